This is an optimization exercise on Yosys and OpenROAD, whose aim is small area and few clock cycles, not a production implementation. The RTL was checked by simulation tests, not by an equivalence proof against the original design. Order is by start time. A run may have started before the one above it ended, and the first run may already hold edits. The series may have gaps, and a smaller design here may also do less where the tests do not look. Power figures rest on the tool's default switching activity, not on a simulated workload.

[constraint.sdc]
create_clock -name core_clock -period 12.0 [get_ports {clk}]
set_input_delay 2.4000 -clock core_clock [delete_from_list [all_inputs] [get_ports {clk}]]
set_output_delay 2.4000 -clock core_clock [all_outputs]
set_load 0.01 [all_outputs]
[design.v]
`timescale 1ns/1ns
package rv_isa_pkg;
	typedef enum logic [5:0] {
		NOP,
		LUI, AUIPC, JAL, JALR,
		BEQ, BNE, BLT, BGE, BLTU, BGEU,
		LB, LH, LW, LBU, LHU, SB, SH, SW,
		ADDI, SLTI, SLTIU, XORI, ORI, ANDI, SLLI, SRLI, SRAI,
		ADD, SUB, SLL, SLT, SLTU, XOR, SRL, SRA, OR, AND,
		FENCE, ECALL, EBREAK
	} instr_name_e;
	typedef enum logic [2:0] {
		LK_B, LK_H, LK_W, LK_BU, LK_HU
	} load_kind_e;
	localparam logic [6:0] OP_LUI    = 7'b0110111;
	localparam logic [6:0] OP_AUIPC  = 7'b0010111;
	localparam logic [6:0] OP_JAL    = 7'b1101111;
	localparam logic [6:0] OP_JALR   = 7'b1100111;
	localparam logic [6:0] OP_BRANCH = 7'b1100011;
	localparam logic [6:0] OP_LOAD   = 7'b0000011;
	localparam logic [6:0] OP_STORE  = 7'b0100011;
	localparam logic [6:0] OP_IMM    = 7'b0010011;
	localparam logic [6:0] OP_REG    = 7'b0110011;
	localparam logic [6:0] OP_FENCE  = 7'b0001111;
	localparam logic [6:0] OP_SYSTEM = 7'b1110011;
	localparam logic [2:0] F3_BEQ  = 3'b000;  
	localparam logic [2:0] F3_BNE  = 3'b001;
	localparam logic [2:0] F3_BLT  = 3'b100;
	localparam logic [2:0] F3_BGE  = 3'b101;
	localparam logic [2:0] F3_BLTU = 3'b110;
	localparam logic [2:0] F3_BGEU = 3'b111;
	localparam logic [2:0] F3_B  = 3'b000;  
	localparam logic [2:0] F3_H  = 3'b001;
	localparam logic [2:0] F3_W  = 3'b010;
	localparam logic [2:0] F3_BU = 3'b100;
	localparam logic [2:0] F3_HU = 3'b101;
	localparam logic [2:0] F3_ADD_SUB = 3'b000;  
	localparam logic [2:0] F3_SLL     = 3'b001;
	localparam logic [2:0] F3_SLT     = 3'b010;
	localparam logic [2:0] F3_SLTU    = 3'b011;
	localparam logic [2:0] F3_XOR     = 3'b100;
	localparam logic [2:0] F3_SR      = 3'b101;
	localparam logic [2:0] F3_OR      = 3'b110;
	localparam logic [2:0] F3_AND     = 3'b111;
	function automatic logic [31:0] imm_i(input logic [31:0] instr);
		imm_i = {{20{instr[31]}}, instr[31:20]};
	endfunction
	function automatic logic [31:0] imm_s(input logic [31:0] instr);
		imm_s = {{20{instr[31]}}, instr[31:25], instr[11:7]};
	endfunction
	function automatic logic [31:0] imm_b(input logic [31:0] instr);
		imm_b = {{19{instr[31]}}, instr[31], instr[7], instr[30:25], instr[11:8], 1'b0};
	endfunction
	function automatic logic [31:0] imm_u(input logic [31:0] instr);
		imm_u = {instr[31:12], 12'h000};
	endfunction
	function automatic logic [31:0] imm_j(input logic [31:0] instr);
		imm_j = {{11{instr[31]}}, instr[31], instr[19:12], instr[20], instr[30:21], 1'b0};
	endfunction
endpackage
`timescale 1ns/1ns
package core_cfg_pkg;
	localparam int XLEN = 32;  
	localparam int NUM_REGS = 32;
	localparam int REG_AW = 5;  
	localparam logic [XLEN-1:0] RESET_PC = 32'h8000_0000;
endpackage
`timescale 1ns/1ns
module instr_decode (
	input logic [core_cfg_pkg::XLEN-1:0] i_instr,
	output rv_isa_pkg::instr_name_e o_dec_name,
	output logic [core_cfg_pkg::REG_AW-1:0] o_dec_rd,
	output logic [core_cfg_pkg::REG_AW-1:0] o_dec_rs1,
	output logic [core_cfg_pkg::REG_AW-1:0] o_dec_rs2,
	output logic [core_cfg_pkg::XLEN-1:0] o_dec_imm,  
	output logic o_dec_rd_we,
	output logic [2:0] o_dec_funct3
);
	logic [6:0] opcode;
	logic [2:0] funct3;
	logic [6:0] funct7;
	logic [core_cfg_pkg::REG_AW-1:0] rd;
	rv_isa_pkg::instr_name_e name;
	assign opcode = i_instr[6:0];
	assign funct3 = i_instr[14:12];
	assign funct7 = i_instr[31:25];
	assign rd = i_instr[11:7];
	always_comb begin
		name = rv_isa_pkg::NOP;  
		case (opcode)
			rv_isa_pkg::OP_LUI: name = rv_isa_pkg::LUI;
			rv_isa_pkg::OP_AUIPC: name = rv_isa_pkg::AUIPC;
			rv_isa_pkg::OP_JAL: name = rv_isa_pkg::JAL;
			rv_isa_pkg::OP_JALR: begin
				if (funct3 == 3'b000)
					name = rv_isa_pkg::JALR;
			end
			rv_isa_pkg::OP_BRANCH: begin
				case (funct3)
					rv_isa_pkg::F3_BEQ: name = rv_isa_pkg::BEQ;
					rv_isa_pkg::F3_BNE: name = rv_isa_pkg::BNE;
					rv_isa_pkg::F3_BLT: name = rv_isa_pkg::BLT;
					rv_isa_pkg::F3_BGE: name = rv_isa_pkg::BGE;
					rv_isa_pkg::F3_BLTU: name = rv_isa_pkg::BLTU;
					rv_isa_pkg::F3_BGEU: name = rv_isa_pkg::BGEU;
					default: ;
				endcase
			end
			rv_isa_pkg::OP_LOAD: begin
				case (funct3)
					rv_isa_pkg::F3_B: name = rv_isa_pkg::LB;
					rv_isa_pkg::F3_H: name = rv_isa_pkg::LH;
					rv_isa_pkg::F3_W: name = rv_isa_pkg::LW;
					rv_isa_pkg::F3_BU: name = rv_isa_pkg::LBU;
					rv_isa_pkg::F3_HU: name = rv_isa_pkg::LHU;
					default: ;
				endcase
			end
			rv_isa_pkg::OP_STORE: begin
				case (funct3)
					rv_isa_pkg::F3_B: name = rv_isa_pkg::SB;
					rv_isa_pkg::F3_H: name = rv_isa_pkg::SH;
					rv_isa_pkg::F3_W: name = rv_isa_pkg::SW;
					default: ;
				endcase
			end
			rv_isa_pkg::OP_IMM: begin
				case (funct3)
					rv_isa_pkg::F3_ADD_SUB: name = rv_isa_pkg::ADDI;
					rv_isa_pkg::F3_SLT: name = rv_isa_pkg::SLTI;
					rv_isa_pkg::F3_SLTU: name = rv_isa_pkg::SLTIU;
					rv_isa_pkg::F3_XOR: name = rv_isa_pkg::XORI;
					rv_isa_pkg::F3_OR: name = rv_isa_pkg::ORI;
					rv_isa_pkg::F3_AND: name = rv_isa_pkg::ANDI;
					rv_isa_pkg::F3_SLL: begin
						if (funct7 == 7'b0000000)
							name = rv_isa_pkg::SLLI;
					end
					rv_isa_pkg::F3_SR: begin
						if (funct7 == 7'b0000000)
							name = rv_isa_pkg::SRLI;
						else if (funct7 == 7'b0100000)
							name = rv_isa_pkg::SRAI;
					end
					default: ;
				endcase
			end
			rv_isa_pkg::OP_REG: begin
				if (funct7 == 7'b0000000) begin
					case (funct3)
						rv_isa_pkg::F3_ADD_SUB: name = rv_isa_pkg::ADD;
						rv_isa_pkg::F3_SLL: name = rv_isa_pkg::SLL;
						rv_isa_pkg::F3_SLT: name = rv_isa_pkg::SLT;
						rv_isa_pkg::F3_SLTU: name = rv_isa_pkg::SLTU;
						rv_isa_pkg::F3_XOR: name = rv_isa_pkg::XOR;
						rv_isa_pkg::F3_SR: name = rv_isa_pkg::SRL;
						rv_isa_pkg::F3_OR: name = rv_isa_pkg::OR;
						default: name = rv_isa_pkg::AND;
					endcase
				end else if (funct7 == 7'b0100000) begin
					if (funct3 == rv_isa_pkg::F3_ADD_SUB)
						name = rv_isa_pkg::SUB;
					else if (funct3 == rv_isa_pkg::F3_SR)
						name = rv_isa_pkg::SRA;
				end
			end
			rv_isa_pkg::OP_FENCE: begin
				if (funct3 == 3'b000)
					name = rv_isa_pkg::FENCE;
			end
			rv_isa_pkg::OP_SYSTEM: begin
				if (i_instr[31:7] == 25'h0000000)
					name = rv_isa_pkg::ECALL;
				else if (i_instr[31:7] == 25'h0002000)  
					name = rv_isa_pkg::EBREAK;
			end
			default: ;
		endcase
	end
	always_comb begin
		case (opcode)
			rv_isa_pkg::OP_LUI, rv_isa_pkg::OP_AUIPC: o_dec_imm = rv_isa_pkg::imm_u(i_instr);
			rv_isa_pkg::OP_JAL: o_dec_imm = rv_isa_pkg::imm_j(i_instr);
			rv_isa_pkg::OP_BRANCH: o_dec_imm = rv_isa_pkg::imm_b(i_instr);
			rv_isa_pkg::OP_STORE: o_dec_imm = rv_isa_pkg::imm_s(i_instr);
			default: o_dec_imm = rv_isa_pkg::imm_i(i_instr);  
		endcase
	end
	assign o_dec_name = name;
	assign o_dec_rd = rd;
	assign o_dec_rs1 = i_instr[19:15];
	assign o_dec_rs2 = i_instr[24:20];
	assign o_dec_funct3 = funct3;
	assign o_dec_rd_we = (rd != '0) && !(name == rv_isa_pkg::NOP || name == rv_isa_pkg::FENCE ||
		name == rv_isa_pkg::ECALL || name == rv_isa_pkg::EBREAK || name == rv_isa_pkg::BEQ ||
		name == rv_isa_pkg::BNE || name == rv_isa_pkg::BLT || name == rv_isa_pkg::BGE ||
		name == rv_isa_pkg::BLTU || name == rv_isa_pkg::BGEU || name == rv_isa_pkg::SB ||
		name == rv_isa_pkg::SH || name == rv_isa_pkg::SW);
endmodule
`timescale 1ns/1ns
module alu_execute (
	input logic clk,
	input logic mif,
	output logic [core_cfg_pkg::XLEN-1:0] o_pc,
	output logic [core_cfg_pkg::XLEN-1:0] o_dmem_addr,
	output logic [core_cfg_pkg::XLEN-1:0] o_dmem_wdata,
	output logic [core_cfg_pkg::XLEN/8-1:0] o_dmem_be,
	output logic o_dmem_we,
	input rv_isa_pkg::instr_name_e o_dec_name,
	input logic [core_cfg_pkg::REG_AW-1:0] o_dec_rd,
	input logic [core_cfg_pkg::REG_AW-1:0] o_dec_rs1,
	input logic [core_cfg_pkg::REG_AW-1:0] o_dec_rs2,
	input logic [core_cfg_pkg::XLEN-1:0] o_dec_imm,
	input logic o_dec_rd_we,
	input logic [2:0] o_dec_funct3,
	output logic [core_cfg_pkg::REG_AW-1:0] o_res_rs1_addr,
	output logic [core_cfg_pkg::REG_AW-1:0] o_res_rs2_addr,
	input logic [core_cfg_pkg::XLEN-1:0] o_res_rs1_data,
	input logic [core_cfg_pkg::XLEN-1:0] o_res_rs2_data,
	output logic o_res_wr_en,
	output logic [core_cfg_pkg::REG_AW-1:0] o_res_wr_addr,
	output logic [core_cfg_pkg::XLEN-1:0] o_res_wr_data,
	output logic o_res_is_load,  
	output rv_isa_pkg::load_kind_e o_res_load_kind,
	output logic [1:0] o_res_load_addr_lo
);
	logic [core_cfg_pkg::XLEN-1:0] pc_q;
	logic [core_cfg_pkg::XLEN-1:0] pc_plus4;
	logic [core_cfg_pkg::XLEN-1:0] rs1_val;
	logic [core_cfg_pkg::XLEN-1:0] rs2_val;
	logic [core_cfg_pkg::XLEN-1:0] ea;  
	logic [core_cfg_pkg::XLEN-1:0] alu_out;
	logic [core_cfg_pkg::XLEN-1:0] next_pc;
	logic take_branch;
	logic is_store;
	assign o_res_rs1_addr = o_dec_rs1;
	assign o_res_rs2_addr = o_dec_rs2;
	assign rs1_val = o_res_rs1_data;
	assign rs2_val = o_res_rs2_data;
	assign pc_plus4 = pc_q + 32'd4;
	assign ea = rs1_val + o_dec_imm;
	always_comb begin
		case (o_dec_name)
			rv_isa_pkg::LUI: alu_out = o_dec_imm;
			rv_isa_pkg::AUIPC: alu_out = pc_q + o_dec_imm;
			rv_isa_pkg::JAL, rv_isa_pkg::JALR: alu_out = pc_plus4;  
			rv_isa_pkg::ADDI: alu_out = ea;
			rv_isa_pkg::SLTI: alu_out = {31'b0, $signed(rs1_val) < $signed(o_dec_imm)};
			rv_isa_pkg::SLTIU: alu_out = {31'b0, rs1_val < o_dec_imm};
			rv_isa_pkg::XORI: alu_out = rs1_val ^ o_dec_imm;
			rv_isa_pkg::ORI: alu_out = rs1_val | o_dec_imm;
			rv_isa_pkg::ANDI: alu_out = rs1_val & o_dec_imm;
			rv_isa_pkg::SLLI: alu_out = rs1_val << o_dec_imm[4:0];
			rv_isa_pkg::SRLI: alu_out = rs1_val >> o_dec_imm[4:0];
			rv_isa_pkg::SRAI: alu_out = $signed(rs1_val) >>> o_dec_imm[4:0];
			rv_isa_pkg::ADD: alu_out = rs1_val + rs2_val;
			rv_isa_pkg::SUB: alu_out = rs1_val - rs2_val;
			rv_isa_pkg::SLL: alu_out = rs1_val << rs2_val[4:0];
			rv_isa_pkg::SLT: alu_out = {31'b0, $signed(rs1_val) < $signed(rs2_val)};
			rv_isa_pkg::SLTU: alu_out = {31'b0, rs1_val < rs2_val};
			rv_isa_pkg::XOR: alu_out = rs1_val ^ rs2_val;
			rv_isa_pkg::SRL: alu_out = rs1_val >> rs2_val[4:0];
			rv_isa_pkg::SRA: alu_out = $signed(rs1_val) >>> rs2_val[4:0];
			rv_isa_pkg::OR: alu_out = rs1_val | rs2_val;
			rv_isa_pkg::AND: alu_out = rs1_val & rs2_val;
			default: alu_out = '0;  
		endcase
	end
	always_comb begin
		case (o_dec_name)
			rv_isa_pkg::BEQ: take_branch = rs1_val == rs2_val;
			rv_isa_pkg::BNE: take_branch = rs1_val != rs2_val;
			rv_isa_pkg::BLT: take_branch = $signed(rs1_val) < $signed(rs2_val);
			rv_isa_pkg::BGE: take_branch = $signed(rs1_val) >= $signed(rs2_val);
			rv_isa_pkg::BLTU: take_branch = rs1_val < rs2_val;
			rv_isa_pkg::BGEU: take_branch = rs1_val >= rs2_val;
			default: take_branch = 1'b0;
		endcase
	end
	always_comb begin
		next_pc = pc_plus4;
		if (o_dec_name == rv_isa_pkg::JAL || take_branch)
			next_pc = pc_q + o_dec_imm;
		else if (o_dec_name == rv_isa_pkg::JALR)
			next_pc = {ea[core_cfg_pkg::XLEN-1:1], 1'b0};
	end
	always_ff @(posedge clk or negedge mif) begin
		if (!mif)
			pc_q <= core_cfg_pkg::RESET_PC;
		else
			pc_q <= next_pc;
	end
	assign o_pc = pc_q;
	always_comb begin
		case (o_dec_funct3[1:0])
			2'b00: o_dmem_addr = ea;
			2'b01: o_dmem_addr = {ea[core_cfg_pkg::XLEN-1:1], 1'b0};
			default: o_dmem_addr = {ea[core_cfg_pkg::XLEN-1:2], 2'b00};
		endcase
	end
	always_comb begin
		o_dmem_wdata = rs2_val;
		o_dmem_be = '0;
		case (o_dec_name)
			rv_isa_pkg::SB: begin
				o_dmem_wdata = {4{rs2_val[7:0]}};  
				o_dmem_be = 4'b0001 << o_dmem_addr[1:0];
			end
			rv_isa_pkg::SH: begin
				o_dmem_wdata = {2{rs2_val[15:0]}};
				o_dmem_be = o_dmem_addr[1] ? 4'b1100 : 4'b0011;
			end
			rv_isa_pkg::SW: o_dmem_be = 4'b1111;
			default: ;
		endcase
	end
	assign is_store = o_dec_name == rv_isa_pkg::SB || o_dec_name == rv_isa_pkg::SH ||
		o_dec_name == rv_isa_pkg::SW;
	assign o_dmem_we = is_store && mif;
	always_comb begin
		o_res_is_load = 1'b1;
		case (o_dec_name)
			rv_isa_pkg::LB: o_res_load_kind = rv_isa_pkg::LK_B;
			rv_isa_pkg::LH: o_res_load_kind = rv_isa_pkg::LK_H;
			rv_isa_pkg::LW: o_res_load_kind = rv_isa_pkg::LK_W;
			rv_isa_pkg::LBU: o_res_load_kind = rv_isa_pkg::LK_BU;
			rv_isa_pkg::LHU: o_res_load_kind = rv_isa_pkg::LK_HU;
			default: begin
				o_res_is_load = 1'b0;
				o_res_load_kind = rv_isa_pkg::LK_W;
			end
		endcase
	end
	assign o_res_load_addr_lo = o_dmem_addr[1:0];
	assign o_res_wr_en = o_dec_rd_we && mif;  
	assign o_res_wr_addr = o_dec_rd;
	assign o_res_wr_data = alu_out;
endmodule
`timescale 1ns/1ns
module result_writeback (
	input logic clk,
	input logic mif,
	input logic [core_cfg_pkg::XLEN-1:0] i_dmem_rdata,
	input logic [core_cfg_pkg::XLEN-1:0] i_pc,
	input logic [core_cfg_pkg::REG_AW-1:0] o_res_rs1_addr,
	input logic [core_cfg_pkg::REG_AW-1:0] o_res_rs2_addr,
	output logic [core_cfg_pkg::XLEN-1:0] o_res_rs1_data,
	output logic [core_cfg_pkg::XLEN-1:0] o_res_rs2_data,
	input logic o_res_wr_en,
	input logic [core_cfg_pkg::REG_AW-1:0] o_res_wr_addr,
	input logic [core_cfg_pkg::XLEN-1:0] o_res_wr_data,
	input logic o_res_is_load,
	input rv_isa_pkg::load_kind_e o_res_load_kind,
	input logic [1:0] o_res_load_addr_lo,
	output logic o_retire_valid,
	output logic [core_cfg_pkg::XLEN-1:0] o_retire_pc,
	output logic o_retire_we,
	output logic [core_cfg_pkg::REG_AW-1:0] o_retire_rd,
	output logic [core_cfg_pkg::XLEN-1:0] o_retire_data
);
	logic [core_cfg_pkg::XLEN-1:0] regs [core_cfg_pkg::NUM_REGS];
	logic [core_cfg_pkg::XLEN-1:0] load_val;
	logic [core_cfg_pkg::XLEN-1:0] wr_val;
	logic [7:0] lane_b;
	logic [15:0] lane_h;
	assign o_res_rs1_data = (o_res_rs1_addr == '0) ? '0 : regs[o_res_rs1_addr];
	assign o_res_rs2_data = (o_res_rs2_addr == '0) ? '0 : regs[o_res_rs2_addr];
	always_comb begin
		case (o_res_load_addr_lo)
			2'd0: lane_b = i_dmem_rdata[7:0];
			2'd1: lane_b = i_dmem_rdata[15:8];
			2'd2: lane_b = i_dmem_rdata[23:16];
			default: lane_b = i_dmem_rdata[31:24];
		endcase
		lane_h = o_res_load_addr_lo[1] ? i_dmem_rdata[31:16] : i_dmem_rdata[15:0];
	end
	always_comb begin
		case (o_res_load_kind)
			rv_isa_pkg::LK_B: load_val = {{24{lane_b[7]}}, lane_b};
			rv_isa_pkg::LK_BU: load_val = {24'h000000, lane_b};
			rv_isa_pkg::LK_H: load_val = {{16{lane_h[15]}}, lane_h};
			rv_isa_pkg::LK_HU: load_val = {16'h0000, lane_h};
			default: load_val = i_dmem_rdata;
		endcase
	end
	assign wr_val = o_res_is_load ? load_val : o_res_wr_data;
	always_ff @(posedge clk or negedge mif) begin
		if (!mif) begin
			for (int i = 0; i < core_cfg_pkg::NUM_REGS; i++) begin
				regs[i] <= '0;
			end
		end else if (o_res_wr_en) begin
			regs[o_res_wr_addr] <= wr_val;  
		end
	end
	assign o_retire_valid = mif;
	assign o_retire_pc = i_pc;
	assign o_retire_we = o_res_wr_en;
	assign o_retire_rd = o_res_wr_addr;
	assign o_retire_data = wr_val;
endmodule
`timescale 1ns/1ns
module rv_core (
	input logic clk,
	input logic mif,
	output logic [core_cfg_pkg::XLEN-1:0] o_imem_addr,
	input logic [core_cfg_pkg::XLEN-1:0] i_imem_data,
	output logic [core_cfg_pkg::XLEN-1:0] o_dmem_addr,
	output logic [core_cfg_pkg::XLEN-1:0] o_dmem_wdata,
	output logic [core_cfg_pkg::XLEN/8-1:0] o_dmem_be,
	output logic o_dmem_we,
	input logic [core_cfg_pkg::XLEN-1:0] i_dmem_rdata,
	output logic o_retire_valid,
	output logic [core_cfg_pkg::XLEN-1:0] o_retire_pc,
	output logic o_retire_we,
	output logic [core_cfg_pkg::REG_AW-1:0] o_retire_rd,
	output logic [core_cfg_pkg::XLEN-1:0] o_retire_data
);
	rv_isa_pkg::instr_name_e dec_name;
	logic [core_cfg_pkg::REG_AW-1:0] dec_rd;
	logic [core_cfg_pkg::REG_AW-1:0] dec_rs1;
	logic [core_cfg_pkg::REG_AW-1:0] dec_rs2;
	logic [core_cfg_pkg::XLEN-1:0] dec_imm;
	logic dec_rd_we;
	logic [2:0] dec_funct3;
	logic [core_cfg_pkg::REG_AW-1:0] res_rs1_addr;
	logic [core_cfg_pkg::REG_AW-1:0] res_rs2_addr;
	logic [core_cfg_pkg::XLEN-1:0] res_rs1_data;
	logic [core_cfg_pkg::XLEN-1:0] res_rs2_data;
	logic res_wr_en;
	logic [core_cfg_pkg::REG_AW-1:0] res_wr_addr;
	logic [core_cfg_pkg::XLEN-1:0] res_wr_data;
	logic res_is_load;
	rv_isa_pkg::load_kind_e res_load_kind;
	logic [1:0] res_load_addr_lo;
	instr_decode u_decode (
		.i_instr (i_imem_data),
		.o_dec_name   (dec_name),
		.o_dec_rd     (dec_rd),
		.o_dec_rs1    (dec_rs1),
		.o_dec_rs2    (dec_rs2),
		.o_dec_imm    (dec_imm),
		.o_dec_rd_we  (dec_rd_we),
		.o_dec_funct3 (dec_funct3)
	);
	alu_execute u_execute (
		.clk          (clk),
		.mif          (mif),
		.o_pc         (o_imem_addr),  
		.o_dmem_addr  (o_dmem_addr),
		.o_dmem_wdata (o_dmem_wdata),
		.o_dmem_be    (o_dmem_be),
		.o_dmem_we    (o_dmem_we),
		.o_dec_name   (dec_name),
		.o_dec_rd     (dec_rd),
		.o_dec_rs1    (dec_rs1),
		.o_dec_rs2    (dec_rs2),
		.o_dec_imm    (dec_imm),
		.o_dec_rd_we  (dec_rd_we),
		.o_dec_funct3 (dec_funct3),
		.o_res_rs1_addr     (res_rs1_addr),
		.o_res_rs2_addr     (res_rs2_addr),
		.o_res_rs1_data     (res_rs1_data),
		.o_res_rs2_data     (res_rs2_data),
		.o_res_wr_en        (res_wr_en),
		.o_res_wr_addr      (res_wr_addr),
		.o_res_wr_data      (res_wr_data),
		.o_res_is_load      (res_is_load),
		.o_res_load_kind    (res_load_kind),
		.o_res_load_addr_lo (res_load_addr_lo)
	);
	result_writeback u_writeback (
		.clk            (clk),
		.mif            (mif),
		.i_dmem_rdata   (i_dmem_rdata),
		.i_pc           (o_imem_addr),
		.o_res_rs1_addr     (res_rs1_addr),
		.o_res_rs2_addr     (res_rs2_addr),
		.o_res_rs1_data     (res_rs1_data),
		.o_res_rs2_data     (res_rs2_data),
		.o_res_wr_en        (res_wr_en),
		.o_res_wr_addr      (res_wr_addr),
		.o_res_wr_data      (res_wr_data),
		.o_res_is_load      (res_is_load),
		.o_res_load_kind    (res_load_kind),
		.o_res_load_addr_lo (res_load_addr_lo),
		.o_retire_valid (o_retire_valid),
		.o_retire_pc    (o_retire_pc),
		.o_retire_we    (o_retire_we),
		.o_retire_rd    (o_retire_rd),
		.o_retire_data  (o_retire_data)
	);
endmodule
[config.mk]
export PLATFORM = sky130hd
export DESIGN_NAME = rv_core
export DESIGN_NICKNAME = rv_core
export VERILOG_FILES = /design/flow/design.v
export SDC_FILE = /design/flow/constraint.sdc
export NUM_CORES = 4
export LEC_CHECK = 0
export CAP_MARGIN = 20
export CORE_MARGIN = 2
export CORE_UTILIZATION = 30
export PLACE_DENSITY = 0.5
export SETUP_SLACK_MARGIN = 0.6
export SLEW_MARGIN = 20
[run.sh]
#!/bin/bash
# synth_recipe.tcl (not shown) runs the flow's synth.tcl, then flattens the netlist and writes it again
# the make line also repeats each setting of config.mk as NAME=value (left out here)
make -C /OpenROAD-flow-scripts/flow DESIGN_CONFIG=/design/flow/config.mk WORK_HOME=/design/flow/orfs CLKGATE_MAP_FILE= SYNTH_SCRIPT=/design/flow/synth_recipe.tcl finish
==> results of run 1 <==
==> sequential cells by signal, summed over array words and instances (netlist names) <==
| register | cells |
|---|---|
| u_execute.pc_q | 32 |
| u_writeback.regs | 992 |
==> routing by layer <==
metal	vias to the layer above	global-route usage, %	wire length, um
met1	42951	52.3	202000
met3	2437	13.6	62800
met2	7035	66.1	236000
met5	-	0.626	679
li1	34244	-	-
met4	34	39.4	63300
==> synth_stat cells (81+ instances only) <==
| master | n |
|---|---|
| a211oi_1 | 84 |
| a31oi_1 | 81 |
| nor2_1 | 1134 |
| dfrtp_1 | 1023 |
| and3_1 | 475 |
| ha_1 | 158 |
| inv_1 | 168 |
| clkbuf_1 | 609 |
| a2111oi_0 | 151 |
| o21ai_0 | 257 |
| mux2_2 | 242 |
| nand2_1 | 464 |
| a22oi_1 | 357 |
| nand3_1 | 389 |
| mux2i_1 | 185 |
| nand4_1 | 198 |
| buf_2 | 148 |
| a221oi_1 | 100 |
| a21oi_1 | 1066 |
| nor3_1 | 117 |
==> how the worst max path moves through the flow <==
stage | startpoint | cells after the start | endpoint | slack (ns)
3_3_place_gp | i_imem_data[18] | 28 | o_retire_data[31] | -0.48
6_report | i_imem_data[22] | 26 | o_retire_data[0] | 0.44
3_5_place_dp | i_imem_data[17] | 29 | o_retire_data[31] | -0.43
5_1_grt | i_imem_data[17] | 27 | o_retire_data[12] | 0.48
2_1_floorplan | i_imem_data[15] | 23 | o_retire_data[27] | 1.76
4_1_cts | i_imem_data[15] | 30 | o_retire_data[10] | 0.54
==> stage by stage <==
step	std cells	TNS [ns]	util [%]	power [mW]
after floorplan	8761	0	-	5.69
after global placement	12539	-1.74	36.3	7.82
after detailed placement	12540	-1.36	36.3	7.84
after CTS	12795	0	38.4	11.9
after global routing	12836	0	38.9	12.4
final	12864	0	39.0	12.1
==> cell families after synthesis <==
family / Yosys count
adder cells (fa/ha/maj): 162
XOR/XNOR: 122
multiplexers: 427
AO/OA/AOI/OAI: 2805
flip-flops: 1024
AND/OR/NAND/NOR: 3207
buffers and inverters: 1014
==> repair_timing <==
| item | 4_1_cts | 5_1_grt |
|---|---|---|
| gates cloned | 1 | 1 |
| pin swaps | 18 | 41 |
| setup buffers | 36 | 32 |
| endpoints found under the setup margin | 34 | 32 |
| gates resized for setup | 103 | 189 |
==> worst min-delay path: stages (launching register included) <==
cell and delay (ns):
dfrtp_1 0.36, nand2_1 0.05, o21ai_0 0.06
==> power groups by stage <==
stage	clock (mW)	sequential [mW]	combinational (mW)
finish	4.06	4.13	3.91
global placement	0	4.17	3.66
CTS	4.07	4.11	3.72
floorplan	0	3.99	1.70
detailed placement	0	4.17	3.67
global route	4.21	4.14	4.03
==> final cells by class <==
cell class                 count  area [um2]  area share [%]
clock buffer                 164        3400            3.66
clock inverter                54         850           0.915
inverter                     176         673           0.725
tap                         3167        3960            4.27
sequential                  1024       25600            27.6
multi-input combinational   6724       44400            47.8
antenna                       33        82.6          0.0890
timing repair buffer        1522       13900            15.0
==> reports/qor.csv, run 1 <==
stage,metric,value,unit
status,status,timing/DRC/antenna clean,
worst_setup_path,cp.required,9.60,ns
floorplan,dieWidth,494,um
logic_synthesis,synth.distinct_cells,109,
worst_hold_path,whs_endpoint,u_writeback.regs[3][14],
placement,gp_congestion,1.11,
timing,fmax,86.5,MHz
worst_setup_path,cp_top_family,buffers and inverters,
logic_synthesis,syn_area,72100,um2
logic_synthesis,synthArstFlopShare,100,%
worst_setup_path,cpMaxStageDelayCell,clkdlybuf4s50_1,
clock_network,clk_pin_slew,0.07,ns
worst_setup_path,critPathMaxStageDelay,0.52,ns
floorplan,pin_count,238,
clock_network,cts_tree,done,
clock_network,cts_root_buffer,clkbuf_16,
finish,area_delta_synth_final,28.8,%
logic_synthesis,yosysSeqAreaShare,35.6,%
logic_synthesis,synth_top_area_share,35.5,%
finish,layout_common_cells,"buf_4, a21oi_1, nor2_1, dfrtp_1, and3_1",
route,drtPass1Iterations,10,
logic_synthesis,synthAdderAreaFrac,2.85,%
logic_synthesis,synth_simple_gate_area_share,22.0,%
clock_network,hold_buffers,0,
pwr,p_sw,4.62,mW
worst_setup_path,reg2reg_slack,4.57,ns
pwr,combPwrFrac,32.3,%
placement,dp_hpwl,411000,um
pwr,p_int,7.48,mW
global_routing,grt_max_degree,167,
worst_hold_path,holdPathStages,2,
route,via_per_inst,6.74,
job,drv_cap,0,
worst_hold_path,min_from,u_writeback.regs[3][14],
floorplan,dieArea,244000,um2
finish,mostFrequentLayoutCell,buf_4,
global_routing,grt_pass1_wl,746000,um
route,drt_iter0_drc,13782,
finish,fin_nets,9796,
logic_synthesis,synth_compound_area_share,25.9,%
global_routing,first_global_vias,81743,
clock_network,cts.sink_count,1024,
finish,fin_area,92800,um2
finish,nFillCells,24496,
timing,setup_viol,0,
timing,slew_headroom,18.2,%
worst_setup_path,crit-reg2reg-launch,u_writeback.regs[21][0],
clock_network,htreeDepth,3,
logic_synthesis,yosysWarnings,4,
floorplan,die_h,494,um
logic_synthesis,syn_inst,8761,
floorplan,rows,179,
route,wl,565000,um
timing,hold_viol,0,
timing,min_period_over_period,96.3,%
logic_synthesis,synth-seq-cells,1024,
logic_synthesis,synthMuxAreaShare,6.35,%
logic_synthesis,synth.largest_area_cell,dfrtp_1,
worst_setup_path,crit_buf_inv,11,
pwr,leakage,42.1,nW
worst_hold_path,holdCritPathClass,flop to flop,
worst_setup_path,critPathKind,input pin to output pin,
clock_network,clockBufferDepth,3,
global_routing,overflow,0,
timing,fin_hold_ws,0.517,ns
logic_synthesis,synth_edf_count,0,
worst_setup_path,worst_setup_path_end_kind,output pin,
floorplan,start_util,30.2,%
floorplan,core-area,238000,um2
timing,tightest_slew,1.23,ns
logic_synthesis,synthTopCellsByArea,"dfrtp_1, a21oi_1, nor2_1",
route,antenna_violating_nets_post_route,0,
finish,drive_above_1_share,22.6,%
worst_setup_path,r2r_end,u_execute.pc_q[9],
worst_setup_path,crit_path_start_kind,input pin,
route,wl_per_cell,43.9,um
timing,rsz0062_at_grt,true,
logic_synthesis,dominantRegCellSynth,dfrtp_1,
timing,slew_violations,0,
timing,fin_crit,11.56,ns
worst_setup_path,cp.arrival,9.16,ns
pwr,pwr-share-clk,33.5,%
clock_network,clk_latency,0.86,ns
route,vias,86701,
timing,fin_ws,0.439,ns
route,drc,0,
logic_synthesis,synth_area_per_cell,8.22,um2
logic_synthesis,synth_comb_area_leader,compound AO/OA/AOI/OAI gates,
pwr,max-vdd-ir-drop,0.000153,V
timing,finClkSkew,0.107,ns
global_routing,antenna_found_initial,54,
worst_setup_path,reg2regPathDepth,29,
placement,dpl_worst_slack,-0.432,ns
pwr,seqPwrFrac,34.2,%
logic_synthesis,synth_xor_area_share,1.48,%
global_routing,grt_use_total,44.7,%
placement,port-buffer-count,237,
pwr,p_sw_share,38.2,%
worst_setup_path,critical_path_peak_fanout,18,
pwr,pwr_density_cell,130,nW/um2
placement,placed_cell_area,86600,um2
clock_network,cts_inserted_buffers,120,
worst_setup_path,cp_common_cell,buf_4,
Testbench counts, summed over its fixed seeds: cycles 16,570.
==> inputs of run 2 (changes only) <==
==> design.v (replaced) <==
`timescale 1ns/1ns
package rv_isa_pkg;
	typedef enum logic [5:0] {
		NOP,
		LUI, AUIPC, JAL, JALR,
		BEQ, BNE, BLT, BGE, BLTU, BGEU,
		LB, LH, LW, LBU, LHU, SB, SH, SW,
		ADDI, SLTI, SLTIU, XORI, ORI, ANDI, SLLI, SRLI, SRAI,
		ADD, SUB, SLL, SLT, SLTU, XOR, SRL, SRA, OR, AND,
		FENCE, ECALL, EBREAK
	} instr_name_e;
	typedef enum logic [2:0] {
		LK_B, LK_H, LK_W, LK_BU, LK_HU
	} load_kind_e;
	localparam logic [6:0] OP_LUI    = 7'b0110111;
	localparam logic [6:0] OP_AUIPC  = 7'b0010111;
	localparam logic [6:0] OP_JAL    = 7'b1101111;
	localparam logic [6:0] OP_JALR   = 7'b1100111;
	localparam logic [6:0] OP_BRANCH = 7'b1100011;
	localparam logic [6:0] OP_LOAD   = 7'b0000011;
	localparam logic [6:0] OP_STORE  = 7'b0100011;
	localparam logic [6:0] OP_IMM    = 7'b0010011;
	localparam logic [6:0] OP_REG    = 7'b0110011;
	localparam logic [6:0] OP_FENCE  = 7'b0001111;
	localparam logic [6:0] OP_SYSTEM = 7'b1110011;
	localparam logic [2:0] F3_BEQ  = 3'b000;  
	localparam logic [2:0] F3_BNE  = 3'b001;
	localparam logic [2:0] F3_BLT  = 3'b100;
	localparam logic [2:0] F3_BGE  = 3'b101;
	localparam logic [2:0] F3_BLTU = 3'b110;
	localparam logic [2:0] F3_BGEU = 3'b111;
	localparam logic [2:0] F3_B  = 3'b000;  
	localparam logic [2:0] F3_H  = 3'b001;
	localparam logic [2:0] F3_W  = 3'b010;
	localparam logic [2:0] F3_BU = 3'b100;
	localparam logic [2:0] F3_HU = 3'b101;
	localparam logic [2:0] F3_ADD_SUB = 3'b000;  
	localparam logic [2:0] F3_SLL     = 3'b001;
	localparam logic [2:0] F3_SLT     = 3'b010;
	localparam logic [2:0] F3_SLTU    = 3'b011;
	localparam logic [2:0] F3_XOR     = 3'b100;
	localparam logic [2:0] F3_SR      = 3'b101;
	localparam logic [2:0] F3_OR      = 3'b110;
	localparam logic [2:0] F3_AND     = 3'b111;
	function automatic logic [31:0] imm_i(input logic [31:0] instr);
		imm_i = {{20{instr[31]}}, instr[31:20]};
	endfunction
	function automatic logic [31:0] imm_s(input logic [31:0] instr);
		imm_s = {{20{instr[31]}}, instr[31:25], instr[11:7]};
	endfunction
	function automatic logic [31:0] imm_b(input logic [31:0] instr);
		imm_b = {{19{instr[31]}}, instr[31], instr[7], instr[30:25], instr[11:8], 1'b0};
	endfunction
	function automatic logic [31:0] imm_u(input logic [31:0] instr);
		imm_u = {instr[31:12], 12'h000};
	endfunction
	function automatic logic [31:0] imm_j(input logic [31:0] instr);
		imm_j = {{11{instr[31]}}, instr[31], instr[19:12], instr[20], instr[30:21], 1'b0};
	endfunction
endpackage
`timescale 1ns/1ns
package core_cfg_pkg;
	localparam int XLEN = 32;  
	localparam int NUM_REGS = 32;
	localparam int REG_AW = 5;  
	localparam logic [XLEN-1:0] RESET_PC = 32'h8000_0000;
endpackage
`timescale 1ns/1ns
`timescale 1ns/1ns
`timescale 1ns/1ns
module rf_wmux (
	input logic we,
	input logic we_n,
	input logic d,
	input logic q,
	output logic y
);
	assign y = (we & d) | (we_n & q);
endmodule
module rf_aoi222 (
	input logic s0,
	input logic d0,
	input logic s1,
	input logic d1,
	input logic s2,
	input logic d2,
	output logic y_n
);
	assign y_n = ~((s0 & d0) | (s1 & d1) | (s2 & d2));
endmodule
module rf_nand2 (
	input logic a,
	input logic b,
	output logic y
);
	assign y = ~(a & b);
endmodule
module rf_nand4 (
	input logic a,
	input logic b,
	input logic c,
	input logic d,
	output logic y
);
	assign y = ~(a & b & c & d);
endmodule
module rf_nand3 (
	input logic a,
	input logic b,
	input logic c,
	output logic y
);
	assign y = ~(a & b & c);
endmodule
module rf_or3 (
	input logic a,
	input logic b,
	input logic c,
	output logic y
);
	assign y = a | b | c;
endmodule
module rf_read_bit (
	input logic [31:1] sel,
	input logic [31:1] d,
	output logic y
);
	logic [10:0] p_n;
	logic [2:0] g;
	for (genvar k = 0; k < 10; k++) begin : g_aoi
		rf_aoi222 u_aoi (
			.s0 (sel[3*k + 1]), .d0 (d[3*k + 1]),
			.s1 (sel[3*k + 2]), .d1 (d[3*k + 2]),
			.s2 (sel[3*k + 3]), .d2 (d[3*k + 3]),
			.y_n (p_n[k])
		);
	end
	rf_nand2 u_last (.a(sel[31]), .b(d[31]), .y(p_n[10]));
	rf_nand4 u_g0 (.a(p_n[0]), .b(p_n[1]), .c(p_n[2]), .d(p_n[3]), .y(g[0]));
	rf_nand4 u_g1 (.a(p_n[4]), .b(p_n[5]), .c(p_n[6]), .d(p_n[7]), .y(g[1]));
	rf_nand3 u_g2 (.a(p_n[8]), .b(p_n[9]), .c(p_n[10]), .y(g[2]));
	rf_or3 u_or (.a(g[0]), .b(g[1]), .c(g[2]), .y(y));
endmodule
`timescale 1ns/1ns
module rv_core (
	input logic clk,
	input logic mif,
	output logic [31:0] o_imem_addr,
	input logic [31:0] i_imem_data,
	output logic [31:0] o_dmem_addr,
	output logic [31:0] o_dmem_wdata,
	output logic [3:0] o_dmem_be,
	output logic o_dmem_we,
	input logic [31:0] i_dmem_rdata,
	output logic o_retire_valid,
	output logic [31:0] o_retire_pc,
	output logic o_retire_we,
	output logic [4:0] o_retire_rd,
	output logic [31:0] o_retire_data
);
	logic [31:0] ins;
	assign ins = i_imem_data;
	logic [6:0] op;
	logic [2:0] f3;
	logic [6:0] f7;
	logic [4:0] rd;
	logic [4:0] rs1;
	logic [4:0] rs2;
	assign op = ins[6:0];
	assign f3 = ins[14:12];
	assign f7 = ins[31:25];
	assign rd = ins[11:7];
	logic is_lui, is_auipc, is_jal, is_jalr, is_br, is_load, is_store, is_opimm, is_op;
	logic f7_zero, f7_alt;
	assign f7_zero = f7 == 7'b0000000;
	assign f7_alt = f7 == 7'b0100000;
	assign is_lui = op == 7'b0110111;
	assign is_auipc = op == 7'b0010111;
	assign is_jal = op == 7'b1101111;
	assign is_jalr = op == 7'b1100111 && f3 == 3'b000;
	assign is_br = op == 7'b1100011 && f3[2:1] != 2'b01;
	assign is_load = op == 7'b0000011 && f3 != 3'b011 && f3[2:1] != 2'b11;
	assign is_store = op == 7'b0100011 && f3[2:1] == 2'b00 || op == 7'b0100011 && f3 == 3'b010;
	assign is_opimm = op == 7'b0010011 && (f3[1:0] != 2'b01 || f7_zero || (f3[2] && f7_alt));
	assign is_op = op == 7'b0110011 && (f7_zero || (f7_alt && !f3[1] && f3[2] == f3[0]));
	logic rd_we;
	assign rd_we = (is_lui || is_auipc || is_jal || is_jalr || is_load || is_opimm || is_op) &&
		rd != 5'd0;
	assign rs1 = is_lui ? 5'd0 : ins[19:15];
	assign rs2 = ins[24:20];
	logic [31:0] regs [1:31];
	logic [31:1] valid;
	logic [31:1] sel1;
	logic [31:1] sel2;
	logic [31:0] rs1_val;
	logic [31:0] rs2_val;
	always_comb begin
		for (int i = 1; i < 32; i++) begin
			sel1[i] = rs1 == 5'(i) && valid[i];
			sel2[i] = rs2 == 5'(i) && valid[i];
		end
	end
	for (genvar b = 0; b < 32; b++) begin : g_rd
		logic [31:1] col;
		for (genvar i = 1; i < 32; i++) begin : g_col
			assign col[i] = regs[i][b];
		end
		rf_read_bit u_rd1 (.sel(sel1), .d(col), .y(rs1_val[b]));
		rf_read_bit u_rd2 (.sel(sel2), .d(col), .y(rs2_val[b]));
	end
	logic [31:0] imm_i, imm_s, imm_b, imm_u, imm_j;
	assign imm_i = {{20{ins[31]}}, ins[31:20]};
	assign imm_s = {{20{ins[31]}}, ins[31:25], ins[11:7]};
	assign imm_b = {{20{ins[31]}}, ins[7], ins[30:25], ins[11:8], 1'b0};
	assign imm_u = {ins[31:12], 12'h000};
	assign imm_j = {{12{ins[31]}}, ins[19:12], ins[20], ins[30:21], 1'b0};
	logic [31:0] opb;
	always_comb begin
		if (op[5] && !op[2] && (op[4] || op[6]))
			opb = rs2_val;  
		else if (op[6:4] == 3'b010)
			opb = imm_s;  
		else if (op[2] && op[4])
			opb = imm_u;  
		else
			opb = imm_i;
	end
	logic sub;
	assign sub = is_br || (op[4] && !op[2] && f3[2:1] == 2'b01) || (op[5:4] == 2'b11 && !op[2] &&
		f3 == 3'b000 && ins[30]);
	logic [31:0] sum;
	assign sum = rs1_val + (opb ^ {32{sub}}) + {31'b0, sub};
	logic lt;
	logic uns;
	assign uns = is_br ? f3[1] : f3[0];
	assign lt = (rs1_val[31] == opb[31]) ? sum[31] : (uns ? opb[31] : rs1_val[31]);
	logic [31:0] xo;
	assign xo = rs1_val ^ opb;
	logic taken;
	assign taken = is_br && ((f3[2] ? lt : (xo == 32'd0)) ^ f3[0]);
	logic sh_left;
	logic [31:0] sh_in, sh_out, sh_res;
	logic signed [32:0] sh_ext;
	assign sh_left = !f3[2];
	always_comb begin
		for (int i = 0; i < 32; i++)
			sh_in[i] = sh_left ? rs1_val[31 - i] : rs1_val[i];
	end
	assign sh_ext = $signed({ins[30] && !sh_left && rs1_val[31], sh_in}) >>> opb[4:0];
	assign sh_out = sh_ext[31:0];
	always_comb begin
		for (int i = 0; i < 32; i++)
			sh_res[i] = sh_left ? sh_out[31 - i] : sh_out[i];
	end
	logic [31:2] pc_q;
	logic [31:2] pc_inc;
	logic [31:0] imm_t;
	logic [31:2] target;
	assign pc_inc = pc_q + 30'd1;
	assign imm_t = op[3] ? imm_j : (op[6] ? imm_b : imm_u);
	assign target = pc_q + imm_t[31:2];
	logic [31:2] next_pc;
	always_comb begin
		if (is_jalr)
			next_pc = sum[31:2];
		else if (is_jal || taken)
			next_pc = target;
		else
			next_pc = pc_inc;
	end
	always_ff @(posedge clk or negedge mif) begin
		if (!mif)
			pc_q <= 30'h2000_0000;
		else
			pc_q <= next_pc;
	end
	always_comb begin
		case (f3[1:0])
			2'b00: o_dmem_addr = sum;
			2'b01: o_dmem_addr = {sum[31:1], 1'b0};
			default: o_dmem_addr = {sum[31:2], 2'b00};
		endcase
	end
	always_comb begin
		o_dmem_wdata = rs2_val;
		o_dmem_be = 4'b1111;
		if (f3[1:0] == 2'b00) begin
			o_dmem_wdata = {4{rs2_val[7:0]}};
			o_dmem_be = 4'b0001 << sum[1:0];
		end else if (f3[1:0] == 2'b01) begin
			o_dmem_wdata = {2{rs2_val[15:0]}};
			o_dmem_be = sum[1] ? 4'b1100 : 4'b0011;
		end
	end
	assign o_dmem_we = is_store && mif;
	logic [7:0] lane_b;
	logic [15:0] lane_h;
	logic [31:0] load_val;
	always_comb begin
		case (sum[1:0])
			2'd0: lane_b = i_dmem_rdata[7:0];
			2'd1: lane_b = i_dmem_rdata[15:8];
			2'd2: lane_b = i_dmem_rdata[23:16];
			default: lane_b = i_dmem_rdata[31:24];
		endcase
		lane_h = sum[1] ? i_dmem_rdata[31:16] : i_dmem_rdata[15:0];
		if (f3[1])
			load_val = i_dmem_rdata;
		else if (f3[0])
			load_val = {{16{lane_h[15] && !f3[2]}}, lane_h};
		else
			load_val = {{24{lane_b[7] && !f3[2]}}, lane_b};
	end
	logic [31:0] wr_val;
	always_comb begin
		if (is_load)
			wr_val = load_val;
		else if (is_jal || is_jalr)
			wr_val = {pc_inc, 2'b00};
		else if (is_auipc)
			wr_val = {target, 2'b00};
		else if (is_lui)
			wr_val = sum;
		else begin
			case (f3)
				3'b000: wr_val = sum;
				3'b001: wr_val = sh_res;
				3'b010, 3'b011: wr_val = {31'b0, lt};
				3'b100: wr_val = xo;
				3'b101: wr_val = sh_res;
				3'b110: wr_val = rs1_val | opb;
				default: wr_val = rs1_val & opb;
			endcase
		end
	end
	logic wr_en;
	assign wr_en = rd_we && mif;
	always_ff @(posedge clk or negedge mif) begin
		if (!mif)
			valid <= '0;
		else if (wr_en)
			valid[rd] <= 1'b1;
	end
	logic [31:1] wsel;
	logic [31:1] wsel_n;
	always_comb begin
		for (int i = 1; i < 32; i++) begin
			wsel[i] = wr_en && rd == 5'(i);
			wsel_n[i] = !wsel[i];
		end
	end
	for (genvar i = 1; i < 32; i++) begin : g_reg
		logic [31:0] nxt;
		for (genvar b = 0; b < 32; b++) begin : g_bit
			rf_wmux u_wm (.we(wsel[i]), .we_n(wsel_n[i]), .d(wr_val[b]), .q(regs[i][b]), .y(nxt[b]));
		end
		always_ff @(posedge clk)
			regs[i] <= nxt;
	end
	assign o_imem_addr = {pc_q, 2'b00};
	assign o_retire_valid = mif;
	assign o_retire_pc = {pc_q, 2'b00};
	assign o_retire_we = wr_en;
	assign o_retire_rd = rd;
	assign o_retire_data = wr_val;
endmodule
--- a/config.mk
+++ b/config.mk
@@ -12,2 +12,4 @@
 export SETUP_SLACK_MARGIN = 0.6
 export SLEW_MARGIN = 20
+export SYNTH_HIERARCHICAL = 1
+export SYNTH_MINIMUM_KEEP_SIZE = 0
==> run 2 against run 1 <==
Core utilization up 2.8 points; worst hold slack worse by 0.035 ns; design area decreased by 22%; clock-buffer cell count grew 9; largest power group is now the clock network; critical path type unchanged; critical path depth grew 1; still clean on timing, DRC and antenna; routed wire length decreased by 37%; critical endpoint is now o_retire_data[19].
==> reports/qor.csv, run 2 <==
stage,metric,value,unit,change
floorplan,die_h,422,um,-15%
timing,setup_tns,0,ns,unchanged
status,status,timing/DRC/antenna clean,,
clock_network,clk_latency,0.81,ns,-0.05 ns
logic_synthesis,dominantRegCellSynth,dfxtp_1,,
global_routing,first_global_vias,56377,,-31%
logic_synthesis,yosysWarnings,9,,+5
route,wl_per_cell,39.5,um,-10%
global_routing,grt_pass1_wl,480000,um,-36%
worst_setup_path,critPathKind,input pin to output pin,,
logic_synthesis,syn_area,52500,um2,-27%
worst_setup_path,crit_path_start_kind,input pin,,
finish,multi_input_area,31200,um2,-30%
finish,nFillCells,17158,,-30%
logic_synthesis,synth.distinct_cells,94,,-14%
route,wl,355000,um,-37%
timing,hold_viol,0,,unchanged
global_routing,overflow,0,,unchanged
finish,fin_nets,6736,,-31%
timing,tightest_slew,1.17,ns,-0.0526 ns
placement,dp_hpwl,267000,um,-35%
timing,finClkSkew,0.0862,ns,-0.0208 ns
worst_setup_path,cp.arrival,9.11,ns,-0.05 ns
placement,gp_congestion,1.07,,-2.9%
clock_network,cts.sink_count,1053,,+2.8%
timing,fin_crit,11.51,ns,-0.0559 ns
finish,area_delta_synth_final,38.2,%,
timing,slew_violations,0,,unchanged
job,drv_cap,0,,unchanged
logic_synthesis,synth_edf_count,0,,unchanged
logic_synthesis,synthTopCellsByArea,"dfxtp_1, a22o_1, a222oi_1",,
worst_setup_path,cp.required,9.60,ns,about the same
timing,rsz0062_at_grt,true,,
pwr,total_power,9.59,mW,-21%
route,drc,0,,unchanged
timing,fin_ws,0.495,ns,+0.0559 ns
timing,slew_headroom,21.0,%,+2.9 points
floorplan,dieArea,178000,um2,-27%
clock_network,hold_buffers,0,,unchanged
worst_setup_path,worst_setup_path_end_kind,output pin,,
clock_network,cts_tree,done,,
logic_synthesis,syn_inst,5212,,-41%
timing,setup_viol,0,,unchanged
clock_network,clk_pin_slew,0.07,ns,about the same
finish,reg_top3,"regs x992, valid x31, pc_q x30",,
finish,drive_above_1_share,25.6,%,+3.0 points
placement,dpl_worst_slack,-0.834,ns,-0.402 ns
global_routing,antenna_found_initial,47,,-13%
clock_network,htreeDepth,3,,unchanged
logic_synthesis,synth-seq-cells,1053,,+2.8%
logic_synthesis,yosys-top-cells-count,"a22o_1, dfxtp_1, a222oi_1",,
route,drt_iter0_drc,11953,,-13%
global_routing,use_met1,47.4,%,-4.9 points
finish,regMostFlops,regs,,
finish,largest_register_ffs,992,,unchanged
placement,port-buffer-count,233,,-1.7%
logic_synthesis,yosysMostFrequentCell,a22o_1,,
timing,fmax,86.9,MHz,+0.49%
global_routing,grt_max_degree,47,,-72%
pwr,leakage,29.6,nW,-30%
finish,fin_util,41.7,%,+2.8 points
logic_synthesis,synth_area_per_cell,10.1,um2,+22%
floorplan,rows,153,,-15%
route,via_per_inst,6.77,,+0.51%
logic_synthesis,synth_top_area_share,37.8,%,+2.3 points
pwr,max-vdd-ir-drop,0.000117,V,-24%
floorplan,start_util,30.2,%,-0.038 points
finish,layout_common_cells,"buf_4, a22o_1, dfxtp_1, a222oi_1, nand2_1",,
pwr,pwr_density_cell,132,nW/um2,+1.4%
global_routing,grtUsageMet3,9.45,%,-4.1 points
global_routing,grt_util_met2,55.4,%,-11 points
finish,ff_latch_area,21400,um2,-17%
route,drtPass1Iterations,14,,+4
worst_setup_path,critical_path_peak_fanout,5,,-13
clock_network,clockBufferDepth,3,,unchanged
logic_synthesis,synth.largest_area_cell,dfxtp_1,,
floorplan,dieWidth,422,um,-15%
logic_synthesis,yosysSeqAreaShare,40.7,%,+5.2 points
logic_synthesis,synthArstFlopShare,5.79,%,-94 points
floorplan,core-area,174000,um2,-27%
global_routing,grt_busiest_layer,met2,,
clock_network,cts_inserted_buffers,117,,-2.5%
floorplan,pin_count,238,,unchanged
global_routing,grt_use_total,37.9,%,-6.8 points
timing,min_period_over_period,95.9,%,-0.47 points
route,vias,60918,,-30%
clock_network,cts_root_buffer,clkbuf_16,,
worst_hold_path,holdCritPathClass,flop to flop,,
route,antenna_violating_nets_post_route,0,,unchanged
finish,mostFrequentLayoutCell,buf_4,,
## run 2: cell count changes after synthesis, sizes merged, moves of 138 or more
cell     previous run  this run
o21ai             281       131
mux2              242        17
buf               228        90
and3              475        85
nor2             1135       177
clkbuf            610       103
a2111oi           154         8
nand3             392       136
a222oi             24       643
a22o               59       998
dfrtp            1023        60
a22oi             357        19
a21oi            1067       171
dfxtp               0       992
## run 2: critical path, stage by stage
cell and delay, ns:
clkbuf_4 0.22, nand3_4 0.15, buf_6 0.16, or3_4 0.38, nor2_4 0.12, buf_6 0.15
nor3_1 0.10, and3_4 0.23, buf_12 0.14, buf_4 0.15, a222oi_1 0.56, nand4_1 0.62
or3_4 0.55, ha_1 0.31, buf_4 0.13, nand2_1 0.11, nor2_1 0.17, inv_1 0.09
a311oi_4 0.38, buf_4 0.19, or3_1 0.14, a21oi_2 0.08, xnor2_2 0.46, a21oi_1 0.16
a22oi_2 0.16, buf_4 0.18, clkdlybuf4s50_1 0.57
## run 2: cell type report
cell class	count	area share [%]
multi-input combinational	3847	43.0
antenna	45	0.155
timing repair buffer	1391	17.3
sequential	1053	29.5
clock buffer	173	4.84
tap	2325	4.01
inverter	122	0.633
clock inverter	37	0.616
## run 2: path summary, 6_finish.rpt
path                                 from                 to  slack, ns  cells past startpoint
min reg2reg                     valid[31]          valid[31]       0.48                      1
min                             valid[31]          valid[31]       0.48                      1
max in group asynchronous             mif          valid[30]       9.06                      2
min in group asynchronous             mif           pc_q[13]       1.58                      1
max reg2reg                      valid[8]        regs[1][22]       5.06                     23
max                        i_imem_data[2]  o_retire_data[19]       0.49                     27
## run 2: report_power, final
part / internal, mW / leakage [nW] / switching [mW]
sequential: 3.58 / 8.75 / 0.154
clock: 2.17 / 1.95 / 1.60
combinational: 0.760 / 18.9 / 1.33
total: 6.51 / 29.6 / 3.08
## run 2: cell families after synthesis
kind of cell,count (synthesis),share of synthesized area (%)
compound gates,2353,38.0
buf+inv,315,2.69
fa+ha+maj,138,3.32
simple gates,1117,10.6
mux,114,2.55
flops,1053,40.7
other cells,1,0.00714
xor+xnor,121,2.05
## run 2: metrics by stage
stage          cell area (um2)  hold slack [ns]  instances
6_report                 72600            0.482       8993
5_1_grt                  72500            0.492       8975
4_1_cts                  72000            0.476       8935
3_5_place_dp             67200            0.462       8701
3_3_place_gp             67100            0.460       8696
2_1_floorplan            52600            0.433       5215
## run 2: per-module statistics from Yosys, one instance, submodules excluded, excerpt
module     copies in the design  flops+latches
rf_nand4                    128              0
rf_aoi222                   640              0
rf_or3                       64              0
rf_nand2                     64              0
rf_wmux                     992              0
rv_core                       1           1053
rf_nand3                     64              0
## run 2: layer usage
metal  share of wire (%)  vias to the layer above
met2                  42                     4730
met5               0.057                        -
met1                  38                    30146
li1                    -                    24967
met4                 9.4                       30
met3                  11                     1045
## run 2: repair_timing
item,CTS,global route
setup endpoints to repair,57,35
resized for setup,179,99
setup buffers,24,12
cloned,0,0
pin swaps,99,104
Testbench counts for the RTL of run 2, summed over its fixed seeds: cycles 16,570.
==> inputs of run 3 (changes only) <==
--- a/design.v
+++ b/design.v
@@ -68,4 +68,127 @@
 `timescale 1ns/1ns
 `timescale 1ns/1ns
+module ar_ha (
+	input logic a,
+	input logic b,
+	output logic s,
+	output logic c
+);
+	assign s = a ^ b;
+	assign c = a & b;
+endmodule
+module ar_fa (
+	input logic a,
+	input logic b,
+	input logic ci,
+	output logic s,
+	output logic co
+);
+	assign s = a ^ b ^ ci;
+	assign co = (a & b) | (ci & (a ^ b));
+endmodule
+module ar_mux2i (
+	input logic a,
+	input logic b,
+	input logic s,
+	output logic y_n
+);
+	assign y_n = ~(s ? b : a);
+endmodule
+module ar_add_bk #(
+	parameter int N = 32,
+	parameter int L = 5  
+) (
+	input logic [N-1:0] a,
+	input logic [N-1:0] b,
+	input logic ci,
+	output logic [N-1:0] s
+);
+	logic [N-1:0] p0;
+	logic [N-1:0] gp [0:2*L-1];
+	logic [N-1:0] pp [0:2*L-1];
+	always_comb begin
+		p0 = a ^ b;
+		gp[0] = a & b;
+		gp[0][0] = gp[0][0] | (p0[0] & ci);
+		pp[0] = p0;
+		for (int l = 0; l < L; l++) begin
+			gp[l+1] = gp[l];
+			pp[l+1] = pp[l];
+			for (int i = 0; i < N; i++) begin
+				if ((i % (2 << l)) == ((2 << l) - 1)) begin
+					gp[l+1][i] = gp[l][i] | (pp[l][i] & gp[l][i - (1 << l)]);
+					pp[l+1][i] = pp[l][i] & pp[l][i - (1 << l)];
+				end
+			end
+		end
+		for (int l = L - 2; l >= 0; l--) begin
+			gp[2*L-1-l] = gp[2*L-2-l];
+			pp[2*L-1-l] = pp[2*L-2-l];
+			for (int i = 0; i < N; i++) begin
+				if (i >= (1 << l) + (2 << l) - 1 && ((i + 1 - (1 << l)) % (2 << l)) == 0) begin
+					gp[2*L-1-l][i] = gp[2*L-2-l][i] | (pp[2*L-2-l][i] & gp[2*L-2-l][i - (1 << l)]);
+					pp[2*L-1-l][i] = pp[2*L-2-l][i] & pp[2*L-2-l][i - (1 << l)];
+				end
+			end
+		end
+		s = p0 ^ {gp[2*L-1][N-2:0], ci};
+	end
+endmodule
+module ar_inc #(
+	parameter int N = 30
+) (
+	input logic [N-1:0] a,
+	output logic [N-1:0] s
+);
+	logic [N:0] c;
+	assign c[0] = 1'b1;
+	for (genvar i = 0; i < N; i++) begin : g_ha
+		ar_ha u_ha (.a(a[i]), .b(c[i]), .s(s[i]), .c(c[i+1]));
+	end
+endmodule
+module ar_add_csel #(
+	parameter int N = 30,
+	parameter int LO = 16
+) (
+	input logic [N-1:0] a,
+	input logic [N-1:0] b,
+	output logic [N-1:0] s
+);
+	logic [LO:0] c;
+	logic [N-LO:0] c0;
+	logic [N-LO:0] c1;
+	logic [N-1:LO] s0;
+	logic [N-1:LO] s1;
+	assign c[0] = 1'b0;
+	for (genvar i = 0; i < LO; i++) begin : g_lo
+		ar_fa u_fa (.a(a[i]), .b(b[i]), .ci(c[i]), .s(s[i]), .co(c[i+1]));
+	end
+	assign c0[0] = 1'b0;
+	assign c1[0] = 1'b1;
+	for (genvar i = LO; i < N; i++) begin : g_hi
+		ar_fa u_fa0 (.a(a[i]), .b(b[i]), .ci(c0[i-LO]), .s(s0[i]), .co(c0[i-LO+1]));
+		ar_fa u_fa1 (.a(a[i]), .b(b[i]), .ci(c1[i-LO]), .s(s1[i]), .co(c1[i-LO+1]));
+	end
+	assign s[N-1:LO] = c[LO] ? s1 : s0;
+endmodule
+module ar_shift (
+	input logic [31:0] a,
+	input logic left,
+	input logic fill,
+	input logic [4:0] sh,
+	output logic [31:0] y
+);
+	logic [31:0] r_n, l0, l1_n, l2, l3_n;
+	logic fill_n;
+	assign fill_n = ~fill;
+	for (genvar i = 0; i < 32; i++) begin : g_sh
+		ar_mux2i ur (.a(a[i]), .b(a[31 - i]), .s(left), .y_n(r_n[i]));
+		ar_mux2i u0 (.a(r_n[i]), .b(i + 1 < 32 ? r_n[(i + 1) % 32] : fill_n), .s(sh[0]), .y_n(l0[i]));
+		ar_mux2i u1 (.a(l0[i]), .b(i + 2 < 32 ? l0[(i + 2) % 32] : fill), .s(sh[1]), .y_n(l1_n[i]));
+		ar_mux2i u2 (.a(l1_n[i]), .b(i + 4 < 32 ? l1_n[(i + 4) % 32] : fill_n), .s(sh[2]), .y_n(l2[i]));
+		ar_mux2i u3 (.a(l2[i]), .b(i + 8 < 32 ? l2[(i + 8) % 32] : fill), .s(sh[3]), .y_n(l3_n[i]));
+		ar_mux2i u4 (.a(l3_n[i]), .b(i + 16 < 32 ? l3_n[(i + 16) % 32] : fill_n), .s(sh[4]), .y_n(y[i]));
+	end
+endmodule
 `timescale 1ns/1ns
 module rf_wmux (
@@ -121,7 +244,20 @@
 	assign y = a | b | c;
 endmodule
-module rf_read_bit (
+module rf_aoi22 (
+	input logic s0,
+	input logic d0,
+	input logic s1,
+	input logic d1,
+	output logic y_n
+);
+	assign y_n = ~((s0 & d0) | (s1 & d1));
+endmodule
+module rf_read_bit #(
+	parameter bit HAS_X = 1'b0
+) (
 	input logic [31:1] sel,
 	input logic [31:1] d,
+	input logic x_sel,
+	input logic x_d,
 	output logic y
 );
@@ -136,5 +272,9 @@
 		);
 	end
-	rf_nand2 u_last (.a(sel[31]), .b(d[31]), .y(p_n[10]));
+	if (HAS_X) begin : g_x
+		rf_aoi22 u_last (.s0(sel[31]), .d0(d[31]), .s1(x_sel), .d1(x_d), .y_n(p_n[10]));
+	end else begin : g_nx
+		rf_nand2 u_last (.a(sel[31]), .b(d[31]), .y(p_n[10]));
+	end
 	rf_nand4 u_g0 (.a(p_n[0]), .b(p_n[1]), .c(p_n[2]), .d(p_n[3]), .y(g[0]));
 	rf_nand4 u_g1 (.a(p_n[4]), .b(p_n[5]), .c(p_n[6]), .d(p_n[7]), .y(g[1]));
@@ -187,5 +327,5 @@
 	assign rd_we = (is_lui || is_auipc || is_jal || is_jalr || is_load || is_opimm || is_op) &&
 		rd != 5'd0;
-	assign rs1 = is_lui ? 5'd0 : ins[19:15];
+	assign rs1 = op[2] && op[4] ? 5'd0 : ins[19:15];
 	assign rs2 = ins[24:20];
 	logic [31:0] regs [1:31];
@@ -195,4 +335,5 @@
 	logic [31:0] rs1_val;
 	logic [31:0] rs2_val;
+	logic [31:0] pc_full;
 	always_comb begin
 		for (int i = 1; i < 32; i++) begin
@@ -206,6 +347,7 @@
 			assign col[i] = regs[i][b];
 		end
-		rf_read_bit u_rd1 (.sel(sel1), .d(col), .y(rs1_val[b]));
-		rf_read_bit u_rd2 (.sel(sel2), .d(col), .y(rs2_val[b]));
+		rf_read_bit #(.HAS_X(1'b1)) u_rd1 (.sel(sel1), .d(col), .x_sel(is_auipc), .x_d(pc_full[b]),
+			.y(rs1_val[b]));
+		rf_read_bit u_rd2 (.sel(sel2), .d(col), .x_sel(1'b0), .x_d(1'b0), .y(rs2_val[b]));
 	end
 	logic [31:0] imm_i, imm_s, imm_b, imm_u, imm_j;
@@ -230,5 +372,5 @@
 		f3 == 3'b000 && ins[30]);
 	logic [31:0] sum;
-	assign sum = rs1_val + (opb ^ {32{sub}}) + {31'b0, sub};
+	ar_add_bk #(.N(32)) u_add (.a(rs1_val), .b(opb ^ {32{sub}}), .ci(sub), .s(sum));
 	logic lt;
 	logic uns;
@@ -240,13 +382,8 @@
 	assign taken = is_br && ((f3[2] ? lt : (xo == 32'd0)) ^ f3[0]);
 	logic sh_left;
-	logic [31:0] sh_in, sh_out, sh_res;
-	logic signed [32:0] sh_ext;
+	logic [31:0] sh_out, sh_res;
 	assign sh_left = !f3[2];
-	always_comb begin
-		for (int i = 0; i < 32; i++)
-			sh_in[i] = sh_left ? rs1_val[31 - i] : rs1_val[i];
-	end
-	assign sh_ext = $signed({ins[30] && !sh_left && rs1_val[31], sh_in}) >>> opb[4:0];
-	assign sh_out = sh_ext[31:0];
+	ar_shift u_shift (.a(rs1_val), .left(sh_left), .fill(ins[30] && !sh_left && rs1_val[31]),
+		.sh(opb[4:0]), .y(sh_out));
 	always_comb begin
 		for (int i = 0; i < 32; i++)
@@ -257,7 +394,7 @@
 	logic [31:0] imm_t;
 	logic [31:2] target;
-	assign pc_inc = pc_q + 30'd1;
-	assign imm_t = op[3] ? imm_j : (op[6] ? imm_b : imm_u);
-	assign target = pc_q + imm_t[31:2];
+	ar_inc #(.N(30)) u_inc (.a(pc_q), .s(pc_inc));
+	assign imm_t = op[3] ? imm_j : imm_b;
+	ar_add_csel #(.N(30), .LO(16)) u_target (.a(pc_q), .b(imm_t[31:2]), .s(target));
 	logic [31:2] next_pc;
 	always_comb begin
@@ -318,7 +455,5 @@
 		else if (is_jal || is_jalr)
 			wr_val = {pc_inc, 2'b00};
-		else if (is_auipc)
-			wr_val = {target, 2'b00};
-		else if (is_lui)
+		else if (is_lui || is_auipc)
 			wr_val = sum;
 		else begin
@@ -358,4 +493,5 @@
 			regs[i] <= nxt;
 	end
+	assign pc_full = {pc_q, 2'b00};
 	assign o_imem_addr = {pc_q, 2'b00};
 	assign o_retire_valid = mif;
--- a/config.mk
+++ b/config.mk
@@ -8,7 +8,8 @@
 export CAP_MARGIN = 20
 export CORE_MARGIN = 2
-export CORE_UTILIZATION = 30
-export PLACE_DENSITY = 0.5
-export SETUP_SLACK_MARGIN = 0.6
+export CORE_UTILIZATION = 50
+export CTS_BUF_LIST = sky130_fd_sc_hd__clkbuf_8
+export PLACE_DENSITY = 0.65
+export SETUP_SLACK_MARGIN = 0
 export SLEW_MARGIN = 20
 export SYNTH_HIERARCHICAL = 1
==> run 3 against run 2 <==
The layout now fails its checks (negative setup slack); sequential share of layout area grew 4.6 points; non-clock buffer count fell by 724; final cell count fell by 22%; fmax down 4.6%; die area shrank 41%; critical path depth fell by 1; first-iteration DRC count grew 3.9%; sequential cell count unchanged; worst hold slack worse by 0.0056 ns; clock power down 12%; clock-buffer cell count up 40.
==> reports/qor.csv, run 3 <==
stage,metric,value,unit,change
status,status,failed layout checks,,
status,so.violations,negative setup slack,,
pwr,p_int,5.89,mW,-9.6%
worst_setup_path,cp.arrival,9.67,ns,+0.56 ns
floorplan,pin_count,238,,unchanged
job,drv_cap,0,,unchanged
finish,reg_top3,"regs x992, valid x31, pc_q x30",,
global_routing,overflow,0,,unchanged
worst_setup_path,cp_common_cell,buf_4,,
worst_setup_path,cp_top_family,compound AO/OA/AOI/OAI gates,,
floorplan,dieArea,106000,um2,-41%
pwr,p_sw_share,30.3,%,-1.8 points
logic_synthesis,yosysWarnings,12,,+3
clock_network,cts_inserted_buffers,172,,+47%
worst_setup_path,worst_setup_path_end_kind,output pin,,
timing,fin_crit,12.07,ns,+0.561 ns
worst_hold_path,holdCritPathClass,flop to flop,,
finish,drive_above_1_share,16.6,%,-9.0 points
finish,largest_register_ffs,992,,unchanged
route,wl_per_cell,39.2,um,-0.71%
worst_setup_path,cp.required,9.60,ns,about the same
global_routing,grt_pass1_wl,380000,um,-21%
worst_hold_path,min_from,valid[13],,
logic_synthesis,syn_area,51600,um2,-1.6%
worst_setup_path,reg2reg_slack,3.24,ns,-1.82 ns
pwr,pwr-share-clk,39.3,%,about the same
logic_synthesis,synth_top_area_share,38.5,%,+0.63 points
finish,fin_nets,5732,,-15%
floorplan,start_util,50.6,%,+20 points
logic_synthesis,yosysSeqAreaShare,41.4,%,+0.68 points
worst_setup_path,crit_path_start_kind,input pin,,
worst_setup_path,crit_buf_inv,7,,-3
clock_network,clk_latency,0.91,ns,+0.10 ns
logic_synthesis,synth.distinct_cells,82,,-13%
timing,fin_ws,-0.0661,ns,-0.561 ns
worst_setup_path,critPathMaxStageDelay,0.63,ns,about the same
route,via_per_inst,7.84,,+16%
placement,dpl_worst_slack,-0.0497,ns,+0.785 ns
finish,layout_common_cells,"a22o_1, dfxtp_1, a222oi_1, buf_4, nand2_1",,
pwr,p_sw,2.56,mW,-17%
clock_network,cts_root_buffer,clkbuf_8,,
global_routing,antenna_found_initial,36,,-23%
pwr,total_power,8.45,mW,-12%
placement,placed_cell_area,59000,um2,-12%
worst_setup_path,reg2regPathDepth,19,,-17%
worst_setup_path,cpMaxStageDelayCell,clkdlybuf4s50_1,,
worst_setup_path,r2r_end,pc_q[25],,
pwr,max-vdd-ir-drop,0.000112,V,-4.5%
logic_synthesis,synth.largest_area_cell,dfxtp_1,,
clock_network,hold_buffers,0,,unchanged
clock_network,cts.sink_count,1053,,unchanged
placement,port-buffer-count,233,,unchanged
floorplan,rows,117,,-24%
worst_hold_path,holdPathStages,1,,unchanged
pwr,seqPwrFrac,44.7,%,+5.8 points
logic_synthesis,synth-seq-cells,1053,,unchanged
worst_setup_path,critPathKind,input pin to output pin,,
finish,area_delta_synth_final,21.5,%,
logic_synthesis,synthTopCellsByArea,"dfxtp_1, a22o_1, a222oi_1",,
route,vias,54805,,-10%
timing,slew_violations,0,,unchanged
worst_setup_path,crit-reg2reg-launch,pc_q[2],,
floorplan,die_h,325,um,-23%
pwr,leakage,25.7,nW,-13%
timing,finClkSkew,0.0538,ns,-0.0325 ns
timing,fmax,82.9,MHz,-4.6%
logic_synthesis,synthArstFlopShare,5.79,%,unchanged
global_routing,first_global_vias,49900,,-11%
timing,slew_headroom,26.0,%,+4.9 points
timing,tightest_slew,1.11,ns,-0.0658 ns
timing,setup_viol,1,,+1
route,drt_iter0_drc,12425,,+3.9%
route,drtPass1Iterations,13,,-1
route,antenna_violating_nets_post_route,0,,unchanged
route,drc,0,,unchanged
logic_synthesis,synth_edf_count,0,,unchanged
clock_network,htreeDepth,4,,+1
global_routing,grt_max_degree,62,,+32%
worst_hold_path,whs_endpoint,valid[13],,
placement,dp_hpwl,187000,um,-30%
route,wl,274000,um,-23%
logic_synthesis,syn_inst,4781,,-8.3%
clock_network,cts_tree,done,,
timing,min_period_over_period,101,%,+4.7 points
floorplan,dieWidth,325,um,-23%
placement,gp_congestion,1.13,,+4.8%
timing,hold_viol,0,,unchanged
floorplan,core-area,102000,um2,-41%
logic_synthesis,yosys-top-cells-count,"a22o_1, dfxtp_1, a222oi_1",,
global_routing,grt_use_total,49.3,%,+11 points
finish,fin_area,62700,um2,-14%
logic_synthesis,synth_area_per_cell,10.8,um2,+7.2%
pwr,combPwrFrac,16.0,%,-5.7 points
finish,regMostFlops,regs,,
logic_synthesis,dominantRegCellSynth,dfxtp_1,,
clock_network,clk_pin_slew,0.06,ns,about the same
clock_network,clockBufferDepth,3,,unchanged
worst_setup_path,critical_path_peak_fanout,15,,+10
pwr,pwr_density_cell,135,nW/um2,+1.8%
-- run 3: how the worst max path moves through the flow --
stage / depth (start not counted) / startpoint / to / slack [ns]
2_1_floorplan: 23 / i_imem_data[4] / o_retire_data[3] / 0.18
3_3_place_gp: 28 / i_imem_data[23] / o_retire_data[0] / -0.1
3_5_place_dp: 28 / i_imem_data[23] / o_retire_data[0] / -0.05
4_1_cts: 26 / i_imem_data[23] / o_retire_data[0] / 0.006
5_1_grt: 26 / i_imem_data[2] / o_retire_data[0] / -0.03
6_report: 26 / i_imem_data[2] / o_retire_data[0] / -0.07
-- run 3: cell families (layout without fill, tap and decap cells) --
logic type	count (synthesis)	after routing	synth area share (%)
compound gates	2092	2092	35.5
xor+xnor	53	53	0.899
fa+ha+maj	197	197	5.66
buf+inv	320	1135	2.81
flops	1053	1053	41.4
mux	270	270	5.83
other cells	4	31	0.0291
simple gates	792	792	7.88
-- run 3: metal layers --
layer	wire length (um)	share of wire (%)	global-route usage, %	vias up
li1	-	-	-	21884
met1	99400	36	63.7	26480
met2	107000	39	68.4	5234
met3	43900	16	18.7	1179
met4	23300	8.5	31.8	28
met5	300	0.11	1.27	-
-- run 3: per-stage QoR --
stage | hold slack, ns | util (%) | setup TNS (ns) | std cells
2_1_floorplan | 0.433 | - | 0 | 4787
3_3_place_gp | 0.472 | 57.8 | -0.109 | 6663
4_1_cts | 0.475 | 61.4 | 0 | 6970
5_1_grt | 0.502 | 61.4 | -0.0252 | 6973
3_5_place_dp | 0.463 | 57.8 | -0.0497 | 6663
6_report | 0.476 | 61.5 | -0.0661 | 6991
-- run 3: timing repair --
action,CTS,global route
pin swaps,0,10
setup endpoints to repair,2,18
endpoints found under the hold margin,0,0
setup buffers,0,0
resized for setup,7,20
-- run 3: layout make-up --
class                   count  area, um2
repair buffers            667       5980
fillers                  8757      39300
diodes                     21       52.6
clock buffers             213       2930
well taps                1368       1710
flip-flops and latches   1053      21400
multi-input cells        3414      29400
clock inverters            94        668
inverters                 161        604
-- run 3: per-module statistics from Yosys, one instance, submodules excluded, excerpt --
| module | flip-flops and latches | times used | cells inside |
|---|---|---|---|
| ar_fa | 0 | 44 | 1 |
| ar_ha | 0 | 30 | 1 |
| rf_nand2 | 0 | 32 | 1 |
| rf_or3 | 0 | 64 | 1 |
| rf_wmux | 0 | 992 | 1 |
| rv_core | 1053 | 1 | 2397 |
| ar_shift | 0 | 1 | 1 |
| rf_nand3 | 0 | 64 | 1 |
| rf_aoi222 | 0 | 640 | 1 |
| rf_aoi22 | 0 | 32 | 1 |
| rf_nand4 | 0 | 128 | 1 |
| ar_mux2i | 0 | 192 | 1 |
-- run 3: worst reg2reg max path, cell delays in order, from the launching register on --
cell and delay [ns]:
dfrtp_1 0.60, fa_1 0.52, fa_1 0.41, fa_1 0.44, fa_1 0.55, fa_1 0.44
fa_1 0.41, fa_1 0.40, fa_1 0.41, fa_1 0.39, fa_1 0.40, fa_1 0.39
fa_1 0.39, fa_1 0.45, fa_1 0.55, fa_1 0.45, fa_1 0.75, mux2_2 0.45
o21ai_1 0.11, o211ai_2 0.10
-- run 3: power groups by stage --
stage	Combinational (mW)	Sequential, mW	Clock [mW]
detailed placement	1.30	3.84	0
CTS	1.30	3.77	3.31
global placement	1.28	3.84	0
finish	1.35	3.78	3.32
global route	1.41	3.78	3.47
floorplan	0.680	3.77	0
Testbench counts for the RTL of run 3, summed over its fixed seeds: cycles 16,570.
==> inputs of run 4 (changes only) <==
==> flow/run.sh (new file) <==
#!/bin/bash
# The standard layout, with smaller port buffers and a power (downsizing) recovery pass after
# global routing. standard.sh's make output goes to standard.log; ORFS keeps each step's log.
set -e
export BUFFER_PORTS_ARGS="-buffer_cell sky130_fd_sc_hd__buf_1"
export RECOVER_POWER=100
bash standard.sh > standard.log 2>&1
==> standard.sh (new file) <==
#!/bin/bash
# synth_recipe.tcl (not shown) runs the flow's synth.tcl, then flattens the netlist and writes it again
# the make line also repeats each setting of config.mk as NAME=value (left out here)
make -C /OpenROAD-flow-scripts/flow DESIGN_CONFIG=/design/flow/config.mk WORK_HOME=/design/flow/orfs CLKGATE_MAP_FILE= SYNTH_SCRIPT=/design/flow/synth_recipe.tcl "${@:-finish}"
removed: run.sh
==> run 4 against run 3 <==
Fails layout checks on max-capacitance violations, max-slew violations, negative setup slack; sequential power about the same; clock-buffer cell count up 13; highest routed layer unchanged; first-iteration DRC count up 2.7%; die area unchanged; register-to-register slack worse by 0.91 ns; core utilization down 3.3 points; critical endpoint is now o_retire_data[17]; synthesized cell count unchanged; design area down 5.4%; largest power group unchanged; non-clock buffer count down 156; final cell count down 2.0%; critical path type unchanged; global-route usage down 1.0 points; sequential cell count unchanged.
==> reports/qor.csv, run 4 <==
stage,metric,value,unit,change
timing,tightest_slew,3.35,ns,+2.24 ns
worst_setup_path,cp.arrival,9.82,ns,+0.15 ns
clock_network,clk_latency,0.92,ns,about the same
route,drc,0,,unchanged
status,status,failed layout checks,,
finish,layout_common_cells,"a22o_1, dfxtp_1, a222oi_1, nand2_1, clkbuf_8",,
worst_setup_path,startpoint,i_imem_data[24],,
route,vias,53907,,-1.6%
placement,placed_cell_area,56000,um2,-5.0%
placement,dpl_worst_slack,0.147,ns,+0.197 ns
worst_setup_path,reg2regPathDepth,20,,+1
finish,area_delta_synth_final,14.9,%,
finish,fin_nets,5578,,-2.7%
worst_setup_path,cp.required,9.60,ns,about the same
clock_network,hold_buffers,0,,unchanged
global_routing,antenna_found_initial,34,,-5.6%
placement,gp_congestion,1.09,,-3.1%
finish,drive_above_1_share,11.7,%,-4.8 points
global_routing,grt_max_degree,62,,unchanged
job,drv_cap,64,,+64
worst_setup_path,reg2reg_slack,2.33,ns,-0.91 ns
floorplan,die_h,325,um,unchanged
clock_network,cts_root_buffer,clkbuf_8,,
finish,fin_area,59300,um2,-5.4%
worst_hold_path,holdCritPathClass,flop to flop,,
pwr,p_sw,2.55,mW,-0.41%
status,so.violations,"max-capacitance violations, max-slew violations, negative setup slack",,
placement,port-buffer-count,233,,unchanged
worst_setup_path,critPathKind,input pin to output pin,,
route,via_per_inst,7.87,,+0.39%
global_routing,use_met1,62.3,%,-1.4 points
worst_setup_path,path_depth,22,,-15%
global_routing,grt_busiest_layer,met2,,
placement,placed_cells,6506,,-2.4%
floorplan,dieWidth,325,um,unchanged
timing,fin_crit,12.22,ns,+0.155 ns
worst_setup_path,critPathMaxStageDelay,0.98,ns,+0.35 ns
global_routing,grt_pass1_wl,372000,um,-2.0%
floorplan,start_util,50.6,%,unchanged
floorplan,core-area,102000,um2,unchanged
clock_network,cts.sink_count,1053,,unchanged
timing,fmax,81.8,MHz,-1.3%
worst_setup_path,cpMaxStageDelayCell,a21oi_1,,
pwr,combPwrFrac,13.5,%,-2.5 points
logic_synthesis,dominantRegCellSynth,dfxtp_1,,
finish,largest_register_ffs,992,,unchanged
finish,reg_top3,"regs x992, valid x31, pc_q x30",,
logic_synthesis,yosysWarnings,12,,unchanged
route,drtPass1Iterations,14,,+1
global_routing,grt_util_met2,67.2,%,-1.3 points
global_routing,grtUsageMet3,17.8,%,-0.89 points
timing,min_period_over_period,102,%,+1.3 points
clock_network,clockBufferDepth,3,,unchanged
logic_synthesis,syn_area,51600,um2,unchanged
pwr,p_int,5.82,mW,-1.2%
timing,hold_viol,0,,unchanged
pwr,pwr-share-clk,41.2,%,+1.9 points
timing,setup_tns,-0.549,ns,-0.483 ns
finish,regMostFlops,regs,,
route,drt_iter0_drc,12763,,+2.7%
logic_synthesis,synth_area_per_cell,10.8,um2,unchanged
timing,slew_violations,1946,,+1946
worst_setup_path,setup.worst_path.end,o_retire_data[17],,
timing,rsz0062_at_grt,false,,
finish,layout.cells.non_filler,6850,,-2.0%
global_routing,grt_use_total,48.3,%,-1.0 points
logic_synthesis,synthArstFlopShare,5.79,%,unchanged
clock_network,htreeDepth,4,,unchanged
timing,fin_ws,-0.221,ns,-0.155 ns
route,wl,270000,um,-1.7%
pwr,max-vdd-ir-drop,0.000106,V,-4.8%
floorplan,pin_count,238,,unchanged
timing,setup_viol,4,,+3
worst_setup_path,r2r_end,pc_q[21],,
clock_network,cts_inserted_buffers,174,,+1.2%
worst_setup_path,critical_path_peak_fanout,23,,+8
worst_setup_path,crit_chain,clkbuf_1 -> nor2b_1 -> and3_1 -> buf_4 -> a222oi_1 -> nand4_1 -> clkbuf_1 -> or3_1 -> a21oi_1 -> xnor2_1 -> ha_1 -> a21oi_1 -> o211ai_2 -> a41oi_2 -> nand2_1 -> fa_1 -> xor2_1 -> a22oi_1 -> nand2_1 -> o21ai_0 -> a21oi_1 -> buf_1,,
worst_setup_path,cp_top_family,compound AO/OA/AOI/OAI gates,,
floorplan,rows,117,,unchanged
logic_synthesis,synth.largest_area_cell,dfxtp_1,,
logic_synthesis,synthTopCellsByArea,"dfxtp_1, a22o_1, a222oi_1",,
pwr,pwr_density_cell,141,nW/um2,+4.7%
logic_synthesis,syn_inst,4781,,unchanged
global_routing,overflow,0,,unchanged
timing,finClkSkew,0.0437,ns,-0.0101 ns
clock_network,cts_tree,done,,
logic_synthesis,yosysSeqAreaShare,41.4,%,unchanged
logic_synthesis,yosys-top-cells-count,"a22o_1, dfxtp_1, a222oi_1",,
route,wl_per_cell,39.3,um,+0.34%
worst_setup_path,crit_buf_inv,4,,-3
timing,slew_headroom,-123,%,-150 points
pwr,leakage,23.9,nW,-7.0%
worst_setup_path,worst_setup_path_end_kind,output pin,,
logic_synthesis,synth_top_area_share,38.5,%,unchanged
logic_synthesis,synth.distinct_cells,82,,unchanged
worst_setup_path,cp_common_cell,a21oi_1,,
logic_synthesis,synth-seq-cells,1053,,unchanged
worst_setup_path,crit_path_start_kind,input pin,,
logic_synthesis,synth_edf_count,0,,unchanged
pwr,seqPwrFrac,45.2,%,+0.5 points
route,antenna_violating_nets_post_route,0,,unchanged
worst_setup_path,crit-reg2reg-launch,valid[7],,
floorplan,dieArea,106000,um2,unchanged
placement,dp_hpwl,183000,um,-2.0%
pwr,p_sw_share,30.5,%,+0.17 points
global_routing,first_global_vias,49017,,-1.8%
clock_network,clk_pin_slew,0.06,ns,about the same
==> run 4: cell counts after synthesis <==
No cell type changed its count.
==> run 4: repair_timing <==
| action | CTS | global route |
|---|---|---|
| endpoints found under the setup margin | 0 | 9 |
| resized for setup | 0 | 6 |
| endpoints found under the hold margin | 0 | 0 |
| setup buffers | 0 | 1 |
==> run 4: kinds of logic after synthesis <==
family | after synthesis | synth area share (%)
AO/OA/AOI/OAI | 2092 | 35.5
flip-flops | 1053 | 41.4
AND/OR/NAND/NOR | 792 | 7.88
buffers and inverters | 320 | 2.81
multiplexers | 270 | 5.83
adder cells (fa/ha/maj) | 197 | 5.66
XOR/XNOR | 53 | 0.899
other | 4 | 0.0291
==> run 4: cell type report <==
class | instances | area [um2]
clock inverters | 96 | 676
well taps | 1368 | 1710
flip-flops and latches | 1053 | 21400
repair buffers | 511 | 2700
multi-input cells | 3414 | 29100
diodes | 21 | 52.6
clock buffers | 226 | 3110
inverters | 161 | 608
fillers | 9062 | 42700
==> run 4: through the flow <==
stage               hold slack (ns)  utilization (%)  total power, mW
floorplan                     0.433                -             4.45
global placement              0.447             54.9             4.94
detailed placement            0.452             54.9             4.95
CTS                           0.465             58.6             8.33
global route                  0.489             58.1             8.56
finish                        0.469             58.2             8.37
==> run 4: worst min path at each step <==
stage              start         to  cells past startpoint
2_1_floorplan  valid[10]  valid[10]                      1
3_3_place_gp   valid[12]  valid[12]                      1
3_5_place_dp    valid[3]   valid[3]                      1
4_1_cts         valid[3]   valid[3]                      1
5_1_grt         valid[2]   valid[2]                      1
6_report        valid[3]   valid[3]                      1
==> run 4: routing by layer <==
layer | vias to the layer above | part of all wire, %
met4 | 34 | 8.3
met2 | 5133 | 39
met1 | 26088 | 36
met3 | 1055 | 16
li1 | 21597 | -
met5 | - | 0.082
==> run 4: power groups by stage <==
| stage | Combinational [mW] | Clock (mW) | Sequential [mW] |
|---|---|---|---|
| 2_1_floorplan | 0.680 | 0 | 3.77 |
| 3_3_place_gp | 1.09 | 0 | 3.85 |
| 3_5_place_dp | 1.11 | 0 | 3.85 |
| 4_1_cts | 1.11 | 3.45 | 3.77 |
| 5_1_grt | 1.19 | 3.59 | 3.78 |
| 6_report | 1.13 | 3.45 | 3.78 |
==> run 4: Yosys stat by module, one instance, submodules excluded, a selection <==
| module | cells inside | area (um2) | flops+latches | times used |
|---|---|---|---|---|
| ar_ha | 1 | 12.5 | 0 | 30 |
| ar_mux2i | 1 | 10.0 | 0 | 192 |
| ar_shift | 1 | 3.75 | 0 | 1 |
| rf_aoi22 | 1 | 12.5 | 0 | 32 |
| rf_nand2 | 1 | 3.75 | 0 | 32 |
| rf_nand3 | 1 | 5.00 | 0 | 64 |
| rf_nand4 | 1 | 6.26 | 0 | 128 |
| rf_or3 | 1 | 6.26 | 0 | 64 |
| rf_wmux | 1 | 8.76 | 0 | 992 |
| rv_core | 2397 | 29800 | 1053 | 1 |
==> inputs of run 5 (changes only) <==
--- a/design.v
+++ b/design.v
@@ -282,4 +282,71 @@
 	rf_or3 u_or (.a(g[0]), .b(g[1]), .c(g[2]), .y(y));
 endmodule
+module rf_dec (
+	input logic [4:0] idx,
+	input logic en,
+	input logic [31:1] valid,
+	output logic [31:1] sel
+);
+	logic [3:0] lo;
+	logic [7:0] hi;
+	always_comb begin
+		for (int a = 0; a < 4; a++)
+			lo[a] = idx[1:0] == 2'(a);
+		for (int h = 0; h < 8; h++)
+			hi[h] = en && idx[4:2] == 3'(h);
+		for (int i = 1; i < 32; i++)
+			sel[i] = lo[i % 4] && hi[i / 4] && valid[i];
+	end
+endmodule
+module rf_wdec (
+	input logic [4:0] idx,
+	input logic en,
+	output logic [31:1] sel,
+	output logic [31:1] sel_n
+);
+	logic [3:0] lo;
+	logic [7:0] hi;
+	always_comb begin
+		for (int a = 0; a < 4; a++)
+			lo[a] = idx[1:0] == 2'(a);
+		for (int h = 0; h < 8; h++)
+			hi[h] = en && idx[4:2] == 3'(h);
+		for (int i = 1; i < 32; i++) begin
+			sel[i] = lo[i % 4] && hi[i / 4];
+			sel_n[i] = !sel[i];
+		end
+	end
+endmodule
+module wb_bit #(
+	parameter bit HAS_LT = 1'b0
+) (
+	input logic s_sum,
+	input logic d_sum,
+	input logic s_shr,
+	input logic d_shr,
+	input logic s_shl,
+	input logic d_shl,
+	input logic s_x,
+	input logic d_x,
+	input logic s_a,
+	input logic d_a,
+	input logic s_link,
+	input logic d_link,
+	input logic s_ld,
+	input logic d_ld,
+	input logic s_lt,
+	input logic d_lt,
+	output logic y
+);
+	logic p0_n, p1_n, p2_n;
+	rf_aoi222 u_p0 (.s0(s_sum), .d0(d_sum), .s1(s_shr), .d1(d_shr), .s2(s_shl), .d2(d_shl), .y_n(p0_n));
+	rf_aoi222 u_p1 (.s0(s_x), .d0(d_x), .s1(s_a), .d1(d_a), .s2(s_link), .d2(d_link), .y_n(p1_n));
+	if (HAS_LT) begin : g_lt
+		rf_aoi22 u_p2 (.s0(s_ld), .d0(d_ld), .s1(s_lt), .d1(d_lt), .y_n(p2_n));
+	end else begin : g_nlt
+		rf_nand2 u_p2 (.a(s_ld), .b(d_ld), .y(p2_n));
+	end
+	rf_nand3 u_or (.a(p0_n), .b(p1_n), .c(p2_n), .y(y));
+endmodule
 `timescale 1ns/1ns
 module rv_core (
@@ -305,6 +372,4 @@
 	logic [6:0] f7;
 	logic [4:0] rd;
-	logic [4:0] rs1;
-	logic [4:0] rs2;
 	assign op = ins[6:0];
 	assign f3 = ins[14:12];
@@ -321,5 +386,5 @@
 	assign is_br = op == 7'b1100011 && f3[2:1] != 2'b01;
 	assign is_load = op == 7'b0000011 && f3 != 3'b011 && f3[2:1] != 2'b11;
-	assign is_store = op == 7'b0100011 && f3[2:1] == 2'b00 || op == 7'b0100011 && f3 == 3'b010;
+	assign is_store = op == 7'b0100011 && (f3[2:1] == 2'b00 || f3 == 3'b010);
 	assign is_opimm = op == 7'b0010011 && (f3[1:0] != 2'b01 || f7_zero || (f3[2] && f7_alt));
 	assign is_op = op == 7'b0110011 && (f7_zero || (f7_alt && !f3[1] && f3[2] == f3[0]));
@@ -327,6 +392,9 @@
 	assign rd_we = (is_lui || is_auipc || is_jal || is_jalr || is_load || is_opimm || is_op) &&
 		rd != 5'd0;
-	assign rs1 = op[2] && op[4] ? 5'd0 : ins[19:15];
-	assign rs2 = ins[24:20];
+	logic c_alu, c_upper, c_link, c_load;
+	assign c_alu = op[4] && !op[6] && !op[2];  
+	assign c_upper = op[4] && !op[6] && op[2];  
+	assign c_link = op[6] && op[2];  
+	assign c_load = !op[6] && !op[5] && !op[4];
 	logic [31:0] regs [1:31];
 	logic [31:1] valid;
@@ -336,10 +404,6 @@
 	logic [31:0] rs2_val;
 	logic [31:0] pc_full;
-	always_comb begin
-		for (int i = 1; i < 32; i++) begin
-			sel1[i] = rs1 == 5'(i) && valid[i];
-			sel2[i] = rs2 == 5'(i) && valid[i];
-		end
-	end
+	rf_dec u_dec1 (.idx(ins[19:15]), .en(!c_upper), .valid(valid), .sel(sel1));
+	rf_dec u_dec2 (.idx(ins[24:20]), .en(1'b1), .valid(valid), .sel(sel2));
 	for (genvar b = 0; b < 32; b++) begin : g_rd
 		logic [31:1] col;
@@ -372,5 +436,5 @@
 		f3 == 3'b000 && ins[30]);
 	logic [31:0] sum;
-	ar_add_bk #(.N(32)) u_add (.a(rs1_val), .b(opb ^ {32{sub}}), .ci(sub), .s(sum));
+	ar_add_bk #(.N(32), .L(5)) u_add (.a(rs1_val), .b(opb ^ {32{sub}}), .ci(sub), .s(sum));
 	logic lt;
 	logic uns;
@@ -378,15 +442,18 @@
 	assign lt = (rs1_val[31] == opb[31]) ? sum[31] : (uns ? opb[31] : rs1_val[31]);
 	logic [31:0] xo;
-	assign xo = rs1_val ^ opb;
+	logic [31:0] an;
+	for (genvar b = 0; b < 32; b++) begin : g_log
+		ar_ha u_ha (.a(rs1_val[b]), .b(opb[b]), .s(xo[b]), .c(an[b]));
+	end
 	logic taken;
 	assign taken = is_br && ((f3[2] ? lt : (xo == 32'd0)) ^ f3[0]);
 	logic sh_left;
-	logic [31:0] sh_out, sh_res;
+	logic [31:0] sh_out;
+	logic [31:0] sh_rev;
 	assign sh_left = !f3[2];
 	ar_shift u_shift (.a(rs1_val), .left(sh_left), .fill(ins[30] && !sh_left && rs1_val[31]),
 		.sh(opb[4:0]), .y(sh_out));
-	always_comb begin
-		for (int i = 0; i < 32; i++)
-			sh_res[i] = sh_left ? sh_out[31 - i] : sh_out[i];
+	for (genvar b = 0; b < 32; b++) begin : g_rev
+		assign sh_rev[b] = sh_out[31 - b];
 	end
 	logic [31:2] pc_q;
@@ -449,23 +516,24 @@
 			load_val = {{24{lane_b[7] && !f3[2]}}, lane_b};
 	end
+	logic s_sum, s_shr, s_shl, s_x, s_a, s_lt;
+	assign s_sum = c_upper || (c_alu && f3 == 3'b000);
+	assign s_shr = c_alu && f3 == 3'b101;
+	assign s_shl = c_alu && f3 == 3'b001;
+	assign s_x = c_alu && f3[2] && !f3[0];  
+	assign s_a = c_alu && f3[2] && f3[1];  
+	assign s_lt = c_alu && f3[2:1] == 2'b01;
 	logic [31:0] wr_val;
-	always_comb begin
-		if (is_load)
-			wr_val = load_val;
-		else if (is_jal || is_jalr)
-			wr_val = {pc_inc, 2'b00};
-		else if (is_lui || is_auipc)
-			wr_val = sum;
-		else begin
-			case (f3)
-				3'b000: wr_val = sum;
-				3'b001: wr_val = sh_res;
-				3'b010, 3'b011: wr_val = {31'b0, lt};
-				3'b100: wr_val = xo;
-				3'b101: wr_val = sh_res;
-				3'b110: wr_val = rs1_val | opb;
-				default: wr_val = rs1_val & opb;
-			endcase
-		end
+	for (genvar b = 0; b < 32; b++) begin : g_wb
+		wb_bit #(.HAS_LT(b == 0)) u_wb (
+			.s_sum(s_sum), .d_sum(sum[b]),
+			.s_shr(s_shr), .d_shr(sh_out[b]),
+			.s_shl(s_shl), .d_shl(sh_rev[b]),
+			.s_x(s_x), .d_x(xo[b]),
+			.s_a(s_a), .d_a(an[b]),
+			.s_link(c_link), .d_link(b >= 2 ? pc_inc[b < 2 ? 2 : b] : 1'b0),
+			.s_ld(c_load), .d_ld(load_val[b]),
+			.s_lt(s_lt), .d_lt(lt),
+			.y(wr_val[b])
+		);
 	end
 	logic wr_en;
@@ -479,10 +547,5 @@
 	logic [31:1] wsel;
 	logic [31:1] wsel_n;
-	always_comb begin
-		for (int i = 1; i < 32; i++) begin
-			wsel[i] = wr_en && rd == 5'(i);
-			wsel_n[i] = !wsel[i];
-		end
-	end
+	rf_wdec u_wdec (.idx(rd), .en(wr_en), .sel(wsel), .sel_n(wsel_n));
 	for (genvar i = 1; i < 32; i++) begin : g_reg
 		logic [31:0] nxt;
==> flow/run.sh (replaced) <==
#!/bin/bash
# The standard layout (standard.sh), with plain buf_2 cells as the port buffers instead of the
# delay cells buffer_ports picks by default. make's output goes to standard.log; ORFS keeps each
# step's own log under orfs/logs.
set -e
export BUFFER_PORTS_ARGS="-buffer_cell sky130_fd_sc_hd__buf_2"
bash standard.sh > standard.log 2>&1
--- a/config.mk
+++ b/config.mk
@@ -9,7 +9,9 @@
 export CORE_MARGIN = 2
 export CORE_UTILIZATION = 50
-export CTS_BUF_LIST = sky130_fd_sc_hd__clkbuf_8
+export CTS_BUF_LIST = sky130_fd_sc_hd__clkbuf_16
+export CTS_CLUSTER_DIAMETER = 100
+export CTS_CLUSTER_SIZE = 30
 export PLACE_DENSITY = 0.65
-export SETUP_SLACK_MARGIN = 0
+export SETUP_SLACK_MARGIN = 0.2
 export SLEW_MARGIN = 20
 export SYNTH_HIERARCHICAL = 1
==> run 5 against run 4 <==
The run now finishes clean; non-clock buffer count is 15 lower; clock-buffer cell count is 181 lower; sequential share of layout area is 1.4 points higher; first-iteration DRC count is 4.8% higher; synthesized cell count is 4.3% lower; sequential cell count stayed put; design area is 3.8% lower; critical endpoint is now o_retire_data[25].
==> reports/qor.csv, run 5 <==
stage,metric,value,unit,change
floorplan,rows,116,,-0.85%
route,vias,53371,,-0.99%
route,antenna_violating_nets_post_route,0,,unchanged
pwr,p_sw,2.81,mW,+10%
logic_synthesis,synth.largest_area_cell,dfxtp_1,,
logic_synthesis,synthTopCellsByArea,"dfxtp_1, a22o_1, a222oi_1",,
clock_network,htreeDepth,2,,-2
worst_setup_path,crit_chain,buf_2 -> and2_1 -> nand2b_1 -> buf_4 -> and4bb_2 -> and3_1 -> a222oi_1 -> nand4_1 -> or3_1 -> ha_1 -> a21o_1 -> a21o_1 -> a21oi_1 -> o221ai_1 -> o21ai_1 -> inv_1 -> fa_1 -> xor2_1 -> a222oi_1 -> nand3_2 -> buf_2,,
job,drv_cap,0,,-100%
finish,largest_register_ffs,992,,unchanged
finish,fin_nets,5228,,-6.3%
timing,setup_viol,0,,-4
floorplan,core-area,100000,um2,-1.7%
pwr,combPwrFrac,25.8,%,+12 points
timing,setup_tns,0,ns,+0.549 ns
clock_network,cts.sink_count,1053,,unchanged
clock_network,cts_inserted_buffers,45,,-74%
placement,dp_hpwl,183000,um,about the same
timing,fin_crit,11.46,ns,-0.760 ns
clock_network,hold_buffers,0,,unchanged
pwr,p_int,5.01,mW,-14%
global_routing,antenna_found_initial,42,,+24%
placement,port-buffer-count,233,,unchanged
pwr,leakage,22.2,nW,-7.2%
worst_setup_path,critPathMaxStageDelay,0.65,ns,-0.33 ns
global_routing,grt_pass1_wl,372000,um,-0.16%
worst_setup_path,critPathKind,input pin to output pin,,
route,drc,0,,unchanged
timing,min_period_over_period,95.5,%,-6.3 points
timing,slew_violations,0,,-100%
finish,area_delta_synth_final,12.6,%,
logic_synthesis,synth-seq-cells,1053,,unchanged
timing,rsz0062_at_grt,false,,
floorplan,die_h,322,um,-0.91%
global_routing,grt_max_degree,49,,-21%
finish,multi_input_area,29000,um2,-0.21%
finish,regMostFlops,regs,,
worst_setup_path,worst_setup_path_end_kind,output pin,,
finish,reg_top3,"regs x992, valid x31, pc_q x30",,
route,wl_per_cell,42.1,um,+6.9%
floorplan,start_util,50.5,%,-0.065 points
worst_hold_path,holdCritPathClass,flop to flop,,
worst_setup_path,crit_path_start_kind,input pin,,
timing,finClkSkew,0.0539,ns,+0.0102 ns
pwr,max-vdd-ir-drop,0.000146,V,+37%
status,status,timing/DRC/antenna clean,,
worst_setup_path,cp.required,9.60,ns,about the same
clock_network,cts_resized,0,,unchanged
route,via_per_inst,8.35,,+6.1%
pwr,p_sw_share,35.9,%,+5.4 points
pwr,seqPwrFrac,48.7,%,+3.5 points
logic_synthesis,yosysMostFrequentCell,a22o_1,,
route,wl,269000,um,-0.23%
logic_synthesis,dominantRegCellSynth,dfxtp_1,,
finish,layout.cells.non_filler,6391,,-6.7%
clock_network,clk_pin_slew,0.11,ns,+0.05 ns
route,drtPass1Iterations,15,,+1
timing,hold_viol,0,,unchanged
worst_setup_path,critical_path_peak_fanout,18,,-22%
global_routing,grt_use_total,49.5,%,+1.2 points
logic_synthesis,syn_area,50700,um2,-1.8%
timing,fin_hold_ws,0.492,ns,+0.0226 ns
logic_synthesis,synth_area_per_cell,11.1,um2,+2.6%
logic_synthesis,syn_inst,4576,,-4.3%
finish,mostFrequentLayoutCell,a22o_1,,
clock_network,cts_tree,done,,
logic_synthesis,synth_edf_count,0,,unchanged
placement,gp_congestion,1.11,,+1.8%
placement,placed_cells,6301,,-3.2%
logic_synthesis,yosys-top-cells-count,"a22o_1, dfxtp_1, a222oi_1",,
finish,fin_util,56.9,%,-1.2 points
global_routing,first_global_vias,47720,,-2.6%
finish,layout_common_cells,"a22o_1, dfxtp_1, a222oi_1, buf_4, buf_2",,
pwr,pwr-share-clk,25.5,%,-16 points
timing,slew_headroom,18.9,%,+140 points
floorplan,pin_count,238,,unchanged
logic_synthesis,synth_top_area_share,39.2,%,+0.72 points
worst_setup_path,cpMaxStageDelayCell,or3_1,,
global_routing,overflow,0,,unchanged
route,drt_iter0_drc,13377,,+4.8%
clock_network,post-cts-setup-buffers,0,,unchanged
finish,ff_latch_area,21400,um2,unchanged
floorplan,dieArea,104000,um2,-1.8%
logic_synthesis,yosysWarnings,14,,+2
pwr,total_power,7.82,mW,-6.5%
worst_setup_path,crit_buf_inv,4,,unchanged
floorplan,dieWidth,322,um,-0.91%
finish,drive_above_1_share,15.1,%,+3.3 points
clock_network,clk_latency,0.74,ns,-0.18 ns
timing,tightest_slew,1.21,ns,-2.14 ns
worst_setup_path,cp_top_family,simple AND/OR/NAND/NOR gates,,
logic_synthesis,yosysSeqAreaShare,42.2,%,+0.77 points
timing,fmax,87.2,MHz,+6.6%
logic_synthesis,synthArstFlopShare,5.79,%,unchanged
pwr,pwr_density_cell,137,nW/um2,-2.8%
finish,nFillCells,8745,,-3.5%
clock_network,clockBufferDepth,3,,unchanged
clock_network,cts_root_buffer,clkbuf_16,,
logic_synthesis,synth.distinct_cells,81,,-1.2%
worst_setup_path,cp.arrival,9.06,ns,-0.76 ns
-- run 5: Yosys stat by module, one instance, submodules excluded, a selection --
module / flip-flops and latches / copies in the design / cells inside
ar_fa: 0 / 44 / 1
ar_ha: 0 / 62 / 1
ar_mux2i: 0 / 192 / 1
ar_shift: 0 / 1 / 1
rf_aoi22: 0 / 33 / 1
rf_aoi222: 0 / 704 / 1
rf_dec: 0 / 2 / 43
rf_nand2: 0 / 63 / 1
rf_nand3: 0 / 96 / 1
rf_nand4: 0 / 128 / 1
rf_or3: 0 / 64 / 1
rf_wdec: 0 / 1 / 96
rf_wmux: 0 / 992 / 1
rv_core: 1053 / 1 / 1850
-- run 5: stage by stage --
step / setup slack, ns / area, um2
3_3_place_gp: 0.883 / 55400
6_report: 0.539 / 57100
2_1_floorplan: 0.570 / 50700
4_1_cts: 0.809 / 56800
3_5_place_dp: 0.836 / 55400
5_1_grt: 0.507 / 57100
-- run 5: area by class of cell --
| cell class | count | area share, % |
|---|---|---|
| Clock inverter | 17 | 0.462 |
| Inverter | 37 | 0.243 |
| Antenna cell | 17 | 0.0745 |
| Timing Repair Buffer | 496 | 5.94 |
| Tap cell | 1357 | 2.97 |
| Clock buffer | 45 | 1.97 |
| Sequential cell | 1053 | 37.5 |
| Multi-Input combinational cell | 3369 | 50.9 |
-- run 5: cells by family after synthesis --
family | synth area share, %
muxes | 4.84
adders and majority gates | 4.85
AOI/OAI and AO/OA | 36.8
buffers and inverters | 1.64
other | 0.0370
and+or+nand+nor | 8.76
DFF | 42.2
xor gates and xnor gates | 0.899
-- run 5: power groups by stage --
stage,Sequential [mW],Combinational [mW],Clock [mW]
2_1_floorplan,3.80,1.10,0
3_3_place_gp,3.87,1.88,0
3_5_place_dp,3.87,1.90,0
4_1_cts,3.79,1.90,1.97
5_1_grt,3.81,2.08,2.09
6_report,3.81,2.02,1.99
-- run 5: per-layer routing --
metal,up-vias,share of wire [%],GRT usage [%]
li1,21057,-,-
met1,25911,36,63.5
met2,5180,40,69.6
met3,1185,16,18.6
met4,38,8.3,31.8
met5,-,0.099,1.30
-- run 5: path summary, 6_finish.rpt --
| check | cells after the start | slack (ns) | startpoint | end |
|---|---|---|---|---|
| min in group asynchronous | 1 | 1.56 | mif | pc_q[8] |
| max | 21 | 0.54 | i_imem_data[4] | o_retire_data[25] |
| min reg2reg | 1 | 0.49 | valid[25] | valid[25] |
| max in group asynchronous | 2 | 9.33 | mif | valid[27] |
| min | 1 | 0.49 | valid[25] | valid[25] |
| max reg2reg | 19 | 2.71 | pc_q[2] | pc_q[30] |
Testbench counts for the RTL of run 5, summed over its fixed seeds: cycles 16,570.
==> inputs of run 6 (changes only) <==
--- a/design.v
+++ b/design.v
@@ -102,5 +102,7 @@
 	input logic [N-1:0] b,
 	input logic ci,
-	output logic [N-1:0] s
+	output logic [N-1:0] s,
+	output logic [N-1:0] p,  
+	output logic [N-1:0] g  
 );
 	logic [N-1:0] p0;
@@ -134,4 +136,6 @@
 		s = p0 ^ {gp[2*L-1][N-2:0], ci};
 	end
+	assign p = p0;
+	assign g = a & b;
 endmodule
 module ar_inc #(
@@ -147,4 +151,48 @@
 	end
 endmodule
+module ar_dec #(
+	parameter int N = 19
+) (
+	input logic [N-1:0] a,
+	output logic [N-1:0] s
+);
+	logic [N:0] bw;
+	always_comb begin
+		bw[0] = 1'b1;
+		for (int i = 0; i < N; i++) begin
+			s[i] = a[i] ^ bw[i];
+			bw[i+1] = !a[i] && bw[i];
+		end
+	end
+endmodule
+module ar_add_rip #(
+	parameter int N = 11
+) (
+	input logic [N-1:0] a,
+	input logic [N-1:0] b,
+	output logic [N-1:0] s,
+	output logic co
+);
+	logic [N:0] c;
+	assign c[0] = 1'b0;
+	for (genvar i = 0; i < N; i++) begin : g_fa
+		ar_fa u_fa (.a(a[i]), .b(b[i]), .ci(c[i]), .s(s[i]), .co(c[i+1]));
+	end
+	assign co = c[N];
+endmodule
+module ar_inc_co #(
+	parameter int N = 11
+) (
+	input logic [N-1:0] a,
+	output logic [N-1:0] s,
+	output logic co
+);
+	logic [N:0] c;
+	assign c[0] = 1'b1;
+	for (genvar i = 0; i < N; i++) begin : g_ha
+		ar_ha u_ha (.a(a[i]), .b(c[i]), .s(s[i]), .c(c[i+1]));
+	end
+	assign co = c[N];
+endmodule
 module ar_add_csel #(
 	parameter int N = 30,
@@ -404,5 +452,9 @@
 	logic [31:0] rs2_val;
 	logic [31:0] pc_full;
-	rf_dec u_dec1 (.idx(ins[19:15]), .en(!c_upper), .valid(valid), .sel(sel1));
+	logic jal_like;
+	logic rd_pc;
+	assign jal_like = op[6] && op[3] && op[2];
+	assign rd_pc = op[2] && ((op[4] && !op[6] && !op[5]) || jal_like);
+	rf_dec u_dec1 (.idx(ins[19:15]), .en(!c_upper && !jal_like), .valid(valid), .sel(sel1));
 	rf_dec u_dec2 (.idx(ins[24:20]), .en(1'b1), .valid(valid), .sel(sel2));
 	for (genvar b = 0; b < 32; b++) begin : g_rd
@@ -411,5 +463,5 @@
 			assign col[i] = regs[i][b];
 		end
-		rf_read_bit #(.HAS_X(1'b1)) u_rd1 (.sel(sel1), .d(col), .x_sel(is_auipc), .x_d(pc_full[b]),
+		rf_read_bit #(.HAS_X(1'b1)) u_rd1 (.sel(sel1), .d(col), .x_sel(rd_pc), .x_d(pc_full[b]),
 			.y(rs1_val[b]));
 		rf_read_bit u_rd2 (.sel(sel2), .d(col), .x_sel(1'b0), .x_d(1'b0), .y(rs2_val[b]));
@@ -429,4 +481,6 @@
 		else if (op[2] && op[4])
 			opb = imm_u;  
+		else if (jal_like)
+			opb = imm_j;  
 		else
 			opb = imm_i;
@@ -436,16 +490,14 @@
 		f3 == 3'b000 && ins[30]);
 	logic [31:0] sum;
-	ar_add_bk #(.N(32), .L(5)) u_add (.a(rs1_val), .b(opb ^ {32{sub}}), .ci(sub), .s(sum));
+	logic [31:0] xo;
+	logic [31:0] an;
+	ar_add_bk #(.N(32), .L(5)) u_add (.a(rs1_val), .b(opb ^ {32{sub}}), .ci(sub), .s(sum), .p(xo),
+		.g(an));
 	logic lt;
 	logic uns;
 	assign uns = is_br ? f3[1] : f3[0];
 	assign lt = (rs1_val[31] == opb[31]) ? sum[31] : (uns ? opb[31] : rs1_val[31]);
-	logic [31:0] xo;
-	logic [31:0] an;
-	for (genvar b = 0; b < 32; b++) begin : g_log
-		ar_ha u_ha (.a(rs1_val[b]), .b(opb[b]), .s(xo[b]), .c(an[b]));
-	end
 	logic taken;
-	assign taken = is_br && ((f3[2] ? lt : (xo == 32'd0)) ^ f3[0]);
+	assign taken = is_br && ((f3[2] ? lt : (&xo)) ^ f3[0]);
 	logic sh_left;
 	logic [31:0] sh_out;
@@ -458,16 +510,33 @@
 	end
 	logic [31:2] pc_q;
+	logic [12:2] lo_inc;
+	logic lo_cy;
+	logic [31:13] hi_inc;
+	logic [31:13] hi_dec;
+	logic [12:2] bt_lo;
+	logic bt_cy;
+	logic [31:13] seq_hi;
+	logic [31:13] bt_hi;
 	logic [31:2] pc_inc;
-	logic [31:0] imm_t;
-	logic [31:2] target;
-	ar_inc #(.N(30)) u_inc (.a(pc_q), .s(pc_inc));
-	assign imm_t = op[3] ? imm_j : imm_b;
-	ar_add_csel #(.N(30), .LO(16)) u_target (.a(pc_q), .b(imm_t[31:2]), .s(target));
+	ar_inc_co #(.N(11)) u_lo_inc (.a(pc_q[12:2]), .s(lo_inc), .co(lo_cy));
+	ar_inc #(.N(19)) u_hi_inc (.a(pc_q[31:13]), .s(hi_inc));
+	ar_dec #(.N(19)) u_hi_dec (.a(pc_q[31:13]), .s(hi_dec));
+	ar_add_rip #(.N(11)) u_bt_lo (.a(pc_q[12:2]), .b(imm_b[12:2]), .s(bt_lo), .co(bt_cy));
+	assign seq_hi = lo_cy ? hi_inc : pc_q[31:13];
+	always_comb begin
+		if (bt_cy && !imm_b[31])
+			bt_hi = hi_inc;
+		else if (!bt_cy && imm_b[31])
+			bt_hi = hi_dec;
+		else
+			bt_hi = pc_q[31:13];
+	end
+	assign pc_inc = {seq_hi, lo_inc};
 	logic [31:2] next_pc;
 	always_comb begin
-		if (is_jalr)
+		if (is_jalr || is_jal)
 			next_pc = sum[31:2];
-		else if (is_jal || taken)
-			next_pc = target;
+		else if (taken)
+			next_pc = {bt_hi, bt_lo};
 		else
 			next_pc = pc_inc;
--- a/config.mk
+++ b/config.mk
@@ -10,8 +10,8 @@
 export CORE_UTILIZATION = 50
 export CTS_BUF_LIST = sky130_fd_sc_hd__clkbuf_16
-export CTS_CLUSTER_DIAMETER = 100
-export CTS_CLUSTER_SIZE = 30
+export CTS_CLUSTER_DIAMETER = 90
+export CTS_CLUSTER_SIZE = 25
 export PLACE_DENSITY = 0.65
-export SETUP_SLACK_MARGIN = 0.2
+export SETUP_SLACK_MARGIN = 0.1
 export SLEW_MARGIN = 20
 export SYNTH_HIERARCHICAL = 1
==> run 6 against run 5 <==
The layout now fails its checks (negative setup slack); area after synthesis is 2.4% lower; register-to-register slack better by 0.84 ns; combinational power fell by 28%; non-clock buffer count decreased by 10; largest cell class unchanged; first-iteration DRC count up 0.31%; global-route usage shrank 0.56 points; worst hold slack gained 0.015 ns; critical path depth unchanged.
==> reports/qor.csv, run 6 <==
stage,metric,value,unit,change
floorplan,start_util,50.3,%,-0.21 points
pwr,p_int,4.85,mW,-3.2%
route,drtPass1Iterations,15,,unchanged
finish,fin_util,56.8,%,-0.12 points
pwr,p_sw,2.42,mW,-14%
worst_setup_path,cp_top_family,simple AND/OR/NAND/NOR gates,,
timing,hold_viol,0,,unchanged
timing,fin_crit,12.03,ns,+0.565 ns
logic_synthesis,synth_edf_count,0,,unchanged
clock_network,clockBufferDepth,3,,unchanged
timing,rsz0062_at_grt,false,,
worst_setup_path,critical_path_peak_fanout,30,,+12
logic_synthesis,synthTopCellsByArea,"dfxtp_1, a22o_1, a222oi_1",,
worst_hold_path,min_from,regs[8][23],,
global_routing,grt_use_total,49.0,%,-0.56 points
finish,drive_above_1_share,15.3,%,+0.19 points
timing,tightest_slew,1.26,ns,+0.0482 ns
timing,slew_violations,0,,unchanged
worst_setup_path,crit_path_start_kind,input pin,,
clock_network,cts_root_buffer,clkbuf_16,,
status,so.violations,negative setup slack,,
logic_synthesis,yosysWarnings,15,,+1
clock_network,cts_inserted_buffers,51,,+13%
timing,setup_viol,1,,+1
global_routing,grt_pass1_wl,362000,um,-2.8%
logic_synthesis,yosysSeqAreaShare,43.2,%,+1.0 points
global_routing,antenna_found_initial,45,,+7.1%
worst_hold_path,holdPathStages,1,,unchanged
placement,dpl_worst_slack,0.545,ns,-0.292 ns
global_routing,grt_max_degree,50,,+2.0%
timing,finClkSkew,0.0341,ns,-0.0197 ns
clock_network,cts_resized,0,,unchanged
worst_setup_path,crit-reg2reg-launch,valid[22],,
floorplan,core-area,98300,um2,-2.0%
clock_network,clk_latency,0.72,ns,-0.02 ns
clock_network,cts.sink_count,1053,,unchanged
worst_setup_path,critPathMaxStageDelay,0.99,ns,+0.34 ns
clock_network,clk_pin_slew,0.10,ns,about the same
pwr,pwr-share-clk,28.6,%,+3.1 points
finish,area_delta_synth_final,12.9,%,
logic_synthesis,synthArstFlopShare,5.79,%,unchanged
worst_setup_path,critPathKind,input pin to output pin,,
route,vias,51627,,-3.3%
worst_setup_path,reg2regPathDepth,31,,+12
worst_setup_path,cpMaxStageDelayCell,or3_1,,
route,via_per_inst,8.30,,-0.59%
finish,fin_nets,5083,,-2.8%
worst_setup_path,cp_common_cell,mux2i_1,,
logic_synthesis,synth.largest_area_cell,dfxtp_1,,
timing,fin_ws,-0.0269,ns,-0.565 ns
floorplan,die_h,319,um,-1.2%
worst_setup_path,worst_setup_path_end_kind,output pin,,
logic_synthesis,syn_area,49500,um2,-2.4%
finish,layout_common_cells,"a22o_1, dfxtp_1, a222oi_1, buf_2, buf_4",,
logic_synthesis,synth_top_area_share,40.2,%,+0.97 points
job,drv_cap,0,,unchanged
logic_synthesis,syn_inst,4468,,-2.4%
clock_network,cts_tree,done,,
floorplan,dieWidth,319,um,-1.2%
global_routing,overflow,0,,unchanged
worst_hold_path,holdCritPathClass,flop to flop,,
route,drc,0,,unchanged
pwr,pwr_density_cell,130,nW/um2,-4.9%
worst_setup_path,crit_buf_inv,5,,+1
status,status,failed layout checks,,
floorplan,dieArea,101000,um2,-2.4%
logic_synthesis,dominantRegCellSynth,dfxtp_1,,
route,wl_per_cell,42.1,um,about the same
worst_setup_path,reg2reg_slack,3.55,ns,+0.84 ns
timing,fmax,83.1,MHz,-4.7%
worst_setup_path,cp.arrival,9.63,ns,+0.57 ns
worst_setup_path,r2r_end,pc_q[16],,
route,antenna_violating_nets_post_route,0,,unchanged
clock_network,htreeDepth,2,,unchanged
timing,slew_headroom,15.7,%,-3.2 points
clock_network,hold_buffers,0,,unchanged
logic_synthesis,synth.distinct_cells,84,,+3.7%
pwr,seqPwrFrac,51.4,%,+2.7 points
logic_synthesis,synth_area_per_cell,11.1,um2,about the same
logic_synthesis,synth-seq-cells,1053,,unchanged
worst_hold_path,whs_endpoint,regs[8][23],,
placement,dp_hpwl,181000,um,-1.1%
pwr,max-vdd-ir-drop,0.000128,V,-12%
route,wl,262000,um,-2.6%
timing,fin_hold_ws,0.507,ns,+0.0149 ns
floorplan,rows,115,,-0.86%
floorplan,pin_count,238,,unchanged
pwr,p_sw_share,33.3,%,-2.6 points
logic_synthesis,yosys-top-cells-count,"a22o_1, dfxtp_1, a222oi_1",,
worst_setup_path,cp.required,9.60,ns,about the same
worst_setup_path,crit_chain,buf_2 -> nand2b_1 -> nand2_1 -> nand2_1 -> buf_4 -> and4bb_2 -> and3_1 -> buf_4 -> a222oi_1 -> nand4_1 -> or3_1 -> mux2i_1 -> buf_4 -> mux2i_1 -> mux2i_1 -> mux2i_1 -> mux2i_1 -> mux2i_1 -> a222oi_1 -> nand3_2 -> buf_2,,
finish,regMostFlops,regs,,
clock_network,post-cts-setup-buffers,0,,unchanged
global_routing,first_global_vias,45899,,-3.8%
timing,min_period_over_period,100,%,+4.7 points
placement,port-buffer-count,233,,unchanged
finish,largest_register_ffs,992,,unchanged
finish,reg_top3,"regs x992, valid x31, pc_q x30",,
pwr,leakage,22.4,nW,+1.0%
pwr,combPwrFrac,20.0,%,-5.8 points
placement,gp_congestion,1.12,,+0.71%
route,drt_iter0_drc,13419,,+0.31%
run 6: through the flow:
stage,TNS [ns],cells,total power [mW],instance area (um2)
after floorplan,0,4482,4.50,49500
after global placement,0,6123,5.18,54000
after detailed placement,0,6126,5.18,54100
after CTS,0,6193,7.18,55600
after global routing,0,6205,7.41,55800
final,-0.0269,6219,7.27,55800
run 6: cell type report:
type | count | area, um2
Multi-Input combinational cell | 3245 | 27700
Fill cell | 8592 | 42500
Antenna cell | 17 | 42.5
Inverter | 64 | 240
Sequential cell | 1053 | 21400
Clock inverter | 16 | 216
Timing Repair Buffer | 486 | 3390
Tap cell | 1287 | 1610
Clock buffer | 51 | 1280
run 6: routing by layer:
layer / track usage (%) / up-vias / part of all wire [%]
met5: 0 / - / 0.11
met4: 31.1 / 38 / 8.3
met3: 20.8 / 1036 / 16
met2: 67.0 / 4771 / 39
met1: 62.9 / 25309 / 36
li1: - / 20473 / -
run 6: cells by family (layout without fill, tap and decap cells):
family / after synthesis / in the layout / share of synthesized area [%]
compound gates: 1983 / 1983 / 36.1
flops: 1053 / 1053 / 43.2
simple gates: 803 / 803 / 8.78
mux: 271 / 271 / 5.62
buf+inv: 184 / 617 / 1.90
fa+ha+maj: 116 / 116 / 3.36
xor+xnor: 53 / 53 / 0.939
other cells: 5 / 36 / 0.0380
run 6: worst max path at each step:
stage                                from                end  depth (start not counted)
after floorplan           i_imem_data[23]  o_retire_data[27]                         23
after global placement     i_imem_data[6]   o_retire_data[0]                         21
after detailed placement   i_imem_data[6]   o_retire_data[0]                         21
after CTS                  i_imem_data[6]   o_retire_data[0]                         21
after global routing       i_imem_data[6]   o_retire_data[0]                         26
final                      i_imem_data[6]   o_retire_data[0]                         21
run 6: power by group through the flow:
stage	sequential, mW	combinational (mW)	clock, mW
after CTS	3.72	1.38	2.07
after detailed placement	3.80	1.38	0
after global placement	3.80	1.38	0
final	3.74	1.46	2.08
after global routing	3.73	1.49	2.19
after floorplan	3.73	0.763	0
run 6: Yosys stat by module, one instance, submodules excluded, a selection:
module | times used | flip-flops and latches | cells
rv_core | 1 | 1053 | 1776
ar_shift | 1 | 0 | 1
ar_ha | 30 | 0 | 1
ar_mux2i | 192 | 0 | 1
rf_aoi222 | 704 | 0 | 1
rf_wmux | 992 | 0 | 1
rf_nand3 | 96 | 0 | 1
rf_wdec | 1 | 0 | 96
rf_or3 | 64 | 0 | 1
run 6: worst register-to-register path, delay by kind of cell, from the launching register on:
family / cells / cell delay (ns)
adder cells (fa/ha/maj): 3 / 1.00
multiplexers: 1 / 0.31
AO/OA/AOI/OAI: 12 / 3.53
XOR/XNOR: 2 / 0.32
buffers and inverters: 6 / 1.04
flip-flops: 1 / 0.47
AND/OR/NAND/NOR: 7 / 1.63
Testbench counts for the RTL of run 6, summed over its fixed seeds: cycles 16,570.
==> inputs of run 7 (changes only) <==
==> flow/run.sh (replaced) <==
#!/bin/bash
# The standard layout (standard.sh), with plain buf_1 cells as the port buffers instead of the
# delay cells buffer_ports picks by default. make's output goes to standard.log; ORFS keeps each
# step's own log under orfs/logs.
set -e
export BUFFER_PORTS_ARGS="-buffer_cell sky130_fd_sc_hd__buf_1"
bash standard.sh > standard.log 2>&1
--- a/config.mk
+++ b/config.mk
@@ -6,13 +6,13 @@
 export NUM_CORES = 4
 export LEC_CHECK = 0
-export CAP_MARGIN = 20
+export CAP_MARGIN = 10
 export CORE_MARGIN = 2
-export CORE_UTILIZATION = 50
+export CORE_UTILIZATION = 55
 export CTS_BUF_LIST = sky130_fd_sc_hd__clkbuf_16
 export CTS_CLUSTER_DIAMETER = 90
 export CTS_CLUSTER_SIZE = 25
-export PLACE_DENSITY = 0.65
+export PLACE_DENSITY = 0.7
 export SETUP_SLACK_MARGIN = 0.1
-export SLEW_MARGIN = 20
+export SLEW_MARGIN = 10
 export SYNTH_HIERARCHICAL = 1
 export SYNTH_MINIMUM_KEEP_SIZE = 0
==> run 7 against run 6 <==
Still fails the layout checks on negative setup slack; fmax shrank 1.5%; sequential cell count is the same; via count grew 1.2%; sequential power about the same; first-iteration DRC count increased by 0.92%; clock power is 3% lower; worst hold slack lost 0.0033 ns; total power down 1.6%; die area decreased by 9.0%; routed wire length fell by 1.9%; global-route usage increased by 3.6 points; critical path type unchanged; largest cell class unchanged; largest power group unchanged; highest routed layer unchanged.
==> reports/qor.csv, run 7 <==
stage,metric,value,unit,change
route,vias,52241,,+1.2%
worst_setup_path,worst_setup_path_end_kind,output pin,,
floorplan,core-area,88800,um2,-9.7%
worst_hold_path,holdCritPathClass,flop to flop,,
global_routing,grt_use_total,52.6,%,+3.6 points
status,so.violations,negative setup slack,,
timing,fin_ws,-0.210,ns,-0.184 ns
timing,rsz0062_at_grt,false,,
clock_network,post-cts-setup-buffers,0,,unchanged
route,drt_iter0_drc,13542,,+0.92%
finish,fin_area,55100,um2,-1.3%
logic_synthesis,yosysSeqAreaShare,43.2,%,unchanged
logic_synthesis,synth.largest_area_cell,dfxtp_1,,
route,via_per_inst,8.56,,+3.1%
placement,placed_cell_area,53600,um2,-0.97%
route,wl_per_cell,42.1,um,about the same
clock_network,cts.sink_count,1053,,unchanged
floorplan,dieWidth,304,um,-4.6%
floorplan,pin_count,238,,unchanged
global_routing,overflow,0,,unchanged
clock_network,clk_latency,0.71,ns,about the same
global_routing,first_global_vias,46435,,+1.2%
timing,hold_viol,0,,unchanged
timing,setup_viol,3,,+2
global_routing,antenna_found_initial,39,,-13%
clock_network,cts_resized,0,,unchanged
worst_setup_path,cpMaxStageDelayCell,or3_1,,
clock_network,clockBufferDepth,3,,unchanged
worst_setup_path,crit_chain,buf_1 -> nand2_1 -> nand2_1 -> nand2_1 -> and4bb_2 -> and3_1 -> buf_4 -> a222oi_1 -> nand4_1 -> or3_1 -> mux2i_1 -> mux2i_1 -> mux2i_1 -> mux2i_1 -> mux2i_1 -> mux2i_1 -> a222oi_1 -> nand3_2 -> buf_1,,
pwr,pwr_density_cell,130,nW/um2,-0.25%
worst_setup_path,critPathKind,input pin to output pin,,
worst_setup_path,crit_path_start_kind,input pin,,
worst_setup_path,path_depth,19,,-9.5%
worst_setup_path,cp.arrival,9.81,ns,+0.18 ns
logic_synthesis,synth.distinct_cells,84,,unchanged
timing,tightest_slew,1.35,ns,+0.0863 ns
route,drc,0,,unchanged
route,wl,257000,um,-1.9%
worst_setup_path,crit_buf_inv,3,,-2
finish,drive_above_1_share,10.4,%,-4.9 points
worst_setup_path,critPathMaxStageDelay,1.01,ns,+0.02 ns
route,antenna_violating_nets_post_route,0,,unchanged
logic_synthesis,dominantRegCellSynth,dfxtp_1,,
logic_synthesis,syn_area,49500,um2,unchanged
worst_setup_path,critical_path_peak_fanout,13,,-57%
timing,min_period_over_period,102,%,+1.5 points
job,drv_cap,0,,unchanged
logic_synthesis,synth-seq-cells,1053,,unchanged
clock_network,cts_inserted_buffers,51,,unchanged
floorplan,rows,109,,-5.2%
clock_network,htreeDepth,2,,unchanged
clock_network,clk_pin_slew,0.10,ns,about the same
logic_synthesis,synth_area_per_cell,11.1,um2,unchanged
finish,fin_nets,5084,,+0.020%
clock_network,hold_buffers,0,,unchanged
logic_synthesis,synthArstFlopShare,5.79,%,unchanged
worst_setup_path,cp_common_cell,mux2i_1,,
finish,reg_top3,"regs x992, valid x31, pc_q x30",,
floorplan,dieArea,92300,um2,-9.0%
global_routing,grt_pass1_wl,356000,um,-1.4%
logic_synthesis,synthTopCellsByArea,"dfxtp_1, a22o_1, a222oi_1",,
floorplan,start_util,55.7,%,+5.4 points
worst_setup_path,cp_top_family,simple AND/OR/NAND/NOR gates,,
finish,largest_register_ffs,992,,unchanged
timing,finClkSkew,0.0576,ns,+0.0235 ns
placement,port-buffer-count,233,,unchanged
timing,fin_crit,12.21,ns,+0.184 ns
placement,dp_hpwl,175000,um,-3.2%
floorplan,die_h,304,um,-4.6%
worst_hold_path,holdPathStages,1,,unchanged
worst_setup_path,reg2regPathDepth,28,,-9.7%
placement,dpl_worst_slack,0.446,ns,-0.0982 ns
finish,layout_common_cells,"a22o_1, dfxtp_1, a222oi_1, buf_4, buf_1",,
placement,gp_congestion,1.10,,-1.3%
logic_synthesis,synth_edf_count,0,,unchanged
worst_setup_path,cp.required,9.60,ns,about the same
timing,slew_headroom,9.96,%,-5.8 points
finish,area_delta_synth_final,11.4,%,
logic_synthesis,yosys-top-cells-count,"a22o_1, dfxtp_1, a222oi_1",,
logic_synthesis,yosysWarnings,15,,unchanged
status,status,failed layout checks,,
timing,slew_violations,0,,unchanged
clock_network,cts_root_buffer,clkbuf_16,,
logic_synthesis,synth_top_area_share,40.2,%,unchanged
timing,fmax,81.9,MHz,-1.5%
global_routing,grt_max_degree,67,,+34%
pwr,leakage,21.5,nW,-3.9%
finish,regMostFlops,regs,,
clock_network,cts_tree,done,,
route,drtPass1Iterations,22,,+7
pwr,max-vdd-ir-drop,0.000163,V,+27%
logic_synthesis,syn_inst,4468,,unchanged
[run 7: cell types whose count changed in the layout (fill, tap and decap cells not counted), moves of 7 or more]
| cell | delta |
|---|---|
| nor2_4 | -7 |
| buf_1 | +231 |
| buf_16 | -7 |
| nand3_1 | +7 |
| buf_2 | -232 |
| buf_4 | +15 |
| nand3_2 | -7 |
[run 7: final cells by class]
class / count / area (um2)
Clock inverter: 16 / 193
Tap cell: 1165 / 1460
Fill cell: 7449 / 33700
Clock buffer: 51 / 1280
Antenna cell: 21 / 52.6
Multi-Input combinational cell: 3245 / 27600
Timing Repair Buffer: 487 / 2890
Sequential cell: 1053 / 21400
Inverter: 64 / 240
[run 7: Yosys stat by module, one instance, submodules excluded, excerpt]
module     flops+latches  cells inside
rf_or3                 0             1
ar_mux2i               0             1
rf_aoi22               0             1
rv_core             1053          1776
ar_fa                  0             1
ar_ha                  0             1
rf_dec                 0            43
ar_shift               0             1
rf_nand2               0             1
rf_nand3               0             1
rf_nand4               0             1
rf_aoi222              0             1
rf_wdec                0            96
rf_wmux                0             1
[run 7: worst paths after layout]
kind                                     to  slack [ns]           start
min in group asynchronous          pc_q[20]        1.74             mif
setup / recovery           o_retire_data[6]       -0.21  i_imem_data[3]
max in group asynchronous         valid[29]        9.12             mif
hold / removal                  regs[29][6]        0.50     regs[29][6]
hold reg to reg                 regs[29][6]        0.50     regs[29][6]
setup reg to reg                   pc_q[28]        4.07       valid[22]
[run 7: routing by layer]
layer,vias up,global-route usage (%),share of wire (%)
met5,-,0,0.12
met4,44,35.2,9.0
met3,1225,22.6,18
met2,5391,70.7,38
met1,25073,67.9,35
li1,20508,-,-
[run 7: power by group]
part	internal [mW]	total, mW	switching (mW)
combinational	0.421	1.41	0.984
sequential	3.56	3.74	0.180
clock	0.796	2.01	1.22
total	4.78	7.16	2.38
[run 7: worst register-to-register path: cells and delay by family (launching register included)]
kind / cells / cell delay, ns
AO/OA/AOI/OAI: 12 / 3.74
XOR/XNOR: 2 / 0.32
adder cells (fa/ha/maj): 3 / 1.00
buffers and inverters: 3 / 0.34
flip-flops: 1 / 0.47
multiplexers: 1 / 0.31
AND/OR/NAND/NOR: 7 / 1.68
[run 7: through the flow]
stage / hold slack, ns / util [%] / std cells / total power, mW / setup TNS (ns)
2_1_floorplan: 0.433 / - / 4482 / 4.50 / 0
3_3_place_gp: 0.473 / 60.3 / 6014 / 5.12 / 0
3_5_place_dp: 0.476 / 60.3 / 6014 / 5.13 / 0
4_1_cts: 0.505 / 62.0 / 6081 / 7.04 / 0
5_1_grt: 0.518 / 62.0 / 6082 / 7.28 / 0
6_report: 0.503 / 62.0 / 6102 / 7.16 / -0.504
[run 7: logic make-up after synthesis]
kind of cell	share of synthesized area (%)
buf+inv	1.90
flops	43.2
other cells	0.0380
simple gates	8.78
fa+ha+maj	3.36
compound gates	36.1
xor+xnor	0.939
mux	5.62
==> inputs of run 8 (changes only) <==
==> flow/run.sh (replaced) <==
#!/bin/bash
# The standard layout (standard.sh), with plain buf_2 cells as the port buffers instead of the
# delay cells buffer_ports picks by default. make's output goes to standard.log; ORFS keeps each
# step's own log under orfs/logs.
set -e
export BUFFER_PORTS_ARGS="-buffer_cell sky130_fd_sc_hd__buf_2"
bash standard.sh > standard.log 2>&1
==> config.mk (replaced) <==
export PLATFORM = sky130hd
export DESIGN_NAME = rv_core
export DESIGN_NICKNAME = rv_core
export VERILOG_FILES = /design/flow/design.v
export SDC_FILE = /design/flow/constraint.sdc
export NUM_CORES = 4
export LEC_CHECK = 0
export CAP_MARGIN = 20
export CORE_MARGIN = 2
export CORE_UTILIZATION = 50
export CTS_BUF_LIST = sky130_fd_sc_hd__clkbuf_16
export CTS_CLUSTER_DIAMETER = 90
export CTS_CLUSTER_SIZE = 25
export PLACE_DENSITY = 0.65
export SETUP_SLACK_MARGIN = 0.3
export SLEW_MARGIN = 20
export SYNTH_HIERARCHICAL = 1
export SYNTH_MINIMUM_KEEP_SIZE = 0
==> run 8 against run 7 <==
Now clean on timing, DRC and antenna; synthesized cell count did not move; total power rose by 2.1%; worst setup slack improved by 0.45 ns; fmax rose by 3.9%; via count fell by 1.1%; routed wire length rose by 2.6%; largest cell class unchanged; design area rose by 1.4%; global-route usage fell by 3.3 points.
==> reports/qor.csv, run 8 <==
stage,metric,value,unit,change
global_routing,grt_max_degree,45,,-33%
floorplan,pin_count,238,,unchanged
route,drc,0,,unchanged
timing,finClkSkew,0.0248,ns,-0.0328 ns
finish,ff_latch_area,21400,um2,unchanged
route,wl,263000,um,+2.6%
pwr,max-vdd-ir-drop,0.000118,V,-28%
logic_synthesis,synthTopCellsByArea,"dfxtp_1, a22o_1, a222oi_1",,
clock_network,cts_inserted_buffers,51,,unchanged
worst_setup_path,critical_path_peak_fanout,15,,+2
timing,min_period_over_period,98.0,%,-3.8 points
finish,multi_input_area,27700,um2,+0.21%
worst_setup_path,crit_chain,buf_2 -> and2_0 -> and3_1 -> buf_4 -> buf_4 -> a222oi_1 -> nand4_1 -> or3_4 -> a21oi_1 -> xor2_1 -> ha_1 -> o21a_1 -> o211ai_1 -> nor4_1 -> o31a_1 -> o21ai_2 -> inv_2 -> a31o_1 -> fa_1 -> xor2_1 -> a222oi_1 -> nand3_2 -> buf_2,,
worst_hold_path,holdCritPathClass,flop to flop,,
logic_synthesis,synth_area_per_cell,11.1,um2,unchanged
route,drt_iter0_drc,13177,,-2.7%
placement,dp_hpwl,182000,um,+3.9%
worst_setup_path,worst_setup_path_end_kind,output pin,,
timing,tightest_slew,1.24,ns,-0.107 ns
logic_synthesis,synth_edf_count,0,,unchanged
finish,layout_common_cells,"a22o_1, dfxtp_1, a222oi_1, buf_4, buf_2",,
placement,gp_congestion,1.10,,about the same
timing,fin_hold_ws,0.506,ns,+0.00260 ns
finish,nFillCells,8635,,+16%
timing,setup_viol,0,,-3
logic_synthesis,syn_inst,4468,,unchanged
logic_synthesis,syn_area,49500,um2,unchanged
finish,largest_register_ffs,992,,unchanged
worst_setup_path,crit_buf_inv,5,,+2
worst_setup_path,critPathKind,input pin to output pin,,
placement,port-buffer-count,233,,unchanged
finish,reg_top3,"regs x992, valid x31, pc_q x30",,
global_routing,grt_use_total,49.4,%,-3.3 points
finish,regMostFlops,regs,,
worst_setup_path,cp.required,9.60,ns,about the same
timing,rsz0062_at_grt,false,,
timing,hold_viol,0,,unchanged
finish,fin_nets,5091,,+0.14%
clock_network,cts_root_buffer,clkbuf_16,,
floorplan,rows,115,,+5.5%
clock_network,htreeDepth,2,,unchanged
global_routing,grt_pass1_wl,364000,um,+2.2%
route,drtPass1Iterations,13,,-41%
logic_synthesis,synth_top_area_share,40.2,%,unchanged
logic_synthesis,dominantRegCellSynth,dfxtp_1,,
global_routing,first_global_vias,45964,,-1.0%
route,via_per_inst,8.28,,-3.3%
timing,slew_headroom,16.4,%,+6.5 points
logic_synthesis,yosysWarnings,15,,unchanged
pwr,leakage,22.5,nW,+4.4%
logic_synthesis,yosysSeqAreaShare,43.2,%,unchanged
route,vias,51644,,-1.1%
logic_synthesis,synth.distinct_cells,84,,unchanged
clock_network,cts_tree,done,,
job,drv_cap,0,,unchanged
timing,slew_violations,0,,unchanged
worst_setup_path,critPathMaxStageDelay,0.61,ns,-0.40 ns
floorplan,dieArea,101000,um2,+9.9%
timing,fin_crit,11.76,ns,-0.455 ns
floorplan,core-area,98300,um2,+11%
clock_network,clockBufferDepth,3,,unchanged
timing,fmax,85.1,MHz,+3.9%
floorplan,dieWidth,319,um,+4.8%
timing,setup_tns,0,ns,+0.504 ns
finish,fin_util,56.8,%,-5.2 points
route,antenna_violating_nets_post_route,0,,unchanged
pwr,pwr_density_cell,131,nW/um2,+0.67%
clock_network,clk_latency,0.71,ns,about the same
status,status,timing/DRC/antenna clean,,
worst_setup_path,cpMaxStageDelayCell,or3_4,,
logic_synthesis,synth-seq-cells,1053,,unchanged
logic_synthesis,yosys-top-cells-count,"a22o_1, dfxtp_1, a222oi_1",,
logic_synthesis,synth.largest_area_cell,dfxtp_1,,
clock_network,clk_pin_slew,0.09,ns,about the same
logic_synthesis,synthArstFlopShare,5.79,%,unchanged
route,wl_per_cell,42.2,um,+0.37%
floorplan,die_h,319,um,+4.8%
finish,area_delta_synth_final,13.0,%,
global_routing,antenna_found_initial,43,,+10%
floorplan,start_util,50.3,%,-5.4 points
clock_network,cts.sink_count,1053,,unchanged
worst_setup_path,crit_path_start_kind,input pin,,
worst_setup_path,cp_top_family,simple AND/OR/NAND/NOR gates,,
worst_setup_path,cp.arrival,9.36,ns,-0.45 ns
finish,drive_above_1_share,15.5,%,+5.2 points
global_routing,overflow,0,,unchanged
==> run 8: worst register-to-register path, delay by kind of cell, from the launching register on <==
kind,cells,cell delay (ns)
AOI/OAI and AO/OA,12,3.57
and+or+nand+nor,7,1.54
muxes,1,0.30
xor gates and xnor gates,2,0.35
adders and majority gates,3,1.01
buffers and inverters,5,0.96
DFF,1,0.51
==> run 8: final cells by class <==
class,instances,share of cell area [%]
sequential,1053,38.3
tap,1287,2.88
timing repair buffer,494,6.00
inverter,64,0.430
clock buffer,52,2.33
antenna,21,0.0941
multi-input combinational,3245,49.5
clock inverter,19,0.477
==> run 8: through the flow <==
stage | instances | area (um2) | worst slack (ns) | total power [mW]
floorplan | 4482 | 49500 | 0.423 | 4.50
global placement | 6133 | 54000 | 0.452 | 5.17
detailed placement | 6136 | 54100 | 0.297 | 5.17
CTS | 6207 | 55600 | 0.500 | 7.20
global route | 6217 | 55800 | 0.324 | 7.44
finish | 6235 | 55900 | 0.245 | 7.31
==> run 8: per-layer routing <==
metal,GRT usage [%],vias up,share of wire (%)
li1,-,20514,-
met5,0.567,-,0.10
met1,64.8,25015,37
met3,20.3,1009,17
met4,28.8,34,8.0
met2,67.4,5072,38
==> run 8: report_power, final <==
part	switching, mW	internal [mW]	total [mW]
Clock	1.24	0.888	2.12
Combinational	0.986	0.448	1.43
Sequential	0.191	3.56	3.75
==> run 8: path summary, 6_finish.rpt <==
check / from / endpoint / slack, ns / cells after the start
max: i_imem_data[20] / o_retire_data[27] / 0.24 / 23
min: regs[23][20] / regs[23][20] / 0.51 / 1
max reg2reg: valid[4] / pc_q[26] / 3.62 / 30
min reg2reg: regs[23][20] / regs[23][20] / 0.51 / 1
max in group asynchronous: mif / pc_q[31] / 9.41 / 2
min in group asynchronous: mif / valid[18] / 1.75 / 1
==> run 8: logic make-up (layout without fill, tap and decap cells) <==
| family | after synthesis | after routing | share of synthesized area (%) |
|---|---|---|---|
| xor gates and xnor gates | 53 | 53 | 0.939 |
| AOI/OAI and AO/OA | 1983 | 1983 | 36.1 |
| buffers and inverters | 184 | 629 | 1.90 |
| and+or+nand+nor | 803 | 803 | 8.78 |
| DFF | 1053 | 1053 | 43.2 |
| muxes | 271 | 271 | 5.62 |
| adders and majority gates | 116 | 116 | 3.36 |
| other | 5 | 40 | 0.0380 |
==> run 8: per-module statistics from Yosys, one instance, submodules excluded, excerpt <==
module / cells / times used / cell area (um2) / flip-flops and latches
rf_or3: 1 / 64 / 6.26 / 0
rf_nand4: 1 / 128 / 6.26 / 0
rf_wmux: 1 / 992 / 8.76 / 0
rf_nand2: 1 / 63 / 3.75 / 0
rf_wdec: 96 / 1 / 488 / 0
rf_aoi222: 1 / 704 / 10.0 / 0
ar_ha: 1 / 30 / 12.5 / 0
ar_mux2i: 1 / 192 / 10.0 / 0
rf_nand3: 1 / 96 / 5.00 / 0
ar_fa: 1 / 11 / 20.0 / 0
rv_core: 1776 / 1 / 26100 / 1053
ar_shift: 1 / 1 / 3.75 / 0
==> run 8: timing repair <==
action                     4_1_cts  5_1_grt
setup buffers                    0        0
pin swaps                        0        2
hold buffers                     0        0
setup endpoints to repair        1        2
gates resized for setup          1        5
==> inputs of run 9 (changes only) <==
--- a/design.v
+++ b/design.v
@@ -455,6 +455,6 @@
 	logic rd_pc;
 	assign jal_like = op[6] && op[3] && op[2];
-	assign rd_pc = op[2] && ((op[4] && !op[6] && !op[5]) || jal_like);
-	rf_dec u_dec1 (.idx(ins[19:15]), .en(!c_upper && !jal_like), .valid(valid), .sel(sel1));
+	assign rd_pc = op[2] && (op[3] || (op[4] && !op[5]));
+	rf_dec u_dec1 (.idx(ins[19:15]), .en(!(op[2] && (op[3] || op[4]))), .valid(valid), .sel(sel1));
 	rf_dec u_dec2 (.idx(ins[24:20]), .en(1'b1), .valid(valid), .sel(sel2));
 	for (genvar b = 0; b < 32; b++) begin : g_rd
--- a/config.mk
+++ b/config.mk
@@ -13,5 +13,5 @@
 export CTS_CLUSTER_SIZE = 25
 export PLACE_DENSITY = 0.65
-export SETUP_SLACK_MARGIN = 0.3
+export SETUP_SLACK_MARGIN = 0.2
 export SLEW_MARGIN = 20
 export SYNTH_HIERARCHICAL = 1
==> run 9 against run 8 <==
Still clean; worst setup slack better by 0.16 ns; sequential power about the same; clock skew up 0.027 ns; final cell count down 0.27%; non-clock buffer count down 53; via count up 0.12%; fmax up 1.3%; clock-buffer cell count unchanged; sequential share of layout area up 0.22 points; sequential cell count unchanged; combinational power up 15%; register-to-register slack better by 0.36 ns; critical path type unchanged; largest power group unchanged.
==> reports/qor.csv, run 9 <==
stage,metric,value,unit,change
timing,fmax,86.2,MHz,+1.3%
pwr,total_power,7.49,mW,+2.5%
finish,largest_register_ffs,992,,unchanged
placement,placed_cell_area,53800,um2,-0.48%
logic_synthesis,synth.largest_area_cell,dfxtp_1,,
floorplan,dieWidth,319,um,+0.13%
finish,fin_area,55500,um2,-0.58%
worst_setup_path,cp.arrival,9.20,ns,-0.16 ns
pwr,pwr_density_cell,135,nW/um2,+3.1%
worst_setup_path,reg2reg_slack,3.98,ns,+0.36 ns
finish,fin_util,56.5,%,-0.33 points
logic_synthesis,yosysMostFrequentCell,a22o_1,,
global_routing,antenna_found_initial,42,,-2.3%
route,vias,51705,,+0.12%
worst_setup_path,critical_path_peak_fanout,24,,+9
global_routing,grt_use_total,48.0,%,-1.3 points
finish,area_delta_synth_final,12.0,%,
timing,setup_tns,0,ns,unchanged
finish,drive_above_1_share,14.1,%,-1.4 points
timing,setup_viol,0,,unchanged
timing,fin_crit,11.60,ns,-0.156 ns
logic_synthesis,syn_area,49600,um2,+0.27%
timing,tightest_slew,1.22,ns,-0.0182 ns
job,drv_cap,0,,unchanged
route,drtPass1Iterations,17,,+4
logic_synthesis,yosys-top-cells-count,"a22o_1, dfxtp_1, a222oi_1",,
worst_setup_path,crit-reg2reg-launch,valid[19],,
placement,gp_congestion,1.07,,-3.2%
worst_hold_path,holdCritPathClass,flop to flop,,
worst_setup_path,critPathKind,input pin to output pin,,
logic_synthesis,synthArstFlopShare,5.79,%,unchanged
timing,slew_headroom,18.2,%,+1.8 points
logic_synthesis,synth_area_per_cell,11.0,um2,-0.60%
worst_setup_path,r2r_end,pc_q[26],,
floorplan,pin_count,238,,unchanged
logic_synthesis,syn_inst,4507,,+0.87%
logic_synthesis,yosysWarnings,15,,unchanged
worst_setup_path,cp.required,9.60,ns,about the same
global_routing,first_global_vias,45661,,-0.66%
route,wl,258000,um,-2.1%
clock_network,cts.sink_count,1053,,unchanged
floorplan,die_h,319,um,+0.13%
worst_setup_path,reg2regPathDepth,25,,-17%
worst_setup_path,crit_path_start_kind,input pin,,
global_routing,overflow,0,,unchanged
clock_network,cts_resized,0,,-1
logic_synthesis,yosysSeqAreaShare,43.1,%,-0.11 points
route,drt_iter0_drc,13949,,+5.9%
global_routing,grt_max_degree,65,,+44%
clock_network,clockBufferDepth,3,,unchanged
route,wl_per_cell,41.5,um,-1.8%
finish,layout_common_cells,"a22o_1, dfxtp_1, a222oi_1, mux2i_1, buf_2",,
finish,reg_top3,"regs x992, valid x31, pc_q x30",,
worst_setup_path,setup.worst_path.end,o_retire_data[0],,
clock_network,hold_buffers,0,,unchanged
clock_network,htreeDepth,2,,unchanged
placement,port-buffer-count,233,,unchanged
floorplan,core-area,98300,um2,unchanged
timing,hold_viol,0,,unchanged
logic_synthesis,synth_top_area_share,40.0,%,-0.11 points
logic_synthesis,synth.distinct_cells,84,,unchanged
timing,min_period_over_period,96.7,%,-1.3 points
finish,regMostFlops,regs,,
clock_network,clk_latency,0.73,ns,+0.02 ns
pwr,leakage,22.1,nW,-1.7%
placement,dp_hpwl,174000,um,-4.6%
finish,nFillCells,8669,,+0.39%
logic_synthesis,synthTopCellsByArea,"dfxtp_1, a22o_1, a222oi_1",,
clock_network,cts_inserted_buffers,51,,unchanged
floorplan,dieArea,102000,um2,+0.26%
clock_network,post-cts-setup-buffers,0,,unchanged
finish,fin_nets,5077,,-0.27%
logic_synthesis,synth_edf_count,0,,unchanged
worst_setup_path,worst_setup_path_end_kind,output pin,,
clock_network,cts_tree,done,,
worst_hold_path,holdPathStages,1,,unchanged
pwr,max-vdd-ir-drop,0.000132,V,+11%
route,drc,0,,unchanged
global_routing,grt_pass1_wl,356000,um,-2.2%
logic_synthesis,dominantRegCellSynth,dfxtp_1,,
logic_synthesis,synth-seq-cells,1053,,unchanged
route,via_per_inst,8.32,,+0.39%
route,antenna_violating_nets_post_route,0,,unchanged
floorplan,rows,115,,unchanged
floorplan,start_util,50.5,%,+0.13 points
timing,slew_violations,0,,unchanged
clock_network,cts_root_buffer,clkbuf_16,,
timing,rsz0062_at_grt,false,,
clock_network,clk_pin_slew,0.10,ns,about the same
status,status,timing/DRC/antenna clean,,
timing,finClkSkew,0.0521,ns,+0.0273 ns
finish,mostFrequentLayoutCell,a22o_1,,
worst_setup_path,startpoint,i_imem_data[3],,
-- run 9: cell count changes after synthesis, moves of 9 or more --
cell      previous run  this run
a21o_1              38        10
nor2_1              83        73
and2_1               6        19
o21ai_0             56        76
a22oi_2             43        33
mux2i_1            221       248
o21bai_1             4        34
a22oi_1             15         6
or3_1               66        82
mux2_2              49        26
inv_1               63        83
o21ai_1             29        13
-- run 9: critical path: stages --
cell and delay [ns]:
buf_2 0.20, o21ai_1 0.11, buf_4 0.19, and4bb_2 0.28
and3_2 0.50, buf_4 0.33, a222oi_1 0.45, nand4_1 0.56
or3_1 0.76, ha_1 0.47, a21o_1 0.23, a31oi_1 0.22
nor2_1 0.09, o31a_1 0.33, o21ai_2 0.18, o31ai_1 0.16
fa_1 0.40, xor2_1 0.19, o221a_2 0.25, a22oi_2 0.15
nand3_2 0.40, buf_2 0.31
-- run 9: logic make-up (layout without fill, tap and decap cells) --
| logic type | after synthesis | after routing | share of synthesized area (%) |
|---|---|---|---|
| AO/OA/AOI/OAI | 1981 | 1981 | 35.9 |
| XOR/XNOR | 53 | 53 | 0.936 |
| adder cells (fa/ha/maj) | 116 | 116 | 3.35 |
| buffers and inverters | 204 | 595 | 2.02 |
| flip-flops | 1053 | 1053 | 43.1 |
| multiplexers | 275 | 275 | 5.64 |
| other | 5 | 38 | 0.0379 |
| AND/OR/NAND/NOR | 820 | 820 | 8.97 |
-- run 9: area by class of cell --
cell class,count,area [um2],area share (%)
clock inverter,18,186,0.336
inverter,84,315,0.568
sequential,1053,21400,38.5
clock buffer,52,1300,2.34
antenna,19,47.5,0.0856
tap,1287,1610,2.90
multi-input combinational,3264,27700,49.9
timing repair buffer,441,2980,5.36
-- run 9: through the flow --
stage,instances,setup WS (ns),hold slack [ns]
after CTS,6191,0.703,0.498
after floorplan,4521,0.250,0.447
final,6218,0.401,0.503
after detailed placement,6121,0.754,0.472
after global placement,6117,0.702,0.466
after global routing,6200,0.335,0.519
-- run 9: per-module statistics from Yosys, one instance, submodules excluded, a selection --
module / area [um2] / times used / flops+latches
rv_core: 26200 / 1 / 1053
rf_aoi222: 10.0 / 704 / 0
rf_nand4: 6.26 / 128 / 0
rf_nand2: 3.75 / 63 / 0
rf_dec: 308 / 2 / 0
rf_wdec: 488 / 1 / 0
ar_fa: 20.0 / 11 / 0
rf_aoi22: 12.5 / 33 / 0
ar_shift: 3.75 / 1 / 0
rf_or3: 6.26 / 64 / 0
rf_wmux: 8.76 / 992 / 0
ar_mux2i: 10.0 / 192 / 0
ar_ha: 12.5 / 30 / 0
-- run 9: how the worst min path moves through the flow --
stage | from | end | slack (ns)
floorplan | valid[1] | valid[1] | 0.45
global placement | valid[25] | valid[25] | 0.47
detailed placement | valid[13] | valid[13] | 0.47
CTS | valid[13] | valid[13] | 0.50
global route | regs[11][16] | regs[11][16] | 0.52
finish | valid[22] | valid[22] | 0.50
-- run 9: per-layer routing --
layer / vias up / share of wire (%) / track usage (%)
li1: 20509 / - / -
met4: 38 / 7.0 / 26.5
met5: - / 0.20 / 0.473
met2: 5067 / 39 / 65.5
met1: 25177 / 37 / 64.2
met3: 914 / 17 / 19.0
-- run 9: power by group --
| part | total, mW | internal, mW | switching, mW |
|---|---|---|---|
| logic | 1.65 | 0.511 | 1.14 |
| registers | 3.77 | 3.58 | 0.198 |
| clock network | 2.07 | 0.808 | 1.26 |
| total | 7.49 | 4.90 | 2.60 |
Testbench counts for the RTL of run 9, summed over its fixed seeds: cycles 16,570.
==> inputs of run 10 (changes only) <==
==> config.mk (replaced) <==
export PLATFORM = sky130hd
export DESIGN_NAME = rv_core
export DESIGN_NICKNAME = rv_core
export VERILOG_FILES = /design/flow/design.v
export SDC_FILE = /design/flow/constraint.sdc
export NUM_CORES = 4
export LEC_CHECK = 0
export CAP_MARGIN = 10
export CORE_MARGIN = 2
export CORE_UTILIZATION = 55
export CTS_BUF_LIST = sky130_fd_sc_hd__clkbuf_16
export CTS_CLUSTER_DIAMETER = 90
export CTS_CLUSTER_SIZE = 25
export PLACE_DENSITY = 0.7
export SETUP_SLACK_MARGIN = 0.3
export SLEW_MARGIN = 10
export SYNTH_HIERARCHICAL = 1
export SYNTH_MINIMUM_KEEP_SIZE = 0
==> run 10 against run 9 <==
Sequential power hardly changed; design area decreased by 0.90%; global-route usage is 2.9 points higher; clock-buffer cell count is the same; via count barely moved; register-to-register slack worse by 0.17 ns; non-clock buffer count shrank 21; clock skew shrank 0.020 ns; core utilization up 4.8 points; synthesized cell count stayed put; area after synthesis unchanged; clock power is essentially flat; largest power group unchanged; highest routed layer unchanged.
==> reports/qor.csv, run 10 <==
stage,metric,value,unit,change
pwr,combPwrFrac,21.9,%,about the same
placement,port-buffer-count,233,,unchanged
placement,placed_cell_area,53500,um2,-0.60%
global_routing,grt_util_met2,68.5,%,+3.0 points
global_routing,grt_pass1_wl,347000,um,-2.4%
floorplan,dieArea,92600,um2,-9.0%
finish,ff_latch_area,21400,um2,unchanged
job,drv_cap,0,,unchanged
clock_network,hold_buffers,0,,unchanged
finish,fin_nets,5057,,-0.39%
logic_synthesis,dominantRegCellSynth,dfxtp_1,,
route,antenna_violating_nets_post_route,0,,unchanged
logic_synthesis,synth_edf_count,0,,unchanged
finish,layout.cells.non_filler,6078,,-2.3%
clock_network,clk_pin_slew,0.10,ns,about the same
timing,fin_crit,11.68,ns,+0.0847 ns
worst_setup_path,cpMaxStageDelayCell,a222oi_1,,
finish,mostFrequentLayoutCell,a22o_1,,
pwr,p_sw,2.59,mW,-0.23%
finish,drive_above_1_share,13.8,%,-0.34 points
finish,layout_common_cells,"a22o_1, dfxtp_1, a222oi_1, mux2i_1, buf_2",,
global_routing,antenna_found_initial,28,,-33%
global_routing,grtUsageMet3,23.1,%,+4.1 points
timing,slew_violations,0,,unchanged
finish,fin_util,61.3,%,+4.8 points
floorplan,die_h,304,um,-4.6%
pwr,pwr_density_cell,136,nW/um2,+0.89%
global_routing,overflow,0,,unchanged
timing,setup_tns,0,ns,unchanged
finish,reg_top3,"regs x992, valid x31, pc_q x30",,
floorplan,start_util,55.3,%,+4.8 points
logic_synthesis,yosysSeqAreaShare,43.1,%,unchanged
clock_network,clockBufferDepth,3,,unchanged
worst_setup_path,reg2reg_slack,3.81,ns,-0.17 ns
placement,gp_congestion,1.09,,+2.1%
route,drt_iter0_drc,13269,,-4.9%
pwr,seqPwrFrac,50.4,%,about the same
floorplan,core-area,89700,um2,-8.7%
logic_synthesis,syn_area,49600,um2,unchanged
clock_network,post-cts-setup-buffers,0,,unchanged
logic_synthesis,syn_inst,4507,,unchanged
logic_synthesis,yosysWarnings,15,,unchanged
pwr,pwr-share-clk,27.7,%,about the same
global_routing,grt_busiest_layer,met2,,
worst_setup_path,cp.required,9.60,ns,about the same
finish,nFillCells,7600,,-12%
timing,hold_viol,0,,unchanged
worst_hold_path,holdCritPathClass,flop to flop,,
logic_synthesis,synth.largest_area_cell,dfxtp_1,,
timing,rsz0062_at_grt,false,,
timing,setup_viol,0,,unchanged
logic_synthesis,synth_area_per_cell,11.0,um2,unchanged
timing,tightest_slew,1.33,ns,+0.109 ns
finish,largest_register_ffs,992,,unchanged
route,wl,249000,um,-3.6%
timing,finClkSkew,0.0325,ns,-0.0196 ns
global_routing,use_met1,65.9,%,+1.6 points
logic_synthesis,synth.distinct_cells,84,,unchanged
logic_synthesis,yosys-top-cells-count,"a22o_1, dfxtp_1, a222oi_1",,
worst_setup_path,worst_setup_path_end_kind,output pin,,
logic_synthesis,synthArstFlopShare,5.79,%,unchanged
timing,fin_hold_ws,0.504,ns,+0.00146 ns
floorplan,rows,110,,-4.3%
worst_setup_path,critPathKind,input pin to output pin,,
global_routing,grt_max_degree,49,,-25%
route,vias,51742,,+0.072%
placement,placed_cells,5996,,-2.0%
worst_setup_path,cp.arrival,9.28,ns,+0.08 ns
floorplan,pin_count,238,,unchanged
timing,slew_headroom,11.0,%,-7.2 points
pwr,p_sw_share,34.6,%,-0.073 points
pwr,leakage,21.9,nW,-0.77%
route,drc,0,,unchanged
worst_setup_path,critPathMaxStageDelay,0.54,ns,-0.22 ns
global_routing,first_global_vias,46043,,+0.84%
logic_synthesis,synth_top_area_share,40.0,%,unchanged
pwr,p_int,4.90,mW,about the same
logic_synthesis,synth-seq-cells,1053,,unchanged
placement,dp_hpwl,166000,um,-4.4%
status,status,timing/DRC/antenna clean,,
clock_network,cts_tree,done,,
worst_setup_path,crit_path_start_kind,input pin,,
clock_network,clk_latency,0.73,ns,about the same
logic_synthesis,synthTopCellsByArea,"dfxtp_1, a22o_1, a222oi_1",,
timing,fmax,85.6,MHz,-0.73%
finish,regMostFlops,regs,,
finish,multi_input_area,27700,um2,about the same
timing,min_period_over_period,97.4,%,+0.71 points
logic_synthesis,yosysMostFrequentCell,a22o_1,,
clock_network,cts.sink_count,1053,,unchanged
worst_setup_path,cp_common_cell,fa_1,,
pwr,max-vdd-ir-drop,0.000133,V,+0.62%
clock_network,htreeDepth,2,,unchanged
floorplan,dieWidth,304,um,-4.6%
clock_network,cts_inserted_buffers,52,,+2.0%
route,via_per_inst,8.51,,+2.4%
route,wl_per_cell,40.9,um,-1.4%
worst_setup_path,critical_path_peak_fanout,13,,-46%
clock_network,cts_root_buffer,clkbuf_16,,
finish,area_delta_synth_final,11.0,%,
route,drtPass1Iterations,17,,unchanged
finish,fin_area,55000,um2,-0.90%
global_routing,grt_use_total,51.0,%,+2.9 points
[run 10: cell type report]
cell class              count  share of cell area, %
multi-input cells        3264                   50.4
flip-flops and latches   1053                   38.9
repair buffers            420                   4.76
well taps                1176                   2.67
clock buffers              52                   2.36
inverters                  84                  0.573
clock inverters            16                  0.350
diodes                     13                 0.0591
[run 10: final timing paths]
check	from	endpoint	depth (start not counted)
setup / recovery	i_imem_data[24]	o_retire_data[0]	25
hold / removal	valid[10]	valid[10]	1
setup reg to reg	valid[4]	pc_q[26]	29
hold reg to reg	valid[10]	valid[10]	1
max in group asynchronous	mif	valid[4]	2
min in group asynchronous	mif	pc_q[22]	1
[run 10: per-module statistics from Yosys (local to each module, per instance), a selection]
module / cells / times used / cell area, um2 / flops+latches
ar_fa: 1 / 11 / 20.0 / 0
ar_ha: 1 / 30 / 12.5 / 0
ar_shift: 1 / 1 / 3.75 / 0
rf_aoi22: 1 / 33 / 12.5 / 0
rf_aoi222: 1 / 704 / 10.0 / 0
rf_dec: 43 / 2 / 308 / 0
rf_nand2: 1 / 63 / 3.75 / 0
rf_nand3: 1 / 96 / 5.00 / 0
rv_core: 1815 / 1 / 26200 / 1053
[run 10: power by group through the flow]
stage	Sequential (mW)	Clock [mW]	Combinational [mW]
after floorplan	3.75	0	0.905
after global placement	3.84	0	1.53
after detailed placement	3.84	0	1.54
after CTS	3.76	2.05	1.55
after global routing	3.77	2.17	1.68
final	3.78	2.07	1.64
[run 10: per-stage QoR]
stage          total power [mW]  worst slack [ns]
5_1_grt                    7.62             0.336
2_1_floorplan              4.66             0.441
3_5_place_dp               5.39             0.693
4_1_cts                    7.37             0.669
6_report                   7.49             0.316
3_3_place_gp               5.37             0.704
[run 10: per-layer routing]
layer	wire (um)	share of wire, %	up-vias
met2	94700	38	5243
met3	45700	18	1060
li1	-	-	20473
met5	168	0.068	-
met1	87400	35	24942
met4	20600	8.3	24
[run 10: cells by family (layout without fill, tap and decap cells)]
logic type / count (synthesis) / in the layout / synth area share [%]
buffers and inverters: 204 / 572 / 2.02
adders and majority gates: 116 / 116 / 3.35
other: 5 / 32 / 0.0379
xor gates and xnor gates: 53 / 53 / 0.936
AOI/OAI and AO/OA: 1981 / 1981 / 35.9
muxes: 275 / 275 / 5.64
and+or+nand+nor: 820 / 820 / 8.97
DFF: 1053 / 1053 / 43.1
[run 10: worst max-delay path, delay by kind of cell]
kind	cells	cell delay, ns
compound gates	9	2.34
xor+xnor	2	0.66
fa+ha+maj	3	0.99
buf+inv	4	0.75
simple gates	7	2.11
[run 10: repair_timing]
action / in CTS / in global routing
hold endpoints to repair: 0 / 0
setup endpoints to repair: 0 / 2
gates resized for setup: 0 / 2
==> inputs of run 11 (changes only) <==
--- a/design.v
+++ b/design.v
@@ -320,12 +320,14 @@
 		);
 	end
+	rf_nand2 u_last (.a(sel[31]), .b(d[31]), .y(p_n[10]));
+	rf_nand4 u_g0 (.a(p_n[0]), .b(p_n[1]), .c(p_n[2]), .d(p_n[3]), .y(g[0]));
+	rf_nand4 u_g1 (.a(p_n[4]), .b(p_n[5]), .c(p_n[6]), .d(p_n[7]), .y(g[1]));
 	if (HAS_X) begin : g_x
-		rf_aoi22 u_last (.s0(sel[31]), .d0(d[31]), .s1(x_sel), .d1(x_d), .y_n(p_n[10]));
+		logic x_n;
+		rf_nand2 u_x (.a(x_sel), .b(x_d), .y(x_n));
+		rf_nand4 u_g2 (.a(p_n[8]), .b(p_n[9]), .c(p_n[10]), .d(x_n), .y(g[2]));
 	end else begin : g_nx
-		rf_nand2 u_last (.a(sel[31]), .b(d[31]), .y(p_n[10]));
+		rf_nand3 u_g2 (.a(p_n[8]), .b(p_n[9]), .c(p_n[10]), .y(g[2]));
 	end
-	rf_nand4 u_g0 (.a(p_n[0]), .b(p_n[1]), .c(p_n[2]), .d(p_n[3]), .y(g[0]));
-	rf_nand4 u_g1 (.a(p_n[4]), .b(p_n[5]), .c(p_n[6]), .d(p_n[7]), .y(g[1]));
-	rf_nand3 u_g2 (.a(p_n[8]), .b(p_n[9]), .c(p_n[10]), .y(g[2]));
 	rf_or3 u_or (.a(g[0]), .b(g[1]), .c(g[2]), .y(y));
 endmodule
@@ -397,4 +399,32 @@
 	rf_nand3 u_or (.a(p0_n), .b(p1_n), .c(p2_n), .y(y));
 endmodule
+module pc_bit3 (
+	input logic s0,
+	input logic d0,
+	input logic s1,
+	input logic d1,
+	input logic s2,
+	input logic d2,
+	output logic y
+);
+	assign y = (s0 & d0) | (s1 & d1) | (s2 & d2);
+endmodule
+module pc_bit4 (
+	input logic s0,
+	input logic d0,
+	input logic s1,
+	input logic d1,
+	input logic s2,
+	input logic d2,
+	input logic s3,
+	input logic d3,
+	output logic y
+);
+	logic p_n;
+	logic q_n;
+	rf_aoi222 u_p (.s0(s0), .d0(d0), .s1(s1), .d1(d1), .s2(s2), .d2(d2), .y_n(p_n));
+	rf_nand2 u_q (.a(s3), .b(d3), .y(q_n));
+	rf_nand2 u_y (.a(p_n), .b(q_n), .y(y));
+endmodule
 `timescale 1ns/1ns
 module rv_core (
@@ -533,12 +563,20 @@
 	end
 	assign pc_inc = {seq_hi, lo_inc};
+	logic s_j;
+	logic s_seq;
+	logic h_inc, h_dec, h_pc;
+	assign s_j = is_jalr || is_jal;
+	assign s_seq = !taken && !s_j;
+	assign h_inc = (taken && bt_cy && !imm_b[31]) || (s_seq && lo_cy);
+	assign h_dec = taken && !bt_cy && imm_b[31];
+	assign h_pc = (taken && bt_cy == imm_b[31]) || (s_seq && !lo_cy);
 	logic [31:2] next_pc;
-	always_comb begin
-		if (is_jalr || is_jal)
-			next_pc = sum[31:2];
-		else if (taken)
-			next_pc = {bt_hi, bt_lo};
-		else
-			next_pc = pc_inc;
+	for (genvar b = 2; b < 13; b++) begin : g_npc_lo
+		pc_bit3 u_nb (.s0(s_j), .d0(sum[b]), .s1(taken), .d1(bt_lo[b]), .s2(s_seq), .d2(lo_inc[b]),
+			.y(next_pc[b]));
+	end
+	for (genvar b = 13; b < 32; b++) begin : g_npc_hi
+		pc_bit4 u_nb (.s0(s_j), .d0(sum[b]), .s1(h_inc), .d1(hi_inc[b]), .s2(h_dec), .d2(hi_dec[b]),
+			.s3(h_pc), .d3(pc_q[b]), .y(next_pc[b]));
 	end
 	always_ff @(posedge clk or negedge mif) begin
==> config.mk (replaced) <==
export PLATFORM = sky130hd
export DESIGN_NAME = rv_core
export DESIGN_NICKNAME = rv_core
export VERILOG_FILES = /design/flow/design.v
export SDC_FILE = /design/flow/constraint.sdc
export NUM_CORES = 4
export LEC_CHECK = 0
export CAP_MARGIN = 20
export CORE_MARGIN = 2
export CORE_UTILIZATION = 50
export CTS_BUF_LIST = sky130_fd_sc_hd__clkbuf_16
export CTS_CLUSTER_DIAMETER = 90
export CTS_CLUSTER_SIZE = 25
export PLACE_DENSITY = 0.65
export SETUP_SLACK_MARGIN = 0.2
export SLEW_MARGIN = 20
export SYNTH_HIERARCHICAL = 1
export SYNTH_MINIMUM_KEEP_SIZE = 0
==> run 11 against run 10 <==
First-iteration DRC count grew 8.3%; worst setup slack worse by 0.051 ns; clock power about the same; worst hold slack better by 0.00062 ns; non-clock buffer count increased by 67.
==> reports/qor.csv, run 11 <==
stage,metric,value,unit,change
status,status,timing/DRC/antenna clean,,
logic_synthesis,synth.distinct_cells,82,,-2.4%
worst_setup_path,crit_chain,buf_2 -> and2_0 -> and3_2 -> buf_4 -> a222oi_1 -> nand4_1 -> or3_1 -> nor2_1 -> a31oi_4 -> xor2_1 -> ha_1 -> a211oi_2 -> o211ai_1 -> a41o_1 -> a21oi_2 -> inv_2 -> o31ai_4 -> o31ai_1 -> fa_1 -> xor2_1 -> o21a_1 -> a22oi_2 -> nand3_2 -> buf_2,,
worst_setup_path,critical_path_peak_fanout,20,,+7
global_routing,grt_pass1_wl,356000,um,+2.3%
logic_synthesis,yosysWarnings,15,,unchanged
timing,finClkSkew,0.0480,ns,+0.0155 ns
logic_synthesis,syn_area,48700,um2,-1.8%
clock_network,cts_tree,done,,
worst_hold_path,min_from,valid[20],,
route,vias,51172,,-1.1%
worst_setup_path,cpMaxStageDelayCell,a222oi_1,,
finish,layout_common_cells,"a22o_1, dfxtp_1, a222oi_1, nand2_1, buf_4",,
logic_synthesis,synth_edf_count,0,,unchanged
route,drt_iter0_drc,14370,,+8.3%
logic_synthesis,dominantRegCellSynth,dfxtp_1,,
global_routing,antenna_found_initial,40,,+43%
route,via_per_inst,8.30,,-2.6%
logic_synthesis,synth-seq-cells,1053,,unchanged
worst_hold_path,holdCritPathClass,flop to flop,,
logic_synthesis,synthArstFlopShare,5.79,%,unchanged
timing,fmax,85.2,MHz,-0.43%
floorplan,core-area,96600,um2,+7.6%
timing,fin_crit,11.73,ns,+0.0506 ns
worst_setup_path,crit-reg2reg-launch,valid[3],,
floorplan,start_util,50.5,%,-4.8 points
worst_setup_path,worst_setup_path_end_kind,output pin,,
placement,dpl_worst_slack,0.586,ns,-0.107 ns
worst_setup_path,crit_path_start_kind,input pin,,
timing,setup_viol,0,,unchanged
clock_network,clk_latency,0.74,ns,about the same
placement,port-buffer-count,233,,unchanged
finish,area_delta_synth_final,13.0,%,
timing,setup_tns,0,ns,unchanged
global_routing,grt_max_degree,54,,+10%
clock_network,clockBufferDepth,3,,unchanged
floorplan,dieWidth,316,um,+3.9%
worst_setup_path,critPathMaxStageDelay,0.61,ns,+0.07 ns
finish,fin_util,57.0,%,-4.3 points
clock_network,htreeDepth,2,,unchanged
route,wl,258000,um,+3.9%
clock_network,post-cts-setup-buffers,0,,unchanged
clock_network,cts_inserted_buffers,51,,-1.9%
finish,largest_register_ffs,992,,unchanged
finish,multi_input_area,27000,um2,-2.6%
logic_synthesis,synth.largest_area_cell,dfxtp_1,,
logic_synthesis,synth_top_area_share,40.8,%,+0.71 points
placement,gp_congestion,1.08,,-0.68%
finish,fin_nets,5037,,-0.40%
clock_network,cts_root_buffer,clkbuf_16,,
logic_synthesis,synth_area_per_cell,11.1,um2,+0.68%
pwr,max-vdd-ir-drop,0.000118,V,-11%
global_routing,grt_use_total,49.4,%,-1.6 points
global_routing,overflow,0,,unchanged
worst_setup_path,cp.required,9.60,ns,about the same
route,wl_per_cell,41.9,um,+2.4%
logic_synthesis,syn_inst,4398,,-2.4%
pwr,leakage,22.0,nW,+0.25%
finish,reg_top3,"regs x992, valid x31, pc_q x30",,
finish,nFillCells,8431,,+11%
floorplan,pin_count,238,,unchanged
global_routing,first_global_vias,45114,,-2.0%
logic_synthesis,yosysSeqAreaShare,43.9,%,+0.77 points
finish,regMostFlops,regs,,
pwr,pwr_density_cell,130,nW/um2,-4.6%
floorplan,die_h,316,um,+3.9%
timing,slew_violations,0,,unchanged
route,drtPass1Iterations,15,,-2
finish,drive_above_1_share,14.8,%,+0.97 points
timing,fin_ws,0.266,ns,-0.0506 ns
route,antenna_violating_nets_post_route,0,,unchanged
job,drv_cap,0,,unchanged
route,drc,0,,unchanged
placement,dp_hpwl,177000,um,+6.6%
timing,hold_viol,0,,unchanged
worst_setup_path,critPathKind,input pin to output pin,,
finish,ff_latch_area,21400,um2,unchanged
logic_synthesis,synthTopCellsByArea,"dfxtp_1, a22o_1, a222oi_1",,
floorplan,rows,114,,+3.6%
clock_network,clk_pin_slew,0.10,ns,about the same
timing,tightest_slew,1.29,ns,-0.0408 ns
floorplan,dieArea,100000,um2,+8.0%
worst_setup_path,cp.arrival,9.33,ns,+0.05 ns
logic_synthesis,yosys-top-cells-count,"a22o_1, dfxtp_1, a222oi_1",,
clock_network,cts.sink_count,1053,,unchanged
timing,rsz0062_at_grt,false,,
timing,slew_headroom,13.8,%,+2.7 points
worst_setup_path,startpoint,i_imem_data[20],,
timing,min_period_over_period,97.8,%,+0.42 points
==> run 11: area by class of cell <==
| type | count | share of cell area [%] |
|---|---|---|
| Tap cell | 1276 | 2.90 |
| Multi-Input combinational cell | 3188 | 49.1 |
| Clock inverter | 18 | 0.377 |
| Antenna cell | 21 | 0.0955 |
| Sequential cell | 1053 | 38.9 |
| Timing Repair Buffer | 487 | 5.83 |
| Clock buffer | 52 | 2.36 |
| Inverter | 74 | 0.505 |
==> run 11: final timing paths <==
kind | cells after the start | end | slack (ns)
worst min register to register | 1 | valid[20] | 0.50
max in group asynchronous | 2 | valid[28] | 9.37
worst max register to register | 26 | pc_q[20] | 4.46
worst min-delay path | 1 | valid[20] | 0.50
worst max-delay path | 24 | o_retire_data[0] | 0.27
min in group asynchronous | 1 | pc_q[20] | 1.56
==> run 11: layer usage <==
layer  GRT usage [%]  share of wire, %  up-vias
met2            69.6                40     5083
met5           0.331             0.099        -
met3            18.4                16     1034
met1            64.4                36    24731
met4            28.8               7.9       34
li1                -                 -    20290
==> run 11: what timing repair did <==
| item | 4_1_cts | 5_1_grt |
|---|---|---|
| gates resized for setup | 0 | 1 |
| setup endpoints to repair | 0 | 2 |
| hold buffers | 0 | 0 |
==> run 11: report_power, final <==
part / total [mW] / switching, mW / internal (mW) / leakage [nW]
clock network: 2.08 / 1.25 / 0.829 / 0.767
logic: 1.41 / 0.987 / 0.424 / 12.4
registers: 3.65 / 0.110 / 3.54 / 8.81
==> run 11: kinds of logic after synthesis <==
group / count (synthesis) / synth area share [%]
buffers and inverters: 171 / 1.73
AO/OA/AOI/OAI: 1892 / 35.4
other: 5 / 0.0385
AND/OR/NAND/NOR: 855 / 9.25
multiplexers: 250 / 5.29
flip-flops: 1053 / 43.9
adder cells (fa/ha/maj): 116 / 3.41
XOR/XNOR: 56 / 1.01
==> run 11: through the flow <==
stage,instances,instance area [um2],power (mW),hold WS (ns)
6_report,6169,55000,7.14,0.505
5_1_grt,6153,55000,7.28,0.507
4_1_cts,6143,54900,7.05,0.499
3_5_place_dp,6073,53400,5.07,0.475
3_3_place_gp,6071,53300,5.06,0.466
2_1_floorplan,4412,48800,4.42,0.447
==> run 11: worst max-delay path: cells and delay by family <==
family | cells | cell delay (ns)
xor+xnor | 2 | 0.48
compound gates | 10 | 2.52
fa+ha+maj | 2 | 0.74
buf+inv | 4 | 0.89
simple gates | 6 | 2.27
==> run 11: modules after synthesis, one instance, submodules excluded, a selection <==
| module | cells inside | area [um2] | flops+latches | copies in the design |
|---|---|---|---|---|
| ar_ha | 1 | 12.5 | 0 | 30 |
| rf_nand2 | 1 | 3.75 | 0 | 165 |
| rf_aoi22 | 1 | 12.5 | 0 | 1 |
| rf_wmux | 1 | 8.76 | 0 | 992 |
| rf_or3 | 1 | 6.26 | 0 | 64 |
| ar_fa | 1 | 20.0 | 0 | 11 |
| rf_aoi222 | 1 | 10.0 | 0 | 723 |
| rf_nand3 | 1 | 5.00 | 0 | 64 |
| rf_dec | 43 | 308 | 0 | 2 |
| ar_shift | 1 | 3.75 | 0 | 1 |
| rf_nand4 | 1 | 6.26 | 0 | 160 |
Testbench counts for the RTL of run 11, summed over its fixed seeds: cycles 16,570.
==> inputs of run 12 (changes only) <==
==> config.mk (replaced) <==
export PLATFORM = sky130hd
export DESIGN_NAME = rv_core
export DESIGN_NICKNAME = rv_core
export VERILOG_FILES = /design/flow/design.v
export SDC_FILE = /design/flow/constraint.sdc
export NUM_CORES = 4
export LEC_CHECK = 0
export CAP_MARGIN = 10
export CORE_MARGIN = 2
export CORE_UTILIZATION = 55
export CTS_BUF_LIST = sky130_fd_sc_hd__clkbuf_16
export CTS_CLUSTER_DIAMETER = 90
export CTS_CLUSTER_SIZE = 25
export PLACE_DENSITY = 0.7
export SETUP_SLACK_MARGIN = 0.3
export SLEW_MARGIN = 10
export SYNTH_HIERARCHICAL = 1
export SYNTH_MINIMUM_KEEP_SIZE = 0
==> run 12 against run 11 <==
Largest cell class unchanged; sequential cell count unchanged; final cell count down 2.9%; first-iteration DRC count down 0.60%.
==> reports/qor.csv, run 12 <==
stage,metric,value,unit,change
worst_setup_path,critPathMaxStageDelay,0.65,ns,+0.04 ns
logic_synthesis,yosysSeqAreaShare,43.9,%,unchanged
worst_setup_path,reg2regPathDepth,24,,-7.7%
worst_setup_path,cp.required,9.60,ns,about the same
clock_network,htreeDepth,2,,unchanged
placement,gp_congestion,1.12,,+3.0%
clock_network,cts_inserted_buffers,51,,unchanged
clock_network,clockBufferDepth,3,,unchanged
finish,layout_common_cells,"a22o_1, dfxtp_1, a222oi_1, nand2_1, buf_2",,
logic_synthesis,synth_edf_count,0,,unchanged
finish,area_delta_synth_final,11.6,%,
global_routing,grt_max_degree,55,,+1.9%
logic_synthesis,synth.largest_area_cell,dfxtp_1,,
clock_network,cts_root_buffer,clkbuf_16,,
global_routing,grt_use_total,52.5,%,+3.1 points
clock_network,cts.sink_count,1053,,unchanged
route,via_per_inst,8.57,,+3.3%
worst_hold_path,holdCritPathClass,flop to flop,,
pwr,total_power,7.07,mW,-0.98%
pwr,leakage,21.5,nW,-1.9%
logic_synthesis,synth-seq-cells,1053,,unchanged
worst_setup_path,crit_chain,buf_2 -> and4bb_2 -> and3_2 -> buf_4 -> a222oi_1 -> nand4_1 -> or3_4 -> o221ai_1 -> xnor2_1 -> ha_1 -> nand2_1 -> o21ai_1 -> nor3_1 -> a21oi_1 -> o31ai_4 -> o31ai_1 -> fa_1 -> a222oi_1 -> nand3_1 -> buf_2,,
floorplan,dieArea,91000,um2,-9.0%
job,drv_cap,0,,unchanged
route,wl_per_cell,41.8,um,-0.15%
timing,setup_viol,0,,unchanged
finish,nFillCells,7404,,-12%
logic_synthesis,yosys-top-cells-count,"a22o_1, dfxtp_1, a222oi_1",,
floorplan,pin_count,238,,unchanged
pwr,max-vdd-ir-drop,0.000144,V,+22%
clock_network,clk_latency,0.73,ns,about the same
worst_setup_path,cp_top_family,simple AND/OR/NAND/NOR gates,,
timing,slew_violations,0,,unchanged
worst_setup_path,critPathKind,input pin to output pin,,
timing,fin_crit,11.78,ns,+0.0439 ns
timing,hold_viol,0,,unchanged
worst_setup_path,critical_path_peak_fanout,22,,+10%
logic_synthesis,synth_top_area_share,40.8,%,unchanged
route,antenna_violating_nets_post_route,0,,unchanged
timing,fmax,84.9,MHz,-0.37%
logic_synthesis,syn_inst,4398,,unchanged
logic_synthesis,yosysWarnings,15,,unchanged
timing,slew_headroom,14.2,%,+0.41 points
route,vias,51313,,+0.28%
placement,placed_cells,5908,,-2.7%
floorplan,dieWidth,302,um,-4.6%
floorplan,die_h,302,um,-4.6%
worst_setup_path,crit-reg2reg-launch,valid[19],,
logic_synthesis,synthTopCellsByArea,"dfxtp_1, a22o_1, a222oi_1",,
timing,rsz0062_at_grt,false,,
route,wl,250000,um,-3.1%
worst_setup_path,startpoint,i_imem_data[22],,
worst_setup_path,worst_setup_path_end_kind,output pin,,
finish,largest_register_ffs,992,,unchanged
floorplan,core-area,88100,um2,-8.8%
worst_setup_path,crit_buf_inv,3,,-1
route,drc,0,,unchanged
finish,drive_above_1_share,13.9,%,-0.89 points
logic_synthesis,synthArstFlopShare,5.79,%,unchanged
finish,fin_nets,4979,,-1.2%
worst_setup_path,cp.arrival,9.38,ns,+0.05 ns
logic_synthesis,syn_area,48700,um2,unchanged
route,drtPass1Iterations,15,,unchanged
global_routing,grt_pass1_wl,347000,um,-2.5%
clock_network,clk_pin_slew,0.11,ns,about the same
pwr,pwr_density_cell,130,nW/um2,+0.25%
timing,finClkSkew,0.0721,ns,+0.0241 ns
status,status,timing/DRC/antenna clean,,
timing,tightest_slew,1.28,ns,-0.00617 ns
global_routing,overflow,0,,unchanged
floorplan,start_util,55.3,%,+4.8 points
timing,setup_tns,0,ns,unchanged
logic_synthesis,synth_area_per_cell,11.1,um2,unchanged
route,drt_iter0_drc,14284,,-0.60%
worst_hold_path,holdPathStages,1,,unchanged
finish,regMostFlops,regs,,
logic_synthesis,synth.distinct_cells,82,,unchanged
worst_hold_path,min_from,valid[5],,
placement,dp_hpwl,169000,um,-4.4%
finish,reg_top3,"regs x992, valid x31, pc_q x30",,
global_routing,first_global_vias,45467,,+0.78%
timing,min_period_over_period,98.2,%,+0.37 points
finish,layout.cells.non_filler,5988,,-2.9%
logic_synthesis,dominantRegCellSynth,dfxtp_1,,
placement,port-buffer-count,233,,unchanged
global_routing,antenna_found_initial,32,,-20%
worst_setup_path,cpMaxStageDelayCell,or3_4,,
worst_setup_path,crit_path_start_kind,input pin,,
worst_setup_path,path_depth,20,,-17%
clock_network,cts_tree,done,,
clock_network,hold_buffers,0,,unchanged
floorplan,rows,109,,-4.4%
==> run 12: cell types whose count changed in the layout (fill, tap and decap cells not counted), sizes merged <==
cell,previous run,this run
buf,487,428
diode,21,14
inv,89,83
clkinv,2,5
bufinv,1,0
==> run 12: final timing paths <==
kind	endpoint	slack, ns
setup reg to reg	pc_q[19]	3.96
hold / removal	valid[5]	0.50
hold reg to reg	valid[5]	0.50
max in group asynchronous	valid[19]	9.38
setup / recovery	o_retire_data[30]	0.22
min in group asynchronous	pc_q[20]	1.58
==> run 12: area by class of cell <==
class                      instances  area [um2]  share of cell area [%]
clock inverter                    14         205                   0.377
timing repair buffer             429        2660                    4.90
tap                             1165        1460                    2.68
antenna                           14        35.0                  0.0644
sequential                      1053       21400                    39.3
inverter                          74         278                   0.511
multi-input combinational       3188       27100                    49.8
clock buffer                      51        1280                    2.35
==> run 12: per-module statistics from Yosys (local to each module, per instance), excerpt <==
module / flip-flops and latches / cells inside / times used / area (um2)
rf_wmux: 0 / 1 / 992 / 8.76
rf_nand3: 0 / 1 / 64 / 5.00
rf_aoi22: 0 / 1 / 1 / 12.5
ar_fa: 0 / 1 / 11 / 20.0
rv_core: 1053 / 1595 / 1 / 25000
ar_ha: 0 / 1 / 30 / 12.5
pc_bit3: 0 / 2 / 11 / 13.8
rf_or3: 0 / 1 / 64 / 6.26
rf_nand4: 0 / 1 / 160 / 6.26
rf_dec: 0 / 43 / 2 / 308
ar_shift: 0 / 1 / 1 / 3.75
rf_nand2: 0 / 1 / 165 / 3.75
rf_wdec: 0 / 96 / 1 / 488
ar_mux2i: 0 / 1 / 192 / 10.0
==> run 12: cell families (layout without fill, tap and decap cells) <==
kind of cell,Yosys count,in the layout,share of synthesized area (%)
adder cells (fa/ha/maj),116,116,3.41
AO/OA/AOI/OAI,1892,1892,35.4
flip-flops,1053,1053,43.9
AND/OR/NAND/NOR,855,855,9.25
XOR/XNOR,56,56,1.01
buffers and inverters,171,568,1.73
other,5,33,0.0385
multiplexers,250,250,5.29
==> run 12: what timing repair did <==
item / CTS / global route
setup endpoints to repair: 0 / 8
setup buffers: 0 / 0
gates resized for setup: 0 / 21
==> run 12: layer usage <==
metal / routed length, um / global-route usage, % / share of wire [%] / vias up
li1: - / - / - / 20161
met2: 95400 / 71.2 / 38 / 5261
met4: 23500 / 35.7 / 9.4 / 42
met1: 87600 / 66.7 / 35 / 24682
met5: 534 / 1.85 / 0.21 / -
met3: 43200 / 22.4 / 17 / 1167
==> run 12: through the flow <==
step	hold WS [ns]	cell area, um2	setup slack (ns)	utilization [%]
4_1_cts	0.503	54200	0.371	61.6
6_report	0.503	54400	0.222	61.7
3_3_place_gp	0.469	52800	0.413	59.9
2_1_floorplan	0.447	48800	0.476	-
3_5_place_dp	0.475	52800	0.398	59.9
5_1_grt	0.519	54300	0.269	61.7
==> run 12: where the power goes <==
group	internal (mW)	leakage (nW)	total, mW	switching [mW]
logic	0.414	12.0	1.38	0.965
registers	3.54	8.81	3.66	0.120
clock network	0.798	0.732	2.03	1.24
total	4.75	21.5	7.07	2.32
==> inputs of run 13 (changes only) <==
--- a/design.v
+++ b/design.v
@@ -427,4 +427,22 @@
 	rf_nand2 u_y (.a(p_n), .b(q_n), .y(y));
 endmodule
+module ld_ao221 (
+	input logic a1,
+	input logic a2,
+	input logic b1,
+	input logic b2,
+	input logic c1,
+	output logic y
+);
+	assign y = (a1 & a2) | (b1 & b2) | c1;
+endmodule
+module ld_ao21 (
+	input logic a1,
+	input logic a2,
+	input logic b1,
+	output logic y
+);
+	assign y = (a1 & a2) | b1;
+endmodule
 `timescale 1ns/1ns
 module rv_core (
@@ -605,21 +623,37 @@
 	end
 	assign o_dmem_we = is_store && mif;
-	logic [7:0] lane_b;
-	logic [15:0] lane_h;
+	logic ld_w, ld_h, ld_b, ld_sgn;
+	logic [3:0] ad;
+	logic k0, k1, k2, k3, m0, m2, sgn_bit, sgn_b, sgn_hi;
 	logic [31:0] load_val;
+	assign ld_w = f3[1];
+	assign ld_h = !f3[1] && f3[0];
+	assign ld_b = !f3[1] && !f3[0];
+	assign ld_sgn = !f3[2];
 	always_comb begin
-		case (sum[1:0])
-			2'd0: lane_b = i_dmem_rdata[7:0];
-			2'd1: lane_b = i_dmem_rdata[15:8];
-			2'd2: lane_b = i_dmem_rdata[23:16];
-			default: lane_b = i_dmem_rdata[31:24];
-		endcase
-		lane_h = sum[1] ? i_dmem_rdata[31:16] : i_dmem_rdata[15:0];
-		if (f3[1])
-			load_val = i_dmem_rdata;
-		else if (f3[0])
-			load_val = {{16{lane_h[15] && !f3[2]}}, lane_h};
-		else
-			load_val = {{24{lane_b[7] && !f3[2]}}, lane_b};
+		for (int a = 0; a < 4; a++)
+			ad[a] = sum[1:0] == 2'(a);
+	end
+	assign k0 = ld_w || (ld_h && !sum[1]) || (ld_b && ad[0]);
+	assign k1 = ld_b && ad[1];
+	assign k2 = (ld_h && sum[1]) || (ld_b && ad[2]);
+	assign k3 = ld_b && ad[3];
+	assign m0 = ld_w || (ld_h && !sum[1]);
+	assign m2 = ld_h && sum[1];
+	pc_bit4 u_sgn (.s0(ld_b && ad[0]), .d0(i_dmem_rdata[7]), .s1(k1 || (ld_h && !sum[1])),
+		.d1(i_dmem_rdata[15]), .s2(ld_b && ad[2]), .d2(i_dmem_rdata[23]), .s3(k3 || m2),
+		.d3(i_dmem_rdata[31]), .y(sgn_bit));
+	assign sgn_b = ld_b && ld_sgn && sgn_bit;
+	assign sgn_hi = !ld_w && ld_sgn && sgn_bit;
+	for (genvar b = 0; b < 8; b++) begin : g_ld_lo
+		pc_bit4 u_ld (.s0(k0), .d0(i_dmem_rdata[b]), .s1(k1), .d1(i_dmem_rdata[b + 8]), .s2(k2),
+			.d2(i_dmem_rdata[b + 16]), .s3(k3), .d3(i_dmem_rdata[b + 24]), .y(load_val[b]));
+	end
+	for (genvar b = 8; b < 16; b++) begin : g_ld_mid
+		ld_ao221 u_ld (.a1(m0), .a2(i_dmem_rdata[b]), .b1(m2), .b2(i_dmem_rdata[b + 16]), .c1(sgn_b),
+			.y(load_val[b]));
+	end
+	for (genvar b = 16; b < 32; b++) begin : g_ld_hi
+		ld_ao21 u_ld (.a1(ld_w), .a2(i_dmem_rdata[b]), .b1(sgn_hi), .y(load_val[b]));
 	end
 	logic s_sum, s_shr, s_shl, s_x, s_a, s_lt;
==> flow/run.sh (replaced) <==
#!/bin/bash
# The standard layout (standard.sh), with plain buf_1 cells as the port buffers instead of the
# delay cells buffer_ports picks by default. make's output goes to standard.log; ORFS keeps each
# step's own log under orfs/logs.
set -e
export BUFFER_PORTS_ARGS="-buffer_cell sky130_fd_sc_hd__buf_1"
bash standard.sh > standard.log 2>&1
--- a/config.mk
+++ b/config.mk
@@ -13,5 +13,5 @@
 export CTS_CLUSTER_SIZE = 25
 export PLACE_DENSITY = 0.7
-export SETUP_SLACK_MARGIN = 0.3
+export SETUP_SLACK_MARGIN = 0.4
 export SLEW_MARGIN = 10
 export SYNTH_HIERARCHICAL = 1
==> run 13 against run 12 <==
Largest cell class unchanged; highest routed layer unchanged; design area shrank 0.32%; routed wire length up 0.46%; sequential share of layout area up 0.12 points; core utilization increased by 0.47 points; critical endpoint is now o_retire_data[0]; area after synthesis is 0.30% lower; critical path type unchanged.
==> reports/qor.csv, run 13 <==
stage,metric,value,unit,change
logic_synthesis,synth.largest_area_cell,dfxtp_1,,
global_routing,grt_max_degree,54,,-1.8%
pwr,pwr-share-clk,28.1,%,-0.6 points
finish,nFillCells,7251,,-2.1%
global_routing,overflow,0,,unchanged
logic_synthesis,synth_edf_count,0,,unchanged
worst_setup_path,cp.required,9.60,ns,about the same
pwr,p_sw,2.33,mW,+0.53%
logic_synthesis,syn_inst,4364,,-0.77%
timing,tightest_slew,1.34,ns,+0.0548 ns
timing,setup_tns,0,ns,unchanged
placement,dp_hpwl,170000,um,+0.73%
floorplan,start_util,55.7,%,+0.43 points
finish,area_delta_synth_final,11.6,%,about the same
logic_synthesis,synth_top_area_share,40.9,%,+0.12 points
global_routing,antenna_found_initial,34,,+6.3%
logic_synthesis,synthArstFlopShare,5.79,%,unchanged
clock_network,cts_root_buffer,clkbuf_16,,
pwr,p_sw_share,33.0,%,+0.24 points
logic_synthesis,synth_area_per_cell,11.1,um2,+0.48%
clock_network,cts_tree,done,,
clock_network,cts_inserted_buffers,50,,-2.0%
placement,gp_congestion,1.08,,-2.8%
timing,rsz0062_at_grt,false,,
logic_synthesis,yosysSeqAreaShare,44.0,%,+0.13 points
pwr,p_int,4.73,mW,-0.56%
worst_setup_path,cp.arrival,9.18,ns,-0.20 ns
timing,hold_viol,0,,unchanged
route,antenna_violating_nets_post_route,0,,unchanged
route,drt_iter0_drc,14671,,+2.7%
logic_synthesis,synthTopCellsByArea,"dfxtp_1, a22o_1, a222oi_1",,
pwr,pwr_density_cell,130,nW/um2,+0.11%
finish,layout_common_cells,"a22o_1, dfxtp_1, a222oi_1, nand2_1, buf_1",,
timing,fin_crit,11.58,ns,-0.197 ns
finish,ff_latch_area,21400,um2,unchanged
finish,drive_above_1_share,10.0,%,-3.9 points
finish,multi_input_area,27000,um2,-0.30%
global_routing,first_global_vias,45545,,+0.17%
route,drc,0,,unchanged
clock_network,clk_latency,0.72,ns,about the same
timing,fmax,86.3,MHz,+1.7%
floorplan,dieArea,90700,um2,-0.29%
floorplan,dieWidth,301,um,-0.15%
floorplan,pin_count,238,,unchanged
floorplan,die_h,301,um,-0.15%
worst_setup_path,critPathKind,input pin to output pin,,
worst_hold_path,holdCritPathClass,flop to flop,,
pwr,leakage,21.0,nW,-2.5%
clock_network,cts.sink_count,1053,,unchanged
pwr,max-vdd-ir-drop,0.000142,V,-1.3%
worst_setup_path,reg2regPathDepth,25,,+4.2%
finish,reg_top3,"regs x992, valid x31, pc_q x30",,
worst_setup_path,worst_setup_path_end_kind,output pin,,
finish,fin_nets,4980,,+0.020%
floorplan,core-area,87200,um2,-1.1%
logic_synthesis,synth.distinct_cells,77,,-6.1%
pwr,total_power,7.06,mW,-0.20%
logic_synthesis,syn_area,48600,um2,-0.30%
worst_setup_path,critical_path_peak_fanout,20,,-9.1%
clock_network,clockBufferDepth,3,,unchanged
worst_setup_path,crit_path_start_kind,input pin,,
logic_synthesis,yosysWarnings,15,,unchanged
route,vias,51446,,+0.26%
clock_network,clk_pin_slew,0.10,ns,about the same
route,wl_per_cell,42.0,um,+0.56%
logic_synthesis,dominantRegCellSynth,dfxtp_1,,
global_routing,grt_pass1_wl,349000,um,+0.78%
pwr,seqPwrFrac,52.1,%,+0.3 points
route,via_per_inst,8.60,,+0.36%
timing,setup_viol,0,,unchanged
timing,slew_headroom,10.7,%,-3.4 points
route,wl,251000,um,+0.46%
finish,largest_register_ffs,992,,unchanged
finish,regMostFlops,regs,,
floorplan,rows,108,,-0.92%
route,drtPass1Iterations,17,,+2
clock_network,htreeDepth,2,,unchanged
timing,finClkSkew,0.0482,ns,-0.0238 ns
pwr,combPwrFrac,19.8,%,+0.3 points
job,drv_cap,0,,unchanged
logic_synthesis,yosys-top-cells-count,"a22o_1, dfxtp_1, a222oi_1",,
worst_hold_path,holdPathStages,1,,unchanged
timing,slew_violations,0,,unchanged
finish,fin_util,62.2,%,+0.47 points
placement,port-buffer-count,233,,unchanged
global_routing,grt_use_total,52.9,%,+0.49 points
timing,min_period_over_period,96.5,%,-1.6 points
status,status,timing/DRC/antenna clean,,
logic_synthesis,synth-seq-cells,1053,,unchanged
==> run 13: per-stage QoR <==
step / worst slack, ns / cell area (um2) / std cells / hold WS (ns)
after CTS: 0.465 / 54000 / 5964 / 0.496
after global routing: 0.412 / 54200 / 5972 / 0.510
after global placement: 0.250 / 52600 / 5898 / 0.466
final: 0.418 / 54200 / 5982 / 0.499
after detailed placement: 0.213 / 52600 / 5898 / 0.470
after floorplan: 0.485 / 48700 / 4378 / 0.442
==> run 13: cell families (layout without fill, tap and decap cells) <==
group,Yosys count,after routing,share of synthesized area (%)
compound gates,1897,1897,35.6
flops,1053,1053,44.0
simple gates,829,829,9.14
mux,240,240,5.04
buf+inv,169,603,1.71
fa+ha+maj,116,116,3.42
xor+xnor,55,55,0.992
other cells,5,34,0.0386
==> run 13: repair_timing <==
| action | in CTS | in global routing |
|---|---|---|
| setup endpoints to repair | 12 | 17 |
| setup buffers | 0 | 3 |
| resized for setup | 7 | 30 |
| pin swaps | 0 | 15 |
| hold buffers | 0 | 0 |
==> run 13: worst paths after layout <==
kind	slack [ns]	end	from
worst min-delay path	0.50	valid[8]	valid[8]
max in group asynchronous	9.28	valid[20]	mif
worst min register to register	0.50	valid[8]	valid[8]
worst max-delay path	0.42	o_retire_data[0]	i_imem_data[4]
min in group asynchronous	1.59	pc_q[13]	mif
worst max register to register	4.20	pc_q[14]	valid[1]
==> run 13: layout make-up <==
type,instances,area share (%)
multi-input cells,3156,49.8
flip-flops and latches,1053,39.5
well taps,1155,2.67
repair buffers,460,4.87
inverters,77,0.533
diodes,15,0.0693
clock buffers,50,2.31
clock inverters,16,0.296
==> run 13: modules after synthesis (local to each module, per instance), excerpt <==
module,flops+latches,copies in the design,area [um2],cells
ld_ao221,0,8,10.0,1
rf_aoi22,0,1,12.5,1
ar_fa,0,11,20.0,1
ld_ao21,0,16,7.51,1
rf_dec,0,2,308,43
rf_nand3,0,64,5.00,1
ar_shift,0,1,3.75,1
rf_wmux,0,992,8.76,1
==> run 13: layer usage <==
metal | vias up | wire [um] | GRT usage, %
met5 | - | 401 | 0.794
met4 | 28 | 20900 | 31.5
met1 | 24718 | 88200 | 68.9
li1 | 20176 | - | -
met3 | 1173 | 45100 | 22.2
met2 | 5351 | 96800 | 72.5
==> run 13: worst max-delay path: stages <==
cell and delay, ns:
clkbuf_2 0.19, o21ai_1 0.23, buf_4 0.27, and4bb_2 0.27, and3_1 0.54, a222oi_1 0.59, nand4_1 0.56, or3_4 0.62
ha_1 0.48, a21oi_1 0.22, o21ai_0 0.12, a21oi_1 0.27, a211oi_2 0.14, o31ai_2 0.34, o31ai_2 0.12, fa_1 0.39
xor2_1 0.30, nor2_1 0.09, a211oi_1 0.27, a22oi_2 0.12, nand3_2 0.29, buf_2 0.28
==> run 13: power by group through the flow <==
stage / clock network [mW] / registers (mW) / logic, mW
5_1_grt: 2.08 / 3.69 / 1.42
3_5_place_dp: 0 / 3.75 / 1.31
2_1_floorplan: 0 / 3.71 / 0.732
6_report: 1.98 / 3.68 / 1.40
3_3_place_gp: 0 / 3.75 / 1.30
4_1_cts: 1.97 / 3.67 / 1.31
Testbench counts for the RTL of run 13, summed over its fixed seeds: cycles 16,570.

re-timing with driven ports:
Ports are ideal in the flow. The routed layouts listed here were re-timed in OpenROAD.
Step 1 sets driving cells, clkbuf_16 on the clock port and buf_2 on the other inputs (assumed; they add their load-dependent delay and slew).
Step 2 times the ports against the registers' clock, not the clock port: input delays grow and output delays shrink by t, the midpoint of the rising clock arrivals with the driver on.
Three values: no drivers, after step 1, after step 2; two values: the first two.
| run | shift t [ns] | setup slack, ns | worst data-port slew with drivers (ns) | pins driven straight from the clock port |
|---|---|---|---|---|
| run 1 | 0.896 | 0.439 / 0.391 / 0.391 | 0.13 | 1 |
| run 2 | 0.867 | 0.495 / 0.465 / 0.465 | 0.18 | 1 |
| run 3 | 0.956 | -0.066 / -0.101 / -0.101 | 0.20 | 1 |
| run 4 | 0.968 | -0.221 / -0.361 / -0.893 | 0.16 | 1 |
| run 5 | 0.804 | 0.539 / 0.517 / 0.517 | 0.06 | 1 |
| run 6 | 0.780 | -0.027 / -0.047 / -0.047 | 0.10 | 1 |
| run 7 | 0.758 | -0.210 / -0.239 / -0.239 | 0.18 | 1 |
| run 8 | 0.774 | 0.245 / 0.154 / 0.154 | 0.13 | 1 |
| run 9 | 0.794 | 0.401 / 0.300 / 0.300 | 0.16 | 1 |
| run 10 | 0.794 | 0.316 / 0.292 / 0.292 | 0.15 | 1 |
| run 11 | 0.803 | 0.266 / 0.198 / 0.198 | 0.08 | 1 |
| run 12 | 0.772 | 0.222 / 0.199 / 0.199 | 0.10 | 1 |
| run 13 | 0.768 | 0.418 / 0.388 / 0.388 | 0.13 | 1 |
For run 4, which loses most, drivers alone change the setup slack by -0.140 ns; drivers and shift together by -0.672 ns.
